From an optimization exercise on the open Yosys and OpenROAD flow, aimed at small area, a short achievable clock period and few clock cycles; shortcuts taken in it are not production practice. Where RTL was checked, it was by simulation tests only, not by an equivalence proof against the original. The runs stand in the order in which they began. Some may have run side by side, so a run need not build on the results above it, and the first need not be the original design. Some runs may be left out. An edit can pass the tests and still lose a function that they never use. For runs 2 to 4 and 12 to 14, only the layout was checked, not whether the RTL still works.

==> design/flow/design.v <==
package huff_types_pkg;
	typedef logic [8-1:0] pixel_t;
	typedef logic [8-1:0] count_t;
	typedef logic [6-1:0] sym_mask_t;
	typedef logic [8-1:0] code_t;
	typedef logic [8-1:0] len_mask_t;
endpackage
package huff_ctrl_pkg;
	typedef enum logic [1:0] {SORT_IDLE, SORT_PASS, SORT_DONE} sort_state_t;
	typedef enum logic [1:0] {MRG_IDLE, MRG_POP, MRG_INSERT, MRG_DONE} merge_state_t;
	typedef enum logic [1:0] {BLD_IDLE, BLD_WALK, BLD_DONE} build_state_t;
	typedef logic [$clog2(5)-1:0] round_t;
	typedef logic [$clog2(6+1)-1:0] step_t;
endpackage
`timescale 1ns/1ns
module huff_histogram (
	input  logic                   clk,
	input  logic                   reset,
	input  logic                   gray_valid,
	input  huff_types_pkg::pixel_t gray_data,
	output logic                   cnt_valid,
	output logic [6-1:0][8-1:0] counts
);
	logic seen;
	logic closed;
	always_ff @(posedge clk) begin
		if (reset) begin
			seen      <= 1'b0;
			closed    <= 1'b0;
			cnt_valid <= 1'b0;
			for (int i = 0; i < 6; i++) begin
				counts[i] <= '0;
			end
		end else begin
			cnt_valid <= 1'b0;
			if (!closed) begin
				if (gray_valid) begin
					seen <= 1'b1;
					for (int i = 0; i < 6; i++) begin
						if (gray_data == huff_types_pkg::pixel_t'(i + 1)) begin
							counts[i] <= counts[i] + 1'b1;
						end
					end
				end else if (seen) begin
					closed    <= 1'b1;
					cnt_valid <= 1'b1;
				end
			end
		end
	end
endmodule
`timescale 1ns/1ns
module huff_sorter (
	input  logic                      clk,
	input  logic                      reset,
	input  logic                      cnt_valid,
	input  logic [6-1:0][8-1:0] counts,
	output logic                      sort_done,
	output logic [6-1:0][8-1:0] sorted_cnt,
	output logic [6-1:0][6-1:0] sorted_mask
);
	huff_ctrl_pkg::sort_state_t state;
	huff_ctrl_pkg::step_t       pass;
	function automatic logic outranks(
		input huff_types_pkg::count_t cnt_a,
		input huff_types_pkg::count_t cnt_b
	);
		outranks = cnt_a > cnt_b;
	endfunction
	always_ff @(posedge clk) begin
		if (reset) begin
			state     <= huff_ctrl_pkg::SORT_IDLE;
			pass      <= '0;
			sort_done <= 1'b0;
		end else begin
			sort_done <= 1'b0;
			case (state)
				huff_ctrl_pkg::SORT_IDLE: begin
					if (cnt_valid) begin
						state <= huff_ctrl_pkg::SORT_PASS;
						pass  <= '0;
					end
				end
				huff_ctrl_pkg::SORT_PASS: begin
					if (pass == huff_ctrl_pkg::step_t'(6 - 1)) begin
						state     <= huff_ctrl_pkg::SORT_DONE;
						sort_done <= 1'b1;
					end else begin
						pass <= pass + 1'b1;
					end
				end
				default: begin
					state <= huff_ctrl_pkg::SORT_DONE;
				end
			endcase
		end
	end
	always_ff @(posedge clk) begin
		if (state == huff_ctrl_pkg::SORT_IDLE && cnt_valid) begin
			for (int i = 0; i < 6; i++) begin
				sorted_cnt[i]  <= counts[i];
				sorted_mask[i] <= huff_types_pkg::sym_mask_t'(1) << i;
			end
		end else if (state == huff_ctrl_pkg::SORT_PASS) begin
			for (int i = 0; i < 6 - 1; i++) begin
				if ((i % 2) == pass[0] && outranks(sorted_cnt[i+1], sorted_cnt[i])) begin
					sorted_cnt[i]    <= sorted_cnt[i+1];
					sorted_mask[i]   <= sorted_mask[i+1];
					sorted_cnt[i+1]  <= sorted_cnt[i];
					sorted_mask[i+1] <= sorted_mask[i];
				end
			end
		end
	end
endmodule
`timescale 1ns/1ns
module huff_merger (
	input  logic                      clk,
	input  logic                      reset,
	input  logic                      sort_done,
	input  logic [6-1:0][8-1:0] sorted_cnt,
	input  logic [6-1:0][6-1:0] sorted_mask,
	output logic                      merge_done,
	output logic [5-1:0][6-1:0] hi_mask,
	output logic [5-1:0][6-1:0] lo_mask
);
	huff_ctrl_pkg::merge_state_t state;
	huff_ctrl_pkg::round_t       round;
	huff_ctrl_pkg::step_t        len;
	huff_ctrl_pkg::step_t        pos;
	logic [6-1:0][8-1:0] list_cnt;
	logic [6-1:0][6-1:0] list_mask;
	logic move_up;
	huff_types_pkg::count_t    cur_cnt;
	huff_types_pkg::count_t    up_cnt;
	huff_types_pkg::count_t    tail_hi_cnt;
	huff_types_pkg::count_t    tail_lo_cnt;
	huff_types_pkg::sym_mask_t tail_hi_mask;
	huff_types_pkg::sym_mask_t tail_lo_mask;
	always_comb begin
		cur_cnt      = '0;
		up_cnt       = '0;
		tail_hi_cnt  = '0;
		tail_lo_cnt  = '0;
		tail_hi_mask = '0;
		tail_lo_mask = '0;
		for (int k = 0; k < 6; k++) begin
			if (pos == huff_ctrl_pkg::step_t'(k)) begin
				cur_cnt = list_cnt[k];
			end
			if (pos == huff_ctrl_pkg::step_t'(k + 1)) begin
				up_cnt = list_cnt[k];
			end
			if (len == huff_ctrl_pkg::step_t'(k + 2)) begin
				tail_hi_cnt  = list_cnt[k];
				tail_hi_mask = list_mask[k];
			end
			if (len == huff_ctrl_pkg::step_t'(k + 1)) begin
				tail_lo_cnt  = list_cnt[k];
				tail_lo_mask = list_mask[k];
			end
		end
	end
	assign move_up = (pos != '0) && (cur_cnt > up_cnt);
	always_ff @(posedge clk) begin
		if (reset) begin
			state      <= huff_ctrl_pkg::MRG_IDLE;
			round      <= '0;
			len        <= '0;
			pos        <= '0;
			merge_done <= 1'b0;
		end else begin
			merge_done <= 1'b0;
			case (state)
				huff_ctrl_pkg::MRG_IDLE: begin
					if (sort_done) begin
						state <= huff_ctrl_pkg::MRG_POP;
						round <= '0;
						len   <= huff_ctrl_pkg::step_t'(6);
					end
				end
				huff_ctrl_pkg::MRG_POP: begin
					state <= huff_ctrl_pkg::MRG_INSERT;
					len   <= len - 1'b1;
					pos   <= len - 2'd2;
				end
				huff_ctrl_pkg::MRG_INSERT: begin
					if (move_up) begin
						pos <= pos - 1'b1;
					end else if (round == huff_ctrl_pkg::round_t'(5 - 1)) begin
						state      <= huff_ctrl_pkg::MRG_DONE;
						merge_done <= 1'b1;
					end else begin
						state <= huff_ctrl_pkg::MRG_POP;
						round <= round + 1'b1;
					end
				end
				default: begin
					state <= huff_ctrl_pkg::MRG_DONE;
				end
			endcase
		end
	end
	always_ff @(posedge clk) begin
		case (state)
			huff_ctrl_pkg::MRG_IDLE: begin
				if (sort_done) begin
					list_cnt  <= sorted_cnt;
					list_mask <= sorted_mask;
				end
			end
			huff_ctrl_pkg::MRG_POP: begin
				for (int r = 0; r < 5; r++) begin
					if (round == huff_ctrl_pkg::round_t'(r)) begin
						hi_mask[r] <= tail_hi_mask;
						lo_mask[r] <= tail_lo_mask;
					end
				end
				for (int k = 0; k < 6; k++) begin
					if (len == huff_ctrl_pkg::step_t'(k + 2)) begin
						list_cnt[k]  <= tail_hi_cnt + tail_lo_cnt;
						list_mask[k] <= tail_hi_mask | tail_lo_mask;
					end
				end
			end
			huff_ctrl_pkg::MRG_INSERT: begin
				if (move_up) begin
					for (int k = 0; k < 6 - 1; k++) begin
						if (pos == huff_ctrl_pkg::step_t'(k + 1)) begin
							list_cnt[k + 1]  <= list_cnt[k];
							list_mask[k + 1] <= list_mask[k];
							list_cnt[k]      <= list_cnt[k + 1];
							list_mask[k]     <= list_mask[k + 1];
						end
					end
				end
			end
			default: begin
			end
		endcase
	end
endmodule
`timescale 1ns/1ns
module huff_code_builder (
	input  logic                      clk,
	input  logic                      reset,
	input  logic                      merge_done,
	input  logic [5-1:0][6-1:0] hi_mask,
	input  logic [5-1:0][6-1:0] lo_mask,
	output logic                      code_valid,
	output logic [6-1:0][8-1:0] codes,
	output logic [6-1:0][8-1:0] lens
);
	huff_ctrl_pkg::build_state_t state;
	huff_ctrl_pkg::round_t       round;
	huff_types_pkg::sym_mask_t cur_hi;
	huff_types_pkg::sym_mask_t cur_lo;
	always_comb begin
		cur_hi = '0;
		cur_lo = '0;
		for (int r = 0; r < 5; r++) begin
			if (round == huff_ctrl_pkg::round_t'(r)) begin
				cur_hi = hi_mask[r];
				cur_lo = lo_mask[r];
			end
		end
	end
	assign code_valid = (state == huff_ctrl_pkg::BLD_DONE);
	always_ff @(posedge clk) begin
		if (reset) begin
			state <= huff_ctrl_pkg::BLD_IDLE;
			round <= '0;
			for (int s = 0; s < 6; s++) begin
				codes[s] <= '0;
				lens[s]  <= '0;
			end
		end else begin
			case (state)
				huff_ctrl_pkg::BLD_IDLE: begin
					if (merge_done) begin
						state <= huff_ctrl_pkg::BLD_WALK;
						round <= huff_ctrl_pkg::round_t'(5 - 1);
					end
				end
				huff_ctrl_pkg::BLD_WALK: begin
					for (int s = 0; s < 6; s++) begin
						if (cur_hi[s]) begin
							codes[s] <= {codes[s][8-2:0], 1'b0};
							lens[s]  <= {lens[s][8-2:0], 1'b1};
						end else if (cur_lo[s]) begin
							codes[s] <= {codes[s][8-2:0], 1'b1};
							lens[s]  <= {lens[s][8-2:0], 1'b1};
						end
					end
					if (round == '0) begin
						state <= huff_ctrl_pkg::BLD_DONE;
					end else begin
						round <= round - 1'b1;
					end
				end
				default: begin
					state <= huff_ctrl_pkg::BLD_DONE;
				end
			endcase
		end
	end
endmodule
`timescale 1ns/1ns
module huffman_top (
	input  logic                      clk,
	input  logic                      reset,
	input  logic                      gray_valid,
	input  huff_types_pkg::pixel_t    gray_data,
	output logic                      cnt_valid,
	output huff_types_pkg::count_t    cnt1,
	output huff_types_pkg::count_t    cnt2,
	output huff_types_pkg::count_t    cnt3,
	output huff_types_pkg::count_t    cnt4,
	output huff_types_pkg::count_t    cnt5,
	output huff_types_pkg::count_t    cnt6,
	output logic                      code_valid,
	output huff_types_pkg::code_t     hc1,
	output huff_types_pkg::code_t     hc2,
	output huff_types_pkg::code_t     hc3,
	output huff_types_pkg::code_t     hc4,
	output huff_types_pkg::code_t     hc5,
	output huff_types_pkg::code_t     hc6,
	output huff_types_pkg::len_mask_t m1,
	output huff_types_pkg::len_mask_t m2,
	output huff_types_pkg::len_mask_t m3,
	output huff_types_pkg::len_mask_t m4,
	output huff_types_pkg::len_mask_t m5,
	output huff_types_pkg::len_mask_t m6
);
	logic [6-1:0][8-1:0] counts;
	logic                      sort_done;
	logic [6-1:0][8-1:0] sorted_cnt;
	logic [6-1:0][6-1:0] sorted_mask;
	logic                      merge_done;
	logic [5-1:0][6-1:0] hi_mask;
	logic [5-1:0][6-1:0] lo_mask;
	logic [6-1:0][8-1:0] codes;
	logic [6-1:0][8-1:0] lens;
	huff_histogram u_histogram (
		.clk        (clk),
		.reset      (reset),
		.gray_valid (gray_valid),
		.gray_data  (gray_data),
		.cnt_valid  (cnt_valid),
		.counts     (counts)
	);
	huff_sorter u_sorter (
		.clk         (clk),
		.reset       (reset),
		.cnt_valid   (cnt_valid),
		.counts      (counts),
		.sort_done   (sort_done),
		.sorted_cnt  (sorted_cnt),
		.sorted_mask (sorted_mask)
	);
	huff_merger u_merger (
		.clk         (clk),
		.reset       (reset),
		.sort_done   (sort_done),
		.sorted_cnt  (sorted_cnt),
		.sorted_mask (sorted_mask),
		.merge_done  (merge_done),
		.hi_mask     (hi_mask),
		.lo_mask     (lo_mask)
	);
	huff_code_builder u_code_builder (
		.clk        (clk),
		.reset      (reset),
		.merge_done (merge_done),
		.hi_mask    (hi_mask),
		.lo_mask    (lo_mask),
		.code_valid (code_valid),
		.codes      (codes),
		.lens       (lens)
	);
	assign cnt1 = counts[0];
	assign cnt2 = counts[1];
	assign cnt3 = counts[2];
	assign cnt4 = counts[3];
	assign cnt5 = counts[4];
	assign cnt6 = counts[5];
	assign hc1 = codes[0];
	assign hc2 = codes[1];
	assign hc3 = codes[2];
	assign hc4 = codes[3];
	assign hc5 = codes[4];
	assign hc6 = codes[5];
	assign m1 = lens[0];
	assign m2 = lens[1];
	assign m3 = lens[2];
	assign m4 = lens[3];
	assign m5 = lens[4];
	assign m6 = lens[5];
endmodule
==> design/flow/run.sh <==
#!/bin/bash
# synth_recipe.tcl (not shown) runs the flow's synth.tcl, then flattens the netlist and writes it again
# the make line also repeats each setting of config.mk as NAME=value (left out here)
make -C /OpenROAD-flow-scripts/flow DESIGN_CONFIG=/design/flow/config.mk WORK_HOME=/design/flow/orfs CLKGATE_MAP_FILE= SYNTH_SCRIPT=/design/flow/synth_recipe.tcl finish
==> design/flow/config.mk <==
export PLATFORM = sky130hd
export DESIGN_NAME = huffman_top
export DESIGN_NICKNAME = huffman_top
export VERILOG_FILES = /design/flow/design.v
export SDC_FILE = /design/flow/constraint.sdc
export NUM_CORES = 4
export LEC_CHECK = 0
export CAP_MARGIN = 20
export CORE_MARGIN = 2
export CORE_UTILIZATION = 40
export SLEW_MARGIN = 20
==> design/flow/constraint.sdc <==
create_clock -name core_clock -period 8.0 [get_ports {clk}]
set_input_delay 1.6000 -clock core_clock [delete_from_list [all_inputs] [get_ports {clk}]]
set_output_delay 1.6000 -clock core_clock [all_outputs]
set_load 0.01 [all_outputs]
==> results of run 1 <==
[metal layers]
layer / part of all wire / vias up / GRT usage
met1: 0.45 / 8318 / 0.3042
met2: 0.45 / 656 / 0.3599
met3: 0.069 / 124 / 0.03672
met4: 0.032 / 0 / 0.07595
li1: - / 8343 / -
met5: 0 / - / 0
[stage by stage]
stage	area (um^2)	setup slack (ns)	hold WS, ns	util
6_report	24810	2.492	0.4625	0.4730
3_3_place_gp	23280	2.592	0.4325	0.4439
4_1_cts	24750	2.479	0.4636	0.4719
2_1_floorplan	21190	3.237	0.4149	-
3_5_place_dp	23300	2.524	0.4544	0.4442
5_1_grt	24810	2.175	0.4765	0.4730
[worst reg2reg max path: stages, from the launching register on]
cell       delay [ns]
dfxtp_1          0.41
ha_1             0.90
nor2b_1          0.67
a22oi_1          0.15
nor2_1           0.12
a21oi_1          0.05
nor2_1           0.11
a21oi_1          0.06
ha_1             0.33
nand4_1          0.13
a2bb2oi_1        0.18
o311ai_1         0.12
buf_4            0.17
and2_1           0.20
or3b_2           0.57
nor3b_2          0.95
[area by class of cell]
cell class | instances | area [um^2]
fillers | 4931 | 27640
multi-input cells | 1591 | 10400
flip-flops and latches | 398 | 9891
repair buffers | 184 | 1773
clock buffers | 51 | 1170
well taps | 688 | 860.8
inverters | 116 | 435.4
clock inverters | 30 | 282.8
[kinds of logic after synthesis]
| group | Yosys count | share of synthesized area |
|---|---|---|
| xor+xnor | 41 | 0.01695 |
| mux | 155 | 0.07422 |
| compound gates | 630 | 0.1944 |
| fa+ha+maj | 89 | 0.05291 |
| flops | 398 | 0.4667 |
| buf+inv | 273 | 0.04960 |
| simple gates | 676 | 0.1452 |
[final timing paths]
path	from	to
max	u_merger.pos[0]	u_merger.list_cnt[4]
min	u_histogram.closed	u_histogram.cnt_valid
max reg2reg	u_merger.pos[0]	u_merger.list_cnt[4]
min reg2reg	u_histogram.closed	u_histogram.cnt_valid
[placed cells by master, fill, tap and decap left out, types with 18 or more instances in the layout]
cell             instances
a21oi_1                230
ha_1                    85
o211ai_1                21
clkdlybuf4s50_1        155
buf_4                   28
o221ai_1                34
dfxtp_1                205
nor2_1                 286
a221o_1                 19
a22o_1                  22
xor2_1                  28
edfxtp_1               192
inv_1                  116
mux2i_1                138
o21ai_0                116
nand3_1                 26
a221oi_1                35
a22oi_1                 39
nand2_1                192
nand3b_1                23
nor2b_1                 31
clkbuf_16               46
a21o_1                  18
nor3_1                  24
[state kept, by name, summed over array words and instances (netlist names), 2 cells and up]
name                  flops
u_code_builder.round      3
u_code_builder.lens      48
u_merger.hi_mask         30
u_merger.list_cnt        48
u_sorter.sorted_cnt      48
u_sorter.sorted_mask     36
u_merger.lo_mask         30
u_sorter.pass             3
u_merger.pos              3
u_merger.len              3
u_code_builder.state      2
u_merger.round            3
u_merger.state            2
u_merger.list_mask       36
u_histogram.counts       48
u_sorter.state            2
u_code_builder.codes     48
==> impl_metrics.tcl, run 1 <==
set metrics [dict create \
    crit_cells 15 \
    cp-start-kind "flip-flop" \
    slowest_delay_ns 0.95 \
    grt_pass1_wl_mm 96.54 \
    clock_latency_ns 0.59 \
    yosysTopAreaCellShare 0.2721 \
    coreArea_um2 52450 \
    syn_to_final_growth_pct 17.08 \
    ys.flop_type "dfxtp_1" \
    synth_most_common_cell "nor2_1" \
    grt_max_degree 112 \
    dp_hpwl_mm 43.38 \
    via_per_inst 5.703 \
    synth_edf_count 192 \
    clockRootBuffer "clkbuf_16" \
    post-route-min-period_ns 5.508 \
    track_usage 0.2233 \
    drtAntennaViolNets 0 \
    slowest_stage "nor3b_2" \
    maxSlewViolCount 0 \
    cts-buffers-inserted 45 \
    syn-instance-count 2262 \
    ys_types 69 \
    seq_area_frac_synth 0.4667 \
    r2r_cells 15 \
    fin_setup_tns_ns 0 \
    die_x_um 234.2 \
    critPathBufInv 1 \
    wire_per_inst_um 20.25 \
    start_util 0.4040 \
    ys_seq_elements 398 \
    hold_depth 1 \
    synth_area_um2 21190 \
    vias 17440 \
    cts_resized 0 \
    crit_fanout 30 \
    portBuffers 156 \
    cts_hold_buf 0 \
    tritoncts "built" \
    yosysTopAreaCell "edfxtp_1" \
    slew_headroom 0.2522 \
    first_iter_violations 1268 \
    worst_pin_slew_ns 1.117 \
    cts_setup_buffers 0 \
    worstPathCellList "ha_1 -> nor2b_1 -> a22oi_1 -> nor2_1 -> a21oi_1 -> nor2_1 -> a21oi_1 -> ha_1 -> nand4_1 -> a2bb2oi_1 -> o311ai_1 -> buf_4 -> and2_1 -> or3b_2 -> nor3b_2" \
    rows 84 \
    stdcell_count 3058 \
    n_antenna_cell 0 \
    cp-end-kind "flip-flop" \
    clock_sinks 398 \
    io_pins 157 \
    die_h_um 234.2 \
    clk_pin_slew_ns 0.06 \
    path_delay_family "simple AND/OR/NAND/NOR gates" \
    cp.arrival_ns 5.70 \
    r2r_slack_ns 2.49 \
    drtPass1Iterations 5 \
    hold_class "flip-flop to flip-flop" \
    status "timing/DRC/antenna clean" \
    path_class "flip-flop to flip-flop" \
    nets 2436 \
    yosys-top-cells-count "nor2_1, a21oi_1, dfxtp_1, nand2_1, edfxtp_1" \
    htreeDepth 2 \
    timing.fmax_mhz 181.5 \
    skew_ns 0.04347 \
    finalCritPeriodShare 0.6885 \
    die_area_um2 54830 \
    synth_area_leaders "edfxtp_1, dfxtp_1, mux2i_1" \
    cp.required_ns 8.20 \
    antenna_found_initial 0 \
    gp_congestion 0.9039 \
    finalHoldViolations 0 \
    first_global_vias 16810 \
    drive_above_1_share 0.06456 \
    grt_overflow_total 0 \
    place_inst 2977 \
    syn-mean-instance-area_um2 9.367 \
    async_flop_share 0 \
    max_cap_viol_count 0 \
    route.detailed.drc 0 \
    yosys_warnings 4 \
    clockBufferDepth 3 \
    grt_setup_unrepaired "false" \
    wirelength_mm 61.93 \
    finalSetupViolCount 0 \
]
Testbench counts, summed over its fixed seeds: cycles 19,832.
Power of run 1 is not shown: the default activity estimate is doubtful for this run.
==> inputs of run 2 (changes only) <==
==> design/flow/design.v (replaced) <==
package huff_types_pkg;
	typedef logic [8-1:0] pixel_t;
	typedef logic [8-1:0] count_t;
	typedef logic [6-1:0] sym_mask_t;
	typedef logic [8-1:0] code_t;
	typedef logic [8-1:0] len_mask_t;
endpackage
package huff_ctrl_pkg;
	typedef enum logic [1:0] {SORT_IDLE, SORT_PASS, SORT_DONE} sort_state_t;
	typedef enum logic [1:0] {MRG_IDLE, MRG_POP, MRG_INSERT, MRG_DONE} merge_state_t;
	typedef enum logic [1:0] {BLD_IDLE, BLD_WALK, BLD_DONE} build_state_t;
	typedef logic [$clog2(5)-1:0] round_t;
	typedef logic [$clog2(6+1)-1:0] step_t;
endpackage
`timescale 1ns/1ns
module huffman_top (
	input  logic                      clk,
	input  logic                      reset,
	input  logic                      gray_valid,
	input  huff_types_pkg::pixel_t    gray_data,
	output logic                      cnt_valid,
	output huff_types_pkg::count_t    cnt1,
	output huff_types_pkg::count_t    cnt2,
	output huff_types_pkg::count_t    cnt3,
	output huff_types_pkg::count_t    cnt4,
	output huff_types_pkg::count_t    cnt5,
	output huff_types_pkg::count_t    cnt6,
	output logic                      code_valid,
	output huff_types_pkg::code_t     hc1,
	output huff_types_pkg::code_t     hc2,
	output huff_types_pkg::code_t     hc3,
	output huff_types_pkg::code_t     hc4,
	output huff_types_pkg::code_t     hc5,
	output huff_types_pkg::code_t     hc6,
	output huff_types_pkg::len_mask_t m1,
	output huff_types_pkg::len_mask_t m2,
	output huff_types_pkg::len_mask_t m3,
	output huff_types_pkg::len_mask_t m4,
	output huff_types_pkg::len_mask_t m5,
	output huff_types_pkg::len_mask_t m6
);
	function automatic logic gt2(input logic [7:0] x, input logic [7:0] y, input logic [7:0] z);
		logic [9:0] big;
		logic [8:0] s;
		big = {2'b0, x} + {2'b0, y} + {2'b0, ~z};
		s   = {1'b0, x} + {1'b0, y};
		gt2 = big[8] ^ s[8];
	endfunction
	function automatic logic gt3(input logic [7:0] x, input logic [7:0] y, input logic [7:0] z,
			input logic [7:0] w);
		logic [9:0] big;
		logic [9:0] s;
		big = {2'b0, x} + {2'b0, y} + {2'b0, z} + {2'b0, ~w};
		s   = {2'b0, x} + {2'b0, y} + {2'b0, z};
		gt3 = big[8] ^ s[8];
	endfunction
	function automatic logic gt22(input logic [7:0] x, input logic [7:0] y, input logic [7:0] z,
			input logic [7:0] w);
		logic [9:0] big;
		logic [8:0] s1;
		logic [8:0] s2;
		big  = {2'b0, x} + {2'b0, y} + {2'b0, ~z} + {2'b0, ~w} + 10'd1;
		s1   = {1'b0, x} + {1'b0, y};
		s2   = {1'b0, z} + {1'b0, w};
		gt22 = big[8] ^ ~(s1[8] ^ s2[8]);
	endfunction
	logic seen;
	logic closed;
	logic [5:0][7:0] cnt;
	always_ff @(posedge clk) begin
		if (reset) begin
			seen      <= 1'b0;
			closed    <= 1'b0;
			cnt_valid <= 1'b0;
			cnt       <= '0;
		end else begin
			cnt_valid <= 1'b0;
			if (!closed) begin
				if (gray_valid) begin
					seen <= 1'b1;
					for (int i = 0; i < 6; i++) begin
						if (gray_data == 8'(i + 1)) begin
							cnt[i] <= cnt[i] + 8'd1;
						end
					end
				end else if (seen) begin
					closed    <= 1'b1;
					cnt_valid <= 1'b1;
				end
			end
		end
	end
	assign cnt1 = cnt[0];
	assign cnt2 = cnt[1];
	assign cnt3 = cnt[2];
	assign cnt4 = cnt[3];
	assign cnt5 = cnt[4];
	assign cnt6 = cnt[5];
	logic [5:0][5:0] ge;
	logic [5:0][2:0] slot;
	logic [5:0][7:0] sorted_w;
	always_comb begin
		ge = '0;
		for (int i = 0; i < 6; i++) begin
			for (int j = i + 1; j < 6; j++) begin
				ge[i][j] = cnt[i] >= cnt[j];
			end
		end
		for (int i = 0; i < 6; i++) begin
			slot[i] = '0;
			for (int j = 0; j < 6; j++) begin
				if (j > i) slot[i] = slot[i] + 3'(ge[i][j]);
				if (j < i) slot[i] = slot[i] + 3'(!ge[j][i]);
			end
		end
		for (int k = 0; k < 6; k++) begin
			sorted_w[k] = '0;
			for (int i = 0; i < 6; i++) begin
				if (slot[i] == 3'(k)) sorted_w[k] = sorted_w[k] | cnt[i];
			end
		end
	end
	logic [5:0][7:0] w;       
	logic [5:0][2:0] ptr;     
	logic [5:0][4:0] code;    
	logic [5:0][4:0] msk;     
	logic [1:0]      ph;      
	logic [7:0]      nw;
	logic [5:2]      t;       
	logic [2:0]      np;      
	logic [4:0][7:0] rw;
	logic [5:0][2:0] rptr;
	logic [5:0][4:0] rcode;
	logic [5:0][4:0] rmsk;
	always_comb begin
		logic [2:0] pv;
		logic [4:0] mv;
		logic [4:0] cv;
		nw = w[0] + w[1];
		for (int k = 2; k < 6; k++) begin
			t[k] = gt2(w[0], w[1], w[k]);
		end
		t[5] = t[5] & (ph == 2'd0);
		np = 3'(t[2]) + 3'(t[3]) + 3'(t[4]) + 3'(t[5]);
		rw[0] = t[2] ? w[2] : nw;
		for (int i = 1; i < 4; i++) begin
			if (t[i + 2]) rw[i] = w[i + 2];
			else if (t[i + 1]) rw[i] = nw;
			else rw[i] = w[i + 1];
		end
		rw[4] = t[5] ? nw : w[5];
		for (int s = 0; s < 6; s++) begin
			pv = ptr[s];
			mv = msk[s];
			cv = code[s];
			rptr[s]  = pv;
			rcode[s] = cv;
			rmsk[s]  = mv;
			case (pv)
				3'd0: begin
					rptr[s]  = np;
					rcode[s] = cv | (~mv & {mv[3:0], 1'b1});
					rmsk[s]  = {mv[3:0], 1'b1};
				end
				3'd1: begin
					rptr[s]  = np;
					rmsk[s]  = {mv[3:0], 1'b1};
				end
				3'd2: rptr[s] = t[2] ? 3'd0 : 3'd1;
				3'd3: rptr[s] = t[3] ? 3'd1 : 3'd2;
				3'd4: rptr[s] = t[4] ? 3'd2 : 3'd3;
				default: rptr[s] = t[5] ? 3'd3 : 3'd4;
			endcase
		end
	end
	logic       tc;    
	logic       td;    
	logic       tr;    
	logic [5:0][4:0] fcode;
	logic [5:0][4:0] fmsk;
	always_comb begin
		logic [2:0] bits;
		logic [1:0] nb;
		logic [2:0] pv;
		logic [4:0] mv;
		logic [4:0] cv;
		tc = gt2(w[0], w[1], w[2]);
		td = gt2(w[0], w[1], w[3]);
		tr = td ? gt22(w[2], w[3], w[0], w[1]) : gt3(w[0], w[1], w[2], w[3]);
		for (int s = 0; s < 6; s++) begin
			pv = ptr[s];
			mv = msk[s];
			cv = code[s];
			bits = '0;
			nb   = 2'd0;
			if (td) begin
				case (pv[1:0])
					2'd0: begin bits = {1'b0, tr, 1'b1};  nb = 2'd2; end
					2'd1: begin bits = {1'b0, tr, 1'b0};  nb = 2'd2; end
					2'd2: begin bits = {1'b0, ~tr, 1'b1}; nb = 2'd2; end
					default: begin bits = {1'b0, ~tr, 1'b0}; nb = 2'd2; end
				endcase
			end else begin
				case (pv[1:0])
					2'd0: begin bits = {~tr, ~tc, 1'b1}; nb = 2'd3; end
					2'd1: begin bits = {~tr, ~tc, 1'b0}; nb = 2'd3; end
					2'd2: begin bits = {1'b0, ~tr, tc};  nb = 2'd2; end
					default: begin bits = {2'b0, tr};    nb = 2'd1; end
				endcase
			end
			case (mv[1:0])
				2'b00:   fcode[s] = cv | {2'b0, bits};
				2'b01:   fcode[s] = cv | {1'b0, bits, 1'b0};
				default: fcode[s] = cv | {bits, 2'b0};
			endcase
			case (nb)
				2'd1:    fmsk[s] = {mv[3:0], 1'b1};
				2'd2:    fmsk[s] = {mv[2:0], 2'b11};
				default: fmsk[s] = {mv[1:0], 3'b111};
			endcase
		end
	end
	always_ff @(posedge clk) begin
		if (reset) begin
			ph         <= 2'd0;
			code_valid <= 1'b0;
		end else if (!closed) begin
			ph <= 2'd0;
		end else if (ph != 2'd3) begin
			ph <= ph + 2'd1;
			if (ph == 2'd2) code_valid <= 1'b1;
		end
	end
	always_ff @(posedge clk) begin
		if (!closed) begin
			w    <= sorted_w;
			ptr  <= slot;
			code <= '0;
			msk  <= '0;
		end else if (ph[1] == 1'b0) begin
			w[4:0] <= rw;
			ptr    <= rptr;
			code   <= rcode;
			msk    <= rmsk;
		end else if (ph == 2'd2) begin
			code <= fcode;
			msk  <= fmsk;
		end
	end
	assign hc1 = {3'b0, code[0]};
	assign hc2 = {3'b0, code[1]};
	assign hc3 = {3'b0, code[2]};
	assign hc4 = {3'b0, code[3]};
	assign hc5 = {3'b0, code[4]};
	assign hc6 = {3'b0, code[5]};
	assign m1 = {3'b0, msk[0]};
	assign m2 = {3'b0, msk[1]};
	assign m3 = {3'b0, msk[2]};
	assign m4 = {3'b0, msk[3]};
	assign m5 = {3'b0, msk[4]};
	assign m6 = {3'b0, msk[5]};
endmodule
==> run 2 against run 1 <==
  * Still clean on timing, DRC and antenna
  * First-iteration DRC count is 34% higher
  * Critical path depth is 5 higher
  * Via count is 8.2% lower
  * Cell count is 13% lower
  * Synthesized cell count is 7.2% lower
  * Utilization is 2.5 points lower
  * Sequential share of layout area is 18 points lower
  * Worst setup slack worse by 0.75 ns
  * Die area is 18% lower
  * Final area is 23% lower
  * Synthesized area is 19% lower
  * Largest cell class unchanged
==> impl_metrics.tcl, run 2 <==
set metrics [dict create \
    seq_area_frac_synth 0.2471 \
    n_antenna_cell 0 \
    cp-end-kind "flip-flop" \
    drtAntennaViolNets 0 \
    first_global_vias 15470 \
    via_per_inst 6.044 \
    post-route-min-period_ns 6.259 \
    grt_pass1_wl_mm 88.29 \
    clockRootBuffer "clkbuf_16" \
    finalSetupViolCount 0 \
    crit_fanout 39 \
    synth_area_um2 17260 \
    drtPass1Iterations 8 \
    wirelength_mm 56.18 \
    clock_sinks 180 \
    route.detailed.drc 0 \
    io_pins 157 \
    maxSlewViolCount 0 \
    cp-start-kind "flip-flop" \
    die_x_um 211.7 \
    portBuffers 120 \
    ys_seq_elements 180 \
    place_inst 2618 \
    clk_pin_slew_ns 0.07 \
    rows 76 \
    yosysTopAreaCell "ha_1" \
    cp.arrival_ns 6.48 \
    mostFrequentLayoutCells "ha_1, nor2_1, inv_1, a21oi_1, a22oi_1" \
    nets 2347 \
    hold_class "flip-flop to flip-flop" \
    antenna_found_initial 0 \
    synth_area_leaders "ha_1, dfxtp_1, edfxtp_1" \
    mostFrequentLayoutCell "ha_1" \
    yosys-top-cells-count "ha_1, nor2_1, inv_1, clkbuf_1, a21oi_1" \
    syn_to_final_growth_pct 10.99 \
    synth_edf_count 66 \
    cts_resized 0 \
    first_iter_violations 1693 \
    finalHoldViolations 0 \
    register_area_um2 4269 \
    coreArea_um2 42790 \
    cp.required_ns 8.22 \
    status "timing/DRC/antenna clean" \
    skew_ns 0.01875 \
    grt_max_degree 72 \
    track_usage 0.2528 \
    cts_setup_buffers 0 \
    syn-instance-count 2099 \
    start_util 0.4033 \
    multi_input_area_um2 11700 \
    worst_pin_slew_ns 1.213 \
    dp_hpwl_mm 41.32 \
    async_flop_share 0 \
    slew_headroom 0.1898 \
    grt_overflow_total 0 \
    yosysTopAreaCellShare 0.1566 \
    stdcell_count 2650 \
    htreeDepth 4 \
    die_area_um2 44820 \
    max_cap_viol_count 0 \
    grt_setup_unrepaired "false" \
    reg_top3 "cnt: 48 flops, w: 48 flops" \
    tritoncts "built" \
    clockBufferDepth 2 \
    yosys_warnings 1 \
    clock_latency_ns 0.50 \
    syn-mean-instance-area_um2 8.222 \
    ys.flop_type "dfxtp_1" \
    cts_hold_buf 0 \
    path_class "flip-flop to flip-flop" \
    finalCritPeriodShare 0.7824 \
    fin_setup_tns_ns 0 \
    ys_types 83 \
    wire_per_inst_um 21.20 \
    gp_congestion 0.8929 \
    drive_above_1_share 0.04610 \
    fillerInstances 4237 \
    synth_most_common_cell "ha_1" \
    timing.fmax_mhz 159.8 \
    die_h_um 211.7 \
    cts-buffers-inserted 17 \
    vias 16020 \
]
run 2: changes by cell type after synthesis, sizes merged, moves of 32 or more:
cell / previous run / this run
o221ai: 36 / 3
nand2: 193 / 119
edfxtp: 192 / 66
a21oi: 231 / 133
mux2i: 138 / 26
nand3: 26 / 58
inv: 116 / 151
a21o: 18 / 115
nor2: 286 / 197
a22oi: 39 / 121
ha: 88 / 216
dfxtp: 206 / 114
run 2: worst paths after layout:
check             from      end  slack [ns]  cells after the start
setup / recovery  w[1]  ptr[16]        1.74                     20
hold / removal    seen     seen        0.46                      2
setup reg to reg  w[1]  ptr[16]        1.74                     20
hold reg to reg   seen     seen        0.46                      2
run 2: per-stage QoR:
step	hold WS (ns)	util	worst slack [ns]	area (um^2)
after global placement	0.4360	0.4324	1.927	18500
after floorplan	0.4260	-	2.950	17390
after global routing	0.4877	0.4476	1.214	19150
after detailed placement	0.4530	0.4335	1.762	18550
final	0.4582	0.4476	1.741	19150
after CTS	0.4639	0.4473	1.776	19140
run 2: cell families (layout without fill, tap and decap cells):
logic type | Yosys count | in the layout | synth area share
compound gates | 690 | 690 | 0.2769
simple gates | 546 | 546 | 0.1539
buf+inv | 353 | 323 | 0.08606
fa+ha+maj | 245 | 245 | 0.1902
flops | 180 | 180 | 0.2471
xor+xnor | 56 | 56 | 0.02922
mux | 28 | 28 | 0.01639
other cells | 1 | 36 | 0.0002173
run 2: metal layers:
| metal | track usage | vias up | wire, um |
|---|---|---|---|
| met2 | 0.4038 | 574 | 25970 |
| met4 | 0.09276 | 0 | 1596 |
| li1 | - | 7579 | - |
| met3 | 0.04258 | 112 | 3170 |
| met1 | 0.3425 | 7751 | 25450 |
| met5 | 0 | - | 0 |
run 2: critical path: stages, from the launching register on:
cell	delay, ns
edfxtp_1	0.45
ha_1	0.32
a21o_1	0.18
a21oi_1	0.21
o21bai_1	0.09
a21oi_1	0.25
o21ai_0	0.16
xor2_1	0.67
ha_1	0.40
and3_1	0.22
a21oi_1	0.22
nand2_2	0.49
inv_2	0.76
fa_1	0.53
inv_1	0.07
ha_1	0.14
ha_1	0.33
mux2i_1	0.19
o22ai_1	0.10
a21oi_1	0.14
a21oi_1	0.08
run 2: final cells by class:
type	instances	area share
multi-input cells	1601	0.6108
flip-flops and latches	180	0.2229
repair buffers	140	0.07029
well taps	546	0.03567
inverters	151	0.02959
clock buffers	19	0.02260
clock inverters	13	0.008230
Power of run 2 is not shown: the default activity estimate is doubtful for this run.
==> inputs of run 3 (changes only) <==
--- a/design/flow/config.mk
+++ b/design/flow/config.mk
@@ -5,6 +5,7 @@
 export SDC_FILE = /design/flow/constraint.sdc
 export NUM_CORES = 4
 export LEC_CHECK = 0
+export ABC_CLOCK_PERIOD_IN_PS = 2500
 export CAP_MARGIN = 20
 export CORE_MARGIN = 2
 export CORE_UTILIZATION = 40
==> run 3 against run 2 <==
  * Still clean
  * Utilization unchanged
  * Register-to-register slack about the same
  * Non-clock buffer count unchanged
  * Synthesized cell count unchanged
  * Die area unchanged
  * Hold slack unchanged
  * Critical path depth unchanged
  * Fmax unchanged
  * Via count unchanged
  * Clock-buffer cell count unchanged
  * Clock skew unchanged
  * Largest cell class unchanged
==> impl_metrics.tcl, run 3 <==
set metrics [dict create \
    status "timing/DRC/antenna clean" \
    dp_hpwl_mm 41.32 \
    hold_depth 2 \
    fin_util 0.4476 \
    drtAntennaViolNets 0 \
    clock_latency_ns 0.50 \
    antenna_found_initial 0 \
    yosys_warnings 1 \
    wirelength_mm 56.18 \
    r2r_cells 20 \
    die_h_um 211.7 \
    syn-mean-instance-area_um2 8.222 \
    ys.flop_type "dfxtp_1" \
    start_util 0.4033 \
    maxSlewViolCount 0 \
    drive_above_1_share 0.04610 \
    clock_sinks 180 \
    cts-buffers-inserted 17 \
    die_x_um 211.7 \
    cp.required_ns 8.22 \
    yosysTopAreaCellShare 0.1566 \
    cp.arrival_ns 6.48 \
    ys_seq_elements 180 \
    first_iter_violations 1693 \
    fin_area_um2 19150 \
    via_per_inst 6.044 \
    io_pins 157 \
    syn_to_final_growth_pct 10.99 \
    clockBufferDepth 2 \
    grt_pass1_wl_mm 88.29 \
    htreeDepth 4 \
    nets 2347 \
    clockRootBuffer "clkbuf_16" \
    tritoncts "built" \
    portBuffers 120 \
    cts_setup_buffers 0 \
    path_class "flip-flop to flip-flop" \
    grt_setup_unrepaired "false" \
    track_usage 0.2528 \
    grt_max_degree 72 \
    stdcell_count 2650 \
    cts_hold_buf 0 \
    yosys-top-cells-count "ha_1, nor2_1, inv_1, clkbuf_1, a21oi_1" \
    slew_headroom 0.1898 \
    seq_area_frac_synth 0.2471 \
    wire_per_inst_um 21.20 \
    async_flop_share 0 \
    fin_setup_tns_ns 0 \
    coreArea_um2 42790 \
    gp_congestion 0.8929 \
    cts_resized 0 \
    ys_types 83 \
    synth_area_um2 17260 \
    vias 16020 \
    cp-end-kind "flip-flop" \
    clk_pin_slew_ns 0.07 \
    finalCritPeriodShare 0.7824 \
    finalHoldViolations 0 \
    max_cap_viol_count 0 \
    syn-instance-count 2099 \
    drtPass1Iterations 8 \
    place_inst 2618 \
    route.detailed.drc 0 \
    worst_pin_slew_ns 1.213 \
    fillerInstances 4237 \
    dpl_cell_area_um2 18550 \
    cp-start-kind "flip-flop" \
    hold_class "flip-flop to flip-flop" \
    synth_area_leaders "ha_1, dfxtp_1, edfxtp_1" \
    yosysTopAreaCell "ha_1" \
    reg_top3 "cnt: 48 flops, w: 48 flops" \
    skew_ns 0.01875 \
    die_area_um2 44820 \
    synth_most_common_cell "ha_1" \
    grt_overflow_total 0 \
    mostFrequentLayoutCells "ha_1, nor2_1, inv_1, a21oi_1, a22oi_1" \
    rows 76 \
    mostFrequentLayoutCell "ha_1" \
    timing.fmax_mhz 159.8 \
    post-route-min-period_ns 6.259 \
    finalSetupViolCount 0 \
    crit_fanout 39 \
    synth_edf_count 66 \
    n_antenna_cell 0 \
    first_global_vias 15470 \
]
-- run 3: cell counts in the layout (fill, tap and decap cells not counted) --
Identical to the previous run, type by type.
-- run 3: cell type report --
type	instances	area (um^2)	share of cell area
Multi-Input combinational cell	1601	11700	0.6108
Sequential cell	180	4269	0.2229
Timing Repair Buffer	140	1346	0.07029
Tap cell	546	683.2	0.03567
Inverter	151	566.8	0.02959
Clock buffer	19	432.9	0.02260
Clock inverter	13	157.7	0.008230
-- run 3: worst paths after layout --
check	start	end	slack [ns]
worst min-delay path	seen	seen	0.46
worst max-delay path	w[1]	ptr[16]	1.74
worst min register to register	seen	seen	0.46
worst max register to register	w[1]	ptr[16]	1.74
-- run 3: stage by stage --
stage                     setup slack, ns  hold WS, ns
final                               1.741       0.4582
after global routing                1.214       0.4877
after CTS                           1.776       0.4639
after detailed placement            1.762       0.4530
after global placement              1.927       0.4360
after floorplan                     2.950       0.4260
-- run 3: kinds of logic (layout without fill, tap and decap cells) --
group / after synthesis / count (layout) / synth area share
buffers and inverters: 353 / 323 / 0.08606
other: 1 / 36 / 0.0002173
adder cells (fa/ha/maj): 245 / 245 / 0.1902
flip-flops: 180 / 180 / 0.2471
AO/OA/AOI/OAI: 690 / 690 / 0.2769
XOR/XNOR: 56 / 56 / 0.02922
AND/OR/NAND/NOR: 546 / 546 / 0.1539
multiplexers: 28 / 28 / 0.01639
-- run 3: per-layer routing --
layer	global-route usage	up-vias	share of wire
met5	0	-	0
met2	0.4038	574	0.46
li1	-	7579	-
met4	0.09276	0	0.028
met3	0.04258	112	0.056
met1	0.3425	7751	0.45
-- run 3: worst max-delay path: stages, from the launching register on --
cell and delay [ns]:
edfxtp_1 0.45, ha_1 0.32, a21o_1 0.18, a21oi_1 0.21
o21bai_1 0.09, a21oi_1 0.25, o21ai_0 0.16, xor2_1 0.67
ha_1 0.40, and3_1 0.22, a21oi_1 0.22, nand2_2 0.49
inv_2 0.76, fa_1 0.53, inv_1 0.07, ha_1 0.14
ha_1 0.33, mux2i_1 0.19, o22ai_1 0.10, a21oi_1 0.14
a21oi_1 0.08
Power of run 3 is not shown: the default activity estimate is doubtful for this run.
==> inputs of run 4 (changes only) <==
--- a/design/flow/config.mk
+++ b/design/flow/config.mk
@@ -9,4 +9,5 @@
 export CAP_MARGIN = 20
 export CORE_MARGIN = 2
 export CORE_UTILIZATION = 40
+export SETUP_SLACK_MARGIN = 4.5
 export SLEW_MARGIN = 20
==> run 4 against run 3 <==
  * Still clean
  * Clock-buffer cell count decreased by 2
  * Final area increased by 22%
  * Synthesized cell count unchanged
  * Routed wire length increased by 9.8%
  * Die area unchanged
  * Synthesized area unchanged
  * Register-to-register slack improved by 1.6 ns
  * Sequential share of layout area decreased by 3.6 points
  * Utilization increased by 9.6 points
  * Flip-flop and latch count unchanged
  * Clock skew increased by 0.0035 ns
  * Critical path type unchanged
  * Critical endpoint is now w[24]
  * Largest cell class unchanged
==> impl_metrics.tcl, run 4 <==
set metrics [dict create \
    cts-buffers-inserted 17 \
    reg_top3 "cnt: 48 flops, w: 48 flops" \
    die_x_um 211.7 \
    syn-instance-count 2099 \
    hp-start "seen" \
    yosysTopAreaCell "ha_1" \
    dp_hpwl_mm 41.37 \
    crit_fanout 7 \
    grt_pass1_wl_mm 94.57 \
    yosys_warnings 1 \
    first_global_vias 16600 \
    seq_area_frac_synth 0.2471 \
    timing.fmax_mhz 216.9 \
    clock_sinks 180 \
    synth_area_leaders "ha_1, dfxtp_1, edfxtp_1" \
    mostFrequentLayoutCell "nor2_1" \
    max_cap_viol_count 0 \
    finalSetupViolCount 0 \
    cp.required_ns 8.18 \
    start_util 0.4033 \
    slowest_delay_ns 0.49 \
    r2r_slack_ns 3.39 \
    cp-start-kind "flip-flop" \
    drtPass1Iterations 5 \
    fin_area_um2 23280 \
    hold_depth 2 \
    critPathBufInv 4 \
    worstPathCellList "inv_8 -> ha_4 -> nand2b_4 -> a21o_1 -> a21o_1 -> a21o_1 -> a21o_1 -> a21o_1 -> a21o_1 -> a21oi_4 -> fa_1 -> fa_2 -> inv_2 -> ha_4 -> nor3b_4 -> buf_6 -> buf_12 -> a22oi_1 -> nand2_1 -> a221oi_4 -> o22ai_1" \
    ys_seq_elements 180 \
    via_per_inst 6.028 \
    synth_area_um2 17260 \
    drtAntennaViolNets 0 \
    syn_to_final_growth_pct 34.87 \
    skew_ns 0.02227 \
    r2r_cells 21 \
    setup_slack_ns 3.390 \
    clock_latency_ns 0.48 \
    maxSlewViolCount 0 \
    track_usage 0.2697 \
    hold_class "flip-flop to flip-flop" \
    nets 2520 \
    dpl_cell_area_um2 19080 \
    ys.flop_type "dfxtp_1" \
    ys_types 83 \
    finalHoldViolations 0 \
    rows 76 \
    yosysTopAreaCellShare 0.1566 \
    tritoncts "built" \
    critical_path.most_common_cell "a21o_1" \
    vias 17020 \
    r2r_start "cnt[8]" \
    gp_congestion 0.8595 \
    first_iter_violations 1708 \
    n_antenna_cell 0 \
    clockRootBuffer "clkbuf_16" \
    grt_max_degree 93 \
    drive_above_1_share 0.2701 \
    portBuffers 120 \
    fin_setup_tns_ns 0 \
    htreeDepth 4 \
    path_class "flip-flop to flip-flop" \
    coreArea_um2 42790 \
    post-route-min-period_ns 4.610 \
    yosys-top-cells-count "ha_1, nor2_1, inv_1, clkbuf_1, a21oi_1" \
    io_pins 157 \
    worst_pin_slew_ns 1.010 \
    synth_most_common_cell "ha_1" \
    synth_edf_count 66 \
    worstReg2RegEnd "w[24]" \
    wirelength_mm 61.68 \
    grt_setup_unrepaired "true" \
    antenna_found_initial 0 \
    status "timing/DRC/antenna clean" \
    path_delay_family "compound AO/OA/AOI/OAI gates" \
    grt_overflow_total 0 \
    slowest_stage "fa_1" \
    syn-mean-instance-area_um2 8.222 \
    cp.arrival_ns 4.79 \
    wire_per_inst_um 21.85 \
    finalCritPeriodShare 0.5762 \
    clockBufferDepth 2 \
    die_area_um2 44820 \
    cp-end-kind "flip-flop" \
    mostFrequentLayoutCells "nor2_1, ha_1, inv_1, buf_4" \
    pre_cts_slack_ns 2.768 \
    async_flop_share 0 \
    hold_end "seen" \
    die_h_um 211.7 \
    route.detailed.drc 0 \
    slew_headroom 0.3267 \
    clk_pin_slew_ns 0.08 \
]
## run 4: cell counts after synthesis
Identical to the previous run, type by type.
## run 4: timing repair
item | in CTS | in global routing
setup endpoints to repair | 151 | 134
gates resized for setup | 256 | 132
gates cloned | 4 | 0
hold buffers | 0 | 0
pin swaps | 164 | 94
setup buffers | 117 | 59
## run 4: cell families after synthesis
logic type | after synthesis | synth area share
compound gates | 690 | 0.2769
xor+xnor | 56 | 0.02922
fa+ha+maj | 245 | 0.1902
buf+inv | 353 | 0.08606
flops | 180 | 0.2471
mux | 28 | 0.01639
other cells | 1 | 0.0002173
simple gates | 546 | 0.1539
## run 4: per-layer routing
| layer | vias to the layer above | wire length, um | GRT usage |
|---|---|---|---|
| met4 | 0 | 1652 | 0.1005 |
| met3 | 124 | 3607 | 0.03160 |
| met5 | - | 0 | 0 |
| met1 | 8289 | 27130 | 0.3629 |
| li1 | 7937 | - | - |
| met2 | 667 | 29290 | 0.4441 |
## run 4: worst max path at each step
stage | slack (ns) | startpoint | end | depth (start not counted)
floorplan | 3.67 | cnt[9] | w[23] | 22
global placement | 2.83 | cnt[40] | w[26] | 17
detailed placement | 2.77 | cnt[40] | w[26] | 17
CTS | 3.48 | w[8] | ptr[13] | 20
global route | 3.21 | w[8] | ptr[16] | 20
finish | 3.39 | cnt[8] | w[24] | 21
## run 4: final cells by class
class | count | area (um^2)
timing repair buffer | 311 | 3154
multi-input combinational | 1602 | 13870
clock buffer | 17 | 425.4
tap | 546 | 683.2
clock inverter | 15 | 178.9
sequential | 180 | 4358
inverter | 151 | 603.1
timing repair inverter | 1 | 5.005
fill | 3785 | 19520
## run 4: worst min-delay path, delay by kind of cell (launching register included)
kind,cells,cell delay [ns]
buffers and inverters,1,0.05
AOI/OAI and AO/OA,1,0.05
DFF,1,0.32
## run 4: through the flow
| stage | instances | utilization | hold WS, ns |
|---|---|---|---|
| CTS | 2763 | 0.5164 | 0.4574 |
| global route | 2823 | 0.5439 | 0.4749 |
| floorplan | 2134 | - | 0.4260 |
| detailed placement | 2610 | 0.4459 | 0.4455 |
| global placement | 2610 | 0.4459 | 0.4350 |
| finish | 2823 | 0.5439 | 0.4585 |
Power of run 4 is not shown: the default activity estimate is doubtful for this run.
==> inputs of run 5 (changes only) <==
==> design/flow/design.v (replaced) <==
package huff_types_pkg;
	typedef logic [8-1:0] pixel_t;
	typedef logic [8-1:0] count_t;
	typedef logic [6-1:0] sym_mask_t;
	typedef logic [8-1:0] code_t;
	typedef logic [8-1:0] len_mask_t;
endpackage
package huff_ctrl_pkg;
	typedef enum logic [1:0] {SORT_IDLE, SORT_PASS, SORT_DONE} sort_state_t;
	typedef enum logic [1:0] {MRG_IDLE, MRG_POP, MRG_INSERT, MRG_DONE} merge_state_t;
	typedef enum logic [1:0] {BLD_IDLE, BLD_WALK, BLD_DONE} build_state_t;
	typedef logic [$clog2(5)-1:0] round_t;
	typedef logic [$clog2(6+1)-1:0] step_t;
endpackage
`timescale 1ns/1ns
module huffman_top (
	input  logic                      clk,
	input  logic                      reset,
	input  logic                      gray_valid,
	input  huff_types_pkg::pixel_t    gray_data,
	output logic                      cnt_valid,
	output huff_types_pkg::count_t    cnt1,
	output huff_types_pkg::count_t    cnt2,
	output huff_types_pkg::count_t    cnt3,
	output huff_types_pkg::count_t    cnt4,
	output huff_types_pkg::count_t    cnt5,
	output huff_types_pkg::count_t    cnt6,
	output logic                      code_valid,
	output huff_types_pkg::code_t     hc1,
	output huff_types_pkg::code_t     hc2,
	output huff_types_pkg::code_t     hc3,
	output huff_types_pkg::code_t     hc4,
	output huff_types_pkg::code_t     hc5,
	output huff_types_pkg::code_t     hc6,
	output huff_types_pkg::len_mask_t m1,
	output huff_types_pkg::len_mask_t m2,
	output huff_types_pkg::len_mask_t m3,
	output huff_types_pkg::len_mask_t m4,
	output huff_types_pkg::len_mask_t m5,
	output huff_types_pkg::len_mask_t m6
);
	function automatic logic ge8(input logic [7:0] a, input logic [7:0] b);
		logic [7:0] g;
		logic [7:0] e;
		logic [3:0] g2;
		logic [3:0] e2;
		logic [1:0] g4;
		logic [1:0] e4;
		g = a & ~b;
		e = ~(g | (~a & b));
		for (int i = 0; i < 4; i++) begin
			g2[i] = g[2*i+1] | (e[2*i+1] & g[2*i]);
			e2[i] = e[2*i+1] & e[2*i];
		end
		for (int i = 0; i < 2; i++) begin
			g4[i] = g2[2*i+1] | (e2[2*i+1] & g2[2*i]);
			e4[i] = e2[2*i+1] & e2[2*i];
		end
		ge8 = g4[1] | (e4[1] & (g4[0] | e4[0]));
	endfunction
	function automatic logic [7:0] add8(input logic [7:0] a, input logic [7:0] b);
		logic [7:0] g;
		logic [7:0] p;
		logic [7:0] gg;
		logic [7:0] pp;
		logic [7:0] g1;
		logic [7:0] p1;
		g = a & b;
		p = a ^ b;
		gg = g;
		pp = p;
		for (int d = 1; d < 8; d = d * 2) begin
			g1 = gg;
			p1 = pp;
			for (int i = d; i < 8; i++) begin
				gg[i] = g1[i] | (p1[i] & g1[i - d]);
				pp[i] = p1[i] & p1[i - d];
			end
		end
		add8 = p ^ {gg[6:0], 1'b0};
	endfunction
	logic            seen;
	logic            closed;     
	logic            closed_d;   
	logic [5:0][7:0] cnt;
	always_ff @(posedge clk) begin
		if (reset) begin
			seen      <= 1'b0;
			closed    <= 1'b0;
			closed_d  <= 1'b0;
			cnt_valid <= 1'b0;
			cnt       <= '0;
		end else begin
			closed_d  <= closed;
			cnt_valid <= 1'b0;
			if (!closed) begin
				if (gray_valid) begin
					seen <= 1'b1;
					for (int i = 0; i < 6; i++) begin
						if (gray_data == 8'(i + 1)) begin
							cnt[i] <= cnt[i] + 8'd1;
						end
					end
				end else if (seen) begin
					closed    <= 1'b1;
					cnt_valid <= 1'b1;
				end
			end
		end
	end
	logic [5:0][5:0] ge_nx;
	logic [5:0][5:0] oh;
	logic [5:0][5:0] oh_nx;
	always_comb begin
		ge_nx = '0;
		for (int i = 0; i < 6; i++) begin
			for (int j = i + 1; j < 6; j++) begin
				ge_nx[i][j] = ge8(cnt[i], cnt[j]);
			end
		end
		for (int i = 0; i < 6; i++) begin
			oh_nx[i] = 6'b000001;
			for (int j = 0; j < 6; j++) begin
				if (j > i && ge_nx[i][j]) oh_nx[i] = {oh_nx[i][4:0], 1'b0};
				if (j < i && !ge_nx[j][i]) oh_nx[i] = {oh_nx[i][4:0], 1'b0};
			end
		end
	end
	always_ff @(posedge clk) begin
		oh <= oh_nx;
	end
	assign cnt1 = cnt[0];
	assign cnt2 = cnt[1];
	assign cnt3 = cnt[2];
	assign cnt4 = cnt[3];
	assign cnt5 = cnt[4];
	assign cnt6 = cnt[5];
	logic [5:0][2:0] slot;
	logic [5:0][7:0] sorted_w;
	logic [7:0]      sorted_s;
	always_comb begin
		for (int i = 0; i < 6; i++) begin
			slot[i][0] = oh[i][1] | oh[i][3] | oh[i][5];
			slot[i][1] = oh[i][2] | oh[i][3];
			slot[i][2] = oh[i][4] | oh[i][5];
		end
		for (int k = 0; k < 6; k++) begin
			sorted_w[k] = '0;
			for (int i = 0; i < 6; i++) begin
				sorted_w[k] = sorted_w[k] | (cnt[i] & {8{oh[i][k]}});
			end
		end
		sorted_s = add8(sorted_w[0], sorted_w[1]);
	end
	logic [5:0][7:0] w;       
	logic [7:0]      sw;      
	logic [5:0]      vld;     
	logic [5:0][2:0] ptr;     
	logic [5:0][4:0] code;    
	logic [5:0][4:0] msk;     
	logic [5:2]      t;       
	logic [2:0]      np;      
	logic [4:0][7:0] rw;
	logic [7:0]      rsw;
	logic [5:0][2:0] rptr;
	logic [5:0][4:0] rcode;
	logic [5:0][4:0] rmsk;
	always_comb begin
		logic [2:0] pv;
		logic [4:0] mv;
		logic [4:0] kv;
		for (int k = 2; k < 6; k++) begin
			t[k] = !ge8(w[k], sw) && vld[k];
		end
		np[2] = t[5];
		np[1] = t[3] & ~t[5];
		np[0] = (t[2] & ~t[3]) | (t[4] & ~t[5]);
		rw[0] = t[2] ? w[2] : sw;
		for (int i = 1; i < 4; i++) begin
			if (t[i + 2]) rw[i] = w[i + 2];
			else if (t[i + 1]) rw[i] = sw;
			else rw[i] = w[i + 1];
		end
		rw[4] = t[5] ? sw : w[5];
		rsw = t[3] ? add8(w[2], w[3]) : add8(w[2], sw);
		for (int s = 0; s < 6; s++) begin
			pv = ptr[s];
			mv = msk[s];
			kv = code[s];
			rcode[s] = kv;
			rmsk[s]  = mv;
			case (pv)
				3'd0: begin
					rptr[s]  = np;
					rcode[s] = kv | (~mv & {mv[3:0], 1'b1});
					rmsk[s]  = {mv[3:0], 1'b1};
				end
				3'd1: begin
					rptr[s]  = np;
					rmsk[s]  = {mv[3:0], 1'b1};
				end
				3'd2: rptr[s] = t[2] ? 3'd0 : 3'd1;
				3'd3: rptr[s] = t[3] ? 3'd1 : 3'd2;
				3'd4: rptr[s] = t[4] ? 3'd2 : 3'd3;
				default: rptr[s] = t[5] ? 3'd3 : 3'd4;
			endcase
		end
	end
	always_ff @(posedge clk) begin
		if (reset) begin
			code_valid <= 1'b0;
		end else if (closed_d && vld[1] && !vld[2]) begin
			code_valid <= 1'b1;
		end
	end
	always_ff @(posedge clk) begin
		if (!closed_d) begin
			w    <= sorted_w;
			sw   <= sorted_s;
			vld  <= 6'b111111;
			ptr  <= slot;
			code <= '0;
			msk  <= '0;
		end else if (vld[1]) begin
			w[4:0] <= rw;
			sw     <= rsw;
			vld    <= {1'b0, vld[5:1]};
			ptr    <= rptr;
			code   <= rcode;
			msk    <= rmsk;
		end
	end
	assign hc1 = {3'b0, code[0]};
	assign hc2 = {3'b0, code[1]};
	assign hc3 = {3'b0, code[2]};
	assign hc4 = {3'b0, code[3]};
	assign hc5 = {3'b0, code[4]};
	assign hc6 = {3'b0, code[5]};
	assign m1 = {3'b0, msk[0]};
	assign m2 = {3'b0, msk[1]};
	assign m3 = {3'b0, msk[2]};
	assign m4 = {3'b0, msk[3]};
	assign m5 = {3'b0, msk[4]};
	assign m6 = {3'b0, msk[5]};
endmodule
--- a/design/flow/config.mk
+++ b/design/flow/config.mk
@@ -5,7 +5,6 @@
 export SDC_FILE = /design/flow/constraint.sdc
 export NUM_CORES = 4
 export LEC_CHECK = 0
-export ABC_CLOCK_PERIOD_IN_PS = 2500
 export CAP_MARGIN = 20
 export CORE_MARGIN = 2
 export CORE_UTILIZATION = 40
==> run 5 against run 4 <==
  * Routed wire length down 19%
  * Synthesized cell count fell by 11%
  * Sequential share of layout area grew 8.7 points
  * Highest routed layer unchanged
==> impl_metrics.tcl, run 5 <==
set metrics [dict create \
    worstReg2RegEnd "oh[32]" \
    fin_area_um2 17740 \
    syn_to_final_growth_pct 14.56 \
    r2r_slack_ns 4.63 \
    clock_sinks 212 \
    stdcell_count 2423 \
    fin_setup_tns_ns 0 \
    clock_latency_ns 0.55 \
    finalCritPeriodShare 0.4357 \
    top_register "cnt" \
    die_x_um 200.8 \
    ys_seq_elements 212 \
    synth_area_leaders "dfxtp_1, ha_1, edfxtp_1" \
    yosysTopAreaCell "dfxtp_1" \
    timing.fmax_mhz 286.9 \
    nets 2092 \
    worst_pin_slew_ns 1.115 \
    skew_ns 0.01764 \
    syn-mean-instance-area_um2 8.336 \
    cp-end-kind "output port" \
    drtPass1Iterations 7 \
    drtAntennaViolNets 0 \
    cp.required_ns 6.40 \
    hold_class "flip-flop to flip-flop" \
    die_h_um 200.8 \
    htreeDepth 1 \
    first_iter_violations 1331 \
    clk_pin_slew_ns 0.06 \
    antenna_found_initial 0 \
    grt_setup_unrepaired "false" \
    path_class "flip-flop to output port" \
    r2r_cells 9 \
    n_antenna_cell 0 \
    seq_area_frac_synth 0.3115 \
    mostFrequentLayoutCell "nor2_1" \
    vias 14120 \
    mostFrequentLayoutCells "nor2_1, ha_1, a22oi_1, inv_1" \
    path_delay_family "flip-flops" \
    cts-buffers-inserted 25 \
    portBuffers 120 \
    fillerInstances 3735 \
    maxSlewViolCount 0 \
    tritoncts "built" \
    finalHoldViolations 0 \
    yosys_warnings 1 \
    wire_per_inst_um 20.57 \
    async_flop_share 0 \
    dpl_cell_area_um2 16790 \
    synth_most_common_cell "nor2_1" \
    io_pins 157 \
    die_area_um2 40310 \
    dp_hpwl_mm 35.72 \
    rows 72 \
    clockRootBuffer "clkbuf_16" \
    cts_hold_buf 0 \
    coreArea_um2 38470 \
    r2r_start "cnt[47]" \
    slowest_delay_ns 0.70 \
    grt_max_degree 75 \
    cp-start-kind "flip-flop" \
    gp_congestion 0.9341 \
    largest_register_ffs 48 \
    hold_end "code[18]" \
    clockBufferDepth 3 \
    route.detailed.drc 0 \
    slew_headroom 0.2568 \
    ys.flop_type "dfxtp_1" \
    place_inst 2376 \
    via_per_inst 5.826 \
    critPathBufInv 1 \
    post-route-min-period_ns 3.486 \
    crit_path_start "cnt[35]" \
    status "timing/DRC/antenna clean" \
    finalSetupViolCount 0 \
    synth_area_um2 15490 \
    grt_overflow_total 0 \
    ys_types 73 \
    yosys-top-cells-count "nor2_1, ha_1, dfxtp_1, a22oi_1, inv_1" \
    wirelength_mm 49.85 \
    hold_depth 2 \
    syn-instance-count 1858 \
    reg_top3 "cnt: 48 flops, oh: 36 flops, w: 32 flops" \
    cp.arrival_ns 1.89 \
    start_util 0.4026 \
    max_cap_viol_count 0 \
    worstPathCellList "clkdlybuf4s50_1" \
    track_usage 0.2407 \
    crit_fanout 11 \
    drive_above_1_share 0.05774 \
    synth_edf_count 58 \
    hp-start "code[18]" \
    grt_pass1_wl_mm 77.76 \
    yosysTopAreaCellShare 0.1990 \
    slowest_stage "dfxtp_1" \
    first_global_vias 13650 \
]
[run 5: cell count changes in the layout (fill, tap and decap cells not counted), sizes merged, moves of 25 or more]
cell   before  now
dfxtp     114  154
a21o      115   26
nor3b      27    1
inv       154  124
fa         29    3
buf       193    9
nor2      197  229
ha        216  191
a21oi     133   96
[run 5: worst max-delay path by stage]
| stage | to | cells after the start |
|---|---|---|
| floorplan | cnt[7] | 5 |
| global placement | cnt[23] | 7 |
| detailed placement | cnt[23] | 7 |
| CTS | ptr[13] | 9 |
| global route | cnt6[7] | 1 |
| finish | cnt5[3] | 1 |
[run 5: per-stage QoR]
step | setup slack, ns | hold slack (ns) | util
4_1_cts | 4.513 | 0.4678 | 0.4606
2_1_floorplan | 4.737 | 0.4373 | -
3_5_place_dp | 4.073 | 0.4542 | 0.4364
6_report | 4.514 | 0.4657 | 0.4613
3_3_place_gp | 4.077 | 0.4485 | 0.4364
5_1_grt | 4.503 | 0.4873 | 0.4613
[run 5: area by class of cell]
| type | count | area (um^2) | share of cell area |
|---|---|---|---|
| sequential | 212 | 4868 | 0.2744 |
| multi-input combinational | 1398 | 9618 | 0.5421 |
| timing repair buffer | 128 | 1256 | 0.07080 |
| clock buffer | 32 | 723.2 | 0.04076 |
| inverter | 122 | 459.2 | 0.02588 |
| tap | 518 | 648.1 | 0.03653 |
| clock inverter | 13 | 170.2 | 0.009590 |
[run 5: layer usage]
| metal | part of all wire | track usage | up-vias |
|---|---|---|---|
| met4 | 0.049 | 0.1050 | 0 |
| met2 | 0.46 | 0.4014 | 589 |
| li1 | - | - | 6743 |
| met3 | 0.061 | 0.03149 | 156 |
| met1 | 0.43 | 0.3127 | 6629 |
| met5 | 0 | 0 | - |
[run 5: cells by family after synthesis]
kind of cell | share of synthesized area
AO/OA/AOI/OAI | 0.2375
AND/OR/NAND/NOR | 0.1614
buffers and inverters | 0.07820
flip-flops | 0.3115
adder cells (fa/ha/maj) | 0.1582
XOR/XNOR | 0.03336
multiplexers | 0.01963
other | 0.0002421
[run 5: what timing repair did]
action,4_1_cts,5_1_grt
gates cloned,0,1
setup buffers,0,1
endpoints found under the hold margin,0,0
setup endpoints to repair,29,16
pin swaps,0,2
resized for setup,29,7
Testbench counts for the RTL of run 5, summed over its fixed seeds: cycles 13,404.
Power of run 5 is not shown: the default activity estimate is doubtful for this run.
==> inputs of run 6 (changes only) <==
--- a/design/flow/config.mk
+++ b/design/flow/config.mk
@@ -8,5 +8,5 @@
 export CAP_MARGIN = 20
 export CORE_MARGIN = 2
 export CORE_UTILIZATION = 40
-export SETUP_SLACK_MARGIN = 4.5
+export SETUP_SLACK_MARGIN = 5.0
 export SLEW_MARGIN = 20
==> run 6 against run 5 <==
  * Via count up 2.6%
  * Cell count up 2.2%
  * Hold slack worse by 0.0069 ns
  * Worst setup slack better by 0.45 ns
  * Critical path depth up 7
  * Routed wire length up 2.3%
  * Utilization up 1.5 points
  * Register-to-register slack better by 0.43 ns
==> impl_metrics.tcl, run 6 <==
set metrics [dict create \
    status "timing/DRC/antenna clean" \
    synth_area_um2 15490 \
    die_area_um2 40310 \
    async_flop_share 0 \
    grt_overflow_total 0 \
    drtAntennaViolNets 0 \
    mostFrequentLayoutCell "nor2_1" \
    cts_hold_buf 0 \
    first_global_vias 13760 \
    yosys-top-cells-count "nor2_1, ha_1, dfxtp_1, a22oi_1, inv_1" \
    seq_area_frac_synth 0.3115 \
    syn-instance-count 1858 \
    worst_pin_slew_ns 1.142 \
    ys_seq_elements 212 \
    vias 14480 \
    crit_fanout 5 \
    tritoncts "built" \
    via_per_inst 5.847 \
    grt_max_degree 66 \
    yosysTopAreaCellShare 0.1990 \
    crit_path_start "gray_data[7]" \
    ys_types 73 \
    r2r_cells 9 \
    rows 72 \
    mostFrequentLayoutCells "nor2_1, ha_1, a22oi_1, inv_1, dlygate4sd2_1" \
    drive_above_1_share 0.1062 \
    clk_pin_slew_ns 0.06 \
    largest_register_ffs 48 \
    slowest_stage "or4_4" \
    cp-end-kind "flip-flop" \
    clock_latency_ns 0.56 \
    route.detailed.drc 0 \
    fin_setup_tns_ns 0 \
    cp.required_ns 8.45 \
    track_usage 0.2445 \
    wirelength_mm 51.00 \
    first_iter_violations 1497 \
    drtPass1Iterations 7 \
    max_cap_viol_count 0 \
    antenna_found_initial 1 \
    clock_sinks 212 \
    post-route-min-period_ns 3.037 \
    r2r_start "cnt[45]" \
    dp_hpwl_mm 35.16 \
    portBuffers 120 \
    finalSetupViolCount 0 \
    yosys_warnings 1 \
    grt_pass1_wl_mm 78.67 \
    slew_headroom 0.2385 \
    r2r_slack_ns 5.06 \
    finalCritPeriodShare 0.3796 \
    holdWs_ns 0.4588 \
    clockRootBuffer "clkbuf_16" \
    reg_top3 "cnt: 48 flops, oh: 36 flops, w: 32 flops" \
    stdcell_count 2477 \
    ys.flop_type "dfxtp_1" \
    timing.fmax_mhz 329.3 \
    htreeDepth 1 \
    worstPathCellList "dlygate4sd2_1 -> or4_4 -> buf_6 -> nor4_4 -> buf_4 -> nand4_4 -> or3_1 -> a21oi_1" \
    worstReg2RegEnd "oh[32]" \
    place_inst 2377 \
    syn_to_final_growth_pct 18.35 \
    start_util 0.4026 \
    maxSlewViolCount 0 \
    die_h_um 200.8 \
    path_class "input port to flip-flop" \
    worstSetupEndpoint "cnt[7]" \
    yosysTopAreaCell "dfxtp_1" \
    grt_setup_unrepaired "true" \
    nets 2144 \
    wire_per_inst_um 20.59 \
    die_x_um 200.8 \
    top_register "cnt" \
    synth_edf_count 58 \
    cp-start-kind "input port" \
    skew_ns 0.02095 \
    cts-buffers-inserted 25 \
    coreArea_um2 38470 \
    clockBufferDepth 3 \
    io_pins 157 \
    slowest_delay_ns 0.53 \
    syn-mean-instance-area_um2 8.336 \
    synth_most_common_cell "nor2_1" \
    cp.arrival_ns 3.49 \
    gp_congestion 0.9491 \
    synth_area_leaders "dfxtp_1, ha_1, edfxtp_1" \
    hold_class "flip-flop to flip-flop" \
    finalHoldViolations 0 \
]
run 6: cell counts after synthesis:
No cell type changed its count.
run 6: through the flow:
step,setup WS [ns],util,cell area [um^2]
detailed placement,4.078,0.4367,16800
CTS,4.717,0.4711,18120
finish,4.963,0.4765,18330
global placement,4.086,0.4367,16800
global route,4.882,0.4765,18330
floorplan,4.737,-,15640
run 6: layout make-up:
type	count	area, um^2
fillers	3719	20140
diodes	1	2.502
multi-input cells	1398	9794
inverters	122	464.2
well taps	518	648.1
clock buffers	32	696.9
repair buffers	180	1558
clock inverters	14	166.4
flip-flops and latches	212	5000
run 6: cell families after synthesis:
| logic type | count (synthesis) | synth area share |
|---|---|---|
| AND/OR/NAND/NOR | 535 | 0.1614 |
| AO/OA/AOI/OAI | 543 | 0.2375 |
| multiplexers | 30 | 0.01963 |
| flip-flops | 212 | 0.3115 |
| XOR/XNOR | 59 | 0.03336 |
| other | 1 | 0.0002421 |
| buffers and inverters | 284 | 0.07820 |
| adder cells (fa/ha/maj) | 194 | 0.1582 |
run 6: worst max-delay path, delay by kind of cell:
| kind | cells | cell delay [ns] |
|---|---|---|
| AO/OA/AOI/OAI | 1 | 0.18 |
| AND/OR/NAND/NOR | 4 | 1.13 |
| buffers and inverters | 3 | 0.57 |
run 6: worst min path at each step:
stage	from	to	depth (start not counted)
after global placement	code[16]	code[16]	2
final	code[28]	code[28]	2
after global routing	code[28]	code[28]	2
after CTS	code[14]	code[14]	2
after detailed placement	code[28]	code[28]	2
after floorplan	closed	cnt_valid	1
run 6: what timing repair did:
action / CTS / global route
gates resized for setup: 232 / 45
endpoints found under the setup margin: 192 / 55
gates cloned: 1 / 0
pin swaps: 10 / 11
setup buffers: 45 / 7
run 6: routing by layer:
layer / vias to the layer above / wire length [um] / GRT usage
li1: 6877 / - / -
met1: 6873 / 21990 / 0.3211
met2: 588 / 23330 / 0.4045
met3: 145 / 3346 / 0.03425
met4: 0 / 2329 / 0.1005
met5: - / 0 / 0
Power of run 6 is not shown: the default activity estimate is doubtful for this run.
==> inputs of run 7 (changes only) <==
==> design/flow/flow/run.sh (new file) <==
#!/bin/bash
set -euo pipefail
bash standard.sh SETUP_SLACK_MARGIN=5.4 > make_finish.log 2>&1
==> design/flow/standard.sh (new file) <==
#!/bin/bash
# synth_recipe.tcl (not shown) runs the flow's synth.tcl, then flattens the netlist and writes it again
# the make line also repeats each setting of config.mk as NAME=value (left out here)
make -C /OpenROAD-flow-scripts/flow DESIGN_CONFIG=/design/flow/config.mk WORK_HOME=/design/flow/orfs CLKGATE_MAP_FILE= SYNTH_SCRIPT=/design/flow/synth_recipe.tcl "${@:-finish}"
--- a/design/flow/config.mk
+++ b/design/flow/config.mk
@@ -8,5 +8,4 @@
 export CAP_MARGIN = 20
 export CORE_MARGIN = 2
 export CORE_UTILIZATION = 40
-export SETUP_SLACK_MARGIN = 5.0
 export SLEW_MARGIN = 20
removed: design/flow/run.sh
==> run 7 against run 6 <==
  * Utilization increased by 5.9 points
  * Global-route usage increased by 1.2 points
  * Non-clock buffer count increased by 108
  * Flip-flop and latch count unchanged
  * Clock-buffer cell count unchanged
  * Die area unchanged
  * Clock skew decreased by 0.0059 ns
  * Fmax increased by 5.9%
  * Critical path type unchanged
==> impl_metrics.tcl, run 7 <==
set metrics [dict create \
    status "timing/DRC/antenna clean" \
    synth_area_leaders "dfxtp_1, ha_1, edfxtp_1" \
    dp_hpwl_mm 35.72 \
    nets 2254 \
    grt_pass1_wl_mm 83.16 \
    grt_overflow_total 0 \
    synth_compound_area_frac 0.2375 \
    slowest_stage "or4_4" \
    syn-instance-count 1858 \
    via_per_inst 5.906 \
    met2_length_mm 25.77 \
    drtAntennaViolNets 0 \
    post-route-min-period_ns 2.868 \
    cp-start-kind "input port" \
    clock_latency_ns 0.54 \
    n_antenna_cell 0 \
    cts_hold_buf 0 \
    die_h_um 200.8 \
    slew_headroom 0.5248 \
    grt_setup_unrepaired "true" \
    rows 72 \
    finalCritPeriodShare 0.3585 \
    max_cap_viol_count 0 \
    timing.fmax_mhz 348.6 \
    worst_pin_slew_ns 0.7063 \
    wirelength_mm 55.15 \
    maxSlewViolCount 0 \
    async_flop_share 0 \
    synth_edf_count 58 \
    mostFrequentLayoutCell "nor2_1" \
    finalSetupViolCount 0 \
    ys_types 73 \
    skew_ns 0.01504 \
    portBuffers 120 \
    syn_to_final_growth_pct 33.12 \
    hold_depth 2 \
    r2r_cells 9 \
    antenna_found_initial 0 \
    clock_sinks 212 \
    die_area_um2 40310 \
    drtPass1Iterations 7 \
    finalHoldViolations 0 \
    mostFrequentLayoutCells "nor2_1, ha_1, a22oi_1, buf_4, buf_6" \
    reg_top3 "cnt: 48 flops, oh: 36 flops, w: 32 flops" \
    vias 15270 \
    yosys-top-cells-count "nor2_1, ha_1, dfxtp_1, a22oi_1, inv_1" \
    synth-xor-area-share 0.03336 \
    yosysTopAreaCell "dfxtp_1" \
    gp_congestion 0.9348 \
    path_class "input port to flip-flop" \
    syn-mean-instance-area_um2 8.336 \
    cp-end-kind "flip-flop" \
    io_pins 157 \
    cts-buffers-inserted 25 \
    ys_seq_elements 212 \
    cp.required_ns 8.39 \
    ys.flop_type "dfxtp_1" \
    htreeDepth 1 \
    wirelength_met1_mm 22.69 \
    synth_adder_area_share 0.1582 \
    start_util 0.4026 \
    synth_most_common_cell "nor2_1" \
    fin_setup_tns_ns 0 \
    track_usage 0.2568 \
    cp.arrival_ns 3.26 \
    seq_area_frac_synth 0.3115 \
    first_iter_violations 1701 \
    hold_class "flip-flop to flip-flop" \
    clk_pin_slew_ns 0.06 \
    grt_max_degree 84 \
    synth-simple-area-share 0.1614 \
    coreArea_um2 38470 \
    drive_above_1_share 0.3032 \
    synth_comb_area_leader "compound AO/OA/AOI/OAI gates" \
    largest_register_ffs 48 \
    top_register "cnt" \
    clockRootBuffer "clkbuf_16" \
    synth_area_um2 15490 \
    clockBufferDepth 3 \
    crit_fanout 4 \
    wl_met3_mm 3.755 \
    synth_mux_area_frac 0.01963 \
    yosysTopAreaCellShare 0.1990 \
    slowest_delay_ns 0.57 \
    worstPathCellList "buf_8 -> or4_4 -> buf_6 -> nor4_4 -> buf_4 -> and3_4 -> nand4_1 -> xor2_1 -> nor2_1" \
    top_layer "met4" \
    die_x_um 200.8 \
    tritoncts "built" \
    first_global_vias 14660 \
    yosys_warnings 1 \
    route.detailed.drc 0 \
    wire_per_inst_um 21.33 \
]
run 7: layout make-up:
class	instances	area [um^2]
flip-flops and latches	212	5099
clock buffers	32	696.9
inverters	122	480.5
repair buffers	288	2798
clock inverters	14	90.09
fillers	3496	17850
well taps	518	648.1
multi-input cells	1400	10810
run 7: final timing paths:
check          startpoint        to  slack [ns]
min              code[15]  code[15]        0.46
min reg2reg      code[15]  code[15]        0.46
max          gray_data[6]    cnt[6]        5.13
max reg2reg        cnt[3]     sw[7]        5.33
run 7: timing repair:
action,CTS,global route
gates resized for setup,891,129
endpoints found under the hold margin,0,0
setup buffers,110,49
cloned,1,2
endpoints found under the setup margin,236,173
pin swaps,51,74
run 7: layer usage:
metal | track usage | up-vias
met3 | 0.04172 | 217
met4 | 0.1122 | 0
met2 | 0.4315 | 696
met1 | 0.3255 | 7274
li1 | - | 7087
met5 | 0 | -
run 7: critical path: cells and delay by family:
family,cells,cell delay (ns)
AND/OR/NAND/NOR,5,1.07
buffers and inverters,3,0.42
XOR/XNOR,1,0.17
run 7: through the flow:
stage                       util  hold WS (ns)  setup slack, ns  instances  area [um^2]
after floorplan                -        0.4378            4.738       1893        15740
after global placement    0.4391        0.4477            4.064       2378        16890
after detailed placement  0.4391        0.4530            4.053       2378        16890
after CTS                 0.5087        0.4610            5.122       2535        19570
after global routing      0.5360        0.4810            5.050       2586        20620
final                     0.5360        0.4645            5.132       2586        20620
run 7: kinds of logic (layout without fill, tap and decap cells):
group	Yosys count	in the layout
simple gates	535	535
buf+inv	284	456
mux	30	30
fa+ha+maj	194	194
compound gates	543	546
flops	212	212
other cells	1	36
xor+xnor	59	59
Power of run 7 is not shown: the default activity estimate is doubtful for this run.
==> inputs of run 8 (changes only) <==
==> design/flow/flow/run.sh (replaced) <==
#!/bin/bash
set -euo pipefail
bash standard.sh "BUFFER_PORTS_ARGS=-buffer_cell sky130_fd_sc_hd__buf_4" SETUP_SLACK_MARGIN=5.5 finish > make_finish.log 2>&1
==> run 8 against run 7 <==
  * Still clean on timing, DRC and antenna
  * Sequential share of layout area decreased by 2.2 points
  * Clock-buffer cell count up 4
  * Via count increased by 5.3%
  * Global-route usage increased by 0.96 points
  * Final area increased by 9.8%
  * Critical path depth shrank 1
  * Clock skew rose by 0.0018 ns
  * Synthesized cell count unchanged
  * First-iteration DRC count down 16%
  * Die area did not move
  * Critical endpoint is now cnt[35]
==> impl_metrics.tcl, run 8 <==
set metrics [dict create \
    status "timing/DRC/antenna clean" \
    yosysTopAreaCellShare 0.1990 \
    grt_setup_unrepaired "true" \
    route.detailed.drc 0 \
    ys_types 73 \
    gp_congestion 0.9301 \
    synth_adder_area_share 0.1582 \
    crit_cells 8 \
    maxSlewViolCount 0 \
    portBuffers 120 \
    syn-instance-count 1858 \
    critPathBufInv 2 \
    rows 72 \
    wire_per_inst_um 22.07 \
    path_delay_family "simple AND/OR/NAND/NOR gates" \
    synth_compound_area_frac 0.2375 \
    grt_pass1_wl_mm 85.35 \
    synth_mux_area_frac 0.01963 \
    grt_overflow_total 0 \
    yosysTopAreaCell "dfxtp_1" \
    seq_area_frac_synth 0.3115 \
    slowest_stage "or4_4" \
    finalCritPeriodShare 0.3663 \
    r2r_cells 12 \
    mostFrequentLayoutCells "buf_4, nor2_1, buf_6, ha_1, a22oi_1" \
    wirelength_mm 59.97 \
    clockBufferDepth 3 \
    cts_hold_buf 0 \
    worst_pin_slew_ns 0.9756 \
    nets 2385 \
    syn-mean-instance-area_um2 8.336 \
    finalHoldViolations 0 \
    worstPathCellList "buf_8 -> or4_4 -> nor4_4 -> and3_4 -> buf_4 -> nand2_4 -> xnor2_2 -> nor2_1" \
    cp.required_ns 8.40 \
    coreArea_um2 38470 \
    syn_to_final_growth_pct 46.23 \
    n_antenna_cell 0 \
    slowest_delay_ns 0.59 \
    max_cap_viol_count 0 \
    drtAntennaViolNets 0 \
    antenna_found_initial 0 \
    first_iter_violations 1432 \
    largest_register_ffs 48 \
    fin_setup_tns_ns 0 \
    synth_most_common_cell "nor2_1" \
    die_h_um 200.8 \
    stdcell_count 2717 \
    via_per_inst 5.919 \
    cp.arrival_ns 3.33 \
    synth_area_um2 15490 \
    fin_util 0.5888 \
    track_usage 0.2664 \
    hold_class "flip-flop to flip-flop" \
    vias 16080 \
    start_util 0.4026 \
    place_inst 2375 \
    post-route-min-period_ns 2.930 \
    grt_max_degree 84 \
    holdWs_ns 0.4654 \
    skew_ns 0.01681 \
    crit_fanout 3 \
    first_global_vias 15080 \
    clock_sinks 212 \
    yosys-top-cells-count "nor2_1, ha_1, dfxtp_1, a22oi_1, inv_1" \
    clock_latency_ns 0.55 \
    drtPass1Iterations 6 \
    ys_seq_elements 212 \
    top_register "cnt" \
    ys.flop_type "dfxtp_1" \
    htreeDepth 1 \
    synth_area_leaders "dfxtp_1, ha_1, edfxtp_1" \
    timing.fmax_mhz 341.3 \
    clk_pin_slew_ns 0.06 \
    io_pins 157 \
    reg_top3 "cnt: 48 flops, oh: 36 flops, w: 32 flops" \
    drive_above_1_share 0.3952 \
    synth_comb_area_leader "compound AO/OA/AOI/OAI gates" \
    cp-end-kind "flip-flop" \
    cp-start-kind "input port" \
    cts-buffers-inserted 26 \
    die_area_um2 40310 \
    mostFrequentLayoutCell "buf_4" \
    finalSetupViolCount 0 \
    synth-simple-area-share 0.1614 \
    hold_depth 2 \
    tritoncts "built" \
    synth-xor-area-share 0.03336 \
    path_class "input port to flip-flop" \
    synth_edf_count 58 \
    yosys_warnings 1 \
    slew_headroom 0.3496 \
    clockRootBuffer "clkbuf_16" \
    dp_hpwl_mm 35.83 \
    async_flop_share 0 \
    die_x_um 200.8 \
]
==> run 8: cell types whose count changed in the layout (fill, tap and decap cells not counted), sizes merged <==
cell / change
inv: -10
clkbuf: +8
dlygate4sd2: -2
o311a: -1
bufbuf: +1
bufinv: +1
clkinv: -2
buf: +128
clkinvlp: +8
==> run 8: cell families (layout without fill, tap and decap cells) <==
group	Yosys count	in the layout
compound gates	543	545
xor+xnor	59	59
fa+ha+maj	194	194
buf+inv	284	588
flops	212	212
mux	30	30
other cells	1	36
simple gates	535	535
==> run 8: cell type report <==
cell class	count	area, um^2
Sequential cell	212	5114
Tap cell	518	648.1
Clock buffer	36	754.5
Inverter	122	526.8
Timing Repair Buffer	419	4070
Fill cell	3165	15820
Clock inverter	11	97.59
Multi-Input combinational cell	1399	11440
==> run 8: repair_timing <==
action	4_1_cts	5_1_grt
gates resized for setup	459	265
pin swaps	85	142
cloned	2	7
setup buffers	194	92
endpoints found under the setup margin	222	208
==> run 8: worst register-to-register path, cell delays in order, from the launching register on <==
cell and delay (ns):
dfxtp_4 0.41, buf_6 0.12, clkinvlp_4 0.16, buf_6 0.18, ha_4 0.24, o21ai_0 0.10, a22oi_1 0.27, o21a_4 0.23
buf_6 0.13, inv_4 0.05, ha_4 0.17, a22o_1 0.22, a221o_1 0.34
==> run 8: final timing paths <==
path         endpoint  slack, ns          from
min reg2reg    vld[1]       0.47        vld[2]
min            vld[1]       0.47        vld[2]
max           cnt[35]       5.07  gray_data[5]
max reg2reg    oh[32]       5.27       cnt[47]
==> run 8: per-stage QoR <==
step	cell area, um^2	setup slack (ns)
3_3_place_gp	16640	4.449
6_report	22650	5.070
3_5_place_dp	16640	4.461
4_1_cts	20570	5.140
5_1_grt	22650	5.047
2_1_floorplan	15840	4.738
==> run 8: routing by layer <==
metal,up-vias,GRT usage,wire length [um]
met5,-,0,0
met4,0,0.1407,4106
met3,275,0.03847,4492
met2,804,0.4550,28380
met1,7657,0.3253,22990
li1,7347,-,-
Power of run 8 is not shown: the default activity estimate is doubtful for this run.
==> inputs of run 9 (changes only) <==
==> design/flow/flow/run.sh (replaced) <==
#!/bin/bash
set -euo pipefail
bash standard.sh "BUFFER_PORTS_ARGS=-buffer_cell sky130_fd_sc_hd__buf_4" SETUP_SLACK_MARGIN=5.0 finish > make_finish.log 2>&1
==> run 9 against run 8 <==
  * Hold slack about the same
  * Utilization down 13 points
  * Critical path depth shrank 7
  * Synthesized cell count unchanged
  * Die area unchanged
  * Clock skew shrank 0.0071 ns
  * Routed wire length fell by 16%
  * Synthesized area unchanged
  * Worst setup slack worse by 0.038 ns
  * Global-route usage decreased by 2.0 points
  * Register-to-register slack got worse by 0.17 ns
  * Critical endpoint is now cnt2[3]
  * Highest routed layer unchanged
==> impl_metrics.tcl, run 9 <==
set metrics [dict create \
    seq_area_frac_synth 0.3115 \
    worst_pin_slew_ns 0.9496 \
    portBuffers 120 \
    fin_setup_tns_ns 0 \
    cp.arrival_ns 1.37 \
    start_util 0.4026 \
    fillerInstances 3793 \
    yosysTopAreaCellShare 0.1990 \
    cp-start-kind "flip-flop" \
    yosysTopAreaCell "dfxtp_1" \
    cp-end-kind "output port" \
    n_antenna_cell 0 \
    die_x_um 200.8 \
    slew_headroom 0.3669 \
    syn_to_final_growth_pct 14.77 \
    finalCritPeriodShare 0.3710 \
    drtAntennaViolNets 0 \
    gp_congestion 0.9222 \
    syn-instance-count 1858 \
    worstReg2RegEnd "oh[32]" \
    first_global_vias 13940 \
    rows 72 \
    clock_latency_ns 0.56 \
    synth_area_um2 15490 \
    die_area_um2 40310 \
    grt_use_met2 0.4203 \
    wirelength_mm 50.64 \
    drive_above_1_share 0.1458 \
    clockRootBuffer "clkbuf_16" \
    clk_pin_slew_ns 0.06 \
    grt_max_degree 84 \
    register_area_um2 4906 \
    reg_top3 "cnt: 48 flops, oh: 36 flops, w: 32 flops" \
    holdWs_ns 0.4654 \
    ys_seq_elements 212 \
    top_register "cnt" \
    status "timing/DRC/antenna clean" \
    slowest_delay_ns 0.61 \
    max_cap_viol_count 0 \
    cts_hold_buf 0 \
    worstPathCellList "buf_4" \
    post-route-min-period_ns 2.968 \
    path_delay_family "flip-flops" \
    skew_ns 0.009680 \
    path_class "flip-flop to output port" \
    largest_register_ffs 48 \
    clockBufferDepth 3 \
    via_per_inst 5.918 \
    async_flop_share 0 \
    track_usage 0.2462 \
    yosys-top-cells-count "nor2_1, ha_1, dfxtp_1, a22oi_1, inv_1" \
    die_h_um 200.8 \
    setup_slack_ns 5.032 \
    pre_cts_slack_ns 4.442 \
    yosys_warnings 1 \
    busiest_layer "met2" \
    coreArea_um2 38470 \
    wire_per_inst_um 20.77 \
    grt_setup_unrepaired "false" \
    grt_overflow_total 0 \
    critPathBufInv 1 \
    stdcell_count 2438 \
    multi_input_area_um2 9772 \
    nets 2105 \
    ys_types 73 \
    vias 14430 \
    drtPass1Iterations 5 \
    io_pins 157 \
    hp-start "code[5]" \
    clock_sinks 212 \
    finalHoldViolations 0 \
    antenna_found_initial 0 \
    route.detailed.drc 0 \
    grt_pass1_wl_mm 79.61 \
    maxSlewViolCount 0 \
    mostFrequentLayoutCell "nor2_1" \
    cp.required_ns 6.40 \
    slowest_stage "dfxtp_2" \
    timing.fmax_mhz 336.9 \
    hold_class "flip-flop to flip-flop" \
    first_iter_violations 1351 \
    hold_end "code[5]" \
    htreeDepth 1 \
    cts-buffers-inserted 26 \
    met3_usage 0.03263 \
    r2r_start "cnt[45]" \
    ys.flop_type "dfxtp_1" \
    dp_hpwl_mm 35.78 \
    hold_depth 2 \
    synth_area_leaders "dfxtp_1, ha_1, edfxtp_1" \
    synth_edf_count 58 \
    r2r_cells 9 \
    synth_most_common_cell "nor2_1" \
    finalSetupViolCount 0 \
    r2r_slack_ns 5.10 \
    place_inst 2379 \
    mostFrequentLayoutCells "nor2_1, ha_1, a22oi_1, buf_4, inv_1" \
    crit_fanout 15 \
    syn-mean-instance-area_um2 8.336 \
    grt_util_met1 0.3143 \
    tritoncts "built" \
]
[run 9: cell counts after synthesis]
Identical to the previous run, type by type.
[run 9: routing by layer]
layer,vias to the layer above,share of wire
met2,640,0.47
met5,-,0
met4,0,0.043
met3,157,0.065
li1,6776,-
met1,6855,0.42
[run 9: cell type report]
type / count / share of cell area
Clock buffer: 40 / 0.04653
Timing Repair Buffer: 140 / 0.05934
Tap cell: 518 / 0.03646
Clock inverter: 8 / 0.005913
Sequential cell: 212 / 0.2760
Multi-Input combinational cell: 1398 / 0.5497
Inverter: 122 / 0.02604
[run 9: what timing repair did]
item | in CTS | in global routing
setup endpoints to repair | 93 | 50
hold endpoints to repair | 0 | 0
pin swaps | 2 | 4
cloned | 1 | 0
resized for setup | 63 | 37
setup buffers | 3 | 7
[run 9: cell families (layout without fill, tap and decap cells)]
| logic type | count (synthesis) | count (layout) | synth area share |
|---|---|---|---|
| and+or+nand+nor | 535 | 535 | 0.1614 |
| DFF | 212 | 212 | 0.3115 |
| muxes | 30 | 30 | 0.01963 |
| adders and majority gates | 194 | 194 | 0.1582 |
| buffers and inverters | 284 | 310 | 0.07820 |
| AOI/OAI and AO/OA | 543 | 544 | 0.2375 |
| other | 1 | 36 | 0.0002421 |
| xor gates and xnor gates | 59 | 59 | 0.03336 |
[run 9: how the worst max path moves through the flow]
stage            startpoint  endpoint  slack (ns)  depth (start not counted)
2_1_floorplan  gray_data[5]    cnt[7]        4.74                          5
3_3_place_gp   gray_data[5]   cnt[21]        4.43                          7
3_5_place_dp   gray_data[5]   cnt[21]        4.44                          7
4_1_cts             cnt[45]    oh[32]        4.95                          9
5_1_grt              cnt[1]     sw[7]        4.96                         10
6_report            cnt[11]   cnt2[3]        5.03                          1
[run 9: metrics by stage]
| stage | instance area [um^2] | util |
|---|---|---|
| 2_1_floorplan | 15640 | - |
| 3_3_place_gp | 16530 | 0.4296 |
| 3_5_place_dp | 16530 | 0.4296 |
| 4_1_cts | 17600 | 0.4576 |
| 5_1_grt | 17780 | 0.4621 |
| 6_report | 17780 | 0.4621 |
Power of run 9 is not shown: the default activity estimate is doubtful for this run.
==> inputs of run 10 (changes only) <==
==> design/flow/flow/run.sh (replaced) <==
#!/bin/bash
set -euo pipefail
bash standard.sh "BUFFER_PORTS_ARGS=-buffer_cell sky130_fd_sc_hd__buf_1" SETUP_SLACK_MARGIN=5.0 finish > make_finish.log 2>&1
--- a/design/flow/config.mk
+++ b/design/flow/config.mk
@@ -7,5 +7,6 @@
 export LEC_CHECK = 0
 export CAP_MARGIN = 20
 export CORE_MARGIN = 2
-export CORE_UTILIZATION = 40
+export CORE_UTILIZATION = 55
+export CTS_BUF_LIST = sky130_fd_sc_hd__clkbuf_8
 export SLEW_MARGIN = 20
==> run 10 against run 9 <==
  * Final area shrank 3.4%
  * Flip-flop and latch count is the same
  * Hold slack lost 0.0025 ns
  * Highest routed layer unchanged
  * Global-route usage grew 7.8 points
  * Largest cell class unchanged
==> impl_metrics.tcl, run 10 <==
set metrics [dict create \
    status "timing/DRC/antenna clean" \
    critPathBufInv 1 \
    die_h_um 171.8 \
    htreeDepth 2 \
    cp-start-kind "flip-flop" \
    fillerInstances 2513 \
    dp_hpwl_mm 33.98 \
    clock_sinks 212 \
    wirelength_mm 48.41 \
    gp_congestion 0.9380 \
    grt_overflow_total 0 \
    cts-buffers-inserted 40 \
    die_area_um2 29520 \
    dpl_cell_area_um2 15910 \
    n_antenna_cell 0 \
    max_cap_viol_count 0 \
    slowest_stage "dfxtp_2" \
    finalHoldViolations 0 \
    yosysTopAreaCellShare 0.1990 \
    pre_cts_slack_ns 4.478 \
    drive_above_1_share 0.09208 \
    setup_slack_ns 5.026 \
    syn-instance-count 1858 \
    finalSetupViolCount 0 \
    clk_pin_slew_ns 0.06 \
    die_x_um 171.8 \
    first_iter_violations 1598 \
    worstPathCellList "buf_1" \
    yosys-top-cells-count "nor2_1, ha_1, dfxtp_1, a22oi_1, inv_1" \
    cp.required_ns 6.40 \
    fin_setup_tns_ns 0 \
    synth_edf_count 58 \
    syn-mean-instance-area_um2 8.336 \
    timing.fmax_mhz 336.3 \
    portBuffers 120 \
    stdcell_count 2322 \
    maxSlewViolCount 0 \
    async_flop_share 0 \
    fin_area_um2 17170 \
    synth_most_common_cell "nor2_1" \
    top_register "cnt" \
    yosysTopAreaCell "dfxtp_1" \
    via_per_inst 6.163 \
    ys_types 73 \
    vias 14310 \
    syn_to_final_growth_pct 10.84 \
    grt_max_degree 69 \
    mostFrequentLayoutCells "nor2_1, ha_1, a22oi_1, inv_1, buf_1" \
    cp-end-kind "output port" \
    antenna_found_initial 0 \
    first_global_vias 13450 \
    post-route-min-period_ns 2.974 \
    place_inst 2240 \
    hold_class "flip-flop to flip-flop" \
    yosys_warnings 1 \
    coreArea_um2 27780 \
    path_class "flip-flop to output port" \
    wire_per_inst_um 20.85 \
    route.detailed.drc 0 \
    grt_setup_unrepaired "false" \
    mostFrequentLayoutCell "nor2_1" \
    ys_seq_elements 212 \
    drtPass1Iterations 9 \
    synth_area_um2 15490 \
    start_util 0.5575 \
    worst_pin_slew_ns 0.7593 \
    grt_pass1_wl_mm 74.59 \
    tritoncts "built" \
    synth_area_leaders "dfxtp_1, ha_1, edfxtp_1" \
    cp.arrival_ns 1.37 \
    largest_register_ffs 48 \
    ys.flop_type "dfxtp_1" \
    clockRootBuffer "clkbuf_8" \
    io_pins 157 \
    skew_ns 0.03307 \
    slowest_delay_ns 0.63 \
    nets 2118 \
    crit_fanout 15 \
    track_usage 0.3240 \
    path_delay_family "flip-flops" \
    slew_headroom 0.4938 \
    seq_area_frac_synth 0.3115 \
    drtAntennaViolNets 0 \
    clock_latency_ns 0.55 \
    clockBufferDepth 3 \
    rows 61 \
    reg_top3 "cnt: 48 flops, oh: 36 flops, w: 32 flops" \
    finalCritPeriodShare 0.3717 \
]
run 10: cell counts after synthesis:
No cell type changed its count.
run 10: final cells by class:
class,count,area (um^2),share of cell area
multi-input cells,1398,9743,0.5675
flip-flops and latches,212,4907,0.2858
clock buffers,47,646.9,0.03768
repair buffers,139,605.6,0.03527
well taps,378,473.0,0.02755
inverters,122,464.2,0.02704
clock inverters,26,327.8,0.01909
run 10: worst paths after layout:
path | from | to | slack, ns | cells past startpoint
setup / recovery | cnt[2] | cnt1[2] | 5.03 | 1
hold / removal | code[25] | code[25] | 0.46 | 2
setup reg to reg | cnt[39] | oh[26] | 5.10 | 9
hold reg to reg | code[25] | code[25] | 0.46 | 2
run 10: kinds of logic after synthesis:
| logic type | Yosys count | share of synthesized area |
|---|---|---|
| other | 1 | 0.0002421 |
| XOR/XNOR | 59 | 0.03336 |
| flip-flops | 212 | 0.3115 |
| multiplexers | 30 | 0.01963 |
| buffers and inverters | 284 | 0.07820 |
| AND/OR/NAND/NOR | 535 | 0.1614 |
| adder cells (fa/ha/maj) | 194 | 0.1582 |
| AO/OA/AOI/OAI | 543 | 0.2375 |
run 10: layer usage:
| metal | vias to the layer above | part of all wire | track usage |
|---|---|---|---|
| met2 | 653 | 0.45 | 0.5224 |
| met5 | - | 0 | 0 |
| met4 | 0 | 0.046 | 0.1418 |
| met1 | 6679 | 0.44 | 0.4312 |
| li1 | 6799 | - | - |
| met3 | 179 | 0.064 | 0.04855 |
run 10: through the flow:
stage / util / hold WS, ns
after floorplan: - / 0.4373
after global placement: 0.5727 / 0.4464
after detailed placement: 0.5727 / 0.4539
after CTS: 0.6127 / 0.4683
after global routing: 0.6180 / 0.4862
final: 0.6180 / 0.4629
run 10: what timing repair did:
action | CTS | global route
endpoints found under the setup margin | 91 | 41
setup buffers | 3 | 5
hold buffers | 0 | 0
gates resized for setup | 57 | 37
gates cloned | 1 | 0
pin swaps | 0 | 3
Power of run 10 is not shown: the default activity estimate is doubtful for this run.
==> inputs of run 11 (changes only) <==
--- a/design/flow/config.mk
+++ b/design/flow/config.mk
@@ -7,6 +7,6 @@
 export LEC_CHECK = 0
 export CAP_MARGIN = 20
 export CORE_MARGIN = 2
-export CORE_UTILIZATION = 55
+export CORE_UTILIZATION = 40
 export CTS_BUF_LIST = sky130_fd_sc_hd__clkbuf_8
 export SLEW_MARGIN = 20
==> run 11 against run 10 <==
  * Routed wire length up 2.6%
  * Final area up 0.83%
  * Flip-flop and latch count unchanged
  * Worst setup slack about the same
  * Hold slack better by 0.00077 ns
  * Cell count up 6.2%
  * Register-to-register slack better by 0.02 ns
  * Critical path type unchanged
  * Highest routed layer unchanged
==> impl_metrics.tcl, run 11 <==
set metrics [dict create \
    rows 72 \
    drtAntennaViolNets 0 \
    reg_top3 "cnt: 48 flops, oh: 36 flops, w: 32 flops" \
    mostFrequentLayoutCells "nor2_1, ha_1, a22oi_1, inv_1, buf_1" \
    top_register "cnt" \
    synth_edf_count 58 \
    slowest_stage "dfxtp_2" \
    wirelength_mm 49.67 \
    route.detailed.drc 0 \
    largest_register_ffs 48 \
    hp-start "code[5]" \
    cp-end-kind "output port" \
    maxSlewViolCount 0 \
    first_iter_violations 1546 \
    yosys_warnings 1 \
    cp-start-kind "flip-flop" \
    cp.required_ns 6.40 \
    slew_headroom 0.3660 \
    start_util 0.4026 \
    grt_overflow_total 0 \
    path_class "flip-flop to output port" \
    finalCritPeriodShare 0.3718 \
    slowest_delay_ns 0.60 \
    clock_sinks 212 \
    r2r_cells 9 \
    wire_per_inst_um 20.15 \
    max_cap_viol_count 0 \
    grt_max_degree 84 \
    antenna_found_initial 0 \
    worstPathCellList "buf_1" \
    clk_pin_slew_ns 0.06 \
    timing.fmax_mhz 336.2 \
    first_global_vias 13990 \
    portBuffers 120 \
    grt_setup_unrepaired "true" \
    finalHoldViolations 0 \
    hold_class "flip-flop to flip-flop" \
    tritoncts "built" \
    drive_above_1_share 0.08834 \
    path_delay_family "flip-flops" \
    r2r_start "cnt[37]" \
    place_inst 2386 \
    cts-buffers-inserted 40 \
    cts_hold_buf 0 \
    worst_pin_slew_ns 0.9510 \
    async_flop_share 0 \
    nets 2124 \
    r2r_slack_ns 5.12 \
    grt_pass1_wl_mm 78.12 \
    synth_most_common_cell "nor2_1" \
    worstReg2RegEnd "oh[26]" \
    fin_setup_tns_ns 0 \
    yosysTopAreaCellShare 0.1990 \
    dp_hpwl_mm 35.10 \
    clockRootBuffer "clkbuf_8" \
    gp_congestion 0.9743 \
    syn-instance-count 1858 \
    seq_area_frac_synth 0.3115 \
    syn-mean-instance-area_um2 8.336 \
    skew_ns 0.03554 \
    yosysTopAreaCell "dfxtp_1" \
    synth_area_leaders "dfxtp_1, ha_1, edfxtp_1" \
    yosys-top-cells-count "nor2_1, ha_1, dfxtp_1, a22oi_1, inv_1" \
    syn_to_final_growth_pct 11.76 \
    n_antenna_cell 0 \
    stdcell_count 2465 \
    track_usage 0.2423 \
    clockBufferDepth 3 \
    holdWs_ns 0.4637 \
    io_pins 157 \
    coreArea_um2 38470 \
    ys.flop_type "dfxtp_1" \
    ys_seq_elements 212 \
    crit_fanout 13 \
    synth_area_um2 15490 \
    die_area_um2 40310 \
    finalSetupViolCount 0 \
    htreeDepth 2 \
    die_x_um 200.8 \
    cp.arrival_ns 1.37 \
    post-route-min-period_ns 2.974 \
    vias 14450 \
    drtPass1Iterations 7 \
    mostFrequentLayoutCell "nor2_1" \
    hold_depth 2 \
    hold_end "code[5]" \
    critPathBufInv 1 \
    die_h_um 200.8 \
    status "timing/DRC/antenna clean" \
    via_per_inst 5.861 \
    ys_types 73 \
    clock_latency_ns 0.57 \
]
## run 11: changes by cell type in the layout (fill, tap and decap cells not counted), sizes merged
cell,before,now
clkinvlp,2,1
clkbuf,48,50
clkinv,10,6
buf,138,144
inv,128,131
bufinv,8,5
## run 11: worst max-delay path by stage
stage / startpoint / to / slack, ns / cells past startpoint
finish: cnt[19] / cnt3[3] / 5.03 / 1
global placement: gray_data[5] / cnt[21] / 4.47 / 7
detailed placement: gray_data[5] / cnt[23] / 4.48 / 7
CTS: cnt[3] / cnt1[3] / 4.95 / 1
floorplan: gray_data[5] / cnt[7] / 4.74 / 5
global route: cnt[8] / oh[1] / 4.98 / 13
## run 11: what timing repair did
item	in CTS	in global routing
gates resized for setup	58	28
gates cloned	1	0
setup buffers	3	5
setup endpoints to repair	78	50
pin swaps	1	3
## run 11: worst min-delay path, delay by kind of cell (launching register included)
kind	cells	cell delay, ns
and+or+nand+nor	1	0.07
AOI/OAI and AO/OA	1	0.04
DFF	1	0.32
## run 11: layout make-up
class	count	area, um^2
clock buffers	49	674.4
clock inverters	21	235.2
flip-flops and latches	212	4897
inverters	122	462.9
fillers	3807	21160
well taps	518	648.1
multi-input cells	1398	9737
repair buffers	145	655.6
## run 11: through the flow
step / utilization / setup slack (ns) / area [um^2]
2_1_floorplan: - / 4.737 / 15640
6_report: 0.4500 / 5.026 / 17310
3_5_place_dp: 0.4193 / 4.484 / 16130
3_3_place_gp: 0.4193 / 4.474 / 16130
5_1_grt: 0.4500 / 4.984 / 17310
4_1_cts: 0.4466 / 4.949 / 17180
## run 11: kinds of logic after synthesis
group / Yosys count / share of synthesized area
compound gates: 543 / 0.2375
buf+inv: 284 / 0.07820
other cells: 1 / 0.0002421
fa+ha+maj: 194 / 0.1582
xor+xnor: 59 / 0.03336
simple gates: 535 / 0.1614
flops: 212 / 0.3115
mux: 30 / 0.01963
## run 11: metal layers
metal,GRT usage,up-vias,wire length [um]
met5,0,-,0
met4,0.1193,0,2564
met3,0.04334,178,3531
met2,0.4009,664,22660
met1,0.3048,6782,20920
li1,-,6824,-
Power of run 11 is not shown: the default activity estimate is doubtful for this run.
==> inputs of run 12 (changes only) <==
--- a/design/flow/design.v
+++ b/design/flow/design.v
@@ -126,23 +126,16 @@
 			end
 		end
 	end
-	always_ff @(posedge clk) begin
-		oh <= oh_nx;
-	end
 	assign cnt1 = cnt[0];
 	assign cnt2 = cnt[1];
 	assign cnt3 = cnt[2];
 	assign cnt4 = cnt[3];
 	assign cnt5 = cnt[4];
 	assign cnt6 = cnt[5];
-	logic [5:0][2:0] slot;
 	logic [5:0][7:0] sorted_w;
 	logic [7:0]      sorted_s;
 	always_comb begin
 		for (int i = 0; i < 6; i++) begin
-			slot[i][0] = oh[i][1] | oh[i][3] | oh[i][5];
-			slot[i][1] = oh[i][2] | oh[i][3];
-			slot[i][2] = oh[i][4] | oh[i][5];
 		end
 		for (int k = 0; k < 6; k++) begin
 			sorted_w[k] = '0;
@@ -155,26 +148,27 @@
 	logic [5:0][7:0] w;       
 	logic [7:0]      sw;      
 	logic [5:0]      vld;     
-	logic [5:0][2:0] ptr;     
 	logic [5:0][4:0] code;    
 	logic [5:0][4:0] msk;     
 	logic [5:2]      t;       
-	logic [2:0]      np;      
+	logic [4:0]      pone;    
 	logic [4:0][7:0] rw;
 	logic [7:0]      rsw;
-	logic [5:0][2:0] rptr;
+	logic [5:0][5:0] roh;
 	logic [5:0][4:0] rcode;
 	logic [5:0][4:0] rmsk;
 	always_comb begin
-		logic [2:0] pv;
+		logic [5:0] pv;
 		logic [4:0] mv;
 		logic [4:0] kv;
 		for (int k = 2; k < 6; k++) begin
 			t[k] = !ge8(w[k], sw) && vld[k];
 		end
-		np[2] = t[5];
-		np[1] = t[3] & ~t[5];
-		np[0] = (t[2] & ~t[3]) | (t[4] & ~t[5]);
+		pone[0] = ~t[2];
+		for (int j = 1; j < 4; j++) begin
+			pone[j] = t[j + 1] & ~t[j + 2];
+		end
+		pone[4] = t[5];
 		rw[0] = t[2] ? w[2] : sw;
 		for (int i = 1; i < 4; i++) begin
 			if (t[i + 2]) rw[i] = w[i + 2];
@@ -184,26 +178,17 @@
 		rw[4] = t[5] ? sw : w[5];
 		rsw = t[3] ? add8(w[2], w[3]) : add8(w[2], sw);
 		for (int s = 0; s < 6; s++) begin
-			pv = ptr[s];
+			pv = oh[s];
 			mv = msk[s];
 			kv = code[s];
-			rcode[s] = kv;
-			rmsk[s]  = mv;
-			case (pv)
-				3'd0: begin
-					rptr[s]  = np;
-					rcode[s] = kv | (~mv & {mv[3:0], 1'b1});
-					rmsk[s]  = {mv[3:0], 1'b1};
-				end
-				3'd1: begin
-					rptr[s]  = np;
-					rmsk[s]  = {mv[3:0], 1'b1};
-				end
-				3'd2: rptr[s] = t[2] ? 3'd0 : 3'd1;
-				3'd3: rptr[s] = t[3] ? 3'd1 : 3'd2;
-				3'd4: rptr[s] = t[4] ? 3'd2 : 3'd3;
-				default: rptr[s] = t[5] ? 3'd3 : 3'd4;
-			endcase
+			roh[s] = '0;
+			for (int j = 0; j < 5; j++) begin
+				roh[s][j] = (pv[0] | pv[1]) & pone[j];
+				if (j + 2 < 6) roh[s][j] = roh[s][j] | (pv[j + 2 < 6 ? j + 2 : 5] & t[j + 2 < 6 ? j + 2 : 5]);
+				if (j >= 1) roh[s][j] = roh[s][j] | (pv[j + 1] & ~t[j >= 1 ? j + 1 : 2]);
+			end
+			rcode[s] = pv[0] ? kv | (~mv & {mv[3:0], 1'b1}) : kv;
+			rmsk[s]  = (pv[0] | pv[1]) ? {mv[3:0], 1'b1} : mv;
 		end
 	end
 	always_ff @(posedge clk) begin
@@ -215,17 +200,22 @@
 	end
 	always_ff @(posedge clk) begin
 		if (!closed_d) begin
+			oh <= oh_nx;
+		end else begin
+			oh <= roh;
+		end
+	end
+	always_ff @(posedge clk) begin
+		if (!closed_d) begin
 			w    <= sorted_w;
 			sw   <= sorted_s;
 			vld  <= 6'b111111;
-			ptr  <= slot;
 			code <= '0;
 			msk  <= '0;
 		end else if (vld[1]) begin
 			w[4:0] <= rw;
 			sw     <= rsw;
 			vld    <= {1'b0, vld[5:1]};
-			ptr    <= rptr;
 			code   <= rcode;
 			msk    <= rmsk;
 		end
==> run 12 against run 11 <==
  * Clock-buffer cell count shrank 32
  * Fmax increased by 0.57%
  * First-iteration DRC count grew 13%
  * Final area down 4.5%
  * Critical path depth stayed put
  * Hold slack better by 0.019 ns
  * Clock skew down 0.018 ns
  * Synthesized area is 3.7% lower
  * Critical endpoint is now cnt1[2]
  * Highest routed layer unchanged
==> impl_metrics.tcl, run 12 <==
set metrics [dict create \
    yosysTopAreaCell "dfxtp_1" \
    clockRootBuffer "clkbuf_8" \
    rows 70 \
    drtPass1Iterations 11 \
    max_cap_viol_count 0 \
    coreArea_um2 36700 \
    synth_edf_count 40 \
    htreeDepth 4 \
    largest_register_ffs 48 \
    path_class "flip-flop to output port" \
    yosys_warnings 1 \
    busiest_layer "met2" \
    yosys-top-cells-count "nor2_1, ha_1, dfxtp_1, a22oi_1, nand2_1" \
    maxSlewViolCount 0 \
    r2r_cells 11 \
    r2r_start "cnt[39]" \
    nets 2085 \
    clock_latency_ns 0.51 \
    finalSetupViolCount 0 \
    fin_setup_tns_ns 0 \
    n_antenna_cell 0 \
    worstReg2RegEnd "oh[26]" \
    synth_most_common_cell "nor2_1" \
    cts_hold_buf 0 \
    crit_path_start "cnt[2]" \
    path_delay_family "flip-flops" \
    ys.flop_type "dfxtp_1" \
    grt_overflow_total 0 \
    wirelength_mm 51.82 \
    vias 14350 \
    grt_util_met1 0.3603 \
    hold_end "code[20]" \
    crit_fanout 16 \
    cp.required_ns 6.40 \
    r2r_slack_ns 5.07 \
    start_util 0.4064 \
    first_global_vias 13290 \
    hold_depth 2 \
    die_area_um2 38850 \
    syn_to_final_growth_pct 10.79 \
    drive_above_1_share 0.1132 \
    track_usage 0.2630 \
    reg_top3 "cnt: 48 flops, oh: 36 flops, w: 32 flops" \
    via_per_inst 6.086 \
    worstPathCellList "buf_1" \
    grt_setup_unrepaired "true" \
    status "timing/DRC/antenna clean" \
    slowest_delay_ns 0.64 \
    syn-instance-count 1810 \
    hold_class "flip-flop to flip-flop" \
    first_iter_violations 1750 \
    grt_use_met2 0.4053 \
    tritoncts "built" \
    mostFrequentLayoutCells "nor2_1, ha_1, a22oi_1, nand2_1, buf_1" \
    gp_congestion 0.9873 \
    seq_area_frac_synth 0.2872 \
    cp-start-kind "flip-flop" \
    syn-mean-instance-area_um2 8.240 \
    critPathBufInv 1 \
    portBuffers 120 \
    synth_area_leaders "dfxtp_1, ha_1, edfxtp_1" \
    antenna_found_initial 0 \
    post-route-min-period_ns 2.957 \
    dp_hpwl_mm 36.95 \
    wire_per_inst_um 21.98 \
    cts-buffers-inserted 17 \
    drtAntennaViolNets 0 \
    top_register "cnt" \
    cp-end-kind "output port" \
    finalCritPeriodShare 0.3697 \
    async_flop_share 0 \
    finalHoldViolations 0 \
    ys_seq_elements 194 \
    io_pins 157 \
    grt_max_degree 95 \
    worst_pin_slew_ns 0.9523 \
    skew_ns 0.01769 \
    mostFrequentLayoutCell "nor2_1" \
    hp-start "code[20]" \
    synth_area_um2 14910 \
    slew_headroom 0.3652 \
    clock_sinks 194 \
    route.detailed.drc 0 \
    cp.arrival_ns 1.36 \
    timing.fmax_mhz 338.1 \
    die_x_um 197.1 \
    slowest_stage "dfxtp_2" \
    die_h_um 197.1 \
    clockBufferDepth 2 \
    ys_types 84 \
    met3_usage 0.05378 \
    clk_pin_slew_ns 0.12 \
    grt_pass1_wl_mm 78.83 \
    yosysTopAreaCellShare 0.2067 \
]
run 12: layout make-up:
| type | count | area, um^2 |
|---|---|---|
| multi-input combinational | 1393 | 9793 |
| tap | 468 | 585.6 |
| timing repair buffer | 183 | 938.4 |
| fill | 3616 | 20170 |
| clock buffer | 17 | 234.0 |
| inverter | 88 | 346.6 |
| clock inverter | 15 | 193.9 |
| sequential | 194 | 4432 |
run 12: kinds of logic after synthesis:
group	Yosys count	synth area share
AOI/OAI and AO/OA	503	0.2291
xor gates and xnor gates	60	0.03523
adders and majority gates	197	0.1668
buffers and inverters	259	0.07668
DFF	194	0.2872
muxes	39	0.02643
other	1	0.0002514
and+or+nand+nor	557	0.1783
run 12: how the worst max path moves through the flow:
stage / cells past startpoint / to
after floorplan: 7 / cnt[14]
after global placement: 10 / oh[21]
after detailed placement: 9 / oh[33]
after CTS: 11 / oh[26]
after global routing: 8 / cnt[30]
final: 1 / cnt1[2]
run 12: through the flow:
step                        util  setup WS [ns]  instances  hold WS (ns)  cell area (um^2)
after floorplan                -          4.903       1845        0.4378             15070
after global placement    0.4204          4.444       2278        0.4510             15430
after detailed placement  0.4204          4.387       2278        0.4571             15430
after CTS                 0.4375          4.923       2319        0.4861             16050
after global routing      0.4503          4.967       2358        0.5093             16520
final                     0.4503          5.043       2358        0.4826             16520
run 12: per-layer routing:
layer  part of all wire  up-vias
met3              0.091      159
met5                  0        -
li1                   -     6684
met4              0.040        0
met1               0.43     6781
met2               0.44      726
run 12: repair_timing:
action,in CTS,in global routing
setup endpoints to repair,86,50
cloned,1,0
pin swaps,6,10
gates resized for setup,58,61
setup buffers,8,39
Power of run 12 is not shown: the default activity estimate is doubtful for this run.
==> inputs of run 13 (changes only) <==
--- a/design/flow/config.mk
+++ b/design/flow/config.mk
@@ -9,4 +9,5 @@
 export CORE_MARGIN = 2
 export CORE_UTILIZATION = 40
 export CTS_BUF_LIST = sky130_fd_sc_hd__clkbuf_8
+export CTS_CLUSTER_SIZE = 12
 export SLEW_MARGIN = 20
==> run 13 against run 12 <==
  * Utilization unchanged
  * Die area unchanged
  * Clock-buffer cell count unchanged
  * Via count unchanged
  * Global-route usage stayed put
  * Register-to-register slack about the same
  * Flip-flop and latch count did not move
  * Critical path depth stayed put
  * Worst setup slack unchanged
  * Highest routed layer unchanged
==> impl_metrics.tcl, run 13 <==
set metrics [dict create \
    yosys_warnings 1 \
    slowest_stage "dfxtp_2" \
    dp_hpwl_mm 36.95 \
    skew_ns 0.01769 \
    ys_seq_elements 194 \
    path_delay_family "flip-flops" \
    cp.arrival_ns 1.36 \
    max_cap_viol_count 0 \
    multi_input_area_um2 9793 \
    fin_setup_tns_ns 0 \
    synth_area_leaders "dfxtp_1, ha_1, edfxtp_1" \
    cts_hold_buf 0 \
    pre_cts_slack_ns 4.387 \
    tritoncts "built" \
    drtAntennaViolNets 0 \
    clockRootBuffer "clkbuf_8" \
    cts-buffers-inserted 17 \
    gp_congestion 0.9873 \
    die_area_um2 38850 \
    drive_above_1_share 0.1132 \
    htreeDepth 4 \
    synth_area_um2 14910 \
    cp-end-kind "output port" \
    cp.required_ns 6.40 \
    via_per_inst 6.086 \
    n_antenna_cell 0 \
    grt_pass1_wl_mm 78.83 \
    syn-instance-count 1810 \
    finalHoldViolations 0 \
    ys_types 84 \
    hold_class "flip-flop to flip-flop" \
    syn_to_final_growth_pct 10.79 \
    slew_headroom 0.3652 \
    cp-start-kind "flip-flop" \
    mostFrequentLayoutCell "nor2_1" \
    slowest_delay_ns 0.64 \
    ys.flop_type "dfxtp_1" \
    grt_overflow_total 0 \
    wirelength_mm 51.82 \
    rows 70 \
    finalSetupViolCount 0 \
    portBuffers 120 \
    async_flop_share 0 \
    path_class "flip-flop to output port" \
    die_h_um 197.1 \
    die_x_um 197.1 \
    grt_max_degree 95 \
    clockBufferDepth 2 \
    crit_fanout 16 \
    setup_slack_ns 5.043 \
    largest_register_ffs 48 \
    first_iter_violations 1750 \
    drtPass1Iterations 11 \
    yosys-top-cells-count "nor2_1, ha_1, dfxtp_1, a22oi_1, nand2_1" \
    fillerInstances 3616 \
    worst_pin_slew_ns 0.9523 \
    vias 14350 \
    mostFrequentLayoutCells "nor2_1, ha_1, a22oi_1, nand2_1, buf_1" \
    finalCritPeriodShare 0.3697 \
    worstPathCellList "buf_1" \
    first_global_vias 13290 \
    wire_per_inst_um 21.98 \
    clock_latency_ns 0.51 \
    timing.fmax_mhz 338.1 \
    critPathBufInv 1 \
    status "timing/DRC/antenna clean" \
    register_area_um2 4432 \
    top_register "cnt" \
    synth_most_common_cell "nor2_1" \
    coreArea_um2 36700 \
    yosysTopAreaCell "dfxtp_1" \
    route.detailed.drc 0 \
    synth_edf_count 40 \
    nets 2085 \
    grt_setup_unrepaired "true" \
    maxSlewViolCount 0 \
    track_usage 0.2630 \
    io_pins 157 \
    seq_area_frac_synth 0.2872 \
    yosysTopAreaCellShare 0.2067 \
    post-route-min-period_ns 2.957 \
    reg_top3 "cnt: 48 flops, oh: 36 flops, w: 32 flops" \
    antenna_found_initial 0 \
    start_util 0.4064 \
    clock_sinks 194 \
    syn-mean-instance-area_um2 8.240 \
    clk_pin_slew_ns 0.12 \
    r2r_slack_ns 5.07 \
]
==> run 13: worst min-delay path, stage by stage, from the launching register on <==
cell and delay, ns:
dfxtp_1 0.34, a31oi_1 0.04, nor2_1 0.07
==> run 13: routing by layer <==
metal / routed length (um) / track usage / share of wire / vias to the layer above
met1: 22490 / 0.3603 / 0.43 / 6781
li1: - / - / - / 6684
met2: 22560 / 0.4053 / 0.44 / 726
met3: 4695 / 0.05378 / 0.091 / 159
met4: 2083 / 0.1047 / 0.040 / 0
met5: 0 / 0 / 0 / -
==> run 13: final cells by class <==
class	instances	area share
Clock inverter	15	0.01174
Inverter	88	0.02098
Sequential cell	194	0.2682
Tap cell	468	0.03544
Multi-Input combinational cell	1393	0.5927
Clock buffer	17	0.01416
Timing Repair Buffer	183	0.05679
==> run 13: cell families after synthesis <==
group / Yosys count / share of synthesized area
other: 1 / 0.0002514
multiplexers: 39 / 0.02643
AND/OR/NAND/NOR: 557 / 0.1783
adder cells (fa/ha/maj): 197 / 0.1668
XOR/XNOR: 60 / 0.03523
AO/OA/AOI/OAI: 503 / 0.2291
buffers and inverters: 259 / 0.07668
flip-flops: 194 / 0.2872
==> run 13: timing repair <==
| action | 4_1_cts | 5_1_grt |
|---|---|---|
| setup buffers | 8 | 39 |
| pin swaps | 6 | 10 |
| endpoints found under the setup margin | 86 | 50 |
| gates cloned | 1 | 0 |
| gates resized for setup | 58 | 61 |
| endpoints found under the hold margin | 0 | 0 |
==> run 13: path summary, 6_finish.rpt <==
path,from,to,depth (start not counted)
worst min-delay path,code[20],code[20],2
worst min register to register,code[20],code[20],2
worst max-delay path,cnt[2],cnt1[2],1
worst max register to register,cnt[39],oh[26],11
==> run 13: per-stage QoR <==
step                      std cells    util  hold slack, ns  area, um^2
after detailed placement       2278  0.4204          0.4571       15430
after CTS                      2319  0.4375          0.4861       16050
after global placement         2278  0.4204          0.4510       15430
after global routing           2358  0.4503          0.5093       16520
final                          2358  0.4503          0.4826       16520
after floorplan                1845       -          0.4378       15070
Power of run 13 is not shown: the default activity estimate is doubtful for this run.
==> inputs of run 14 (changes only) <==
==> design/flow/flow/run.sh (replaced) <==
#!/bin/bash
set -euo pipefail
bash standard.sh "BUFFER_PORTS_ARGS=-buffer_cell sky130_fd_sc_hd__buf_1" SETUP_SLACK_MARGIN=5.25 finish > make_finish.log 2>&1
==> run 14 against run 13 <==
  * Still clean on timing, DRC and antenna
  * Largest cell class unchanged
  * Synthesized area is the same
  * Clock-buffer cell count grew 2
  * Utilization grew 4.7 points
  * Sequential share of layout area shrank 2.2 points
  * Register-to-register slack gained 0.22 ns
  * Die area is the same
  * Global-route usage grew 0.93 points
==> impl_metrics.tcl, run 14 <==
set metrics [dict create \
    wirelength_mm 54.89 \
    first_global_vias 14040 \
    skew_ns 0.02410 \
    rows 70 \
    finalSetupViolCount 0 \
    worst_pin_slew_ns 0.8322 \
    synth_most_common_cell "nor2_1" \
    nets 2216 \
    first_iter_violations 1799 \
    die_area_um2 38850 \
    clk_pin_slew_ns 0.11 \
    start_util 0.4064 \
    coreArea_um2 36700 \
    max_cap_viol_count 0 \
    status "timing/DRC/antenna clean" \
    yosys-top-cells-count "nor2_1, ha_1, dfxtp_1, a22oi_1, nand2_1" \
    n_antenna_cell 0 \
    fillerInstances 3481 \
    track_usage 0.2723 \
    seq_area_frac_synth 0.2872 \
    fin_setup_tns_ns 0 \
    top_register "cnt" \
    post-route-min-period_ns 2.813 \
    ys_types 84 \
    cp-end-kind "flip-flop" \
    gp_congestion 0.9384 \
    hold_class "flip-flop to flip-flop" \
    grt_max_degree 84 \
    reg_top3 "cnt: 48 flops, oh: 36 flops, w: 32 flops" \
    cp-start-kind "input port" \
    route.detailed.drc 0 \
    finalCritPeriodShare 0.3517 \
    largest_register_ffs 48 \
    mostFrequentLayoutCells "nor2_1, ha_1, buf_4, a22oi_1, nand2_1" \
    cts-buffers-inserted 17 \
    ys_seq_elements 194 \
    die_x_um 197.1 \
    r2r_cells 9 \
    maxSlewViolCount 0 \
    clock_latency_ns 0.50 \
    htreeDepth 4 \
    path_class "input port to flip-flop" \
    synth_edf_count 40 \
    hold_depth 2 \
    syn-mean-instance-area_um2 8.240 \
    portBuffers 120 \
    timing.fmax_mhz 355.4 \
    cp.required_ns 8.38 \
    clockBufferDepth 2 \
    crit_fanout 4 \
    io_pins 157 \
    syn-instance-count 1810 \
    slew_headroom 0.4452 \
    tritoncts "built" \
    clockRootBuffer "clkbuf_8" \
    synth_area_um2 14910 \
    dp_hpwl_mm 36.86 \
    drtAntennaViolNets 0 \
    clock_sinks 194 \
    vias 15080 \
    r2r_slack_ns 5.29 \
    grt_setup_unrepaired "true" \
    ys.flop_type "dfxtp_1" \
    synth_area_leaders "dfxtp_1, ha_1, edfxtp_1" \
    grt_pass1_wl_mm 81.71 \
    async_flop_share 0 \
    mostFrequentLayoutCell "nor2_1" \
    drive_above_1_share 0.2227 \
    yosysTopAreaCellShare 0.2067 \
    yosysTopAreaCell "dfxtp_1" \
    yosys_warnings 1 \
    antenna_found_initial 1 \
    finalHoldViolations 0 \
    drtPass1Iterations 7 \
    die_h_um 197.1 \
    syn_to_final_growth_pct 22.29 \
    cp.arrival_ns 3.19 \
    grt_overflow_total 0 \
    via_per_inst 6.057 \
    wire_per_inst_um 22.05 \
]
[run 14: kinds of logic (layout without fill, tap and decap cells)]
kind of cell / count (synthesis) / count (layout) / share of synthesized area
AND/OR/NAND/NOR: 557 / 560 / 0.1783
AO/OA/AOI/OAI: 503 / 503 / 0.2291
buffers and inverters: 259 / 432 / 0.07668
adder cells (fa/ha/maj): 197 / 197 / 0.1668
flip-flops: 194 / 194 / 0.2872
XOR/XNOR: 60 / 60 / 0.03523
multiplexers: 39 / 39 / 0.02643
other: 1 / 36 / 0.0002514
[run 14: timing repair]
item                       4_1_cts  5_1_grt
pin swaps                       26       55
hold buffers                     0        0
cloned                           2        1
setup buffers                  118       55
setup endpoints to repair      115       84
resized for setup              152      131
[run 14: worst paths after layout]
| kind | from | end |
|---|---|---|
| setup reg to reg | cnt[37] | oh[21] |
| hold / removal | code[11] | code[11] |
| setup / recovery | gray_data[6] | cnt[14] |
| hold reg to reg | code[11] | code[11] |
[run 14: area by class of cell]
| type | instances | area [um^2] | share of cell area |
|---|---|---|---|
| multi-input cells | 1395 | 10280 | 0.5635 |
| flip-flops and latches | 194 | 4494 | 0.2464 |
| repair buffers | 312 | 2054 | 0.1126 |
| well taps | 468 | 585.6 | 0.03211 |
| inverters | 88 | 372.9 | 0.02044 |
| clock buffers | 19 | 261.5 | 0.01434 |
| clock inverters | 13 | 192.7 | 0.01056 |
[run 14: per-stage QoR]
| step | instances | setup slack, ns | cell area [um^2] | util | hold slack (ns) |
|---|---|---|---|---|---|
| after global placement | 2281 | 4.454 | 15500 | 0.4225 | 0.4491 |
| after detailed placement | 2281 | 4.310 | 15500 | 0.4225 | 0.4576 |
| final | 2489 | 5.187 | 18240 | 0.4970 | 0.4792 |
| after floorplan | 1845 | 4.903 | 15200 | - | 0.4378 |
| after CTS | 2433 | 5.152 | 17240 | 0.4697 | 0.4826 |
| after global routing | 2489 | 5.110 | 18240 | 0.4970 | 0.5042 |
[run 14: critical path, cell delays in order]
cell	delay (ns)
buf_8	0.10
nor4b_4	0.32
nand3_4	0.16
nor3_4	0.25
nand2_2	0.09
or4_4	0.44
xnor2_2	0.18
nor2_1	0.05
[run 14: routing by layer]
metal	up-vias	GRT usage	routed length (um)
met5	-	0	13
met2	783	0.4276	24300
met3	168	0.05822	5149
met4	2	0.1122	2518
met1	7174	0.3635	22910
li1	6949	-	-
Power of run 14 is not shown: the default activity estimate is doubtful for this run.
==> inputs of run 15 (changes only) <==
--- a/design/flow/design.v
+++ b/design/flow/design.v
@@ -41,22 +41,22 @@
 );
 	function automatic logic ge8(input logic [7:0] a, input logic [7:0] b);
 		logic [7:0] g;
-		logic [7:0] e;
+		logic [7:0] l;
 		logic [3:0] g2;
-		logic [3:0] e2;
+		logic [3:0] l2;
 		logic [1:0] g4;
-		logic [1:0] e4;
+		logic [1:0] l4;
 		g = a & ~b;
-		e = ~(g | (~a & b));
+		l = ~a & b;
 		for (int i = 0; i < 4; i++) begin
-			g2[i] = g[2*i+1] | (e[2*i+1] & g[2*i]);
-			e2[i] = e[2*i+1] & e[2*i];
+			g2[i] = g[2*i+1] | (~l[2*i+1] & g[2*i]);
+			l2[i] = l[2*i+1] | (~g[2*i+1] & l[2*i]);
 		end
 		for (int i = 0; i < 2; i++) begin
-			g4[i] = g2[2*i+1] | (e2[2*i+1] & g2[2*i]);
-			e4[i] = e2[2*i+1] & e2[2*i];
-		end
-		ge8 = g4[1] | (e4[1] & (g4[0] | e4[0]));
+			g4[i] = g2[2*i+1] | (~l2[2*i+1] & g2[2*i]);
+			l4[i] = l2[2*i+1] | (~g2[2*i+1] & l2[2*i]);
+		end
+		ge8 = ~(l4[1] | (~g4[1] & l4[0]));
 	endfunction
 	function automatic logic [7:0] add8(input logic [7:0] a, input logic [7:0] b);
 		logic [7:0] g;
==> design/flow/flow/run.sh (replaced) <==
#!/bin/bash
set -euo pipefail
bash standard.sh "BUFFER_PORTS_ARGS=-buffer_cell sky130_fd_sc_hd__buf_1" SETUP_SLACK_MARGIN=5.3 finish > make_finish.log 2>&1
==> design/flow/config.mk (replaced) <==
export PLATFORM = sky130hd
export DESIGN_NAME = huffman_top
export DESIGN_NICKNAME = huffman_top
export VERILOG_FILES = /design/flow/design.v
export SDC_FILE = /design/flow/constraint.sdc
export NUM_CORES = 4
export LEC_CHECK = 0
export ABC_AREA = 1
export CAP_MARGIN = 20
export CORE_MARGIN = 2
export CORE_UTILIZATION = 40
export CTS_BUF_LIST = sky130_fd_sc_hd__clkbuf_8 sky130_fd_sc_hd__clkbuf_16
export SLEW_MARGIN = 20
export TNS_END_PERCENT = 0
==> run 15 against run 14 <==
  * Still clean
  * First-iteration DRC count increased by 7.1%
  * Register-to-register slack improved by 0.04 ns
  * Flip-flop and latch count unchanged
  * Critical path type is now flip-flop to output port
==> impl_metrics.tcl, run 15 <==
set metrics [dict create \
    io_pins 157 \
    hold_class "flip-flop to flip-flop" \
    fillerInstances 3812 \
    clockBufferDepth 2 \
    drtPass1Iterations 20 \
    syn-instance-count 2298 \
    mostFrequentLayoutCell "nand2_1" \
    ys_types 45 \
    clock_latency_ns 0.47 \
    fin_setup_tns_ns 0 \
    portBuffers 120 \
    slew_headroom 0.3378 \
    route.detailed.drc 0 \
    drtAntennaViolNets 0 \
    grt_pass1_wl_mm 85.35 \
    finalHoldViolations 0 \
    start_util 0.4062 \
    yosysTopAreaCellShare 0.2129 \
    slowest_delay_ns 0.53 \
    maxSlewViolCount 0 \
    hold_depth 2 \
    cp-start-kind "flip-flop" \
    yosys_warnings 1 \
    die_h_um 194.3 \
    grt_setup_unrepaired "true" \
    path_class "flip-flop to output port" \
    ys_seq_elements 194 \
    rows 69 \
    r2r_start "cnt[5]" \
    worstPathCellList "buf_1" \
    top_register "cnt" \
    crit_cells 1 \
    yosysTopAreaCell "dfxtp_1" \
    first_global_vias 15060 \
    max_cap_viol_count 0 \
    clk_pin_slew_ns 0.08 \
    yosys-top-cells-count "nand2_1, inv_1, nand3_1, nor2_1, o21ai_0" \
    cts-buffers-inserted 17 \
    drive_above_1_share 0.08880 \
    die_x_um 194.3 \
    coreArea_um2 35660 \
    cts_hold_buf 0 \
    hp-start "code[29]" \
    die_area_um2 37750 \
    grt_overflow_total 0 \
    cp.arrival_ns 1.18 \
    skew_ns 0.02092 \
    gp_congestion 1.028 \
    slowest_stage "dfxtp_2" \
    finalSetupViolCount 0 \
    grt_max_degree 60 \
    tritoncts "built" \
    cp-end-kind "output port" \
    n_antenna_cell 0 \
    synth_most_common_cell "nand2_1" \
    critPathBufInv 1 \
    wirelength_mm 55.31 \
    clockRootBuffer "clkbuf_16" \
    timing.fmax_mhz 359.9 \
    syn-mean-instance-area_um2 6.303 \
    post-route-min-period_ns 2.779 \
    synth_area_um2 14480 \
    vias 16460 \
    synth_edf_count 40 \
    async_flop_share 0 \
    first_iter_violations 1926 \
    antenna_found_initial 0 \
    seq_area_frac_synth 0.2958 \
    cp.required_ns 6.40 \
    largest_register_ffs 48 \
    dp_hpwl_mm 39.99 \
    reg_top3 "cnt: 48 flops, oh: 36 flops, w: 32 flops" \
    nets 2431 \
    clock_sinks 194 \
    worst_pin_slew_ns 0.9923 \
    r2r_cells 14 \
    htreeDepth 4 \
    ys.flop_type "dfxtp_1" \
    path_delay_family "flip-flops" \
    track_usage 0.2864 \
    crit_fanout 8 \
    crit_path_start "cnt[36]" \
    syn_to_final_growth_pct 11.19 \
    finalCritPeriodShare 0.3474 \
    via_per_inst 5.801 \
    status "timing/DRC/antenna clean" \
    synth_area_leaders "dfxtp_1, nand2_1, edfxtp_1" \
    mostFrequentLayoutCells "nand2_1, inv_1, nand3_1, nor2_1, o21ai_0" \
    wire_per_inst_um 19.49 \
]
==> run 15: cell count changes in the layout (fill, tap and decap cells not counted), moves of 122 or more <==
cell,previous run,this run
nand2_1,122,628
ha_1,176,54
inv_1,67,221
buf_4,173,42
a22oi_1,131,3
nand3_1,50,218
==> run 15: what timing repair did <==
| action | 4_1_cts | 5_1_grt |
|---|---|---|
| endpoints found under the setup margin | 129 | 166 |
| gates resized for setup | 68 | 79 |
| setup buffers | 2 | 36 |
| pin swaps | 0 | 4 |
==> run 15: metrics by stage <==
stage	hold slack, ns	util	std cells	cell area (um^2)	setup slack [ns]
2_1_floorplan	0.4407	-	2333	14630	5.198
3_3_place_gp	0.4451	0.4173	2767	14880	4.834
3_5_place_dp	0.4560	0.4173	2767	14880	4.764
4_1_cts	0.4732	0.4380	2801	15620	5.197
5_1_grt	0.4925	0.4517	2837	16100	5.166
6_report	0.4695	0.4517	2837	16100	5.221
==> run 15: cell type report <==
class / instances / area, um^2 / area share
multi-input combinational: 1718 / 8630 / 0.5359
clock inverter: 15 / 168.9 / 0.01049
timing repair buffer: 165 / 800.8 / 0.04972
clock buffer: 17 / 425.4 / 0.02642
sequential: 194 / 4438 / 0.2756
tap: 461 / 576.8 / 0.03582
inverter: 267 / 1065 / 0.06612
==> run 15: metal layers <==
metal	vias up	global-route usage	wire (um)
li1	7732	-	-
met1	7575	0.3796	22700
met2	938	0.4398	23860
met3	213	0.05622	5603
met4	0	0.1544	3139
met5	-	0	0
==> run 15: logic make-up (layout without fill, tap and decap cells) <==
group,Yosys count,after routing,synth area share
simple gates,1139,1139,0.3293
fa+ha+maj,57,57,0.05080
buf+inv,421,464,0.1266
other cells,1,36,0.0002589
compound gates,474,474,0.1900
xor+xnor,12,12,0.007256
flops,194,194,0.2958
==> run 15: tightest hold or removal path, cell delays in order (launching register included) <==
cell     delay, ns
dfxtp_1       0.33
a21oi_1       0.04
nor2_1        0.07
==> run 15: worst paths after layout <==
| check | endpoint | slack [ns] |
|---|---|---|
| setup / recovery | cnt5[4] | 5.22 |
| hold / removal | code[29] | 0.47 |
| setup reg to reg | oh[9] | 5.33 |
| hold reg to reg | code[29] | 0.47 |
Testbench counts for the RTL of run 15, summed over its fixed seeds: cycles 13,404.
Power of run 15 is not shown: the default activity estimate is doubtful for this run.
==> inputs of run 16 (changes only) <==
--- a/design/flow/design.v
+++ b/design/flow/design.v
@@ -187,14 +187,14 @@
 				if (j + 2 < 6) roh[s][j] = roh[s][j] | (pv[j + 2 < 6 ? j + 2 : 5] & t[j + 2 < 6 ? j + 2 : 5]);
 				if (j >= 1) roh[s][j] = roh[s][j] | (pv[j + 1] & ~t[j >= 1 ? j + 1 : 2]);
 			end
-			rcode[s] = pv[0] ? kv | (~mv & {mv[3:0], 1'b1}) : kv;
-			rmsk[s]  = (pv[0] | pv[1]) ? {mv[3:0], 1'b1} : mv;
+			rcode[s] = roh[s][0] ? kv | (~mv & {mv[3:0], 1'b1}) : kv;
+			rmsk[s]  = (roh[s][0] | roh[s][1]) ? {mv[3:0], 1'b1} : mv;
 		end
 	end
 	always_ff @(posedge clk) begin
 		if (reset) begin
 			code_valid <= 1'b0;
-		end else if (closed_d && vld[1] && !vld[2]) begin
+		end else if (closed_d && vld[2] && !vld[3]) begin
 			code_valid <= 1'b1;
 		end
 	end
@@ -210,9 +210,11 @@
 			w    <= sorted_w;
 			sw   <= sorted_s;
 			vld  <= 6'b111111;
-			code <= '0;
-			msk  <= '0;
-		end else if (vld[1]) begin
+			for (int s = 0; s < 6; s++) begin
+				code[s] <= {4'b0, oh[s][0]};
+				msk[s]  <= {4'b0, oh[s][0] | oh[s][1]};
+			end
+		end else if (vld[2]) begin
 			w[4:0] <= rw;
 			sw     <= rsw;
 			vld    <= {1'b0, vld[5:1]};
==> run 16 against run 15 <==
  * Non-clock buffer count shrank 10
  * Utilization shrank 0.31 points
  * Synthesized area grew 2.2%
  * Critical endpoint is now cnt6[7]
  * Hold slack lost 0.020 ns
  * Synthesized cell count shrank 1.8%
  * Fmax shrank 0.17%
  * Final area grew 1.7%
  * Sequential share of layout area grew 0.081 points
  * Via count shrank 1.0%
  * Cell count shrank 1.9%
  * Register-to-register slack lost 0.07 ns
  * Die area grew 2.1%
==> impl_metrics.tcl, run 16 <==
set metrics [dict create \
    status "timing/DRC/antenna clean" \
    first_global_vias 15000 \
    maxSlewViolCount 0 \
    slowest_delay_ns 0.51 \
    path_delay_family "flip-flops" \
    synth_area_leaders "dfxtp_1, nand2_1, edfxtp_1" \
    dpl_cell_area_um2 15140 \
    start_util 0.4051 \
    synth_most_common_cell "nand2_1" \
    die_h_um 196.3 \
    hold_class "flip-flop to flip-flop" \
    slew_headroom 0.3267 \
    drtPass1Iterations 7 \
    gp_congestion 0.9930 \
    worstReg2RegEnd "oh[31]" \
    r2r_cells 14 \
    post-route-min-period_ns 2.784 \
    cts_hold_buf 0 \
    cp.required_ns 6.40 \
    fin_setup_tns_ns 0 \
    r2r_start "cnt[14]" \
    synth_edf_count 52 \
    vias 16290 \
    cp-end-kind "output port" \
    cts-buffers-inserted 17 \
    clockRootBuffer "clkbuf_16" \
    seq_area_frac_synth 0.2963 \
    first_iter_violations 1921 \
    drive_above_1_share 0.1071 \
    fin_area_um2 16380 \
    grt_max_degree 74 \
    clock_latency_ns 0.47 \
    synth_area_um2 14800 \
    crit_cells 1 \
    slowest_stage "dfxtp_2" \
    drtAntennaViolNets 0 \
    grt_overflow_total 0 \
    crit_fanout 4 \
    coreArea_um2 36520 \
    clk_pin_slew_ns 0.08 \
    yosys_warnings 1 \
    antenna_found_initial 0 \
    clockBufferDepth 2 \
    yosysTopAreaCell "dfxtp_1" \
    cp-start-kind "flip-flop" \
    track_usage 0.2850 \
    ys.flop_type "dfxtp_1" \
    r2r_slack_ns 5.26 \
    largest_register_ffs 48 \
    route.detailed.drc 0 \
    async_flop_share 0 \
    cp.arrival_ns 1.18 \
    clock_sinks 193 \
    syn_to_final_growth_pct 10.72 \
    timing.fmax_mhz 359.2 \
    io_pins 157 \
    crit_path_start "cnt[47]" \
    n_antenna_cell 0 \
    yosysTopAreaCellShare 0.1908 \
    top_register "cnt" \
    finalHoldViolations 0 \
    finalCritPeriodShare 0.3480 \
    tritoncts "built" \
    syn-mean-instance-area_um2 6.556 \
    max_cap_viol_count 0 \
    yosys-top-cells-count "nand2_1, nand3_1, inv_1, nor2_1, dfxtp_1" \
    worstPathCellList "buf_1" \
    ys_types 61 \
    htreeDepth 4 \
    skew_ns 0.02602 \
    critPathBufInv 1 \
    nets 2371 \
    die_area_um2 38550 \
    die_x_um 196.3 \
    wire_per_inst_um 19.95 \
    dp_hpwl_mm 40.01 \
    syn-instance-count 2257 \
    worstSetupEndpoint "cnt6[7]" \
    rows 70 \
    mostFrequentLayoutCell "nand2_1" \
    grt_pass1_wl_mm 85.68 \
    finalSetupViolCount 0 \
    portBuffers 120 \
    mostFrequentLayoutCells "nand2_1, nand3_1, inv_1, nor2_1, a21oi_1" \
    grt_setup_unrepaired "true" \
    path_class "flip-flop to output port" \
    reg_top3 "cnt: 48 flops, oh: 36 flops, w: 32 flops" \
    worst_pin_slew_ns 1.010 \
    ys_seq_elements 193 \
    via_per_inst 5.853 \
    wirelength_mm 55.54 \
]
-- run 16: cell count changes in the layout (fill, tap and decap cells not counted), moves of 12 or more --
cell      previous run  this run
dfxtp_1            103        88
nand2_1            628       589
o21ai_0            179       122
edfxtp_1            40        52
inv_1              221       201
a21oi_1            122       134
nor2_1             184       145
-- run 16: worst min path at each step --
stage / from / slack (ns) / end / cells past startpoint
after floorplan: seen / 0.44 / seen / 2
after global placement: code[24] / 0.44 / code[24] / 2
after detailed placement: code[16] / 0.44 / code[16] / 2
after CTS: code[16] / 0.45 / code[16] / 2
after global routing: code[28] / 0.47 / code[28] / 2
final: code[16] / 0.45 / code[16] / 2
-- run 16: through the flow --
| stage | hold slack, ns | setup slack [ns] | utilization | instances |
|---|---|---|---|---|
| 4_1_cts | 0.4517 | 5.224 | 0.4383 | 2765 |
| 3_5_place_dp | 0.4391 | 4.637 | 0.4145 | 2724 |
| 5_1_grt | 0.4724 | 5.151 | 0.4486 | 2784 |
| 2_1_floorplan | 0.4407 | 5.078 | - | 2292 |
| 6_report | 0.4497 | 5.216 | 0.4486 | 2784 |
| 3_3_place_gp | 0.4364 | 4.701 | 0.4145 | 2724 |
-- run 16: cell type report --
| cell class | count | area [um^2] |
|---|---|---|
| sequential | 193 | 4528 |
| fill | 3837 | 20140 |
| tap | 468 | 585.6 |
| timing repair buffer | 155 | 728.2 |
| clock inverter | 13 | 180.2 |
| multi-input combinational | 1681 | 8885 |
| clock buffer | 19 | 464.2 |
| inverter | 255 | 1012 |
-- run 16: cell families after synthesis --
| family | share of synthesized area |
|---|---|
| AOI/OAI and AO/OA | 0.2083 |
| xor gates and xnor gates | 0.006512 |
| adders and majority gates | 0.05107 |
| buffers and inverters | 0.1245 |
| DFF | 0.2963 |
| other | 0.0002534 |
| and+or+nand+nor | 0.3131 |
-- run 16: metal layers --
metal  wire (um)  vias to the layer above  part of all wire  global-route usage
met5           0                        -                 0                   0
met4        3247                        0             0.058              0.1493
met3        4997                      203             0.090             0.05339
met2       24070                      879              0.43              0.4452
met1       23220                     7518              0.42              0.3749
li1            -                     7694                 -                   -
-- run 16: timing repair --
action,CTS,global route
pin swaps,1,7
setup buffers,9,19
setup endpoints to repair,101,168
resized for setup,88,59
Testbench counts for the RTL of run 16, summed over its fixed seeds: cycles 13,084.
Power of run 16 is not shown: the default activity estimate is doubtful for this run.
==> inputs of run 17 (changes only) <==
==> design/flow/flow/run.sh (replaced) <==
#!/bin/bash
set -euo pipefail
bash standard.sh "BUFFER_PORTS_ARGS=-buffer_cell sky130_fd_sc_hd__buf_1" SETUP_SLACK_MARGIN=5.6 finish > make_finish.log 2>&1
==> run 17 against run 16 <==
  * Still clean
  * First-iteration DRC count is 3.6% higher
  * Synthesized cell count stayed put
  * Sequential share of layout area is 0.47 points lower
  * Clock-buffer cell count stayed put
  * Cell count is 1.9% higher
  * Synthesized area stayed put
  * Routed wire length is 4.8% higher
  * Fmax is 0.81% higher
  * Flip-flop and latch count stayed put
  * Critical path type is now flip-flop to flip-flop
  * Highest routed layer is now met5
==> impl_metrics.tcl, run 17 <==
set metrics [dict create \
    drtPass1Iterations 6 \
    n_antenna_cell 0 \
    grt_setup_unrepaired "true" \
    clockRootBuffer "clkbuf_16" \
    mostFrequentLayoutCell "nand2_1" \
    fin_util 0.4607 \
    yosysTopAreaCell "dfxtp_1" \
    path_delay_family "compound AO/OA/AOI/OAI gates" \
    hp-start "code[24]" \
    cp.arrival_ns 3.11 \
    grt_max_degree 74 \
    ys_seq_elements 193 \
    drtAntennaViolNets 0 \
    setup_slack_ns 5.239 \
    ys_types 61 \
    seq_area_frac_synth 0.2963 \
    async_flop_share 0 \
    cp-start-kind "flip-flop" \
    skew_ns 0.02418 \
    synth_adder_area_share 0.05107 \
    syn-instance-count 2257 \
    fillerInstances 3802 \
    portBuffers 120 \
    worstPathCellList "clkinvlp_4 -> buf_4 -> nor2_1 -> o311ai_0 -> a31oi_2 -> inv_1 -> ha_1 -> nand3_1 -> nand3_1 -> nand3_1 -> nand2_1 -> nand2_1 -> nand2_1" \
    timing.fmax_mhz 362.1 \
    cp-end-kind "flip-flop" \
    wire_per_inst_um 20.51 \
    cts_hold_buf 0 \
    gp_congestion 0.9930 \
    post-route-min-period_ns 2.761 \
    via_per_inst 5.900 \
    yosys_warnings 1 \
    synth_most_common_cell "nand2_1" \
    synth_comb_area_leader "simple AND/OR/NAND/NOR gates" \
    first_global_vias 15580 \
    vias 16740 \
    syn-mean-instance-area_um2 6.556 \
    synth-xor-area-share 0.006511 \
    die_h_um 196.3 \
    slew_headroom 0.3237 \
    crit_fanout 6 \
    slowest_stage "o311ai_0" \
    wirelength_mm 58.18 \
    max_cap_viol_count 0 \
    ys.flop_type "dfxtp_1" \
    htreeDepth 4 \
    rows 70 \
    die_x_um 196.3 \
    critPathBufInv 3 \
    start_util 0.4051 \
    finalHoldViolations 0 \
    fin_setup_tns_ns 0 \
    clockBufferDepth 2 \
    mostFrequentLayoutCells "nand2_1, nand3_1, inv_1, nor2_1, a21oi_1" \
    yosys-top-cells-count "nand2_1, nand3_1, inv_1, nor2_1, dfxtp_1" \
    finalSetupViolCount 0 \
    synth_area_leaders "dfxtp_1, nand2_1, edfxtp_1" \
    status "timing/DRC/antenna clean" \
    io_pins 157 \
    holdWs_ns 0.4497 \
    hold_class "flip-flop to flip-flop" \
    top_register "cnt" \
    clock_latency_ns 0.47 \
    largest_register_ffs 48 \
    path_class "flip-flop to flip-flop" \
    synth_area_um2 14800 \
    syn_to_final_growth_pct 13.72 \
    first_iter_violations 1990 \
    finalCritPeriodShare 0.3452 \
    coreArea_um2 36520 \
    clk_pin_slew_ns 0.08 \
    antenna_found_initial 1 \
    drive_above_1_share 0.1321 \
    grt_overflow_total 0 \
    reg_top3 "cnt: 48 flops, oh: 36 flops, w: 32 flops" \
    r2r_start "cnt[11]" \
    slowest_delay_ns 0.71 \
    synth_compound_area_frac 0.2083 \
    cp.required_ns 8.35 \
    crit_path_start "cnt[11]" \
    dp_hpwl_mm 40.01 \
    grt_pass1_wl_mm 89.99 \
    route.detailed.drc 0 \
    synth_mux_area_frac 0 \
    nets 2424 \
    cts-buffers-inserted 17 \
    pre_cts_slack_ns 4.637 \
    maxSlewViolCount 0 \
    yosysTopAreaCellShare 0.1908 \
    worst_pin_slew_ns 1.015 \
    die_area_um2 38550 \
    tritoncts "built" \
    synth_edf_count 52 \
    synth-simple-area-share 0.3131 \
    clock_sinks 193 \
    track_usage 0.3012 \
]
==> run 17: cell counts after synthesis <==
Identical to the previous run, type by type.
==> run 17: worst register-to-register path, cell delays in order, from the launching register on <==
cell and delay [ns]:
dfxtp_4 0.39, clkinvlp_4 0.14, buf_4 0.17, nor2_1 0.04
o311ai_0 0.71, a31oi_2 0.28, inv_1 0.16, ha_1 0.25
nand3_1 0.12, nand3_1 0.12, nand3_1 0.11, nand2_1 0.05
nand2_1 0.05, nand2_1 0.06
==> run 17: metrics by stage <==
| step | cells | cell area, um^2 |
|---|---|---|
| floorplan | 2292 | 14930 |
| detailed placement | 2724 | 15140 |
| CTS | 2832 | 16630 |
| global route | 2837 | 16830 |
| global placement | 2724 | 15140 |
| finish | 2837 | 16830 |
==> run 17: routing by layer <==
metal / track usage / vias to the layer above / part of all wire
li1: - / 7800 / -
met2: 0.4660 / 994 / 0.43
met3: 0.06023 / 245 / 0.098
met1: 0.3908 / 7697 / 0.41
met4: 0.1754 / 2 / 0.067
met5: 0 / - / 0.00021
==> run 17: what timing repair did <==
item / in CTS / in global routing
setup buffers: 76 / 5
gates cloned: 0 / 0
pin swaps: 4 / 6
setup endpoints to repair: 259 / 281
resized for setup: 129 / 44
==> run 17: final timing paths <==
kind | endpoint | slack, ns | depth (start not counted)
setup / recovery | oh[15] | 5.24 | 13
setup reg to reg | oh[15] | 5.24 | 13
hold / removal | code[24] | 0.45 | 2
hold reg to reg | code[24] | 0.45 | 2
==> run 17: cell type report <==
type / count / area [um^2] / area share
clock inverter: 13 / 180.2 / 0.01071
timing repair buffer: 208 / 1120 / 0.06655
inverter: 255 / 1013 / 0.06023
multi-input combinational: 1681 / 8891 / 0.5284
clock buffer: 19 / 464.2 / 0.02759
sequential: 193 / 4572 / 0.2717
tap: 468 / 585.6 / 0.03480
==> run 17: kinds of logic after synthesis <==
logic type      after synthesis
simple gates               1076
compound gates              499
buf+inv                     418
flops                       193
fa+ha+maj                    59
xor+xnor                     11
other cells                   1
Power of run 17 is not shown: the default activity estimate is doubtful for this run.
==> inputs of run 18 (changes only) <==
==> design/flow/flow/run.sh (replaced) <==
#!/bin/bash
set -euo pipefail
bash standard.sh "BUFFER_PORTS_ARGS=-buffer_cell sky130_fd_sc_hd__buf_1" SETUP_SLACK_MARGIN=5.15 finish > make_finish.log 2>&1
==> run 18 against run 17 <==
  * Die area did not move
  * Critical endpoint is now cnt3[6]
  * Largest cell class unchanged
  * Highest routed layer is now met4
  * Critical path type is now flip-flop to output port
  * Still clean on timing, DRC and antenna
  * Via count decreased by 3.8%
  * Global-route usage decreased by 1.8 points
==> impl_metrics.tcl, run 18 <==
set metrics [dict create \
    clock_latency_ns 0.47 \
    cp.arrival_ns 1.42 \
    timing.fmax_mhz 331.3 \
    antenna_found_initial 0 \
    fin_setup_tns_ns 0 \
    wire_per_inst_um 19.87 \
    worstPathCellList "buf_1" \
    pre_cts_slack_ns 4.637 \
    first_iter_violations 1863 \
    top_register "cnt" \
    path_delay_family "flip-flops" \
    clock_sinks 193 \
    yosysTopAreaCellShare 0.1908 \
    via_per_inst 5.825 \
    r2r_slack_ns 5.06 \
    slew_headroom 0.3476 \
    first_global_vias 14870 \
    worstReg2RegEnd "oh[31]" \
    seq_area_frac_synth 0.2963 \
    clockRootBuffer "clkbuf_16" \
    finalCritPeriodShare 0.3773 \
    cp.required_ns 6.40 \
    nets 2350 \
    drtAntennaViolNets 0 \
    finalHoldViolations 0 \
    ys_types 61 \
    clockBufferDepth 2 \
    critPathBufInv 1 \
    syn_to_final_growth_pct 7.712 \
    grt_max_degree 74 \
    met3_usage 0.05305 \
    r2r_start "cnt[14]" \
    dp_hpwl_mm 40.01 \
    reg_top3 "cnt: 48 flops, oh: 36 flops, w: 32 flops" \
    mostFrequentLayoutCells "nand2_1, nand3_1, inv_1, nor2_1, a21oi_1" \
    crit_fanout 14 \
    io_pins 157 \
    setup_slack_ns 4.982 \
    synth_area_leaders "dfxtp_1, nand2_1, edfxtp_1" \
    status "timing/DRC/antenna clean" \
    cts-buffers-inserted 17 \
    gp_congestion 0.9930 \
    hold_depth 2 \
    fillerInstances 3903 \
    rows 70 \
    cp-end-kind "output port" \
    ys.flop_type "dfxtp_1" \
    route.detailed.drc 0 \
    wirelength_mm 54.91 \
    synth_area_um2 14800 \
    busiest_layer "met2" \
    tritoncts "built" \
    grt_pass1_wl_mm 85.15 \
    grt_use_met2 0.4426 \
    die_x_um 196.3 \
    grt_overflow_total 0 \
    track_usage 0.2834 \
    hp-start "code[16]" \
    grt_util_met1 0.3741 \
    n_antenna_cell 0 \
    drtPass1Iterations 6 \
    hold_class "flip-flop to flip-flop" \
    yosys-top-cells-count "nand2_1, nand3_1, inv_1, nor2_1, dfxtp_1" \
    r2r_cells 14 \
    syn-instance-count 2257 \
    yosysTopAreaCell "dfxtp_1" \
    start_util 0.4051 \
    coreArea_um2 36520 \
    clk_pin_slew_ns 0.08 \
    path_class "flip-flop to output port" \
    die_h_um 196.3 \
    vias 16100 \
    post-route-min-period_ns 3.018 \
    drive_above_1_share 0.07712 \
    die_area_um2 38550 \
    async_flop_share 0 \
    slowest_delay_ns 0.74 \
    ys_seq_elements 193 \
    synth_edf_count 52 \
    worst_pin_slew_ns 0.9786 \
    finalSetupViolCount 0 \
    maxSlewViolCount 0 \
    grt_setup_unrepaired "true" \
    skew_ns 0.02193 \
    portBuffers 120 \
    cp-start-kind "flip-flop" \
    max_cap_viol_count 0 \
    slowest_stage "dfxtp_1" \
    synth_most_common_cell "nand2_1" \
    syn-mean-instance-area_um2 6.556 \
    mostFrequentLayoutCell "nand2_1" \
    yosys_warnings 1 \
    largest_register_ffs 48 \
    htreeDepth 4 \
    hold_end "code[16]" \
]
-- run 18: cell types whose count changed in the layout (fill, tap and decap cells not counted), moves of 5 or more --
cell | before | now
buf_1 | 113 | 120
buf_2 | 7 | 0
buf_4 | 88 | 14
dfxtp_1 | 87 | 109
dfxtp_2 | 6 | 30
dfxtp_4 | 48 | 2
inv_1 | 199 | 209
nand2_1 | 591 | 596
-- run 18: stage by stage --
step                hold slack, ns  instance area (um^2)  utilization  std cells
detailed placement          0.4391                 15140       0.4145       2724
finish                      0.4495                 15940       0.4364       2763
floorplan                   0.4407                 14930            -       2292
CTS                         0.4517                 15790       0.4322       2756
global placement            0.4364                 15140       0.4145       2724
global route                0.4724                 15940       0.4364       2763
-- run 18: kinds of logic (layout without fill, tap and decap cells) --
group	count (synthesis)	after routing	share of synthesized area
flip-flops	193	193	0.2963
buffers and inverters	418	421	0.1245
AND/OR/NAND/NOR	1076	1076	0.3131
XOR/XNOR	11	11	0.006512
AO/OA/AOI/OAI	499	499	0.2083
other	1	36	0.0002534
adder cells (fa/ha/maj)	59	59	0.05107
-- run 18: how the worst max path moves through the flow --
stage | depth (start not counted) | startpoint | to
floorplan | 13 | gray_valid | cnt[7]
global placement | 14 | gray_valid | cnt[7]
detailed placement | 14 | gray_valid | cnt[7]
CTS | 1 | cnt[30] | cnt4[6]
global route | 12 | cnt[2] | sw[5]
finish | 1 | cnt[22] | cnt3[6]
-- run 18: layout make-up --
cell class                 instances  area [um^2]  share of cell area
multi-input combinational       1681         8718              0.5470
tap                              468        585.6             0.03674
sequential                       193         4429              0.2779
clock inverter                    13        180.2             0.01130
inverter                         255         1005             0.06304
clock buffer                      19        464.2             0.02913
timing repair buffer             134        555.5             0.03486
-- run 18: timing repair --
item / 4_1_cts / 5_1_grt
setup endpoints to repair: 77 / 134
hold endpoints to repair: 0 / 0
pin swaps: 0 / 0
setup buffers: 0 / 7
hold buffers: 0 / 0
resized for setup: 4 / 47
-- run 18: routing by layer --
metal,part of all wire,vias up
li1,-,7643
met1,0.42,7425
met2,0.44,846
met3,0.088,181
met4,0.053,0
met5,0,-
Power of run 18 is not shown: the default activity estimate is doubtful for this run.
==> inputs of run 19 (changes only) <==
==> design/flow/flow/run.sh (replaced) <==
#!/bin/bash
set -euo pipefail
bash standard.sh "BUFFER_PORTS_ARGS=-buffer_cell sky130_fd_sc_hd__buf_1" SETUP_SLACK_MARGIN=5.45 finish > make_finish.log 2>&1
==> run 19 against run 18 <==
  * Die area did not move
  * Clock-buffer cell count unchanged
  * Global-route usage increased by 1.8 points
  * Utilization grew 2.4 points
==> impl_metrics.tcl, run 19 <==
set metrics [dict create \
    clockBufferDepth 2 \
    cp.required_ns 8.35 \
    die_h_um 196.3 \
    finalHoldViolations 0 \
    first_global_vias 15580 \
    yosys-top-cells-count "nand2_1, nand3_1, inv_1, nor2_1, dfxtp_1" \
    skew_ns 0.02418 \
    yosysTopAreaCellShare 0.1908 \
    drive_above_1_share 0.1321 \
    slowest_delay_ns 0.71 \
    cp.arrival_ns 3.11 \
    mostFrequentLayoutCells "nand2_1, nand3_1, inv_1, nor2_1, a21oi_1" \
    gp_congestion 0.9930 \
    timing.fmax_mhz 362.1 \
    grt_setup_unrepaired "true" \
    rows 70 \
    synth_area_leaders "dfxtp_1, nand2_1, edfxtp_1" \
    clk_pin_slew_ns 0.08 \
    register_area_um2 4572 \
    cp-end-kind "flip-flop" \
    mostFrequentLayoutCell "nand2_1" \
    route.detailed.drc 0 \
    maxSlewViolCount 0 \
    htreeDepth 4 \
    async_flop_share 0 \
    path_class "flip-flop to flip-flop" \
    syn_to_final_growth_pct 13.72 \
    yosysTopAreaCell "dfxtp_1" \
    worstPathCellList "clkinvlp_4 -> buf_4 -> nor2_1 -> o311ai_0 -> a31oi_2 -> inv_1 -> ha_1 -> nand3_1 -> nand3_1 -> nand3_1 -> nand2_1 -> nand2_1 -> nand2_1" \
    synth_area_um2 14800 \
    max_cap_viol_count 0 \
    tritoncts "built" \
    via_per_inst 5.900 \
    clockRootBuffer "clkbuf_16" \
    wire_per_inst_um 20.51 \
    start_util 0.4051 \
    post-route-min-period_ns 2.761 \
    slowest_stage "o311ai_0" \
    status "timing/DRC/antenna clean" \
    slew_headroom 0.3237 \
    clock_latency_ns 0.47 \
    die_area_um2 38550 \
    synth_most_common_cell "nand2_1" \
    worst_pin_slew_ns 1.015 \
    holdWs_ns 0.4497 \
    cts_hold_buf 0 \
    io_pins 157 \
    grt_max_degree 74 \
    track_usage 0.3012 \
    ys_types 61 \
    first_iter_violations 1990 \
    multi_input_area_um2 8891 \
    setup_slack_ns 5.239 \
    clock_sinks 193 \
    nets 2424 \
    cts-buffers-inserted 17 \
    wirelength_mm 58.18 \
    top_register "cnt" \
    antenna_found_initial 1 \
    portBuffers 120 \
    reg_top3 "cnt: 48 flops, oh: 36 flops, w: 32 flops" \
    fin_setup_tns_ns 0 \
    grt_util_met1 0.3908 \
    path_delay_family "compound AO/OA/AOI/OAI gates" \
    coreArea_um2 36520 \
    finalCritPeriodShare 0.3452 \
    largest_register_ffs 48 \
    crit_fanout 6 \
    busiest_layer "met2" \
    hold_class "flip-flop to flip-flop" \
    yosys_warnings 1 \
    vias 16740 \
    synth_edf_count 52 \
    pre_cts_slack_ns 4.637 \
    finalSetupViolCount 0 \
    ys.flop_type "dfxtp_1" \
    drtAntennaViolNets 0 \
    met3_usage 0.06023 \
    n_antenna_cell 0 \
    dp_hpwl_mm 40.01 \
    fillerInstances 3802 \
    ys_seq_elements 193 \
    drtPass1Iterations 6 \
    syn-mean-instance-area_um2 6.556 \
    seq_area_frac_synth 0.2963 \
    grt_overflow_total 0 \
    grt_use_met2 0.4660 \
    grt_pass1_wl_mm 89.99 \
    die_x_um 196.3 \
    critPathBufInv 3 \
    syn-instance-count 2257 \
    cp-start-kind "flip-flop" \
]
run 19: cell counts after synthesis:
Identical to the previous run, type by type.
run 19: path summary, 6_finish.rpt:
path,from,end,slack (ns),cells after the start
worst max register to register,cnt[11],oh[15],5.24,13
worst max-delay path,cnt[11],oh[15],5.24,13
worst min-delay path,code[24],code[24],0.45,2
worst min register to register,code[24],code[24],0.45,2
run 19: cells by family (layout without fill, tap and decap cells):
kind of cell / Yosys count / after routing / share of synthesized area
XOR/XNOR: 11 / 11 / 0.006512
flip-flops: 193 / 193 / 0.2963
AO/OA/AOI/OAI: 499 / 499 / 0.2083
adder cells (fa/ha/maj): 59 / 59 / 0.05107
other: 1 / 36 / 0.0002534
buffers and inverters: 418 / 495 / 0.1245
AND/OR/NAND/NOR: 1076 / 1076 / 0.3131
run 19: final cells by class:
class,count,area share
multi-input cells,1681,0.5284
flip-flops and latches,193,0.2717
repair buffers,208,0.06655
inverters,255,0.06023
well taps,468,0.03480
clock buffers,19,0.02759
clock inverters,13,0.01071
run 19: routing by layer:
layer	vias up	wire length (um)	share of wire
met5	-	12	0.00021
met4	2	3882	0.067
met3	245	5708	0.098
met2	994	24850	0.43
met1	7697	23730	0.41
li1	7800	-	-
run 19: through the flow:
stage	utilization	cells	area (um^2)
floorplan	-	2292	14930
global placement	0.4145	2724	15140
detailed placement	0.4145	2724	15140
CTS	0.4552	2832	16630
global route	0.4607	2837	16830
finish	0.4607	2837	16830
run 19: worst register-to-register path, cell delays in order, from the launching register on:
cell        delay [ns]
dfxtp_4           0.39
clkinvlp_4        0.14
buf_4             0.17
nor2_1            0.04
o311ai_0          0.71
a31oi_2           0.28
inv_1             0.16
ha_1              0.25
nand3_1           0.12
nand3_1           0.12
nand3_1           0.11
nand2_1           0.05
nand2_1           0.05
nand2_1           0.06
run 19: what timing repair did:
action | in CTS | in global routing
resized for setup | 129 | 44
setup buffers | 76 | 5
pin swaps | 4 | 6
setup endpoints to repair | 224 | 252
Power of run 19 is not shown: the default activity estimate is doubtful for this run.
==> inputs of run 20 (changes only) <==
==> design/flow/flow/run.sh (replaced) <==
#!/bin/bash
set -euo pipefail
bash standard.sh "BUFFER_PORTS_ARGS=-buffer_cell sky130_fd_sc_hd__buf_1" SETUP_SLACK_MARGIN=5.3 finish > make_finish.log 2>&1
--- a/design/flow/config.mk
+++ b/design/flow/config.mk
@@ -10,5 +10,6 @@
 export CORE_MARGIN = 2
 export CORE_UTILIZATION = 40
 export CTS_BUF_LIST = sky130_fd_sc_hd__clkbuf_8 sky130_fd_sc_hd__clkbuf_16
+export PLACE_DENSITY = 0.75
 export SLEW_MARGIN = 20
 export TNS_END_PERCENT = 0
==> run 20 against run 19 <==
  * Cell count is 2.2% lower
  * Hold slack about the same
  * Flip-flop and latch count unchanged
  * Non-clock buffer count fell by 64
  * Clock skew decreased by 0.0040 ns
  * Synthesized cell count stayed put
  * Synthesized area unchanged
  * Via count fell by 1.9%
  * Routed wire length shrank 8.3%
  * Register-to-register slack worse by 0.07 ns
  * Fmax decreased by 3.8%
  * Utilization decreased by 2.1 points
==> impl_metrics.tcl, run 20 <==
set metrics [dict create \
    fin_setup_tns_ns 0 \
    r2r_cells 12 \
    async_flop_share 0 \
    reg_top3 "cnt: 48 flops, oh: 36 flops, w: 32 flops" \
    mostFrequentLayoutCells "nand2_1, nand3_1, inv_1, nor2_1, a21oi_1" \
    antenna_found_initial 0 \
    top_register "cnt" \
    path_class "input port to flip-flop" \
    setup_slack_ns 5.130 \
    die_h_um 196.3 \
    grt_setup_unrepaired "true" \
    hold_class "flip-flop to flip-flop" \
    synth_edf_count 52 \
    busiest_layer "met2" \
    vias 16420 \
    grt_overflow_total 0 \
    cts_hold_buf 0 \
    critical_path.most_common_cell "nor2_4" \
    synth_area_leaders "dfxtp_1, nand2_1, edfxtp_1" \
    wire_per_inst_um 19.23 \
    syn_to_final_growth_pct 8.642 \
    status "timing/DRC/antenna clean" \
    skew_ns 0.02021 \
    finalCritPeriodShare 0.3587 \
    worst_pin_slew_ns 0.9894 \
    syn-instance-count 2257 \
    yosysTopAreaCell "dfxtp_1" \
    clockBufferDepth 2 \
    gp_congestion 1.008 \
    maxSlewViolCount 0 \
    htreeDepth 4 \
    grt_pass1_wl_mm 81.51 \
    die_area_um2 38550 \
    slowest_delay_ns 0.22 \
    register_area_um2 4476 \
    seq_area_frac_synth 0.2963 \
    nets 2360 \
    clock_latency_ns 0.46 \
    hp-start "code[27]" \
    mostFrequentLayoutCell "nand2_1" \
    hold_depth 2 \
    hold_end "code[27]" \
    multi_input_area_um2 8816 \
    tritoncts "built" \
    grt_max_degree 74 \
    cp-end-kind "flip-flop" \
    synth_most_common_cell "nand2_1" \
    finalHoldViolations 0 \
    synth_area_um2 14800 \
    r2r_slack_ns 5.17 \
    first_global_vias 14620 \
    cp.arrival_ns 3.19 \
    stdcell_count 2774 \
    track_usage 0.2690 \
    yosys-top-cells-count "nand2_1, nand3_1, inv_1, nor2_1, dfxtp_1" \
    post-route-min-period_ns 2.870 \
    die_x_um 196.3 \
    finalSetupViolCount 0 \
    fillerInstances 3761 \
    largest_register_ffs 48 \
    drtAntennaViolNets 0 \
    syn-mean-instance-area_um2 6.556 \
    yosys_warnings 1 \
    cts-buffers-inserted 17 \
    first_iter_violations 1919 \
    cp.required_ns 8.32 \
    drive_above_1_share 0.09414 \
    worstPathCellList "buf_1 -> inv_2 -> nor2_4 -> nand2_2 -> nor2_4 -> inv_2 -> nor2_4 -> nand2_2 -> nor3_4 -> nand2_1 -> nor2_2 -> nand2_1 -> o21ai_1 -> a21oi_1" \
    ys.flop_type "dfxtp_1" \
    worstReg2RegEnd "sw[5]" \
    crit_fanout 4 \
    wirelength_mm 53.34 \
    cp-start-kind "input port" \
    timing.fmax_mhz 348.5 \
    slew_headroom 0.3404 \
    coreArea_um2 36520 \
    portBuffers 120 \
    clock_sinks 193 \
    start_util 0.4051 \
    max_cap_viol_count 0 \
    yosysTopAreaCellShare 0.1908 \
    ys_types 61 \
    via_per_inst 5.919 \
    place_inst 2723 \
    io_pins 157 \
    met3_usage 0.05014 \
    r2r_start "cnt[2]" \
    drtPass1Iterations 6 \
    pre_cts_slack_ns 4.661 \
    ys_seq_elements 193 \
    grt_util_met1 0.3468 \
    dp_hpwl_mm 38.41 \
    clockRootBuffer "clkbuf_16" \
    clk_pin_slew_ns 0.07 \
    route.detailed.drc 0 \
    grt_use_met2 0.4137 \
    rows 70 \
    slowest_stage "nor3_4" \
]
run 20: kinds of logic (layout without fill, tap and decap cells):
kind of cell	count (synthesis)	after routing	share of synthesized area
AOI/OAI and AO/OA	499	499	0.2083
and+or+nand+nor	1076	1076	0.3131
other	1	37	0.0002534
buffers and inverters	418	431	0.1245
DFF	193	193	0.2963
adders and majority gates	59	59	0.05107
xor gates and xnor gates	11	11	0.006512
run 20: repair_timing:
| item | CTS | global route |
|---|---|---|
| setup endpoints to repair | 102 | 158 |
| setup buffers | 7 | 11 |
| cloned | 0 | 0 |
| hold endpoints to repair | 0 | 0 |
| pin swaps | 0 | 6 |
| resized for setup | 67 | 38 |
run 20: worst max path at each step:
stage,from,endpoint,cells after the start
after CTS,cnt[27],cnt4[3],1
after floorplan,gray_valid,cnt[7],13
after global routing,gray_valid,cnt[7],14
after global placement,gray_valid,cnt[39],12
final,gray_valid,cnt[7],14
after detailed placement,gray_valid,cnt[39],12
run 20: area by class of cell:
cell class / instances / area share
well taps: 468 / 0.03643
diodes: 1 / 0.0001557
clock buffers: 17 / 0.02646
inverters: 255 / 0.06203
flip-flops and latches: 193 / 0.2784
multi-input cells: 1681 / 0.5484
repair buffers: 144 / 0.04008
clock inverters: 15 / 0.008017
run 20: routing by layer:
metal / routed length [um] / vias to the layer above / part of all wire
met1: 21210 / 7464 / 0.40
li1: - / 7653 / -
met2: 23000 / 1067 / 0.43
met3: 5531 / 235 / 0.10
met4: 3597 / 0 / 0.067
met5: 0 / - / 0
run 20: metrics by stage:
stage / instance area (um^2) / hold WS, ns / util
global placement: 15130 / 0.4350 / 0.4143
global route: 16070 / 0.4692 / 0.4401
detailed placement: 15130 / 0.4403 / 0.4143
floorplan: 14930 / 0.4407 / -
finish: 16080 / 0.4494 / 0.4402
CTS: 15850 / 0.4518 / 0.4340
run 20: worst max-delay path, delay by kind of cell:
kind / cells / cell delay, ns
AO/OA/AOI/OAI: 2 / 0.20
AND/OR/NAND/NOR: 9 / 1.20
buffers and inverters: 3 / 0.20
Power of run 20 is not shown: the default activity estimate is doubtful for this run.
==> inputs of run 21 (changes only) <==
--- a/design/flow/config.mk
+++ b/design/flow/config.mk
@@ -10,6 +10,6 @@
 export CORE_MARGIN = 2
 export CORE_UTILIZATION = 40
 export CTS_BUF_LIST = sky130_fd_sc_hd__clkbuf_8 sky130_fd_sc_hd__clkbuf_16
-export PLACE_DENSITY = 0.75
+export GPL_ROUTABILITY_DRIVEN = 0
 export SLEW_MARGIN = 20
 export TNS_END_PERCENT = 0
==> run 21 against run 20 <==
  * Highest routed layer unchanged
  * Global-route usage rose by 1.1 points
  * First-iteration DRC count is 3.4% lower
  * Critical path depth is 13 lower
  * Clock-buffer cell count unchanged
  * Routed wire length up 2.5%
  * Hold slack about the same
  * Synthesized area did not move
  * Flip-flop and latch count is the same
  * Sequential share of layout area fell by 0.10 points
  * Worst setup slack better by 0.090 ns
  * Die area did not move
==> impl_metrics.tcl, run 21 <==
set metrics [dict create \
    seq_area_frac_synth 0.2963 \
    ys.flop_type "dfxtp_1" \
    via_per_inst 5.828 \
    status "timing/DRC/antenna clean" \
    top_register "cnt" \
    hp-start "code[14]" \
    maxSlewViolCount 0 \
    drtPass1Iterations 7 \
    yosys-top-cells-count "nand2_1, nand3_1, inv_1, nor2_1, dfxtp_1" \
    grt_max_degree 74 \
    fin_setup_tns_ns 0 \
    worstReg2RegEnd "oh[26]" \
    slowest_stage "dfxtp_2" \
    reg_top3 "cnt: 48 flops, oh: 36 flops, w: 32 flops" \
    holdWs_ns 0.4492 \
    pre_cts_slack_ns 4.663 \
    hold_depth 2 \
    dp_hpwl_mm 39.34 \
    track_usage 0.2803 \
    syn-instance-count 2257 \
    slew_headroom 0.3111 \
    die_x_um 196.3 \
    r2r_cells 12 \
    yosys_warnings 1 \
    clk_pin_slew_ns 0.09 \
    clockBufferDepth 2 \
    first_global_vias 14920 \
    synth_area_um2 14800 \
    crit_fanout 11 \
    path_class "flip-flop to output port" \
    slowest_delay_ns 0.52 \
    nets 2374 \
    grt_setup_unrepaired "true" \
    cp.required_ns 6.40 \
    grt_overflow_total 0 \
    syn_to_final_growth_pct 10.91 \
    critPathBufInv 1 \
    yosysTopAreaCell "dfxtp_1" \
    finalCritPeriodShare 0.3475 \
    synth_area_leaders "dfxtp_1, nand2_1, edfxtp_1" \
    start_util 0.4051 \
    rows 70 \
    drtAntennaViolNets 0 \
    yosysTopAreaCellShare 0.1908 \
    max_cap_viol_count 0 \
    portBuffers 120 \
    fin_util 0.4493 \
    r2r_start "cnt[9]" \
    timing.fmax_mhz 359.7 \
    cp-end-kind "output port" \
    cts-buffers-inserted 17 \
    wire_per_inst_um 19.62 \
    vias 16240 \
    route.detailed.drc 0 \
    async_flop_share 0 \
    coreArea_um2 36520 \
    skew_ns 0.02315 \
    synth_edf_count 52 \
    post-route-min-period_ns 2.780 \
    finalSetupViolCount 0 \
    ys_seq_elements 193 \
    setup_slack_ns 5.220 \
    synth_most_common_cell "nand2_1" \
    die_area_um2 38550 \
    syn-mean-instance-area_um2 6.556 \
    mostFrequentLayoutCells "nand2_1, nand3_1, inv_1, nor2_1, a21oi_1" \
    cts_hold_buf 0 \
    r2r_slack_ns 5.30 \
    wirelength_mm 54.69 \
    hold_end "code[14]" \
    cp-start-kind "flip-flop" \
    hold_class "flip-flop to flip-flop" \
    n_antenna_cell 0 \
    tritoncts "built" \
    drive_above_1_share 0.1108 \
    worst_pin_slew_ns 1.033 \
    mostFrequentLayoutCell "nand2_1" \
    io_pins 157 \
    clock_sinks 193 \
    die_h_um 196.3 \
    largest_register_ffs 48 \
    antenna_found_initial 0 \
    worstPathCellList "buf_1" \
    grt_pass1_wl_mm 84.39 \
    htreeDepth 4 \
    clockRootBuffer "clkbuf_16" \
    ys_types 61 \
    finalHoldViolations 0 \
    first_iter_violations 1853 \
    path_delay_family "flip-flops" \
    cp.arrival_ns 1.18 \
    clock_latency_ns 0.47 \
]
==> run 21: cell counts after synthesis <==
Identical to the previous run, type by type.
==> run 21: metal layers <==
layer	wire length (um)	GRT usage	vias up
met4	3363	0.1456	0
met1	23110	0.3735	7440
met5	0	0	-
met2	23250	0.4343	899
li1	-	-	7678
met3	4965	0.05014	225
==> run 21: logic make-up after synthesis <==
logic type / Yosys count / synth area share
flip-flops: 193 / 0.2963
buffers and inverters: 418 / 0.1245
AO/OA/AOI/OAI: 499 / 0.2083
other: 1 / 0.0002534
adder cells (fa/ha/maj): 59 / 0.05107
XOR/XNOR: 11 / 0.006512
AND/OR/NAND/NOR: 1076 / 0.3131
==> run 21: repair_timing <==
action | CTS | global route
setup buffers | 5 | 25
gates cloned | 0 | 1
setup endpoints to repair | 117 | 176
gates resized for setup | 81 | 84
pin swaps | 0 | 5
hold endpoints to repair | 0 | 0
==> run 21: area by class of cell <==
cell class,instances,area [um^2]
Timing Repair Buffer,157,734.5
Multi-Input combinational cell,1681,8910
Timing Repair inverter,1,5.005
Inverter,255,1011
Sequential cell,193,4552
Clock buffer,17,425.4
Tap cell,468,585.6
Clock inverter,15,187.7
Fill cell,3815,20110
==> run 21: per-stage QoR <==
stage | cell area, um^2 | instances
after floorplan | 14930 | 2292
after global placement | 15140 | 2724
final | 16410 | 2787
after CTS | 15930 | 2761
after detailed placement | 15140 | 2724
after global routing | 16410 | 2787
==> run 21: how the worst max path moves through the flow <==
stage          startpoint      end  slack [ns]  cells after the start
2_1_floorplan  gray_valid   cnt[7]        5.08                     13
3_3_place_gp   gray_valid   cnt[7]        4.70                     14
3_5_place_dp   gray_valid   cnt[7]        4.66                     14
4_1_cts            cnt[8]    sw[6]        5.20                     16
5_1_grt            cnt[0]    sw[6]        5.17                     16
6_report           cnt[6]  cnt1[6]        5.22                      1
Power of run 21 is not shown: the default activity estimate is doubtful for this run.
==> inputs of run 22 (changes only) <==
--- a/design/flow/config.mk
+++ b/design/flow/config.mk
@@ -6,10 +6,10 @@
 export NUM_CORES = 4
 export LEC_CHECK = 0
 export ABC_AREA = 1
-export CAP_MARGIN = 20
+export CAP_MARGIN = 5
 export CORE_MARGIN = 2
 export CORE_UTILIZATION = 40
 export CTS_BUF_LIST = sky130_fd_sc_hd__clkbuf_8 sky130_fd_sc_hd__clkbuf_16
 export GPL_ROUTABILITY_DRIVEN = 0
-export SLEW_MARGIN = 20
+export SLEW_MARGIN = 5
 export TNS_END_PERCENT = 0
==> run 22 against run 21 <==
  * Final area stayed put
  * Cell count is the same
  * Register-to-register slack barely moved
==> impl_metrics.tcl, run 22 <==
set metrics [dict create \
    status "timing/DRC/antenna clean" \
    maxSlewViolCount 0 \
    clk_pin_slew_ns 0.09 \
    finalCritPeriodShare 0.3475 \
    start_util 0.4051 \
    critPathBufInv 1 \
    first_global_vias 14920 \
    via_per_inst 5.828 \
    vias 16240 \
    largest_register_ffs 48 \
    cts-buffers-inserted 17 \
    slowest_stage "dfxtp_2" \
    slew_headroom 0.3111 \
    yosysTopAreaCellShare 0.1908 \
    antenna_found_initial 0 \
    yosys-top-cells-count "nand2_1, nand3_1, inv_1, nor2_1, dfxtp_1" \
    syn-mean-instance-area_um2 6.556 \
    mostFrequentLayoutCells "nand2_1, nand3_1, inv_1, nor2_1, a21oi_1" \
    rows 70 \
    slowest_delay_ns 0.52 \
    io_pins 157 \
    crit_path_start "cnt[6]" \
    clock_latency_ns 0.47 \
    syn-instance-count 2257 \
    timing.fmax_mhz 359.7 \
    yosysTopAreaCell "dfxtp_1" \
    crit_fanout 11 \
    ys_seq_elements 193 \
    n_antenna_cell 0 \
    max_cap_viol_count 0 \
    worstPathCellList "buf_1" \
    track_usage 0.2803 \
    ys.flop_type "dfxtp_1" \
    grt_overflow_total 0 \
    top_register "cnt" \
    path_delay_family "flip-flops" \
    synth_area_um2 14800 \
    clock_sinks 193 \
    seq_area_frac_synth 0.2963 \
    htreeDepth 4 \
    die_h_um 196.3 \
    r2r_start "cnt[9]" \
    reg_top3 "cnt: 48 flops, oh: 36 flops, w: 32 flops" \
    die_area_um2 38550 \
    drtPass1Iterations 7 \
    worst_pin_slew_ns 1.033 \
    ys_types 61 \
    cp-start-kind "flip-flop" \
    route.detailed.drc 0 \
    wirelength_mm 54.69 \
    hp-start "code[14]" \
    grt_pass1_wl_mm 84.39 \
    nets 2374 \
    synth_edf_count 52 \
    coreArea_um2 36520 \
    drive_above_1_share 0.1108 \
    fin_setup_tns_ns 0 \
    clockRootBuffer "clkbuf_16" \
    hold_class "flip-flop to flip-flop" \
    dp_hpwl_mm 39.34 \
    synth_most_common_cell "nand2_1" \
    finalSetupViolCount 0 \
    drtAntennaViolNets 0 \
    clockBufferDepth 2 \
    yosys_warnings 1 \
    synth_area_leaders "dfxtp_1, nand2_1, edfxtp_1" \
    r2r_slack_ns 5.30 \
    grt_setup_unrepaired "true" \
    cp.required_ns 6.40 \
    fin_util 0.4493 \
    wire_per_inst_um 19.62 \
    cp.arrival_ns 1.18 \
    post-route-min-period_ns 2.780 \
    portBuffers 120 \
    async_flop_share 0 \
    first_iter_violations 1853 \
    tritoncts "built" \
    mostFrequentLayoutCell "nand2_1" \
    cp-end-kind "output port" \
    finalHoldViolations 0 \
    path_class "flip-flop to output port" \
    die_x_um 196.3 \
    skew_ns 0.02315 \
    syn_to_final_growth_pct 10.91 \
    grt_max_degree 74 \
]
==> run 22: cell counts in the layout (fill, tap and decap cells not counted) <==
Identical to the previous run, type by type.
==> run 22: worst paths after layout <==
check	to	cells after the start
max reg2reg	oh[26]	12
min	code[14]	2
max	cnt1[6]	1
min reg2reg	code[14]	2
==> run 22: cell families after synthesis <==
family | Yosys count | share of synthesized area
compound gates | 499 | 0.2083
buf+inv | 418 | 0.1245
simple gates | 1076 | 0.3131
fa+ha+maj | 59 | 0.05107
other cells | 1 | 0.0002534
xor+xnor | 11 | 0.006512
flops | 193 | 0.2963
==> run 22: worst register-to-register path, delay by kind of cell (launching register included) <==
family          cells  cell delay [ns]
flops               1             0.52
fa+ha+maj           1             0.32
buf+inv             2             0.30
simple gates        6             0.74
compound gates      3             0.71
==> run 22: what timing repair did <==
action,in CTS,in global routing
hold buffers,0,0
setup buffers,5,25
gates resized for setup,81,84
cloned,0,1
setup endpoints to repair,117,176
pin swaps,0,5
==> run 22: final cells by class <==
class,count,area (um^2)
Clock buffer,17,425.4
Clock inverter,15,187.7
Fill cell,3815,20110
Inverter,255,1011
Multi-Input combinational cell,1681,8910
Sequential cell,193,4552
Tap cell,468,585.6
Timing Repair Buffer,157,734.5
Timing Repair inverter,1,5.005
==> run 22: metal layers <==
metal / up-vias / GRT usage / share of wire
li1: 7678 / - / -
met5: - / 0 / 0
met3: 225 / 0.05014 / 0.091
met4: 0 / 0.1456 / 0.061
met2: 899 / 0.4343 / 0.43
met1: 7440 / 0.3735 / 0.42
==> run 22: metrics by stage <==
stage | cells | setup slack, ns | cell area [um^2] | hold slack (ns)
finish | 2787 | 5.220 | 16410 | 0.4492
global route | 2787 | 5.165 | 16410 | 0.4709
CTS | 2761 | 5.201 | 15930 | 0.4526
detailed placement | 2724 | 4.663 | 15140 | 0.4402
global placement | 2724 | 4.697 | 15140 | 0.4366
floorplan | 2292 | 5.078 | 14930 | 0.4407
Power of run 22 is not shown: the default activity estimate is doubtful for this run.
==> inputs of run 23 (changes only) <==
--- a/design/flow/design.v
+++ b/design/flow/design.v
@@ -111,6 +111,12 @@
 	logic [5:0][5:0] ge_nx;
 	logic [5:0][5:0] oh;
 	logic [5:0][5:0] oh_nx;
+	logic [5:0][4:0] ohr;
+	always_comb begin
+		for (int i = 0; i < 6; i++) begin
+			oh[i] = {~|ohr[i], ohr[i]};
+		end
+	end
 	always_comb begin
 		ge_nx = '0;
 		for (int i = 0; i < 6; i++) begin
@@ -200,9 +206,13 @@
 	end
 	always_ff @(posedge clk) begin
 		if (!closed_d) begin
-			oh <= oh_nx;
+			for (int i = 0; i < 6; i++) begin
+				ohr[i] <= oh_nx[i][4:0];
+			end
 		end else begin
-			oh <= roh;
+			for (int i = 0; i < 6; i++) begin
+				ohr[i] <= roh[i][4:0];
+			end
 		end
 	end
 	always_ff @(posedge clk) begin
--- a/design/flow/config.mk
+++ b/design/flow/config.mk
@@ -6,10 +6,10 @@
 export NUM_CORES = 4
 export LEC_CHECK = 0
 export ABC_AREA = 1
-export CAP_MARGIN = 5
+export CAP_MARGIN = 20
 export CORE_MARGIN = 2
 export CORE_UTILIZATION = 40
 export CTS_BUF_LIST = sky130_fd_sc_hd__clkbuf_8 sky130_fd_sc_hd__clkbuf_16
 export GPL_ROUTABILITY_DRIVEN = 0
-export SLEW_MARGIN = 5
+export SLEW_MARGIN = 20
 export TNS_END_PERCENT = 0
==> run 23 against run 22 <==
  * Global-route usage shrank 0.30 points
  * Clock skew grew 0.0020 ns
  * Fmax grew 0.16%
  * Via count shrank 0.44%
==> impl_metrics.tcl, run 23 <==
set metrics [dict create \
    dp_hpwl_mm 38.83 \
    via_per_inst 5.779 \
    io_pins 157 \
    clockRootBuffer "clkbuf_16" \
    path_class "flip-flop to output port" \
    top_layer "met4" \
    clock_sinks 187 \
    grt_overflow_total 0 \
    async_flop_share 0 \
    route.detailed.drc 0 \
    slew_headroom 0.3061 \
    wirelength_mm 53.59 \
    ys_seq_elements 187 \
    fillerInstances 3792 \
    die_h_um 195.2 \
    worst_pin_slew_ns 1.041 \
    post-route-min-period_ns 2.776 \
    worstPathCellList "buf_1" \
    grt_setup_unrepaired "true" \
    skew_ns 0.02520 \
    n_antenna_cell 0 \
    finalHoldViolations 0 \
    slowest_stage "dfxtp_2" \
    reg_top3 "cnt: 48 flops, w: 32 flops" \
    crit_fanout 11 \
    synth_area_um2 14630 \
    hold_class "flip-flop to flip-flop" \
    tritoncts "built" \
    yosys_warnings 1 \
    wl_met3_mm 4.751 \
    cts-buffers-inserted 17 \
    cp.required_ns 6.40 \
    ys.flop_type "dfxtp_1" \
    drtAntennaViolNets 0 \
    ys_types 60 \
    critPathBufInv 1 \
    finalSetupViolCount 0 \
    cts_hold_buf 0 \
    mostFrequentLayoutCell "nand2_1" \
    largest_register_ffs 48 \
    cp.arrival_ns 1.18 \
    rows 70 \
    yosysTopAreaCellShare 0.1848 \
    fin_setup_tns_ns 0 \
    max_cap_viol_count 0 \
    nets 2385 \
    wire_per_inst_um 19.15 \
    synth_area_leaders "dfxtp_1, nand2_1, edfxtp_1" \
    track_usage 0.2772 \
    mostFrequentLayoutCells "nand2_1, nand3_1, inv_1, nor2_1, a21oi_1" \
    clockBufferDepth 2 \
    die_area_um2 38110 \
    clk_pin_slew_ns 0.08 \
    portBuffers 120 \
    met2_length_mm 23.57 \
    first_iter_violations 1941 \
    syn-mean-instance-area_um2 6.489 \
    htreeDepth 4 \
    finalCritPeriodShare 0.3469 \
    wirelength_met1_mm 22.21 \
    seq_area_frac_synth 0.2916 \
    drtPass1Iterations 7 \
    path_delay_family "flip-flops" \
    syn_to_final_growth_pct 11.92 \
    synth_most_common_cell "nand2_1" \
    yosysTopAreaCell "dfxtp_1" \
    status "timing/DRC/antenna clean" \
    top_register "cnt" \
    first_global_vias 14770 \
    coreArea_um2 36350 \
    synth_edf_count 52 \
    maxSlewViolCount 0 \
    syn-instance-count 2254 \
    grt_pass1_wl_mm 83.12 \
    vias 16170 \
    start_util 0.4024 \
    timing.fmax_mhz 360.3 \
    antenna_found_initial 0 \
    cp-end-kind "output port" \
    slowest_delay_ns 0.52 \
    clock_latency_ns 0.48 \
    grt_max_degree 76 \
    drive_above_1_share 0.1120 \
    yosys-top-cells-count "nand2_1, inv_1, nand3_1, nor2_1, a21oi_1" \
    cp-start-kind "flip-flop" \
    die_x_um 195.2 \
]
[run 23: worst paths after layout]
check / start / end / slack (ns) / cells past startpoint
worst max-delay path: cnt[25] / cnt4[1] / 5.22 / 1
worst min-delay path: code[9] / code[9] / 0.45 / 2
worst max register to register: cnt[3] / sw[7] / 5.32 / 13
worst min register to register: code[9] / code[9] / 0.45 / 2
[run 23: kinds of logic after synthesis]
kind of cell / after synthesis / share of synthesized area
AND/OR/NAND/NOR: 1042 / 0.3071
adder cells (fa/ha/maj): 57 / 0.05030
flip-flops: 187 / 0.2916
AO/OA/AOI/OAI: 529 / 0.2171
buffers and inverters: 429 / 0.1282
other: 1 / 0.0002564
XOR/XNOR: 9 / 0.005390
[run 23: final cells by class]
cell class,instances,area (um^2),share of cell area
inverter,268,1061,0.06482
multi-input combinational,1673,8806,0.5380
clock buffer,17,425.4,0.02599
clock inverter,15,191.4,0.01170
timing repair buffer,170,888.4,0.05427
tap,468,585.6,0.03577
sequential,187,4410,0.2695
[run 23: layer usage]
metal,track usage,up-vias
met5,0,-
met4,0.1456,0
met3,0.04508,217
met2,0.4356,896
met1,0.3665,7346
li1,-,7711
[run 23: stage by stage]
| stage | util | worst slack, ns | std cells | hold WS (ns) | cell area, um^2 |
|---|---|---|---|---|---|
| 6_report | 0.4503 | 5.224 | 2798 | 0.4477 | 16370 |
| 5_1_grt | 0.4503 | 5.157 | 2798 | 0.4642 | 16370 |
| 2_1_floorplan | - | 5.215 | 2289 | 0.4218 | 14770 |
| 4_1_cts | 0.4341 | 5.196 | 2761 | 0.4518 | 15780 |
| 3_3_place_gp | 0.4139 | 4.726 | 2729 | 0.4333 | 15050 |
| 3_5_place_dp | 0.4139 | 4.681 | 2729 | 0.4393 | 15050 |
[run 23: what timing repair did]
item | 4_1_cts | 5_1_grt
setup buffers | 0 | 35
pin swaps | 0 | 11
endpoints found under the setup margin | 90 | 166
gates resized for setup | 68 | 84
Testbench counts for the RTL of run 23, summed over its fixed seeds: cycles 13,084.
Power of run 23 is not shown: the default activity estimate is doubtful for this run.
==> inputs of run 24 (changes only) <==
==> design/flow/flow/run.sh (replaced) <==
#!/bin/bash
set -euo pipefail
bash standard.sh "BUFFER_PORTS_ARGS=-buffer_cell sky130_fd_sc_hd__buf_1" SETUP_SLACK_MARGIN=5.4 finish > make_finish.log 2>&1
==> run 24 against run 23 <==
  * Global-route usage up 0.23 points
  * Flip-flop and latch count unchanged
  * Fmax is 1.4% higher
  * Die area is the same
  * Worst setup slack improved by 0.039 ns
  * Highest routed layer unchanged
  * Largest cell class unchanged
  * Routed wire length rose by 1.0%
  * Register-to-register slack worse by 0.04 ns
  * Hold slack is essentially flat
  * Sequential share of layout area decreased by 0.28 points
  * Non-clock buffer count increased by 24
  * Still clean
  * Synthesized cell count unchanged
==> impl_metrics.tcl, run 24 <==
set metrics [dict create \
    post-route-min-period_ns 2.736 \
    slowest_stage "dfxtp_4" \
    synth_edf_count 52 \
    ys_seq_elements 187 \
    hp-start "code[9]" \
    fin_util 0.4579 \
    timing.fmax_mhz 365.5 \
    holdWs_ns 0.4476 \
    r2r_slack_ns 5.28 \
    grt_max_degree 76 \
    clockBufferDepth 2 \
    slew_headroom 0.3110 \
    clock_latency_ns 0.47 \
    drive_above_1_share 0.1283 \
    r2r_cells 12 \
    cts-buffers-inserted 17 \
    vias 16360 \
    htreeDepth 4 \
    nets 2409 \
    synth_comb_area_leader "simple AND/OR/NAND/NOR gates" \
    finalCritPeriodShare 0.3420 \
    yosys-top-cells-count "nand2_1, inv_1, nand3_1, nor2_1, a21oi_1" \
    clk_pin_slew_ns 0.08 \
    dp_hpwl_mm 38.83 \
    largest_register_ffs 48 \
    finalHoldViolations 0 \
    synth_area_leaders "dfxtp_1, nand2_1, edfxtp_1" \
    max_cap_viol_count 0 \
    wire_per_inst_um 19.18 \
    slowest_delay_ns 0.49 \
    clockRootBuffer "clkbuf_16" \
    cp.arrival_ns 1.14 \
    hold_depth 2 \
    yosysTopAreaCell "dfxtp_1" \
    cp-start-kind "flip-flop" \
    mostFrequentLayoutCell "nand2_1" \
    synth-simple-area-share 0.3071 \
    async_flop_share 0 \
    grt_pass1_wl_mm 83.74 \
    synth_adder_area_share 0.05030 \
    wirelength_mm 54.14 \
    path_class "flip-flop to output port" \
    track_usage 0.2795 \
    via_per_inst 5.797 \
    rows 70 \
    syn-mean-instance-area_um2 6.489 \
    tritoncts "built" \
    synth_area_um2 14630 \
    synth-xor-area-share 0.005390 \
    first_iter_violations 2057 \
    cp.required_ns 6.40 \
    yosys_warnings 1 \
    ys.flop_type "dfxtp_1" \
    hold_end "code[9]" \
    ys_types 60 \
    worst_pin_slew_ns 1.034 \
    syn-instance-count 2254 \
    fin_setup_tns_ns 0 \
    route.detailed.drc 0 \
    mostFrequentLayoutCells "nand2_1, nand3_1, inv_1, nor2_1, a21oi_1" \
    yosysTopAreaCellShare 0.1848 \
    cp-end-kind "output port" \
    syn_to_final_growth_pct 13.81 \
    top_register "cnt" \
    finalSetupViolCount 0 \
    synth_mux_area_frac 0 \
    path_delay_family "flip-flops" \
    reg_top3 "cnt: 48 flops, w: 32 flops" \
    crit_fanout 14 \
    die_x_um 195.2 \
    n_antenna_cell 0 \
    die_h_um 195.2 \
    critPathBufInv 1 \
    die_area_um2 38110 \
    antenna_found_initial 0 \
    maxSlewViolCount 0 \
    clock_sinks 187 \
    grt_overflow_total 0 \
    fillerInstances 3739 \
    status "timing/DRC/antenna clean" \
    first_global_vias 14820 \
    portBuffers 120 \
    worstReg2RegEnd "sw[7]" \
    start_util 0.4024 \
    skew_ns 0.02418 \
    coreArea_um2 36350 \
    seq_area_frac_synth 0.2916 \
    drtAntennaViolNets 0 \
    r2r_start "cnt[12]" \
    synth_compound_area_frac 0.2171 \
    synth_most_common_cell "nand2_1" \
    drtPass1Iterations 9 \
    hold_class "flip-flop to flip-flop" \
    grt_setup_unrepaired "true" \
    worstPathCellList "buf_1" \
    io_pins 157 \
]
==> run 24: cell counts after synthesis <==
Identical to the previous run, type by type.
==> run 24: cells by family after synthesis <==
group,after synthesis
and+or+nand+nor,1042
AOI/OAI and AO/OA,529
buffers and inverters,429
DFF,187
adders and majority gates,57
xor gates and xnor gates,9
other,1
==> run 24: final cells by class <==
cell class	instances	area, um^2	share of cell area
multi-input cells	1673	8848	0.5316
flip-flops and latches	187	4438	0.2666
repair buffers	194	1092	0.06562
inverters	268	1064	0.06390
well taps	468	585.6	0.03518
clock buffers	17	425.4	0.02556
clock inverters	15	191.4	0.01150
==> run 24: worst max-delay path by stage <==
| stage | cells after the start | to | from |
|---|---|---|---|
| 3_3_place_gp | 12 | cnt[15] | gray_valid |
| 2_1_floorplan | 12 | cnt[15] | gray_data[5] |
| 4_1_cts | 2 | cnt3[6] | cnt[22] |
| 6_report | 1 | cnt4[6] | cnt[30] |
| 5_1_grt | 15 | sw[6] | ohr[5] |
| 3_5_place_dp | 10 | cnt[6] | gray_data[0] |
==> run 24: routing by layer <==
layer  vias up  GRT usage  part of all wire
met4         0     0.1465             0.056
met3       216    0.04715             0.091
met1      7442     0.3670              0.41
li1       7756          -                 -
met5         -          0                 0
met2       944     0.4411              0.44
==> run 24: timing repair <==
| action | in CTS | in global routing |
|---|---|---|
| cloned | 1 | 0 |
| pin swaps | 0 | 14 |
| hold buffers | 0 | 0 |
| setup endpoints to repair | 180 | 238 |
| endpoints found under the hold margin | 0 | 0 |
| setup buffers | 7 | 52 |
| resized for setup | 106 | 79 |
==> run 24: stage by stage <==
| step | std cells | instance area, um^2 | worst slack [ns] |
|---|---|---|---|
| final | 2822 | 16640 | 5.264 |
| after global routing | 2822 | 16640 | 5.189 |
| after CTS | 2769 | 15960 | 5.252 |
| after detailed placement | 2729 | 15050 | 4.681 |
| after global placement | 2729 | 15050 | 4.726 |
| after floorplan | 2289 | 14770 | 5.215 |
Power of run 24 is not shown: the default activity estimate is doubtful for this run.
==> inputs of run 25 (changes only) <==
==> design/flow/flow/run.sh (replaced) <==
#!/bin/bash
set -euo pipefail
bash standard.sh "BUFFER_PORTS_ARGS=-buffer_cell sky130_fd_sc_hd__buf_1" SETUP_SLACK_MARGIN=5.25 finish > make_finish.log 2>&1
==> run 25 against run 24 <==
  * Still clean
  * Clock-buffer cell count unchanged
  * Global-route usage down 0.25 points
  * Register-to-register slack worse by 0.05 ns
  * Die area unchanged
  * Sequential share of layout area up 0.24 points
  * Hold slack about the same
  * Synthesized area unchanged
  * Critical endpoint is now cnt2[4]
  * Largest cell class unchanged
==> impl_metrics.tcl, run 25 <==
set metrics [dict create \
    route.detailed.drc 0 \
    drtAntennaViolNets 0 \
    yosysTopAreaCell "dfxtp_1" \
    wirelength_mm 53.10 \
    portBuffers 120 \
    syn_to_final_growth_pct 10.13 \
    drtPass1Iterations 7 \
    synth_area_um2 14630 \
    antenna_found_initial 0 \
    crit_fanout 16 \
    wire_per_inst_um 19.07 \
    maxSlewViolCount 0 \
    cp.required_ns 6.40 \
    grt_max_degree 76 \
    clock_sinks 187 \
    rows 70 \
    cp-end-kind "output port" \
    fillerInstances 3801 \
    dp_hpwl_mm 38.83 \
    status "timing/DRC/antenna clean" \
    cts_hold_buf 0 \
    slowest_stage "dfxtp_2" \
    cp.arrival_ns 1.28 \
    first_global_vias 14770 \
    nets 2371 \
    coreArea_um2 36350 \
    vias 16130 \
    synth_edf_count 52 \
    synth_area_leaders "dfxtp_1, nand2_1, edfxtp_1" \
    path_class "flip-flop to output port" \
    die_area_um2 38110 \
    post-route-min-period_ns 2.885 \
    seq_area_frac_synth 0.2916 \
    cts-buffers-inserted 17 \
    finalSetupViolCount 0 \
    fin_util 0.4431 \
    hold_class "flip-flop to flip-flop" \
    worst_pin_slew_ns 1.031 \
    first_iter_violations 2052 \
    ys_seq_elements 187 \
    clock_latency_ns 0.47 \
    yosys-top-cells-count "nand2_1, inv_1, nand3_1, nor2_1, a21oi_1" \
    grt_pass1_wl_mm 83.06 \
    syn-instance-count 2254 \
    fin_setup_tns_ns 0 \
    drive_above_1_share 0.09845 \
    yosys_warnings 1 \
    slew_headroom 0.3126 \
    htreeDepth 4 \
    cp-start-kind "flip-flop" \
    yosysTopAreaCellShare 0.1848 \
    tritoncts "built" \
    ys_types 60 \
    synth_most_common_cell "nand2_1" \
    clk_pin_slew_ns 0.08 \
    n_antenna_cell 0 \
    grt_setup_unrepaired "true" \
    max_cap_viol_count 0 \
    async_flop_share 0 \
    syn-mean-instance-area_um2 6.489 \
    clockRootBuffer "clkbuf_16" \
    clockBufferDepth 2 \
    ys.flop_type "dfxtp_1" \
    critPathBufInv 1 \
    slowest_delay_ns 0.62 \
    skew_ns 0.02499 \
    die_h_um 195.2 \
    track_usage 0.2771 \
    io_pins 157 \
    largest_register_ffs 48 \
    grt_overflow_total 0 \
    start_util 0.4024 \
    finalHoldViolations 0 \
    mostFrequentLayoutCell "nand2_1" \
    mostFrequentLayoutCells "nand2_1, nand3_1, inv_1, nor2_1, a21oi_1" \
    worstPathCellList "buf_1" \
    top_register "cnt" \
    via_per_inst 5.793 \
    reg_top3 "cnt: 48 flops, w: 32 flops" \
    die_x_um 195.2 \
    path_delay_family "flip-flops" \
    timing.fmax_mhz 346.6 \
    finalCritPeriodShare 0.3606 \
]
==> run 25: cell type report <==
type | instances | area, um^2 | share of cell area
Multi-Input combinational cell | 1673 | 8761 | 0.5439
Sequential cell | 187 | 4333 | 0.2690
Inverter | 268 | 1049 | 0.06510
Timing Repair Buffer | 156 | 762.0 | 0.04731
Tap cell | 468 | 585.6 | 0.03636
Clock buffer | 17 | 425.4 | 0.02641
Clock inverter | 15 | 191.4 | 0.01189
==> run 25: routing by layer <==
| layer | up-vias | global-route usage | share of wire |
|---|---|---|---|
| li1 | 7686 | - | - |
| met1 | 7302 | 0.3661 | 0.41 |
| met2 | 932 | 0.4353 | 0.44 |
| met3 | 209 | 0.04508 | 0.097 |
| met4 | 0 | 0.1459 | 0.056 |
| met5 | - | 0 | 0 |
==> run 25: cell families (layout without fill, tap and decap cells) <==
group,after synthesis,count (layout),synth area share
flops,187,187,0.2916
other cells,1,36,0.0002564
compound gates,529,529,0.2171
fa+ha+maj,57,57,0.05030
xor+xnor,9,9,0.005390
buf+inv,429,456,0.1282
simple gates,1042,1042,0.3071
==> run 25: path summary, 6_finish.rpt <==
path | end | slack, ns | startpoint | cells past startpoint
setup reg to reg | sw[7] | 5.23 | cnt[12] | 11
hold reg to reg | code[9] | 0.45 | code[9] | 2
hold / removal | code[9] | 0.45 | code[9] | 2
setup / recovery | cnt2[4] | 5.12 | cnt[12] | 1
==> run 25: through the flow <==
step                hold WS, ns  worst slack [ns]  std cells  cell area, um^2
finish                   0.4478             5.115       2784            16110
detailed placement       0.4393             4.681       2729            15050
global route             0.4642             5.077       2784            16110
CTS                      0.4518             5.136       2761            15730
global placement         0.4333             4.726       2729            15050
floorplan                0.4218             5.215       2289            14770
==> run 25: repair_timing <==
item,CTS,global route
gates resized for setup,46,50
pin swaps,0,2
setup buffers,0,21
setup endpoints to repair,81,149
Power of run 25 is not shown: the default activity estimate is doubtful for this run.
==> inputs of run 26 (changes only) <==
==> design/flow/flow/run.sh (replaced) <==
#!/bin/bash
set -euo pipefail
bash standard.sh "BUFFER_PORTS_ARGS=-buffer_cell sky130_fd_sc_hd__buf_1" SETUP_SLACK_MARGIN=5.35 finish > make_finish.log 2>&1
==> run 26 against run 25 <==
  * Still clean
  * Fmax up 4.5%
  * Cell count rose by 1.0%
  * Clock skew hardly changed
  * Critical path type unchanged
  * Largest cell class unchanged
==> impl_metrics.tcl, run 26 <==
set metrics [dict create \
    status "timing/DRC/antenna clean" \
    ys.flop_type "dfxtp_1" \
    htreeDepth 4 \
    met2_length_mm 23.75 \
    mostFrequentLayoutCells "nand2_1, nand3_1, inv_1, nor2_1, a21oi_1" \
    cp.arrival_ns 1.16 \
    drtPass1Iterations 8 \
    timing.fmax_mhz 362.1 \
    coreArea_um2 36350 \
    finalHoldViolations 0 \
    die_h_um 195.2 \
    post-route-min-period_ns 2.762 \
    hold_class "flip-flop to flip-flop" \
    path_delay_family "flip-flops" \
    wl_met3_mm 4.973 \
    top_layer "met4" \
    vias 16380 \
    track_usage 0.2786 \
    synth_most_common_cell "nand2_1" \
    clk_pin_slew_ns 0.08 \
    cts-buffers-inserted 17 \
    nets 2399 \
    n_antenna_cell 0 \
    via_per_inst 5.826 \
    start_util 0.4024 \
    tritoncts "built" \
    syn-mean-instance-area_um2 6.489 \
    slew_headroom 0.3070 \
    rows 70 \
    portBuffers 120 \
    finalCritPeriodShare 0.3452 \
    critPathBufInv 1 \
    grt_pass1_wl_mm 83.42 \
    crit_fanout 16 \
    worst_pin_slew_ns 1.039 \
    drive_above_1_share 0.1267 \
    max_cap_viol_count 0 \
    io_pins 157 \
    yosysTopAreaCell "dfxtp_1" \
    skew_ns 0.02542 \
    largest_register_ffs 48 \
    slowest_delay_ns 0.52 \
    grt_overflow_total 0 \
    slowest_stage "dfxtp_4" \
    antenna_found_initial 0 \
    finalSetupViolCount 0 \
    syn-instance-count 2254 \
    grt_setup_unrepaired "true" \
    synth_edf_count 52 \
    dp_hpwl_mm 38.83 \
    synth_area_um2 14630 \
    yosysTopAreaCellShare 0.1848 \
    reg_top3 "cnt: 48 flops, w: 32 flops" \
    first_global_vias 14770 \
    first_iter_violations 1971 \
    clockBufferDepth 2 \
    dpl_cell_area_um2 15050 \
    top_register "cnt" \
    drtAntennaViolNets 0 \
    fin_area_um2 16590 \
    fin_setup_tns_ns 0 \
    wirelength_met1_mm 22.45 \
    clockRootBuffer "clkbuf_16" \
    cp-end-kind "output port" \
    maxSlewViolCount 0 \
    mostFrequentLayoutCell "nand2_1" \
    route.detailed.drc 0 \
    grt_max_degree 76 \
    path_class "flip-flop to output port" \
    synth_area_leaders "dfxtp_1, nand2_1, edfxtp_1" \
    async_flop_share 0 \
    clock_latency_ns 0.47 \
    wirelength_mm 54.18 \
    yosys-top-cells-count "nand2_1, inv_1, nand3_1, nor2_1, a21oi_1" \
    syn_to_final_growth_pct 13.45 \
    ys_types 60 \
    seq_area_frac_synth 0.2916 \
    cp.required_ns 6.40 \
    ys_seq_elements 187 \
    clock_sinks 187 \
    cp-start-kind "flip-flop" \
    fin_util 0.4565 \
    yosys_warnings 1 \
    worstPathCellList "buf_1" \
    die_area_um2 38110 \
    die_x_um 195.2 \
    wire_per_inst_um 19.27 \
]
[run 26: cell counts after synthesis]
Identical to the previous run, type by type.
[run 26: cells by family (layout without fill, tap and decap cells)]
kind of cell | after synthesis | after routing | synth area share
buf+inv | 429 | 484 | 0.1282
simple gates | 1042 | 1042 | 0.3071
flops | 187 | 187 | 0.2916
xor+xnor | 9 | 9 | 0.005390
fa+ha+maj | 57 | 57 | 0.05030
compound gates | 529 | 529 | 0.2171
other cells | 1 | 36 | 0.0002564
[run 26: routing by layer]
| layer | up-vias | global-route usage |
|---|---|---|
| met5 | - | 0 |
| met4 | 0 | 0.1465 |
| met3 | 222 | 0.04819 |
| met2 | 955 | 0.4385 |
| met1 | 7449 | 0.3658 |
| li1 | 7756 | - |
[run 26: worst reg2reg max path, delay by kind of cell (launching register included)]
family                   cells  cell delay [ns]
AND/OR/NAND/NOR              2             0.17
XOR/XNOR                     1             0.30
buffers and inverters        1             0.28
adder cells (fa/ha/maj)      1             0.37
AO/OA/AOI/OAI                6             1.08
flip-flops                   1             0.42
[run 26: through the flow]
step                hold slack [ns]  std cells  setup WS (ns)
finish                       0.4477       2812          5.238
global route                 0.4642       2812          5.194
CTS                          0.4518       2765          5.235
detailed placement           0.4393       2729          4.681
global placement             0.4333       2729          4.726
floorplan                    0.4218       2289          5.215
[run 26: cell type report]
cell class | count | area, um^2
Clock buffer | 17 | 425.4
Clock inverter | 15 | 191.4
Fill cell | 3760 | 19760
Inverter | 268 | 1075
Multi-Input combinational cell | 1673 | 8852
Sequential cell | 187 | 4433
Tap cell | 468 | 585.6
Timing Repair Buffer | 184 | 1030
[run 26: final timing paths]
path / cells after the start / startpoint / slack [ns] / end
hold reg to reg: 2 / code[9] / 0.45 / code[9]
setup reg to reg: 11 / cnt[4] / 5.26 / sw[7]
setup / recovery: 1 / cnt[12] / 5.24 / cnt2[4]
hold / removal: 2 / code[9] / 0.45 / code[9]
[run 26: repair_timing]
action                     CTS  global route
setup endpoints to repair  134           210
cloned                       0             1
pin swaps                    0            19
setup buffers                4            45
resized for setup           92            97
hold buffers                 0             0
Power of run 26 is not shown: the default activity estimate is doubtful for this run.
==> inputs of run 27 (changes only) <==
==> design/flow/flow/run.sh (replaced) <==
#!/bin/bash
set -euo pipefail
bash standard.sh "BUFFER_PORTS_ARGS=-buffer_cell sky130_fd_sc_hd__buf_1" SETUP_SLACK_MARGIN=5.3 finish > make_finish.log 2>&1
--- a/design/flow/config.mk
+++ b/design/flow/config.mk
@@ -9,7 +9,7 @@
 export CAP_MARGIN = 20
 export CORE_MARGIN = 2
 export CORE_UTILIZATION = 40
-export CTS_BUF_LIST = sky130_fd_sc_hd__clkbuf_8 sky130_fd_sc_hd__clkbuf_16
+export CTS_BUF_LIST = sky130_fd_sc_hd__clkbuf_2 sky130_fd_sc_hd__clkbuf_4 sky130_fd_sc_hd__clkbuf_8 sky130_fd_sc_hd__clkbuf_16
 export GPL_ROUTABILITY_DRIVEN = 0
 export SLEW_MARGIN = 20
 export TNS_END_PERCENT = 0
==> run 27 against run 26 <==
  * Still clean
  * Flip-flop and latch count unchanged
  * Critical path depth stayed put
  * Clock-buffer cell count did not move
  * Critical path type unchanged
==> impl_metrics.tcl, run 27 <==
set metrics [dict create \
    setup_slack_ns 5.224 \
    yosys-top-cells-count "nand2_1, inv_1, nand3_1, nor2_1, a21oi_1" \
    clockRootBuffer "clkbuf_16" \
    worstPathCellList "buf_1" \
    syn_to_final_growth_pct 11.92 \
    portBuffers 120 \
    skew_ns 0.02520 \
    synth_area_um2 14630 \
    stdcell_count 2798 \
    crit_fanout 11 \
    antenna_found_initial 0 \
    path_delay_family "flip-flops" \
    reg_top3 "cnt: 48 flops, w: 32 flops" \
    cp-end-kind "output port" \
    grt_max_degree 76 \
    track_usage 0.2772 \
    io_pins 157 \
    first_global_vias 14770 \
    path_class "flip-flop to output port" \
    yosys_warnings 1 \
    wirelength_mm 53.59 \
    async_flop_share 0 \
    yosysTopAreaCellShare 0.1848 \
    first_iter_violations 1941 \
    synth_area_leaders "dfxtp_1, nand2_1, edfxtp_1" \
    worst_pin_slew_ns 1.041 \
    rows 70 \
    slew_headroom 0.3061 \
    die_x_um 195.2 \
    coreArea_um2 36350 \
    via_per_inst 5.779 \
    synth_edf_count 52 \
    grt_overflow_total 0 \
    cp.required_ns 6.40 \
    maxSlewViolCount 0 \
    route.detailed.drc 0 \
    finalHoldViolations 0 \
    ys_seq_elements 187 \
    synth_most_common_cell "nand2_1" \
    clock_sinks 187 \
    grt_pass1_wl_mm 83.12 \
    n_antenna_cell 0 \
    die_h_um 195.2 \
    top_register "cnt" \
    drtPass1Iterations 7 \
    post-route-min-period_ns 2.776 \
    seq_area_frac_synth 0.2916 \
    pre_cts_slack_ns 4.681 \
    fin_setup_tns_ns 0 \
    yosysTopAreaCell "dfxtp_1" \
    cts_hold_buf 0 \
    vias 16170 \
    mostFrequentLayoutCells "nand2_1, nand3_1, inv_1, nor2_1, a21oi_1" \
    clockBufferDepth 2 \
    max_cap_viol_count 0 \
    nets 2385 \
    htreeDepth 4 \
    place_inst 2729 \
    clock_latency_ns 0.48 \
    cp.arrival_ns 1.18 \
    critPathBufInv 1 \
    wire_per_inst_um 19.15 \
    slowest_delay_ns 0.52 \
    hold_class "flip-flop to flip-flop" \
    tritoncts "built" \
    ys.flop_type "dfxtp_1" \
    holdWs_ns 0.4477 \
    grt_setup_unrepaired "true" \
    dp_hpwl_mm 38.83 \
    mostFrequentLayoutCell "nand2_1" \
    syn-instance-count 2254 \
    finalSetupViolCount 0 \
    finalCritPeriodShare 0.3469 \
    clk_pin_slew_ns 0.08 \
    drtAntennaViolNets 0 \
    drive_above_1_share 0.1120 \
    cp-start-kind "flip-flop" \
    die_area_um2 38110 \
    start_util 0.4024 \
    timing.fmax_mhz 360.3 \
    syn-mean-instance-area_um2 6.489 \
    status "timing/DRC/antenna clean" \
    cts-buffers-inserted 17 \
    slowest_stage "dfxtp_2" \
    largest_register_ffs 48 \
    ys_types 60 \
]
-- run 27: cell counts after synthesis --
No cell type changed its count.
-- run 27: layout make-up --
class	count	area, um^2
inverters	268	1061
clock inverters	15	191.4
multi-input cells	1673	8806
fillers	3792	19980
clock buffers	17	425.4
flip-flops and latches	187	4410
repair buffers	170	888.4
well taps	468	585.6
-- run 27: logic make-up (layout without fill, tap and decap cells) --
kind of cell	after synthesis	in the layout	share of synthesized area
AOI/OAI and AO/OA	529	529	0.2171
other	1	36	0.0002564
adders and majority gates	57	57	0.05030
xor gates and xnor gates	9	9	0.005390
DFF	187	187	0.2916
and+or+nand+nor	1042	1042	0.3071
buffers and inverters	429	470	0.1282
-- run 27: stage by stage --
step	util	instance area (um^2)
after floorplan	-	14770
after global placement	0.4139	15050
after detailed placement	0.4139	15050
after CTS	0.4341	15780
after global routing	0.4503	16370
final	0.4503	16370
-- run 27: routing by layer --
metal,share of wire,track usage,vias to the layer above,wire (um)
li1,-,-,7711,-
met1,0.41,0.3665,7346,22210
met2,0.44,0.4356,896,23570
met3,0.089,0.04508,217,4751
met4,0.057,0.1456,0,3059
met5,0,0,-,0
-- run 27: final timing paths --
check | from | end | slack, ns | cells after the start
worst max register to register | cnt[3] | sw[7] | 5.32 | 13
worst max-delay path | cnt[25] | cnt4[1] | 5.22 | 1
worst min register to register | code[9] | code[9] | 0.45 | 2
worst min-delay path | code[9] | code[9] | 0.45 | 2
-- run 27: timing repair --
item,4_1_cts,5_1_grt
setup buffers,0,35
gates resized for setup,68,84
pin swaps,0,11
cloned,0,0
setup endpoints to repair,90,166
Power of run 27 is not shown: the default activity estimate is doubtful for this run.
==> inputs of run 28 (changes only) <==
--- a/design/flow/config.mk
+++ b/design/flow/config.mk
@@ -9,7 +9,7 @@
 export CAP_MARGIN = 20
 export CORE_MARGIN = 2
 export CORE_UTILIZATION = 40
-export CTS_BUF_LIST = sky130_fd_sc_hd__clkbuf_2 sky130_fd_sc_hd__clkbuf_4 sky130_fd_sc_hd__clkbuf_8 sky130_fd_sc_hd__clkbuf_16
+export CTS_BUF_LIST = sky130_fd_sc_hd__clkbuf_4 sky130_fd_sc_hd__clkbuf_8 sky130_fd_sc_hd__clkbuf_16
 export GPL_ROUTABILITY_DRIVEN = 0
 export SLEW_MARGIN = 20
 export TNS_END_PERCENT = 0
==> run 28 against run 27 <==
  * Still clean on timing, DRC and antenna
  * Register-to-register slack is essentially flat
  * Global-route usage is the same
  * Worst setup slack is the same
  * Clock-buffer cell count is the same
  * First-iteration DRC count is the same
  * Die area is the same
  * Final area is the same
  * Synthesized area is the same
  * Largest cell class unchanged
  * Highest routed layer unchanged
==> impl_metrics.tcl, run 28 <==
set metrics [dict create \
    fin_setup_tns_ns 0 \
    grt_pass1_wl_mm 83.12 \
    top_register "cnt" \
    drtAntennaViolNets 0 \
    holdWs_ns 0.4477 \
    die_x_um 195.2 \
    mostFrequentLayoutCell "nand2_1" \
    ys_types 60 \
    clk_pin_slew_ns 0.08 \
    grt_overflow_total 0 \
    die_h_um 195.2 \
    route.detailed.drc 0 \
    r2r_start "cnt[3]" \
    cp.required_ns 6.40 \
    drtPass1Iterations 7 \
    mostFrequentLayoutCells "nand2_1, nand3_1, inv_1, nor2_1, a21oi_1" \
    first_global_vias 14770 \
    syn_to_final_growth_pct 11.92 \
    wirelength_mm 53.59 \
    clockBufferDepth 2 \
    start_util 0.4024 \
    yosysTopAreaCell "dfxtp_1" \
    portBuffers 120 \
    skew_ns 0.02520 \
    status "timing/DRC/antenna clean" \
    seq_area_frac_synth 0.2916 \
    drive_above_1_share 0.1120 \
    track_usage 0.2772 \
    crit_cells 1 \
    slew_headroom 0.3061 \
    tritoncts "built" \
    cp.arrival_ns 1.18 \
    cp-start-kind "flip-flop" \
    nets 2385 \
    finalCritPeriodShare 0.3469 \
    pre_cts_slack_ns 4.681 \
    ys.flop_type "dfxtp_1" \
    post-route-min-period_ns 2.776 \
    grt_setup_unrepaired "true" \
    worstReg2RegEnd "sw[7]" \
    worst_pin_slew_ns 1.041 \
    path_delay_family "flip-flops" \
    antenna_found_initial 0 \
    maxSlewViolCount 0 \
    synth_edf_count 52 \
    die_area_um2 38110 \
    path_class "flip-flop to output port" \
    finalSetupViolCount 0 \
    clockRootBuffer "clkbuf_16" \
    yosys-top-cells-count "nand2_1, inv_1, nand3_1, nor2_1, a21oi_1" \
    syn-instance-count 2254 \
    max_cap_viol_count 0 \
    r2r_slack_ns 5.32 \
    synth_most_common_cell "nand2_1" \
    crit_path_start "cnt[25]" \
    critPathBufInv 1 \
    async_flop_share 0 \
    slowest_delay_ns 0.52 \
    wire_per_inst_um 19.15 \
    yosys_warnings 1 \
    setup_slack_ns 5.224 \
    htreeDepth 4 \
    crit_fanout 11 \
    slowest_stage "dfxtp_2" \
    syn-mean-instance-area_um2 6.489 \
    clock_sinks 187 \
    synth_area_leaders "dfxtp_1, nand2_1, edfxtp_1" \
    io_pins 157 \
    grt_max_degree 76 \
    via_per_inst 5.779 \
    reg_top3 "cnt: 48 flops, w: 32 flops" \
    cts-buffers-inserted 17 \
    ys_seq_elements 187 \
    clock_latency_ns 0.48 \
    synth_area_um2 14630 \
    hold_class "flip-flop to flip-flop" \
    hold_depth 2 \
    vias 16170 \
    r2r_cells 13 \
    rows 70 \
    cp-end-kind "output port" \
    yosysTopAreaCellShare 0.1848 \
    timing.fmax_mhz 360.3 \
    coreArea_um2 36350 \
    first_iter_violations 1941 \
    worstSetupEndpoint "cnt4[1]" \
    finalHoldViolations 0 \
    dp_hpwl_mm 38.83 \
    largest_register_ffs 48 \
    worstPathCellList "buf_1" \
    n_antenna_cell 0 \
]
[run 28: cell counts after synthesis]
No cell type changed its count.
[run 28: worst min-delay path by stage]
stage,from,end
2_1_floorplan,closed,cnt_valid
3_3_place_gp,closed,cnt_valid
3_5_place_dp,code[9],code[9]
4_1_cts,code[9],code[9]
5_1_grt,code[2],code[2]
6_report,code[9],code[9]
[run 28: through the flow]
stage / instance area, um^2 / util / instances
finish: 16370 / 0.4503 / 2798
global route: 16370 / 0.4503 / 2798
CTS: 15780 / 0.4341 / 2761
detailed placement: 15050 / 0.4139 / 2729
global placement: 15050 / 0.4139 / 2729
floorplan: 14770 / - / 2289
[run 28: cells by family (layout without fill, tap and decap cells)]
logic type,after synthesis,after routing,share of synthesized area
and+or+nand+nor,1042,1042,0.3071
AOI/OAI and AO/OA,529,529,0.2171
buffers and inverters,429,470,0.1282
DFF,187,187,0.2916
adders and majority gates,57,57,0.05030
xor gates and xnor gates,9,9,0.005390
other,1,36,0.0002564
[run 28: layout make-up]
class	count	area [um^2]
flip-flops and latches	187	4410
repair buffers	170	888.4
inverters	268	1061
multi-input cells	1673	8806
clock buffers	17	425.4
clock inverters	15	191.4
fillers	3792	19980
well taps	468	585.6
[run 28: metal layers]
layer	share of wire	vias to the layer above	global-route usage
met5	0	-	0
met4	0.057	0	0.1456
met3	0.089	217	0.04508
met2	0.44	896	0.4356
met1	0.41	7346	0.3665
li1	-	7711	-
[run 28: timing repair]
| action | CTS | global route |
|---|---|---|
| endpoints found under the setup margin | 90 | 166 |
| pin swaps | 0 | 11 |
| setup buffers | 0 | 35 |
| hold buffers | 0 | 0 |
| resized for setup | 68 | 84 |
Power of run 28 is not shown: the default activity estimate is doubtful for this run.

re-timing with driven ports:
The flow's constraints put no driver on any port. The routed layouts listed below were extracted and timed again, unchanged, in two steps. Step 1 (the two cells are an assumption about what drives the block):
set clk [get_ports {clk}]
set_driving_cell -lib_cell sky130_fd_sc_hd__clkbuf_16 $clk
set_driving_cell -lib_cell sky130_fd_sc_hd__buf_2 [delete_from_list [all_inputs] $clk]
Step 2 moves the port delays by t, midway between the first and last clock arrival at a register: inputs arrive t later, outputs are due t later. That takes back most of the time a late clock gives input paths. Slacks: ideal / step 1 / step 2; pairs: ideal / step 1.
run	t, ns	setup WS [ns]	worst register clock-pin slew, ns
run 1	0.624	2.492 / 2.492 / 2.492	0.06 / 0.06
run 2	0.546	1.741 / 1.741 / 1.741	0.07 / 0.07
run 3	0.546	1.741 / 1.741 / 1.741	0.07 / 0.07
run 4	0.525	3.390 / 3.390 / 3.390	0.08 / 0.08
run 5	0.592	4.514 / 4.461 / 4.115	0.07 / 0.07
run 6	0.603	4.963 / 4.945 / 4.393	0.07 / 0.07
run 7	0.583	5.132 / 5.144 / 4.560	0.06 / 0.06
run 8	0.598	5.070 / 5.089 / 4.491	0.07 / 0.07
run 9	0.605	5.032 / 4.979 / 4.510	0.06 / 0.06
run 10	0.583	5.026 / 4.979 / 4.542	0.07 / 0.07
run 11	0.605	5.026 / 4.976 / 4.534	0.07 / 0.07
run 12	0.548	5.043 / 4.993 / 4.578	0.12 / 0.12
run 13	0.548	5.043 / 4.993 / 4.578	0.12 / 0.12
run 14	0.536	5.187 / 5.195 / 4.659	0.12 / 0.12
run 15	0.514	5.221 / 5.168 / 4.814	0.09 / 0.09
run 16	0.514	5.216 / 5.162 / 4.811	0.09 / 0.09
run 17	0.512	5.239 / 5.222 / 4.830	0.09 / 0.09
run 18	0.510	4.982 / 4.928 / 4.635	0.09 / 0.09
run 19	0.512	5.239 / 5.222 / 4.830	0.09 / 0.09
run 20	0.511	5.130 / 5.117 / 4.654	0.09 / 0.09
run 21	0.514	5.220 / 5.167 / 4.787	0.09 / 0.09
run 22	0.514	5.220 / 5.167 / 4.787	0.09 / 0.09
run 23	0.522	5.224 / 5.168 / 4.858	0.09 / 0.09
run 24	0.517	5.264 / 5.208 / 4.854	0.09 / 0.09
run 25	0.520	5.115 / 5.058 / 4.797	0.09 / 0.09
run 26	0.514	5.238 / 5.184 / 4.854	0.09 / 0.09
run 27	0.522	5.224 / 5.168 / 4.858	0.09 / 0.09
run 28	0.522	5.224 / 5.168 / 4.858	0.09 / 0.09
After both steps setup and hold are still met in every run listed. For run 8, which loses most, drivers alone change the setup slack by +0.019 ns; drivers and shift together by -0.579 ns.
